What follows belongs to an exercise in optimizing a design on an open flow for small area; a production flow would make more cautious choices. At most, simulation tests tie the RTL to the original design; equivalence was not proved. Order is by start time. A run may have started before the one above it ended, and the first run may already hold edits. Not every run is shown, and edits may drop behaviour that the tests do not exercise. Only the layout flow was run in runs 2, 3 and 7; the RTL was not checked for function there. The clock port is modelled as an ideal driver; clocking choices that lean on that would not hold on a real chip.

==> flow/design.v <==
package msi_ordering_pkg;
  localparam int NUM_VECTORS = 32;
  localparam int VEC_W       = 5;
  localparam int DATA_W      = 32;
  localparam int AXI_ADDR_W  = 36;
  localparam int AXI_ID_W    = 4;
  typedef logic [VEC_W-1:0]      vec_t;
  typedef logic [DATA_W-1:0]     msi_data_t;
  typedef logic [DATA_W/8-1:0]   byte_en_t;
  typedef logic [AXI_ADDR_W-1:0] axi_addr_t;
  typedef logic [7:0]            pend_cnt_t;
  typedef struct packed {
    vec_t      vec;
    msi_data_t data;
    byte_en_t  byte_en;
  } msi_req_t;
  typedef struct packed {
    vec_t      vec;
    msi_data_t data;
  } gic_msg_t;
  typedef struct packed {
    logic [AXI_ID_W-1:0] id;
    axi_addr_t           addr;
    logic [7:0]          len;
    logic [2:0]          prot;
  } aw_beat_t;
  typedef struct packed {
    logic [AXI_ID_W-1:0] id;
    logic [1:0]          resp;
  } b_beat_t;
endpackage
`timescale 1ns/1ps
module msi_ordering_bridge (
  input  logic        clk
 ,input  logic        rst
 ,input  logic        msi_valid
 ,input  logic [4:0]  msi_vec
 ,input  logic [31:0] msi_data
 ,input  logic [3:0]  msi_be
 ,output logic        msi_ready
 ,output logic        gic_valid
 ,output logic [4:0]  gic_vec
 ,output logic [31:0] gic_data
 ,input  logic        gic_ready
 ,output logic        flush_valid
 ,output logic [35:0] flush_addr
 ,input  logic        flush_ready
 ,input  logic        in_aw_valid
 ,input  logic [3:0]  in_aw_id
 ,input  logic [35:0] in_aw_addr
 ,input  logic [7:0]  in_aw_len
 ,input  logic [2:0]  in_aw_prot
 ,output logic        in_aw_ready
 ,output logic        out_aw_valid
 ,output logic [3:0]  out_aw_id
 ,output logic [35:0] out_aw_addr
 ,output logic [7:0]  out_aw_len
 ,output logic [2:0]  out_aw_prot
 ,input  logic        out_aw_ready
 ,input  logic        out_b_valid
 ,input  logic [3:0]  out_b_id
 ,input  logic [1:0]  out_b_resp
 ,output logic        out_b_ready
 ,output logic        in_b_valid
 ,output logic [3:0]  in_b_id
 ,output logic [1:0]  in_b_resp
 ,input  logic        in_b_ready
 ,input  logic [35:0] csr_flush_base
);
  logic [4:0]        wp;      
  logic [4:0]        op;      
  logic [4:0]        fp;      
  logic              boot;    
  logic [15:0][4:0]  vq;
  logic [15:0][31:0] dq;
  logic [15:0][30:0] bq;
  logic        o_full, o_empty, f_full, f_empty;
  logic        msi_accept, head_pop, flush_pop;
  logic [31:0] masked;
  logic        head_clear;
  assign o_empty = (wp == op);
  assign f_empty = (wp == fp);
  assign o_full  = (wp[3:0] == op[3:0]) & (wp[4] ^ op[4]);
  assign f_full  = (wp[3:0] == fp[3:0]) & (wp[4] ^ fp[4]);
  assign msi_ready  = ~boot & ~o_full & ~f_full;
  assign msi_accept = msi_valid & msi_ready;
  always_comb begin
    for (int i = 0; i < 4; i++) begin
      masked[8*i +: 8] = msi_data[8*i +: 8] & {8{msi_be[i]}};
    end
  end
  assign gic_valid = ~o_empty & head_clear;
  assign gic_vec   = vq[op[3:0]];
  assign gic_data  = dq[op[3:0]];
  assign head_pop  = gic_valid & gic_ready;
  assign flush_valid = ~f_empty;
  assign flush_addr  = {bq[fp[3:0]], 5'b0};
  assign flush_pop   = flush_valid & flush_ready;
  always_ff @(posedge clk) begin
    if (rst) begin
      wp   <= '0;
      op   <= '0;
      fp   <= '0;
      boot <= 1'b1;
    end else begin
      boot <= 1'b0;
      if (msi_accept) wp <= wp + 5'd1;
      if (head_pop)   op <= op + 5'd1;
      if (flush_pop)  fp <= fp + 5'd1;
    end
  end
  always_ff @(posedge clk) begin
    for (int i = 0; i < 16; i++) begin
      if (msi_accept & (wp[3:0] == 4'(i))) begin
        vq[i] <= msi_vec;
        bq[i] <= csr_flush_base[35:5];
      end
      if (msi_accept & ((wp[3:0] == 4'(i)) | (vq[i] == msi_vec))) begin
        dq[i] <= masked;
      end
    end
  end
  logic             base_match;
  logic             pend_full;
  logic             aw_fire, b_fire, flush_fire;
  logic [4:0]       pw, pr, pd;    
  logic [7:0]       aw_cnt, b_cnt;
  logic [7:0]       b_cnt_inc;
  logic [15:0][7:0] tq;
  assign base_match = (in_aw_addr[35:5] == csr_flush_base[35:5]);
  assign out_aw_id   = in_aw_id;
  assign out_aw_len  = in_aw_len;
  assign out_aw_prot = in_aw_prot;
  assign out_aw_addr = {in_aw_addr[35:5], in_aw_addr[4:0] & {5{~base_match}}};
  assign pend_full    = (pw[3:0] == pr[3:0]) & (pw[4] ^ pr[4]);
  assign out_aw_valid = in_aw_valid & ~pend_full;
  assign in_aw_ready  = out_aw_ready & ~pend_full;
  assign in_b_valid  = out_b_valid;
  assign in_b_id     = out_b_id;
  assign in_b_resp   = out_b_resp;
  assign out_b_ready = in_b_ready;
  assign aw_fire    = in_aw_valid & in_aw_ready;
  assign b_fire     = out_b_valid & in_b_ready;
  assign flush_fire = aw_fire & base_match;
  assign b_cnt_inc  = b_cnt + 8'd1;
  always_ff @(posedge clk) begin
    if (rst) begin
      pw         <= '0;
      pr         <= '0;
      pd         <= '0;
      aw_cnt     <= '0;
      b_cnt      <= '0;
      head_clear <= 1'b0;
    end else begin
      if (aw_fire) aw_cnt <= aw_cnt + 8'd1;
      if (b_fire)  b_cnt  <= b_cnt_inc;
      if (flush_fire) pw <= pw + 5'd1;
      if (head_pop)   pr <= pr + 5'd1;
      if (b_fire & (pd != pw) & (tq[pd[3:0]] == b_cnt_inc)) pd <= pd + 5'd1;
      head_clear <= ~head_pop & (pd != pr);
    end
  end
  always_ff @(posedge clk) begin
    for (int i = 0; i < 16; i++) begin
      if (flush_fire & (pw[3:0] == 4'(i))) begin
        tq[i] <= aw_cnt + 8'd1;
      end
    end
  end
endmodule
==> flow/run.sh <==
#!/bin/bash
# synth_recipe.tcl (not shown) runs the flow's synth.tcl, then flattens the netlist and writes it again
# the make line also repeats each setting of config.mk as NAME=value (left out here)
make -C /OpenROAD-flow-scripts/flow DESIGN_CONFIG=/design/flow/config.mk WORK_HOME=/design/flow/orfs CLKGATE_MAP_FILE= SYNTH_SCRIPT=/design/flow/synth_recipe.tcl finish
==> flow/config.mk <==
export PLATFORM = sky130hd
export DESIGN_NAME = msi_ordering_bridge
export DESIGN_NICKNAME = msi_ordering_bridge
export VERILOG_FILES = /design/flow/design.v
export SDC_FILE = /design/flow/constraint.sdc
export NUM_CORES = 4
export LEC_CHECK = 0
export ABC_AREA = 1
export CAP_MARGIN = 20
export CORE_MARGIN = 2
export CORE_UTILIZATION = 55
export SLEW_MARGIN = 20
==> flow/constraint.sdc <==
create_clock -name core_clock -period 7.0 [get_ports {clk}]
set_input_delay 1.4000 -clock core_clock [delete_from_list [all_inputs] [get_ports {clk}]]
set_output_delay 1.4000 -clock core_clock [all_outputs]
set_load 0.01 [all_outputs]
==> run summary, run 1 <==
STA:
- The final-report max-slew violation count is 0.
- The transition at the pin with the smallest max-transition slack is about 1.1 ns.
- The final setup violation count is 0.
- In the post-route analysis, the smallest setup slack over all paths is 1.364 ns.
- The relative slew slack is 0.2569.
- The worst clock skew is roughly 0.02 ns.
- For the final routed database, the setup TNS stands at 0 ns.
- The post-route clock period utilization is 0.8051.
- The maximum clock rate is around 180 MHz.
- Subtracting the final worst setup slack from the clock period gives 5.636 ns.
- The final hold violation count is 0.
- Setup repair after global routing left no endpoint under its margin.

Route:
- The routed length per placed instance is 23.40 µm.
- After the first detailed-routing iteration, the DRC count stood at 3259.
- After detailed routing, the number of vias per cell comes to approximately 5.8.
- The total number of vias is 32850.
- The count of unresolved DRC violations after routing is 0.
- The number of detailed-routing iterations run before antenna repair is 5.
- The remaining antenna violation count is 0.
- After detailed routing, the total wire length is 131900 µm.

Die:
- Pin placement for this block handled 280 I/O pins.
- The full die area is 0.09810 mm².
- After floorplanning, the core was sized to cover ~0.095 mm².
- The row count is 113.
- In this run the horizontal extent of the chip is 313.2 µm.
- The initial utilization of the core area, before any placement, comes to 0.5543.
- The die is 313.2 µm tall.

Global route:
- The aggregate global-route resource usage is 0.2683.
- The overall overflow remaining after global route is 0.
- The largest net degree at the start of global routing is 252.
- The first global-routing pass estimated 195900 µm of wire.
- The highest-utilization routing layer at the global route stage is met2.
- The met1 layer usage reported by global route is 0.3804.
- For this run, global-route usage on met2 was measured as 0.4285.
- The fraction of met3 tracks used by global routing is 0.04631.
- The via count of the first global-routing pass is 30940.
- The initial antenna violation count is 7.

Worst setup path:
- The worst register-to-register path has a setup slack of 2.33 ns.
- STA classifies the critical path startpoint as an input port.
- The worst register-to-register path ends at dq[210]$_DFFE_PP_.
- The worst setup path is of the input port to primary output kind.
- The beginning of the critical path is csr_flush_base[32].
- Of all nets on the critical path, the largest fanout is 17.
- The launching point of the worst reg2reg path is fp[0]$_SDFFE_PP0P_.
- The cell repeated most along the worst path is sky130_fd_sc_hd__clkdlybuf4s50_1.
- The type of destination of the critical path is a primary output.
- The slowest stage of the critical path is the sky130_fd_sc_hd__clkdlybuf4s50_1 cell.
- The peak per-stage delay on the critical path is 0.85 ns.
- Walking the worst path, the cells encountered are clkdlybuf4s50_1, xnor2_1, nand2_1, nor3_1, nand4_1, nor3_2, buf_4, nor2_1, clkdlybuf4s50_1.
- The number of cells on the worst reg-to-reg path is 11.
- STA puts the critical path data required time at approximately 5.6 ns.
- Following the worst setup path forward leads to its endpoint at out_aw_addr[0].
- The data arrival at the endpoint of the critical path is 4.24 ns.

Synth:
- After synthesis, the share of flip-flops with an asynchronous set or reset is 0.
- Counting flops with a built-in enable in the synthesized netlist gives 1216.
- A synthesized cell averages 12.65 µm².
- After synthesis, the netlist uses 43 different library cells.
- The share of the Yosys chip area taken by registers is 0.7126.
- After technology mapping, the gate count stands at 4157.
- In this run, synthesis produced a sequential element count of 1264.
- For this run, the number of Yosys warnings is 1.
- The cell area after technology mapping is 0.05259 mm².
- The flip-flop cell with the highest count after synthesis is sky130_fd_sc_hd__edfxtp_1.

Clocking:
- The TritonCTS clock tree is done.
- In this run the deepest clock path goes through 3 buffers.
- The clock-pin slew reported for the worst setup and hold paths after clock tree synthesis is about 0.060 ns.
- The total setup buffers inserted after CTS is 0.
- The number of buffers added by the clock tree synthesis step is approximately 130.
- In this run the clock root is driven by a sky130_fd_sc_hd__clkbuf_16.
- Gates resized during post-CTS repair numbered 0.
- The latest clock arrival within the worst-skew pair is 0.73 ns.
- The level count of the clock H-tree is 4.
- The clock drives 1264 sinks.
- The count of hold buffers inserted by post-cts repair is 0.

Finish:
- The library cells used most frequently in the layout, excluding fill and tap cells, are sky130_fd_sc_hd__edfxtp_1 (1216), sky130_fd_sc_hd__nor2_1 (693), sky130_fd_sc_hd__nand2_1 (455).
- The count of filler cells inserted in the layout is 7310.
- After the last flow step, the layout net total stands at 4432.
- The area used by multi-input combinational logic is 0.01295 mm².
- The end-of-flow core utilization is 0.6313.
- The most common library cell in the layout ignoring fill and taps is sky130_fd_sc_hd__edfxtp_1.
- The share of layout cells above drive strength 1 is 0.07092.
- The area growth from synthesis to layout is 13.89%.
- The flip-flop and latch area is 0.03749 mm².

Outcome:
- The run finished with no timing, DRC or antenna violations.

Placement:
- At the end of routability-driven placement, the weighted congestion stood at 0.7894.
- The wire-length estimate of the detail-placed layout is 68970 µm.
- The count of input and output buffers is 227.
- The worst-case setup slack after placement is around 1.3 ns.

Flow run:
- The number of max-cap violations is 0.

Min path:
- The type of the worst min-delay path is flip-flop to flip-flop.
synth_stat cells, types with 4 or more instances:
cell                       instances  area share
sky130_fd_sc_hd__or2_1            12      0.0014
sky130_fd_sc_hd__edfxtp_1       1216        0.69
sky130_fd_sc_hd__ha_1             14      0.0033
sky130_fd_sc_hd__o32ai_1         166       0.028
sky130_fd_sc_hd__clkbuf_1        167       0.012
sky130_fd_sc_hd__o221ai_1        106       0.018
sky130_fd_sc_hd__or2_2             4     0.00048
sky130_fd_sc_hd__mux2i_1         106       0.020
sky130_fd_sc_hd__nand2_2           6     0.00071
sky130_fd_sc_hd__nor4_1            6     0.00071
sky130_fd_sc_hd__o21ai_0         309       0.029
sky130_fd_sc_hd__nor3_1           26      0.0025
sky130_fd_sc_hd__dfxtp_1          48       0.018
sky130_fd_sc_hd__o211ai_1         30      0.0043
sky130_fd_sc_hd__nand2_1         455       0.032
sky130_fd_sc_hd__o21ai_1           7     0.00067
sky130_fd_sc_hd__buf_1            21      0.0015
sky130_fd_sc_hd__xor2_1           57      0.0095
sky130_fd_sc_hd__o22ai_1           6     0.00071
sky130_fd_sc_hd__buf_2            48      0.0046
sky130_fd_sc_hd__a21oi_1          34      0.0032
sky130_fd_sc_hd__nor2_1          714       0.051
sky130_fd_sc_hd__xnor2_1          72       0.012
sky130_fd_sc_hd__buf_6            11      0.0024
sky130_fd_sc_hd__nand4_1          23      0.0027
sky130_fd_sc_hd__buf_4            69      0.0099
sky130_fd_sc_hd__inv_1           198       0.014
sky130_fd_sc_hd__nand3_1         202       0.019
worst max-delay path, delay by kind of cell:
family | cells | cell delay [ns]
buf+inv | 3 | 1.60
simple gates | 5 | 1.04
xor+xnor | 1 | 0.18
registers in the layout, indices dropped and copies added, names as in the netlist:
name	flops
aw_cnt	8
b_cnt	8
boot	1
bq	496
dq	512
fp	5
head_clear	1
op	5
pd	5
pr	5
pw	5
tq	128
vq	80
wp	5
layout make-up:
cell class                      count  share of cell area
Clock inverter                     54            0.008440
Multi-Input combinational cell   2375              0.2163
Clock buffer                      178             0.06123
Sequential cell                  1264              0.6260
Timing Repair Buffer              294             0.04826
Inverter                          206             0.01329
Tap cell                         1265             0.02643
Antenna cell                        2          0.00008356
stage by stage:
step                      instances  hold slack, ns  instance area (µm²)
after detailed placement       5401          0.4589                55640
after floorplan                4161          0.4417                52600
after global placement         5401          0.4554                55640
final                          5638          0.4710                59890
after CTS                      5633          0.4742                59810
after global routing           5637          0.5170                59890
cells by family after synthesis:
logic type	synth area share
adders and majority gates	0.003331
AOI/OAI and AO/OA	0.08442
buffers and inverters	0.04509
muxes	0.02018
xor gates and xnor gates	0.02148
and+or+nand+nor	0.1128
other	0.00007131
DFF	0.7126
metal layers:
| metal | vias to the layer above | part of all wire |
|---|---|---|
| met5 | - | 0.00026 |
| met4 | 6 | 0.026 |
| met3 | 194 | 0.068 |
| met2 | 1080 | 0.47 |
| met1 | 16330 | 0.43 |
| li1 | 15250 | - |
worst min-delay path by stage:
stage / from / end / slack [ns] / cells after the start
2_1_floorplan: fp[4]$_SDFFE_PP0P_ / fp[4]$_SDFFE_PP0P_ / 0.44 / 1
3_3_place_gp: fp[4]$_SDFFE_PP0P_ / fp[4]$_SDFFE_PP0P_ / 0.46 / 1
3_5_place_dp: fp[4]$_SDFFE_PP0P_ / fp[4]$_SDFFE_PP0P_ / 0.46 / 1
4_1_cts: fp[4]$_SDFFE_PP0P_ / fp[4]$_SDFFE_PP0P_ / 0.47 / 1
5_1_grt: fp[4]$_SDFFE_PP0P_ / fp[4]$_SDFFE_PP0P_ / 0.52 / 1
6_report: fp[4]$_SDFFE_PP0P_ / fp[4]$_SDFFE_PP0P_ / 0.47 / 1
Power of run 1 is not shown: the default activity estimate is doubtful for this run.
==> inputs of run 2 (changes only) <==
--- a/flow/design.v
+++ b/flow/design.v
@@ -91,9 +91,19 @@
   end
   assign gic_valid = ~o_empty & head_clear;
-  assign gic_vec   = vq[op[3:0]];
-  assign gic_data  = dq[op[3:0]];
+  logic [15:0] op_sel, fp_sel;
+  assign op_sel = 16'd1 << op[3:0];
+  assign fp_sel = 16'd1 << fp[3:0];
+  always_comb begin
+    gic_vec  = '0;
+    gic_data = '0;
+    flush_addr = '0;
+    for (int i = 0; i < 16; i++) begin
+      gic_vec  = gic_vec  | (vq[i] & {5{op_sel[i]}});
+      gic_data = gic_data | (dq[i] & {32{op_sel[i]}});
+      flush_addr[35:5] = flush_addr[35:5] | (bq[i] & {31{fp_sel[i]}});
+    end
+  end
   assign head_pop  = gic_valid & gic_ready;
   assign flush_valid = ~f_empty;
-  assign flush_addr  = {bq[fp[3:0]], 5'b0};
   assign flush_pop   = flush_valid & flush_ready;
   always_ff @(posedge clk) begin
--- a/flow/config.mk
+++ b/flow/config.mk
@@ -6,5 +6,4 @@
 export NUM_CORES = 4
 export LEC_CHECK = 0
-export ABC_AREA = 1
 export CAP_MARGIN = 20
 export CORE_MARGIN = 2
==> run 2 against run 1 <==
  * Synthesized area shrank 6.2%
  * Sequential share of layout area grew 3.3 points
  * Highest routed layer unchanged
  * Flip-flop and latch count is the same
  * Via count shrank 16%
  * Count of clock-buffer cells in the layout grew 1
==> run summary, run 2 <==
Clocking:
- The total setup buffers inserted after CTS is 0 (unchanged).
- The number of clock sinks is 1264 (unchanged).
- CTS placed an instance of sky130_fd_sc_hd__clkbuf_16 at the clock tree root.
- The post-cts gate resize count was 0 (unchanged).
- The number of buffers added by the clock tree synthesis step is 132 (-1.5%).
- The TritonCTS clock tree is done.
- The count of hold buffers inserted by post-cts repair came to 0 (unchanged).
- The maximum number of buffers from clock root to sink was 3 (unchanged).
- The latest clock arrival within the worst-skew pair is 0.73 ns (about the same).
- The clock-pin slew reported for the worst setup and hold paths after clock tree synthesis is 0.05 ns (about the same).
- The level count of the clock H-tree is 4 (unchanged).

Finish:
- The flip-flop count of the largest register after layout is 512 (unchanged).
- In the layout the commonest cells are sky130_fd_sc_hd__edfxtp_1 (1216), sky130_fd_sc_hd__a22oi_1 (235), sky130_fd_sc_hd__clkdlybuf4s50_1 (226).
- Counting flops per register, the top entry is dq.
- The final-stage net count came to 3228 (-27%).
- The final standard cell area without fillers came to 0.05690 mm² (-5.0%).
- Compared with the post-synthesis result, the final layout area differs by 15.40%.
- Leaving out fill and tap cells, the most frequent cell in the layout is sky130_fd_sc_hd__edfxtp_1.
- The largest registers in the layout are dq: 512 flops, bq: 496 flops, tq: 128 flops.
- The count of filler cells inserted in the layout is 6198 (-15%).
- The share of layout cells above drive strength 1 is 0.1344 (+0.06349).

STA:
- The post-route clock period utilization is 0.8960 (+0.09086).
- The relative slew slack was 0.1765 (-0.08035).
- The final hold violation count is 0 (unchanged).
- The transition at the pin with the smallest max-transition slack is 1.235 ns (+0.1205 ns).
- The total negative slack came to 0 ns (unchanged).
- The final-report max-slew violation count is 0 (unchanged).
- Setup repair after global routing left no endpoint under its margin.
- The worst clock skew came to 0.02033 ns (+0.0004326 ns).
- The maximum clock rate is 159.4 MHz (-10%).
- The post-route minimum period is 6.272 ns (+0.6360 ns).
- The smallest setup slack after layout is 0.7283 ns (-0.6360 ns).
- The final setup violation count is 0 (unchanged).

Synth:
- The number of enable-type register cells in the synthesized netlist is 1216 (unchanged).
- Ranked by instance count, the synthesized netlist is headed by sky130_fd_sc_hd__edfxtp_1 (1216), sky130_fd_sc_hd__a22oi_1 (235), sky130_fd_sc_hd__a221oi_1 (137).
- The cell area after technology mapping is 0.04930 mm² (-6.2%).
- The average footprint of a synthesized cell came to 17.46 µm² (+38%).
- The distinct cell type count of the synthesized netlist is 68 (+58%).
- Sorting the synthesized cells by area gives the leading types as sky130_fd_sc_hd__edfxtp_1 (74%), sky130_fd_sc_hd__a22oi_1 (3.6%), sky130_fd_sc_hd__a221oi_1 (2.4%).
- The Yosys warning count is 1 (unchanged).
- The area share of the leading cell type in the synthesized netlist is 0.7406 (+0.04626).
- The async set-or-reset flop fraction in the synthesized netlist came to 0 (unchanged).
- The cell taking the most area after synthesis is sky130_fd_sc_hd__edfxtp_1.
- In the post-synthesis netlist, the cell with the most instances is sky130_fd_sc_hd__edfxtp_1.
- The number of cells produced by synthesis is 2824 (-32%).
- The flip-flop and latch count after synthesis was 1264 (unchanged).
- The post-synthesis sequential area ratio is 0.7601 (+0.04747).
- For this run, the leading register cell type out of synthesis is sky130_fd_sc_hd__edfxtp_1.

Worst setup path:
- The cell repeated most along the worst path is sky130_fd_sc_hd__clkdlybuf4s50_1.
- The worst setup path is launched from an input port.
- The data required time of the worst path came to 5.60 ns (about the same).
- Walking the worst path, the cells encountered are clkdlybuf4s50_1, xor2_1, nor4_1, buf_4, nand4_1, or2_2, and2_1, clkdlybuf4s50_1.
- The data arrival at the endpoint of the critical path is 4.87 ns (+0.63 ns).
- The peak per-stage delay on the critical path is 0.83 ns (-0.02 ns).
- The highest fanout seen on the critical path is 17 (unchanged).
- The largest individual stage delay along the critical path comes from the cell sky130_fd_sc_hd__clkdlybuf4s50_1.
- The worst setup path is of the input port to primary output kind.
- STA classifies the critical path endpoint as a primary output.

Route:
- The remaining antenna violation count came to 0 (unchanged).
- The total number of vias is 27590 (-16%).
- The count of unresolved DRC violations after routing is 0 (unchanged).
- The average via count per standard cell is 6.372 (+9.4%).
- The number of detailed-routing iterations run before antenna repair is 7 (+2).
- The overall routed net length was 129800 µm (-1.7%).
- The routed length per placed instance is 29.97 µm (+28%).
- The number of DRC violations after detailed-routing iteration 0 is 2562 (-21%).

Outcome:
- The run finished with no timing, DRC or antenna violations.

Die:
- The core footprint is 0.08865 mm² (-6.6%).
- The full die area is 0.09205 mm² (-6.2%).
- The vertical die dimension was 303.4 µm (-3.1%).
- The effective utilization at floorplan is 0.5562 (+0.001858).
- The die width is 303.4 µm (-3.1%).
- The row count is 109 (-3.5%).
- The number of placed I/O pins was 280 (unchanged).

Placement:
- The count of input and output buffers is 227 (unchanged).
- The area after detailed placement is 0.05285 mm² (-5.0%).
- The detailed-placement wirelength estimate is 72990 µm (+5.8%).
- The worst-case setup slack after placement is 0.7464 ns (-0.5402 ns).
- The weighted congestion reported at the end of routability-driven placement is 0.8138 (+3.1%).

Global route:
- The aggregate global-route resource usage is 0.2828 (+0.01443).
- The initial antenna violation count is 13 (+6).
- The via count of the first global-routing pass was 27540 (-11%).
- The first-pass GRT wire length came to 184900 µm (-5.6%).
- The overall overflow remaining after global route was 0 (unchanged).
- The largest net degree at the start of global routing is 54 (-79%).

Min path:
- The type of the worst min-delay path is flip-flop to flip-flop.

Flow run:
- The number of max-cap violations is 0 (unchanged).
[run 2: final cells by class]
type / count / area, µm² / area share
inverter: 19 / 71.32 / 0.001253
clock buffer: 179 / 3659 / 0.06430
clock inverter: 56 / 337.8 / 0.005937
antenna: 2 / 5.005 / 0.00008796
multi-input combinational: 1326 / 10930 / 0.1922
sequential: 1264 / 37480 / 0.6588
timing repair buffer: 318 / 2950 / 0.05185
tap: 1165 / 1458 / 0.02562
[run 2: final timing paths]
kind	from	end	slack (ns)	cells after the start
worst min-delay path	b_cnt[1]$_SDFFE_PP0P_	b_cnt[1]$_SDFFE_PP0P_	0.53	2
worst min register to register	b_cnt[1]$_SDFFE_PP0P_	b_cnt[1]$_SDFFE_PP0P_	0.53	2
worst max register to register	wp[2]$_SDFFE_PP0P_	bq[274]$_DFFE_PP_	3.03	7
worst max-delay path	csr_flush_base[33]	out_aw_addr[2]	0.73	8
[run 2: per-stage QoR]
stage,instances,hold slack (ns),util
after floorplan,2828,0.4705,-
after global placement,4092,0.4854,0.5962
after detailed placement,4092,0.4990,0.5962
after CTS,4327,0.5086,0.6413
after global routing,4328,0.5595,0.6418
final,4329,0.5324,0.6418
[run 2: cells by family (layout without fill, tap and decap cells)]
kind of cell | after synthesis | count (layout) | synth area share
adders and majority gates | 24 | 24 | 0.006091
xor gates and xnor gates | 177 | 177 | 0.03144
buffers and inverters | 238 | 572 | 0.02484
muxes | 132 | 132 | 0.03715
and+or+nand+nor | 413 | 413 | 0.04469
DFF | 1264 | 1264 | 0.7601
AOI/OAI and AO/OA | 575 | 575 | 0.09560
other | 1 | 7 | 0.00007606
[run 2: layer usage]
| metal | vias to the layer above | track usage | routed length, µm |
|---|---|---|---|
| li1 | 11910 | - | - |
| met1 | 14220 | 0.3797 | 51700 |
| met2 | 1196 | 0.4631 | 63180 |
| met3 | 233 | 0.06261 | 11040 |
| met4 | 20 | 0.09302 | 3715 |
| met5 | - | 0 | 122 |
[run 2: worst max-delay path, delay by kind of cell]
kind                      cells  cell delay, ns
and+or+nand+nor               4            1.58
buffers and inverters         3            1.54
xor gates and xnor gates      1            0.34
Power of run 2 is not shown: the default activity estimate is doubtful for this run.
==> inputs of run 3 (changes only) <==
--- a/flow/config.mk
+++ b/flow/config.mk
@@ -8,4 +8,6 @@
 export CAP_MARGIN = 20
 export CORE_MARGIN = 2
-export CORE_UTILIZATION = 55
+export CORE_UTILIZATION = 65
+export CTS_BUF_LIST = sky130_fd_sc_hd__clkbuf_4
+export CTS_CLUSTER_SIZE = 20
 export SLEW_MARGIN = 20
==> run 3 against run 2 <==
  * Non-clock buffer count decreased by 13
  * Utilization increased by 11 points
  * Wire length decreased by 3.1%
  * Cell area decreased by 1.0%
  * Synthesized cell count unchanged
  * Cell count increased by 1.7%
  * First-iteration DRC count increased by 20%
  * Highest routed layer unchanged
==> run summary, run 3 <==
Synth:
- The cell area after technology mapping is 0.04930 mm² (unchanged).
- The average footprint of a synthesized cell came to 17.46 µm² (unchanged).
- The distinct cell type count of the synthesized netlist is 68 (unchanged).
- After synthesis, the most frequently instantiated cells are sky130_fd_sc_hd__edfxtp_1 (1216), sky130_fd_sc_hd__a22oi_1 (235), sky130_fd_sc_hd__a221oi_1 (137).
- The number of cells produced by synthesis is 2824 (unchanged).
- The Yosys warning count is 1 (unchanged).
- The number of enable-type register cells in the synthesized netlist is 1216 (unchanged).
- The cell taking the most area after synthesis is sky130_fd_sc_hd__edfxtp_1.
- The async set-or-reset flop fraction in the synthesized netlist is 0 (unchanged).
- The post-synthesis sequential area ratio is 0.7601 (unchanged).
- The flip-flop and latch count after synthesis is 1264 (unchanged).
- Among all cell types in the netlist, the one instantiated most often is sky130_fd_sc_hd__edfxtp_1.
- The most used flip-flop cell after synthesis is sky130_fd_sc_hd__edfxtp_1.
- The area share of the leading cell type in the synthesized netlist is 0.7406 (unchanged).
- By area the synthesized netlist is led by sky130_fd_sc_hd__edfxtp_1 (74%), sky130_fd_sc_hd__a22oi_1 (3.6%), sky130_fd_sc_hd__a221oi_1 (2.4%).

Clocking:
- The count of hold buffers inserted by post-cts repair is 0 (unchanged).
- The TritonCTS clock tree is done.
- The number of buffers added by the clock tree synthesis step came to 321 (+140%).
- The total setup buffers inserted after CTS is 0 (unchanged).
- The post-cts gate resize count came to 0 (unchanged).
- The clock-pin slew reported for the worst setup and hold paths after clock tree synthesis is 0.06 ns (about the same).
- The level count of the clock H-tree is 5 (+1).
- The latest clock arrival within the worst-skew pair came to 1.15 ns (+0.42 ns).
- The number of clock sinks is 1264 (unchanged).
- The maximum number of buffers from clock root to sink is 4 (+1).
- The cell sitting at the root of the clock tree is a sky130_fd_sc_hd__clkbuf_4.

Global route:
- The aggregate global-route resource usage is 0.3227 (+0.03995).
- The first-pass GRT wire length is 182300 µm (-1.4%).
- The overall overflow remaining after global route came to 0 (unchanged).
- The initial antenna violation count is 3 (-10).
- The largest net degree at the start of global routing is 54 (unchanged).
- The via count of the first global-routing pass was 29070 (+5.6%).

Finish:
- The count of filler cells inserted in the layout is 4498 (-27%).
- The area used by multi-input combinational logic is 0.01093 mm² (about the same).
- The register with the most flip-flops in the final layout is dq.
- The largest registers in the layout are dq: 512 flops, bq: 496 flops, tq: 128 flops.
- The flip-flop and latch area is 0.03748 mm² (unchanged).
- The area growth from synthesis to layout is 14.19%.
- The final-stage net count is 3404 (+5.5%).
- The share of layout cells above drive strength 1 is 0.2051 (+0.07066).
- The flip-flop count of the largest register after layout is 512 (unchanged).
- The top cell types in the final layout, fill and taps aside, are sky130_fd_sc_hd__edfxtp_1 (1216), sky130_fd_sc_hd__clkbuf_4 (441), sky130_fd_sc_hd__a22oi_1 (235).
- The most common library cell in the layout ignoring fill and taps is sky130_fd_sc_hd__edfxtp_1.

STA:
- Setup repair after global routing left no endpoint under its margin.
- The final-report max-slew violation count is 0 (unchanged).
- The relative slew slack is 0.2164 (+0.03986).
- The worst clock skew is 0.1336 ns (+0.1133 ns).
- The maximum clock rate was 161.9 MHz (+1.5%).
- The post-route minimum period is 6.177 ns (-0.09516 ns).
- The final setup violation count is 0 (unchanged).
- The final hold violation count is 0 (unchanged).
- The total negative slack is 0 ns (unchanged).
- The transition at the pin with the smallest max-transition slack is 1.175 ns (-0.05979 ns).
- The post-route clock period utilization came to 0.8824 (-0.01359).

Die:
- The core footprint is 0.07482 mm² (-16%).
- The full die area was 0.07807 mm² (-15%).
- The vertical die dimension is 279.4 µm (-7.9%).
- The number of placed I/O pins came to 280 (unchanged).
- The effective utilization at floorplan is 0.6589 (+0.1028).
- The die width is 279.4 µm (-7.9%).
- The row count is 100 (-8.3%).

Route:
- The total number of vias was 28960 (+5.0%).
- The number of DRC violations after detailed-routing iteration 0 is 3076 (+20%).
- The routed length per placed instance is 28.55 µm (-4.8%).
- The remaining antenna violation count is 0 (unchanged).
- The count of unresolved DRC violations after routing is 0 (unchanged).
- The average via count per standard cell was 6.576 (+3.2%).
- The number of detailed-routing iterations run before antenna repair is 5 (-2).
- The overall routed net length was 125700 µm (-3.1%).

Worst setup path:
- The worst path buffer plus inverter count is 2 (-1).
- The type of element launching the critical path is a flip-flop.
- The data required time of the worst path was 5.60 ns (about the same).
- The data arrival at the endpoint of the critical path is 4.78 ns (-0.09 ns).
- The gate family responsible for the most delay along the worst path is buffers and inverters.
- Traced cell by cell, the critical path runs through buf_4, and3_2, a22o_1, a221oi_1, nand4_1, clkdlybuf4s50_1.
- The peak per-stage delay on the critical path is 1.11 ns (+0.28 ns).
- The cell type of the slowest stage on the worst timing path is sky130_fd_sc_hd__and3_2.
- The critical path is of the flip-flop to primary output type.
- The highest fanout seen on the critical path is 43 (+26).
- The worst setup path is captured at a primary output.

Outcome:
- The run finished with no timing, DRC or antenna violations.

Flow run:
- The number of max-cap violations came to 0 (unchanged).

Placement:
- The count of input and output buffers is 227 (unchanged).
- The detailed-placement wirelength estimate was 68200 µm (-6.6%).
- The weighted congestion reported at the end of routability-driven placement is 0.8490 (+4.3%).

Min path:
- The min-delay analysis places its worst path in the category flip-flop to flip-flop.
run 3: changes by cell type in the layout (fill, tap and decap cells not counted), sizes merged:
cell,delta
clkbuf,+262
clkinv,+19
buf,-13
bufinv,+1
clkinvlp,+1
diode,-1
inv,+1
run 3: cell type report:
class | count | share of cell area
flip-flops and latches | 1264 | 0.6658
multi-input cells | 1326 | 0.1941
clock buffers | 441 | 0.05880
repair buffers | 305 | 0.05089
well taps | 969 | 0.02153
clock inverters | 78 | 0.007578
inverters | 19 | 0.001267
diodes | 1 | 0.00004445
run 3: stage by stage:
step / worst slack, ns / utilization / hold slack [ns] / std cells / cell area (µm²)
2_1_floorplan: 2.245 / - / 0.4705 / 2828 / 49320
3_3_place_gp: 0.9688 / 0.7018 / 0.4808 / 3883 / 52510
3_5_place_dp: 0.9441 / 0.7019 / 0.4998 / 3883 / 52520
4_1_cts: 0.7517 / 0.7519 / 0.5116 / 4402 / 56260
5_1_grt: 0.6872 / 0.7525 / 0.5522 / 4403 / 56300
6_report: 0.8235 / 0.7525 / 0.5363 / 4403 / 56300
run 3: logic make-up (layout without fill, tap and decap cells):
group                    after synthesis  in the layout  share of synthesized area
buffers and inverters                238            843                    0.02484
adder cells (fa/ha/maj)               24             24                   0.006091
other                                  1              6                 0.00007606
AND/OR/NAND/NOR                      413            413                    0.04469
XOR/XNOR                             177            177                    0.03144
AO/OA/AOI/OAI                        575            575                    0.09560
flip-flops                          1264           1264                     0.7601
multiplexers                         132            132                    0.03715
run 3: path summary, 6_finish.rpt:
path,start,to,slack (ns),cells after the start
hold reg to reg,b_cnt[4]$_SDFFE_PP0P_,b_cnt[4]$_SDFFE_PP0P_,0.54,2
hold / removal,b_cnt[4]$_SDFFE_PP0P_,b_cnt[4]$_SDFFE_PP0P_,0.54,2
setup reg to reg,wp[2]$_SDFFE_PP0P_,bq[333]$_DFFE_PP_,3.11,7
setup / recovery,op[3]$_SDFFE_PP0P_,gic_data[30],0.82,6
run 3: worst reg2reg max path, delay by kind of cell, from the launching register on:
| family | cells | cell delay (ns) |
|---|---|---|
| DFF | 1 | 0.77 |
| buffers and inverters | 1 | 0.48 |
| AOI/OAI and AO/OA | 2 | 0.80 |
| and+or+nand+nor | 3 | 1.31 |
| xor gates and xnor gates | 1 | 0.21 |
run 3: per-layer routing:
metal / track usage / vias to the layer above / wire (µm)
li1: - / 12460 / -
met1: 0.4299 / 14570 / 47600
met2: 0.5345 / 1684 / 62890
met3: 0.06839 / 238 / 11880
met4: 0.1139 / 4 / 3292
met5: 0 / - / 22
Power of run 3 is not shown: the default activity estimate is doubtful for this run.
==> inputs of run 4 (changes only) <==
--- a/flow/design.v
+++ b/flow/design.v
@@ -68,19 +68,21 @@
  ,input  logic [35:0] csr_flush_base
 );
-  logic [4:0]        wp;      
-  logic [4:0]        op;      
-  logic [4:0]        fp;      
+  logic [15:0]       wp, op, fp;
+  logic              wp_w, op_w, fp_w;
   logic              boot;    
   logic [15:0][4:0]  vq;
   logic [15:0][31:0] dq;
   logic [15:0][30:0] bq;
+  logic        o_same, f_same;
   logic        o_full, o_empty, f_full, f_empty;
   logic        msi_accept, head_pop, flush_pop;
   logic [31:0] masked;
   logic        head_clear;
-  assign o_empty = (wp == op);
-  assign f_empty = (wp == fp);
-  assign o_full  = (wp[3:0] == op[3:0]) & (wp[4] ^ op[4]);
-  assign f_full  = (wp[3:0] == fp[3:0]) & (wp[4] ^ fp[4]);
+  assign o_same  = |(wp & op);
+  assign f_same  = |(wp & fp);
+  assign o_empty = o_same & (wp_w == op_w);
+  assign f_empty = f_same & (wp_w == fp_w);
+  assign o_full  = o_same & (wp_w ^ op_w);
+  assign f_full  = f_same & (wp_w ^ fp_w);
   assign msi_ready  = ~boot & ~o_full & ~f_full;
   assign msi_accept = msi_valid & msi_ready;
@@ -90,41 +92,50 @@
     end
   end
-  assign gic_valid = ~o_empty & head_clear;
-  logic [15:0] op_sel, fp_sel;
-  assign op_sel = 16'd1 << op[3:0];
-  assign fp_sel = 16'd1 << fp[3:0];
   always_comb begin
-    gic_vec  = '0;
-    gic_data = '0;
+    gic_vec    = '0;
+    gic_data   = '0;
     flush_addr = '0;
     for (int i = 0; i < 16; i++) begin
-      gic_vec  = gic_vec  | (vq[i] & {5{op_sel[i]}});
-      gic_data = gic_data | (dq[i] & {32{op_sel[i]}});
-      flush_addr[35:5] = flush_addr[35:5] | (bq[i] & {31{fp_sel[i]}});
+      gic_vec          = gic_vec          | (vq[i] & {5{op[i]}});
+      gic_data         = gic_data         | (dq[i] & {32{op[i]}});
+      flush_addr[35:5] = flush_addr[35:5] | (bq[i] & {31{fp[i]}});
     end
   end
-  assign head_pop  = gic_valid & gic_ready;
+  assign gic_valid   = ~o_empty & head_clear;
+  assign head_pop    = gic_valid & gic_ready;
   assign flush_valid = ~f_empty;
   assign flush_pop   = flush_valid & flush_ready;
   always_ff @(posedge clk) begin
     if (rst) begin
-      wp   <= '0;
-      op   <= '0;
-      fp   <= '0;
+      wp   <= 16'd1;
+      op   <= 16'd1;
+      fp   <= 16'd1;
+      wp_w <= 1'b0;
+      op_w <= 1'b0;
+      fp_w <= 1'b0;
       boot <= 1'b1;
     end else begin
       boot <= 1'b0;
-      if (msi_accept) wp <= wp + 5'd1;
-      if (head_pop)   op <= op + 5'd1;
-      if (flush_pop)  fp <= fp + 5'd1;
+      if (msi_accept) begin
+        wp   <= {wp[14:0], wp[15]};
+        wp_w <= wp_w ^ wp[15];
+      end
+      if (head_pop) begin
+        op   <= {op[14:0], op[15]};
+        op_w <= op_w ^ op[15];
+      end
+      if (flush_pop) begin
+        fp   <= {fp[14:0], fp[15]};
+        fp_w <= fp_w ^ fp[15];
+      end
     end
   end
   always_ff @(posedge clk) begin
     for (int i = 0; i < 16; i++) begin
-      if (msi_accept & (wp[3:0] == 4'(i))) begin
+      if (msi_accept & wp[i]) begin
         vq[i] <= msi_vec;
         bq[i] <= csr_flush_base[35:5];
       end
-      if (msi_accept & ((wp[3:0] == 4'(i)) | (vq[i] == msi_vec))) begin
+      if (msi_accept & (wp[i] | (vq[i] == msi_vec))) begin
         dq[i] <= masked;
       end
==> flow/flow/run.sh (new file) <==
#!/bin/bash
# The standard layout (standard.sh, ORFS on sky130hd), with three
# changes passed to its make:
#  - ports are buffered with buf_1 instead of the default buffer cell
#  - clock tree: clkbuf_16 only, sinks clustered up to 24 per buffer,
#    no dummy loads
set -uo pipefail
bash standard.sh \
  BUFFER_PORTS_ARGS="-buffer_cell sky130_fd_sc_hd__buf_1" \
  CTS_ARGS="-sink_clustering_enable -repair_clock_nets -dont_use_dummy_load -buf_list sky130_fd_sc_hd__clkbuf_16 -sink_clustering_size 24 -sink_clustering_max_diameter 100" \
  finish > standard.log 2>&1
st=$?
cp -r orfs/logs/sky130hd/msi_ordering_bridge/base ./orfs_logs 2>/dev/null || true
exit $st
==> flow/standard.sh (new file) <==
#!/bin/bash
# synth_recipe.tcl (not shown) runs the flow's synth.tcl, then flattens the netlist and writes it again
# the make line also repeats each setting of config.mk as NAME=value (left out here)
make -C /OpenROAD-flow-scripts/flow DESIGN_CONFIG=/design/flow/config.mk WORK_HOME=/design/flow/orfs CLKGATE_MAP_FILE= SYNTH_SCRIPT=/design/flow/synth_recipe.tcl "${@:-finish}"
--- a/flow/config.mk
+++ b/flow/config.mk
@@ -9,5 +9,3 @@
 export CORE_MARGIN = 2
 export CORE_UTILIZATION = 65
-export CTS_BUF_LIST = sky130_fd_sc_hd__clkbuf_4
-export CTS_CLUSTER_SIZE = 20
 export SLEW_MARGIN = 20
removed: flow/run.sh
==> run 4 against run 3 <==
  * Still clean
  * Global-route usage decreased by 0.14 points
  * Maximum frequency increased by 8.1%
  * First-iteration DRC count increased by 5.4%
  * Setup slack improved by 0.46 ns
  * Critical path depth increased by 1
  * Critical path type is now input port to primary output
  * Critical endpoint is now out_aw_addr[1]
  * Highest routed layer unchanged
==> run summary, run 4 <==
Outcome:
- The run finished with no timing, DRC or antenna violations.

Finish:
- The top register by number of flip-flops is dq.
- In the final layout, the registers with the most flip-flops are dq: 512 flops, bq: 496 flops, tq: 128 flops.
- The flip-flop count of the largest register after layout was 512 (unchanged).
- The flip-flop and latch area is 0.03824 mm² (+2.0%).
- The count of filler cells inserted in the layout is 4750 (+5.6%).
- The end-of-flow core utilization is 0.7031 (-0.04934).
- The library cells used most frequently in the layout, excluding fill and tap cells, are sky130_fd_sc_hd__edfxtp_1 (1216), sky130_fd_sc_hd__a22o_1 (280), sky130_fd_sc_hd__a221oi_1 (280).
- The share of layout cells above drive strength 1 is 0.08621 (-0.1189).
- The total inserted antenna cells was 0 (-1).
- The library cell used most frequently in the layout, excluding fill and tap cells, is sky130_fd_sc_hd__edfxtp_1.
- The area used by multi-input combinational logic is 0.01002 mm² (-8.3%).
- The final-stage net count is 3053 (-10%).
- The area growth from synthesis to layout is 6.625%.

Die:
- The vertical die dimension was 279.3 µm (about the same).
- The core footprint is 0.07470 mm² (-0.17%).
- The die width is 279.3 µm (about the same).
- The effective utilization at floorplan was 0.6594 (about the same).
- The row count is 100 (unchanged).
- The full die area is 0.07800 mm² (about the same).
- The number of placed I/O pins is 280 (unchanged).

Placement:
- The count of input and output buffers is 227 (unchanged).
- The weighted congestion reported at the end of routability-driven placement is 0.8343 (-1.7%).
- The detailed-placement wirelength estimate was 66560 µm (-2.4%).

Synth:
- In the synthesized netlist the dominant register cell turns out to be sky130_fd_sc_hd__edfxtp_1.
- The async set-or-reset flop fraction in the synthesized netlist was 0 (unchanged).
- The most used standard cell by instance count after synthesis is sky130_fd_sc_hd__edfxtp_1.
- The number of cells produced by synthesis came to 2756 (-2.4%).
- The cell area after technology mapping is 0.04926 mm² (about the same).
- The commonest cells after synthesis are sky130_fd_sc_hd__edfxtp_1 (1216), sky130_fd_sc_hd__a221oi_1 (280), sky130_fd_sc_hd__a22o_1 (280).
- The average footprint of a synthesized cell was 17.87 µm² (+2.4%).
- The post-synthesis sequential area ratio is 0.7755 (+0.01535).
- The flip-flop and latch count after synthesis is 1300 (+2.8%).
- Sorting the synthesized cells by area gives the leading types as sky130_fd_sc_hd__edfxtp_1 (74%), sky130_fd_sc_hd__a221oi_1 (5.0%), sky130_fd_sc_hd__a22o_1 (5.0%).
- The distinct cell type count of the synthesized netlist is 45 (-34%).
- Of all cell types, the one taking the most synthesized area is sky130_fd_sc_hd__edfxtp_1.
- The number of enable-type register cells in the synthesized netlist is 1216 (unchanged).
- The Yosys warning count is 1 (unchanged).
- The area share of the leading cell type in the synthesized netlist came to 0.7413 (about the same).

STA:
- Setup repair after global routing left no endpoint under its margin.
- The final hold violation count is 0 (unchanged).
- The relative slew slack is 0.2331 (+0.01672).
- The tightest hold margin is 0.5158 ns (-0.02046 ns).
- The post-route minimum period is 5.712 ns (-0.4650 ns).
- The post-route clock period utilization is 0.8159 (-0.06642).
- The transition at the pin with the smallest max-transition slack is 1.150 ns (-0.02507 ns).
- The final-report max-slew violation count is 0 (unchanged).
- The total negative slack is 0 ns (unchanged).
- The worst clock skew is 0.06494 ns (-0.06866 ns).
- The final setup violation count was 0 (unchanged).
- The maximum clock rate is 175.1 MHz (+8.1%).

Route:
- The total number of vias is 27430 (-5.3%).
- The overall routed net length was 125900 µm (+0.16%).
- The remaining antenna violation count is 0 (unchanged).
- The number of detailed-routing iterations run before antenna repair is 6 (+1).
- The count of unresolved DRC violations after routing was 0 (unchanged).
- The routed length per placed instance came to 32.54 µm (+14%).
- The number of DRC violations after detailed-routing iteration 0 is 3243 (+5.4%).
- The average via count per standard cell is 7.091 (+7.8%).

Global route:
- The initial antenna violation count is 4 (+1).
- The aggregate global-route resource usage is 0.3213 (-0.001407).
- The overall overflow remaining after global route is 0 (unchanged).
- The first-pass GRT wire length came to 179200 µm (-1.7%).
- The largest net degree at the start of global routing is 85 (+57%).
- The via count of the first global-routing pass is 26590 (-8.5%).

Worst setup path:
- The type of element launching the critical path is an input port.
- The data arrival at the endpoint of the critical path is 4.31 ns (-0.47 ns).
- STA classifies the critical path endpoint as a primary output.
- The highest fanout seen on the critical path was 17 (-60%).
- The data required time of the worst path is 5.60 ns (about the same).
- The category of the critical setup timing path is input port to primary output.

Clocking:
- The count of hold buffers inserted by post-cts repair was 0 (unchanged).
- The total setup buffers inserted after CTS is 0 (unchanged).
- The latest clock arrival within the worst-skew pair is 0.69 ns (-0.46 ns).
- The post-cts gate resize count is 0 (unchanged).
- The clock-pin slew reported for the worst setup and hold paths after clock tree synthesis is 0.09 ns (+0.03 ns).
- The number of clock sinks is 1300 (+2.8%).
- The level count of the clock H-tree was 2 (-3).
- The TritonCTS clock tree is done.
- The number of buffers added by the clock tree synthesis step is 60 (-81%).
- The maximum number of buffers from clock root to sink is 3 (-1).
- The root buffer cell chosen for the clock tree is sky130_fd_sc_hd__clkbuf_16.

Min path:
- The worst hold path belongs to the class flip-flop to flip-flop.

Flow run:
- The number of max-cap violations is 0 (unchanged).
## run 4: final timing paths
path / startpoint / to / slack [ns] / cells past startpoint
max: csr_flush_base[9] / out_aw_addr[1] / 1.29 / 7
min reg2reg: b_cnt[1]$_SDFFE_PP0P_ / b_cnt[1]$_SDFFE_PP0P_ / 0.52 / 2
min: b_cnt[1]$_SDFFE_PP0P_ / b_cnt[1]$_SDFFE_PP0P_ / 0.52 / 2
max reg2reg: op[15]$_SDFFE_PP0P_ / dq[348]$_DFFE_PP_ / 2.93 / 10
## run 4: stage by stage
stage / instance area [µm²] / cells / setup WS, ns
global placement: 51000 / 3809 / 1.306
finish: 52520 / 3869 / 1.288
CTS: 52500 / 3869 / 1.367
global route: 52520 / 3869 / 1.176
floorplan: 49270 / 2760 / 2.661
detailed placement: 51000 / 3809 / 1.146
## run 4: logic make-up after synthesis
logic type / synth area share
xor gates and xnor gates: 0.03058
DFF: 0.7755
AOI/OAI and AO/OA: 0.1069
other: 0.00007613
adders and majority gates: 0.002032
buffers and inverters: 0.02449
and+or+nand+nor: 0.03521
muxes: 0.02525
## run 4: critical path, cell delays in order
cell and delay, ns:
sky130_fd_sc_hd__buf_1 0.57, sky130_fd_sc_hd__xnor2_1 0.23, sky130_fd_sc_hd__nand4_1 0.17, sky130_fd_sc_hd__nor4_1 0.75, sky130_fd_sc_hd__nand4_1 0.66, sky130_fd_sc_hd__and2_1 0.39
sky130_fd_sc_hd__buf_1 0.12
## run 4: layer usage
layer | GRT usage | share of wire | up-vias | routed length, µm
met4 | 0.08630 | 0.028 | 2 | 3544
met5 | 0 | 0.00010 | - | 13
met1 | 0.4636 | 0.39 | 14110 | 48690
li1 | - | - | 11450 | -
met3 | 0.05581 | 0.10 | 239 | 13140
met2 | 0.5161 | 0.48 | 1630 | 60500
## run 4: cell type report
| class | instances | area share |
|---|---|---|
| sequential | 1300 | 0.7281 |
| multi-input combinational | 1215 | 0.1908 |
| clock buffer | 60 | 0.02859 |
| timing repair buffer | 313 | 0.02856 |
| tap | 969 | 0.02308 |
| inverter | 12 | 0.0008576 |
Power of run 4 is not shown: the default activity estimate is doubtful for this run.
==> inputs of run 5 (changes only) <==
==> flow/run.sh (new file) <==
#!/bin/bash
# synth_recipe.tcl (not shown) runs the flow's synth.tcl, then flattens the netlist and writes it again
# the make line also repeats each setting of config.mk as NAME=value (left out here)
make -C /OpenROAD-flow-scripts/flow DESIGN_CONFIG=/design/flow/config.mk WORK_HOME=/design/flow/orfs CLKGATE_MAP_FILE= SYNTH_SCRIPT=/design/flow/synth_recipe.tcl finish
--- a/flow/config.mk
+++ b/flow/config.mk
@@ -9,3 +9,6 @@
 export CORE_MARGIN = 2
 export CORE_UTILIZATION = 65
+export CTS_BUF_LIST = sky130_fd_sc_hd__clkbuf_16
+export CTS_CLUSTER_DIAMETER = 100
+export CTS_CLUSTER_SIZE = 24
 export SLEW_MARGIN = 20
removed: flow/flow/run.sh
removed: flow/standard.sh
==> run 5 against run 4 <==
  * Synthesized cell count unchanged
  * Synthesized area stayed put
  * Wire length is 0.37% higher
  * Utilization increased by 2.2 points
  * Register-to-register slack lost 0.24 ns
  * Clock skew shrank 0.024 ns
  * Largest cell class unchanged
==> run summary, run 5 <==
Worst setup path:
- The data arrival at the endpoint of the critical path was 4.66 ns (+0.35 ns).
- The number of cells on the critical path is 8 (+1).
- Walking the worst path, the cells encountered are clkdlybuf4s50_1, xnor2_1, nand4_1, nor4_1, nand4_1, buf_4, and2_1, clkdlybuf4s50_1.
- The register-to-register path setup slack is 2.69 ns (-0.24 ns).
- The type of destination of the critical path is a primary output.
- The data required time of the worst path is 5.60 ns (about the same).
- The peak per-stage delay on the critical path is 0.74 ns (about the same).
- The gate family responsible for the most delay along the worst path is buffers and inverters.
- The most critical setup path has its startpoint at csr_flush_base[9].
- In this run the critical register-to-register path is captured at dq[373]$_DFFE_PP_.
- The highest fanout seen on the critical path is 17 (unchanged).
- The worst path buffer plus inverter count was 3 (+1).
- The worst setup path is launched from an input port.
- The depth of the worst register-to-register path is 9 (-1).
- The largest individual stage delay along the critical path comes from the cell sky130_fd_sc_hd__clkdlybuf4s50_1.
- In this run the worst setup path terminates at out_aw_addr[0].
- The critical path in this run is classified as input port to primary output.
- The launching point of the worst reg2reg path is fp[1]$_SDFFE_PP0P_.

Global route:
- The first-pass GRT wire length is 180800 µm (+0.92%).
- The initial antenna violation count came to 3 (-1).
- The aggregate global-route resource usage is 0.3225 (+0.001224).
- The overall overflow remaining after global route came to 0 (unchanged).
- The via count of the first global-routing pass is 26870 (+1.1%).
- The largest net degree at the start of global routing is 85 (unchanged).

Synth:
- The distinct cell type count of the synthesized netlist is 45 (unchanged).
- The cell area after technology mapping is 0.04926 mm² (unchanged).
- The post-synthesis sequential area ratio came to 0.7755 (unchanged).
- The cell taking the most area after synthesis is sky130_fd_sc_hd__edfxtp_1.
- The async set-or-reset flop fraction in the synthesized netlist is 0 (unchanged).
- The area share of the leading cell type in the synthesized netlist is 0.7413 (unchanged).
- The number of enable-type register cells in the synthesized netlist came to 1216 (unchanged).
- After synthesis, the most frequently instantiated cells are sky130_fd_sc_hd__edfxtp_1 (1216), sky130_fd_sc_hd__a221oi_1 (280), sky130_fd_sc_hd__a22o_1 (280).
- In the synthesized netlist the dominant register cell turns out to be sky130_fd_sc_hd__edfxtp_1.
- In the post-synthesis netlist, the cell with the most instances is sky130_fd_sc_hd__edfxtp_1.
- The number of cells produced by synthesis came to 2756 (unchanged).
- The Yosys warning count is 1 (unchanged).
- The average footprint of a synthesized cell was 17.87 µm² (unchanged).
- By area the synthesized netlist is led by sky130_fd_sc_hd__edfxtp_1 (74%), sky130_fd_sc_hd__a221oi_1 (5.0%), sky130_fd_sc_hd__a22o_1 (5.0%).
- The flip-flop and latch count after synthesis came to 1300 (unchanged).

STA:
- Setup repair after global routing left no endpoint under its margin.
- The maximum clock rate is 164.9 MHz (-5.8%).
- The post-route minimum period is 6.063 ns (+0.3518 ns).
- The relative slew slack was 0.2150 (-0.01810).
- The total negative slack is 0 ns (unchanged).
- The final hold violation count was 0 (unchanged).
- The final setup violation count is 0 (unchanged).
- The smallest setup slack after layout is 0.9367 ns (-0.3518 ns).
- The final-report max-slew violation count came to 0 (unchanged).
- The post-route clock period utilization came to 0.8662 (+0.05025).
- The worst clock skew is 0.04090 ns (-0.02404 ns).
- The transition at the pin with the smallest max-transition slack is 1.177 ns (+0.02715 ns).

Route:
- The total number of vias came to 27450 (+0.069%).
- The overall routed net length is 126400 µm (+0.37%).
- The average via count per standard cell is 7.018 (-1.0%).
- The count of unresolved DRC violations after routing is 0 (unchanged).
- The number of DRC violations after detailed-routing iteration 0 is 3487 (+7.5%).
- The remaining antenna violation count is 0 (unchanged).
- The number of detailed-routing iterations run before antenna repair is 6 (unchanged).
- The routed length per placed instance is 32.30 µm (-0.73%).

Clocking:
- The latest clock arrival within the worst-skew pair is 0.68 ns (about the same).
- The number of buffers added by the clock tree synthesis step is 60 (unchanged).
- The count of hold buffers inserted by post-cts repair came to 0 (unchanged).
- The total setup buffers inserted after CTS is 0 (unchanged).
- The clock-pin slew reported for the worst setup and hold paths after clock tree synthesis was 0.10 ns (about the same).
- The root buffer selected by CTS is sky130_fd_sc_hd__clkbuf_16.
- The post-cts gate resize count is 0 (unchanged).
- The TritonCTS clock tree is done.
- The level count of the clock H-tree is 2 (unchanged).
- The number of clock sinks is 1300 (unchanged).
- The maximum number of buffers from clock root to sink is 3 (unchanged).

Outcome:
- The flow ran to the end and the layout has no timing, DRC or antenna violations.

Finish:
- The flip-flop count of the largest register after layout is 512 (unchanged).
- The share of layout cells above drive strength 1 came to 0.08603 (-0.0001817).
- The most common library cell in the layout ignoring fill and taps is sky130_fd_sc_hd__edfxtp_1.
- The library cells used most frequently in the layout, excluding fill and tap cells, are sky130_fd_sc_hd__edfxtp_1 (1216), sky130_fd_sc_hd__a22o_1 (280), sky130_fd_sc_hd__a221oi_1 (280).
- The count of filler cells inserted in the layout is 4562 (-4.0%).
- Ranked by flip-flop count, first place goes to dq.
- Compared with the post-synthesis result, the final layout area differs by 9.912%.
- In the final layout, the registers with the most flip-flops are dq: 512 flops, bq: 496 flops, tq: 128 flops.
- The final-stage net count was 3053 (unchanged).

Die:
- The die width was 279.3 µm (unchanged).
- The full die area is 0.07800 mm² (unchanged).
- The vertical die dimension came to 279.3 µm (unchanged).
- The number of placed I/O pins came to 280 (unchanged).
- The core footprint came to 0.07470 mm² (unchanged).
- The effective utilization at floorplan is 0.6594 (unchanged).
- The row count came to 100 (unchanged).

Placement:
- The weighted congestion reported at the end of routability-driven placement was 0.8579 (+2.8%).
- The detailed-placement wirelength estimate came to 66650 µm (+0.15%).
- The worst-case setup slack after placement is 0.9763 ns (-0.1696 ns).
- The count of input and output buffers is 227 (unchanged).

Min path:
- The type of the worst min-delay path is flip-flop to flip-flop.

Flow run:
- The number of max-cap violations is 0 (unchanged).
run 5: cell count changes in the layout (fill, tap and decap cells not counted):
cell                              change
sky130_fd_sc_hd__buf_1              -225
sky130_fd_sc_hd__clkbuf_16            +1
sky130_fd_sc_hd__clkbuf_2             -1
sky130_fd_sc_hd__clkdlybuf4s50_1    +226
sky130_fd_sc_hd__diode_2              +2
sky130_fd_sc_hd__inv_1               +37
sky130_fd_sc_hd__inv_16               +1
sky130_fd_sc_hd__inv_6                +2
run 5: how the worst min path moves through the flow:
stage | end | from | slack (ns) | cells past startpoint
finish | b_cnt[1]$_SDFFE_PP0P_ | b_cnt[1]$_SDFFE_PP0P_ | 0.51 | 2
global route | b_cnt[4]$_SDFFE_PP0P_ | b_cnt[4]$_SDFFE_PP0P_ | 0.54 | 2
CTS | b_cnt[1]$_SDFFE_PP0P_ | b_cnt[1]$_SDFFE_PP0P_ | 0.51 | 2
detailed placement | b_cnt[1]$_SDFFE_PP0P_ | b_cnt[1]$_SDFFE_PP0P_ | 0.50 | 2
global placement | b_cnt[1]$_SDFFE_PP0P_ | b_cnt[1]$_SDFFE_PP0P_ | 0.48 | 2
floorplan | b_cnt[1]$_SDFFE_PP0P_ | b_cnt[1]$_SDFFE_PP0P_ | 0.46 | 2
run 5: area by class of cell:
type	count	area [µm²]	share of cell area
inverter	12	45.04	0.0008320
multi-input combinational	1215	10020	0.1851
timing repair buffer	313	2913	0.05380
clock buffer	61	1526	0.02819
sequential	1300	38240	0.7063
antenna	2	5.005	0.00009244
tap	969	1212	0.02239
clock inverter	40	176.4	0.003259
run 5: kinds of logic (layout without fill, tap and decap cells):
group	after synthesis	after routing	synth area share
buffers and inverters	245	426	0.02449
AND/OR/NAND/NOR	329	329	0.03521
flip-flops	1300	1300	0.7755
adder cells (fa/ha/maj)	8	8	0.002032
AO/OA/AOI/OAI	622	622	0.1069
multiplexers	79	79	0.02525
XOR/XNOR	172	172	0.03058
other	1	7	0.00007613
run 5: layer usage:
layer	vias to the layer above	track usage	part of all wire
met4	2	0.07872	0.023
li1	11520	-	-
met2	1536	0.5237	0.48
met1	14200	0.4656	0.39
met5	-	0	0.000079
met3	194	0.05305	0.10
run 5: worst reg2reg max path, stage by stage, from the launching register on:
cell	delay (ns)
sky130_fd_sc_hd__dfxtp_2	0.70
sky130_fd_sc_hd__a22o_1	0.37
sky130_fd_sc_hd__a221oi_1	0.23
sky130_fd_sc_hd__and4_1	0.31
sky130_fd_sc_hd__o221ai_1	0.19
sky130_fd_sc_hd__a21oi_1	0.30
sky130_fd_sc_hd__nand2_2	0.25
sky130_fd_sc_hd__buf_4	0.37
sky130_fd_sc_hd__nor2_4	0.93
sky130_fd_sc_hd__buf_4	0.39
run 5: through the flow:
stage / instances / hold slack [ns] / area [µm²] / util
final: 3912 / 0.5139 / 54140 / 0.7248
after global routing: 3912 / 0.5419 / 54140 / 0.7248
after CTS: 3910 / 0.5130 / 54120 / 0.7245
after detailed placement: 3809 / 0.4987 / 52420 / 0.7017
after global placement: 3809 / 0.4822 / 52420 / 0.7017
after floorplan: 2760 / 0.4623 / 49270 / -
Power of run 5 is not shown: the default activity estimate is doubtful for this run.
==> inputs of run 6 (changes only) <==
==> flow/flow/run.sh (new file) <==
#!/bin/bash
# The standard layout (standard.sh, ORFS on sky130hd), with three
# changes passed to its make:
#  - ports are buffered with buf_1 instead of the default buffer cell
#  - clock tree: clkbuf_16 only, sinks clustered up to 28 per buffer,
#    no dummy loads
set -uo pipefail
bash standard.sh \
  BUFFER_PORTS_ARGS="-buffer_cell sky130_fd_sc_hd__buf_1" \
  CTS_ARGS="-sink_clustering_enable -repair_clock_nets -dont_use_dummy_load -buf_list sky130_fd_sc_hd__clkbuf_16 -sink_clustering_size 28 -sink_clustering_max_diameter 100" \
  finish > standard.log 2>&1
st=$?
cp -r orfs/logs/sky130hd/msi_ordering_bridge/base ./orfs_logs 2>/dev/null || true
exit $st
==> flow/standard.sh (new file) <==
#!/bin/bash
# synth_recipe.tcl (not shown) runs the flow's synth.tcl, then flattens the netlist and writes it again
# the make line also repeats each setting of config.mk as NAME=value (left out here)
make -C /OpenROAD-flow-scripts/flow DESIGN_CONFIG=/design/flow/config.mk WORK_HOME=/design/flow/orfs CLKGATE_MAP_FILE= SYNTH_SCRIPT=/design/flow/synth_recipe.tcl "${@:-finish}"
==> flow/config.mk (replaced) <==
export PLATFORM = sky130hd
export DESIGN_NAME = msi_ordering_bridge
export DESIGN_NICKNAME = msi_ordering_bridge
export VERILOG_FILES = /design/flow/design.v
export SDC_FILE = /design/flow/constraint.sdc
export NUM_CORES = 4
export LEC_CHECK = 0
export CAP_MARGIN = 10
export CORE_MARGIN = 2
export CORE_UTILIZATION = 75
export SLEW_MARGIN = 10
removed: flow/run.sh
==> run 6 against run 5 <==
  * Cell count decreased by 4.4%
  * Cell area is 3.8% lower
  * Clock skew increased by 0.0064 ns
  * Synthesized cell count is the same
  * Sequential share of layout area up 2.8 points
==> run summary, run 6 <==
Worst setup path:
- The data arrival at the endpoint of the critical path came to 4.42 ns (-0.24 ns).
- The critical path starts at csr_flush_base[24].
- The kind of cell with the highest combined delay along the critical path is simple AND/OR/NAND/NOR gates.
- The critical path is of the input port to primary output type.
- The type of destination of the critical path is a primary output.
- STA classifies the critical path startpoint as an input port.
- In this design, the critical path's most frequently occurring cell is sky130_fd_sc_hd__buf_1.
- The startpoint identified for the worst register-to-register timing path is fp[14]$_SDFFE_PP0P_.
- The peak per-stage delay on the critical path is 0.96 ns (+0.22 ns).
- The data required time of the worst path is 5.60 ns (about the same).
- The signal on the critical path passes through buf_1, xor2_1, nor4_1, nand4_1, and2_1, buf_1.
- The cell type of the slowest stage on the worst timing path is sky130_fd_sc_hd__nor4_1.
- The highest fanout seen on the critical path came to 17 (unchanged).
- The worst path buffer plus inverter count is 2 (-1).

Min path:
- The startpoint of the worst hold path is b_cnt[1]$_SDFFE_PP0P_.
- The tightest min-delay check is of the flip-flop to flip-flop type.

STA:
- The final setup violation count is 0 (unchanged).
- The worst clock skew was 0.04727 ns (+0.006365 ns).
- The final-report max-slew violation count is 0 (unchanged).
- The post-route clock period utilization is 0.8321 (-0.03407).
- The transition at the pin with the smallest max-transition slack is 1.219 ns (+0.04199 ns).
- The maximum clock rate is 171.7 MHz (+4.1%).
- Setup repair after global routing left no endpoint under its margin.
- The post-route minimum period came to 5.825 ns (-0.2385 ns).
- The total negative slack is 0 ns (unchanged).
- The final hold violation count was 0 (unchanged).
- The relative slew slack came to 0.1843 (-0.03075).

Route:
- The count of unresolved DRC violations after routing is 0 (unchanged).
- The routed length per placed instance is 33.46 µm (+3.6%).
- The number of DRC violations after detailed-routing iteration 0 came to 4052 (+16%).
- The number of detailed-routing iterations run before antenna repair is 6 (unchanged).
- The average via count per standard cell is 7.487 (+6.7%).
- The overall routed net length is 125200 µm (-0.94%).
- The remaining antenna violation count was 0 (unchanged).
- The total number of vias is 28010 (+2.0%).

Clocking:
- The TritonCTS clock tree is done.
- The clock-pin slew reported for the worst setup and hold paths after clock tree synthesis is 0.11 ns (about the same).
- The maximum number of buffers from clock root to sink is 3 (unchanged).
- The count of hold buffers inserted by post-cts repair is 0 (unchanged).
- The total setup buffers inserted after CTS came to 0 (unchanged).
- The number of buffers added by the clock tree synthesis step was 52 (-13%).
- The root buffer cell chosen for the clock tree is sky130_fd_sc_hd__clkbuf_16.
- The number of clock sinks is 1300 (unchanged).
- The post-cts gate resize count came to 0 (unchanged).
- The level count of the clock H-tree was 2 (unchanged).
- The latest clock arrival within the worst-skew pair is 0.66 ns (-0.02 ns).

Global route:
- The aggregate global-route resource usage is 0.3712 (+0.04865).
- The via count of the first global-routing pass is 27410 (+2.0%).
- The initial antenna violation count is 8 (+5).
- The first-pass GRT wire length is 179400 µm (-0.77%).
- The largest net degree at the start of global routing was 85 (unchanged).
- The overall overflow remaining after global route is 0 (unchanged).

Synth:
- Summed over all instances, the cell type with the most area after synthesis is sky130_fd_sc_hd__edfxtp_1.
- The area share of the leading cell type in the synthesized netlist is 0.7413 (unchanged).
- Yosys instantiated no cell more often than sky130_fd_sc_hd__edfxtp_1.
- The distinct cell type count of the synthesized netlist is 45 (unchanged).
- The number of cells produced by synthesis is 2756 (unchanged).
- The number of enable-type register cells in the synthesized netlist came to 1216 (unchanged).
- By count the netlist is led by sky130_fd_sc_hd__edfxtp_1 (1216), sky130_fd_sc_hd__a221oi_1 (280), sky130_fd_sc_hd__a22o_1 (280).
- The flip-flop cell with the highest count after synthesis is sky130_fd_sc_hd__edfxtp_1.
- The average footprint of a synthesized cell is 17.87 µm² (unchanged).
- The async set-or-reset flop fraction in the synthesized netlist was 0 (unchanged).
- The Yosys warning count is 1 (unchanged).
- The cell area after technology mapping is 0.04926 mm² (unchanged).
- Sorting the synthesized cells by area gives the leading types as sky130_fd_sc_hd__edfxtp_1 (74%), sky130_fd_sc_hd__a221oi_1 (5.0%), sky130_fd_sc_hd__a22o_1 (5.0%).
- The post-synthesis sequential area ratio is 0.7755 (unchanged).
- The flip-flop and latch count after synthesis came to 1300 (unchanged).

Placement:
- The detailed-placement wirelength estimate is 66500 µm (-0.23%).
- The count of input and output buffers came to 227 (unchanged).
- The weighted congestion reported at the end of routability-driven placement was 0.8568 (-0.13%).

Flow run:
- The number of max-cap violations is 0 (unchanged).

Finish:
- The count of filler cells inserted in the layout is 3253 (-29%).
- The flip-flop count of the largest register after layout came to 512 (unchanged).
- The share of layout cells above drive strength 1 is 0.08012 (-0.005900).
- In the layout the commonest cells are sky130_fd_sc_hd__edfxtp_1 (1216), sky130_fd_sc_hd__a22o_1 (280), sky130_fd_sc_hd__a221oi_1 (280).
- The final-stage net count is 3036 (-0.56%).
- The most common library cell in the layout ignoring fill and taps is sky130_fd_sc_hd__edfxtp_1.
- The top register by number of flip-flops is dq.
- The largest registers in the layout are dq: 512 flops, bq: 496 flops, tq: 128 flops.
- From synthesis to final layout, the design area changed by 5.784%.

Outcome:
- The run finished with no timing, DRC or antenna violations.

Die:
- The die width came to 260.3 µm (-6.8%).
- The effective utilization at floorplan came to 0.7614 (+0.1019).
- The row count is 93 (-7.0%).
- The vertical die dimension came to 260.3 µm (-6.8%).
- The number of placed I/O pins was 280 (unchanged).
- The core footprint is 0.06470 mm² (-13%).
- The full die area is 0.06774 mm² (-13%).
run 6: cell count changes in the layout (fill, tap and decap cells not counted), sizes merged:
cell / change
diode: +1
buf: +216
inv: -40
clkdlybuf4s50: -226
clkbuf: -8
run 6: final cells by class:
type | instances | area, µm² | area share
flip-flops and latches | 1300 | 38240 | 0.7338
clock buffers | 52 | 1301 | 0.02497
multi-input cells | 1215 | 10010 | 0.1922
diodes | 3 | 7.507 | 0.0001441
inverters | 12 | 45.04 | 0.0008644
well taps | 855 | 1070 | 0.02053
repair buffers | 304 | 1431 | 0.02747
run 6: stage by stage:
stage | worst slack [ns] | cells | hold slack (ns) | utilization | cell area (µm²)
after CTS | 1.429 | 3738 | 0.5061 | 0.8053 | 52100
final | 1.175 | 3741 | 0.5105 | 0.8054 | 52110
after floorplan | 2.661 | 2760 | 0.4623 | - | 49270
after global placement | 1.398 | 3686 | 0.4753 | 0.7851 | 50790
after detailed placement | 1.219 | 3686 | 0.4910 | 0.7852 | 50800
after global routing | 1.014 | 3741 | 0.5568 | 0.8054 | 52110
run 6: kinds of logic (layout without fill, tap and decap cells):
logic type | after synthesis | in the layout | share of synthesized area
simple gates | 329 | 329 | 0.03521
mux | 79 | 79 | 0.02525
other cells | 1 | 8 | 0.00007613
compound gates | 622 | 622 | 0.1069
flops | 1300 | 1300 | 0.7755
fa+ha+maj | 8 | 8 | 0.002032
buf+inv | 245 | 368 | 0.02449
xor+xnor | 172 | 172 | 0.03058
run 6: worst paths after layout:
| path | to | slack [ns] | cells after the start |
|---|---|---|---|
| max reg2reg | dq[190]$_DFFE_PP_ | 2.47 | 9 |
| min reg2reg | b_cnt[1]$_SDFFE_PP0P_ | 0.51 | 2 |
| max | out_aw_addr[3] | 1.18 | 6 |
| min | b_cnt[1]$_SDFFE_PP0P_ | 0.51 | 2 |
run 6: per-layer routing:
layer	global-route usage	vias up	share of wire
met5	0	-	0.00034
met4	0.1251	6	0.035
met3	0.07226	293	0.13
met2	0.5943	2201	0.49
met1	0.5264	14080	0.35
li1	-	11430	-
run 6: worst min-delay path, stage by stage (launching register included):
cell and delay, ns:
sky130_fd_sc_hd__dfxtp_1 0.35, sky130_fd_sc_hd__nand2_1 0.06, sky130_fd_sc_hd__a21oi_1 0.06
Power of run 6 is not shown: the default activity estimate is doubtful for this run.
==> inputs of run 7 (changes only) <==
--- a/flow/design.v
+++ b/flow/design.v
@@ -68,5 +68,6 @@
  ,input  logic [35:0] csr_flush_base
 );
-  logic [15:0]       wp, op, fp;
+  logic [3:0]        wp;
+  logic [15:0]       wp_sel, op, fp;
   logic              wp_w, op_w, fp_w;
   logic              boot;    
@@ -79,6 +80,7 @@
   logic [31:0] masked;
   logic        head_clear;
-  assign o_same  = |(wp & op);
-  assign f_same  = |(wp & fp);
+  assign wp_sel  = 16'd1 << wp;
+  assign o_same  = |(wp_sel & op);
+  assign f_same  = |(wp_sel & fp);
   assign o_empty = o_same & (wp_w == op_w);
   assign f_empty = f_same & (wp_w == fp_w);
@@ -108,5 +110,5 @@
   always_ff @(posedge clk) begin
     if (rst) begin
-      wp   <= 16'd1;
+      wp   <= '0;
       op   <= 16'd1;
       fp   <= 16'd1;
@@ -118,6 +120,6 @@
       boot <= 1'b0;
       if (msi_accept) begin
-        wp   <= {wp[14:0], wp[15]};
-        wp_w <= wp_w ^ wp[15];
+        wp   <= wp + 4'd1;
+        wp_w <= wp_w ^ (&wp);
       end
       if (head_pop) begin
@@ -133,9 +135,9 @@
   always_ff @(posedge clk) begin
     for (int i = 0; i < 16; i++) begin
-      if (msi_accept & wp[i]) begin
+      if (msi_accept & wp_sel[i]) begin
         vq[i] <= msi_vec;
         bq[i] <= csr_flush_base[35:5];
       end
-      if (msi_accept & (wp[i] | (vq[i] == msi_vec))) begin
+      if (msi_accept & (wp_sel[i] | (vq[i] == msi_vec))) begin
         dq[i] <= masked;
       end
--- a/flow/config.mk
+++ b/flow/config.mk
@@ -8,4 +8,4 @@
 export CAP_MARGIN = 10
 export CORE_MARGIN = 2
-export CORE_UTILIZATION = 75
+export CORE_UTILIZATION = 82
 export SLEW_MARGIN = 10
==> run 7 against run 6 <==
  * Synthesized cell count is 1.8% higher
  * Die area down 8.5%
  * Hold slack lost 0.015 ns
  * Flip-flop and latch count is 12 lower
  * Cell count shrank 1.2%
  * Non-clock buffer count is 5 lower
  * Setup slack lost 0.051 ns
  * Global-route usage up 3.9 points
  * Wire length is 1.1% higher
  * Cell area is essentially flat
  * Largest cell class unchanged
  * Utilization increased by 7.5 points
  * Highest routed layer unchanged
  * Count of clock-buffer cells in the layout shrank 1
==> run summary, run 7 <==
Route:
- The overall routed net length is 126600 µm (+1.1%).
- The count of unresolved DRC violations after routing was 0 (unchanged).
- The number of DRC violations after detailed-routing iteration 0 is 4731 (+17%).
- The remaining antenna violation count is 0 (unchanged).
- The number of detailed-routing iterations run before antenna repair is 8 (+2).
- The routed length per placed instance is 34.24 µm (+2.3%).
- The average via count per standard cell is 7.844 (+4.8%).
- The total number of vias was 29000 (+3.5%).

Finish:
- The area used by multi-input combinational logic is 0.01036 mm² (+3.5%).
- The top register by number of flip-flops is dq.
- The final-stage net count came to 3078 (+1.4%).
- Leaving out fill and tap cells, the most frequent cells in the layout are sky130_fd_sc_hd__edfxtp_1 (1216), sky130_fd_sc_hd__a221oi_1 (273), sky130_fd_sc_hd__a22o_1 (272).
- The flip-flop count of the largest register after layout is 512 (unchanged).
- The largest registers in the layout are dq: 512 flops, bq: 496 flops, tq: 128 flops.
- The flip-flop and latch area is 0.03800 mm² (-0.63%).
- The share of layout cells above drive strength 1 is 0.07982 (-0.0003030).
- The most common library cell in the layout ignoring fill and taps is sky130_fd_sc_hd__edfxtp_1.
- The count of filler cells inserted in the layout was 2240 (-31%).
- The area growth from synthesis to layout was 5.760% (about the same).
- The final standard cell area without fillers came to 0.05206 mm² (about the same).

Worst setup path:
- The worst path buffer plus inverter count is 2 (unchanged).
- The worst setup path is launched from an input port.
- The largest individual stage delay along the critical path comes from the cell sky130_fd_sc_hd__nor4_1.
- The data required time of the worst path was 5.60 ns (about the same).
- The critical register-to-register path endpoint is bq[260]$_DFFE_PP_.
- The highest fanout seen on the critical path is 17 (unchanged).
- The register-to-register path setup slack is 1.83 ns (-0.64 ns).
- The depth of the worst register-to-register path is 10 (+1).
- The critical path is of the input port to primary output type.
- The number of cells on the critical path was 7 (+1).
- The launching point of the worst reg2reg path is wp[2]$_SDFFE_PP0P_.
- The signal on the critical path passes through buf_1, xor2_1, nor4_1, nand4_1, or2_2, and2_1, buf_1.
- The peak per-stage delay on the critical path is 0.99 ns (+0.03 ns).
- The data arrival at the endpoint of the critical path was 4.48 ns (+0.06 ns).
- The gate family responsible for the most delay along the worst path is simple AND/OR/NAND/NOR gates.
- Counting stages on the worst path, the most repeated cell is sky130_fd_sc_hd__buf_1.
- The type of destination of the critical path is a primary output.

Synth:
- The largest total area in the synthesized netlist belongs to sky130_fd_sc_hd__edfxtp_1.
- Among all cell types in the netlist, the one instantiated most often is sky130_fd_sc_hd__edfxtp_1.
- The average footprint of a synthesized cell came to 17.54 µm² (-1.8%).
- By count the netlist is led by sky130_fd_sc_hd__edfxtp_1 (1216), sky130_fd_sc_hd__a221oi_1 (273), sky130_fd_sc_hd__a22o_1 (272).
- The Yosys warning count is 1 (unchanged).
- In the synthesized netlist the dominant register cell turns out to be sky130_fd_sc_hd__edfxtp_1.
- The cell area after technology mapping is 0.04922 mm² (about the same).
- The area share of the leading cell type in the synthesized netlist was 0.7418 (about the same).
- Sorting the synthesized cells by area gives the leading types as sky130_fd_sc_hd__edfxtp_1 (74%), sky130_fd_sc_hd__a221oi_1 (4.9%), sky130_fd_sc_hd__a22o_1 (4.8%).
- The async set-or-reset flop fraction in the synthesized netlist came to 0 (unchanged).
- The post-synthesis sequential area ratio was 0.7711 (-0.004348).
- The number of cells produced by synthesis came to 2806 (+1.8%).
- The flip-flop and latch count after synthesis was 1288 (-0.92%).
- The distinct cell type count of the synthesized netlist was 54 (+20%).
- The number of enable-type register cells in the synthesized netlist was 1216 (unchanged).

Clocking:
- The maximum number of buffers from clock root to sink is 3 (unchanged).
- The root buffer selected by CTS is sky130_fd_sc_hd__clkbuf_16.
- The latest clock arrival within the worst-skew pair is 0.66 ns (about the same).
- The number of buffers added by the clock tree synthesis step is 51 (-1.9%).
- The post-cts gate resize count is 0 (unchanged).
- The count of hold buffers inserted by post-cts repair came to 0 (unchanged).
- TritonCTS built the clock tree.
- The total setup buffers inserted after CTS is 0 (unchanged).
- The level count of the clock H-tree was 2 (unchanged).
- The number of clock sinks is 1288 (-0.92%).
- The clock-pin slew reported for the worst setup and hold paths after clock tree synthesis is 0.10 ns (about the same).

Global route:
- The largest net degree at the start of global routing is 74 (-13%).
- The initial antenna violation count is 6 (-2).
- The first-pass GRT wire length came to 184300 µm (+2.7%).
- The aggregate global-route resource usage is 0.4098 (+0.03863).
- The via count of the first global-routing pass was 29140 (+6.3%).
- The overall overflow remaining after global route came to 0 (unchanged).

Min path:
- The endpoint of the worst hold-timing path is b_cnt[1]$_SDFFE_PP0P_.
- The worst hold path depth came to 2 (unchanged).
- The path class of the tightest hold or removal check is flip-flop to flip-flop.
- The startpoint of the worst hold path is b_cnt[1]$_SDFFE_PP0P_.

STA:
- The transition at the pin with the smallest max-transition slack is 1.263 ns (+0.04375 ns).
- The worst clock skew is 0.05008 ns (+0.002811 ns).
- The maximum clock rate was 170.2 MHz (-0.87%).
- The post-route clock period utilization came to 0.8394 (+0.007294).
- The final setup violation count is 0 (unchanged).
- Setup repair after global routing left no endpoint under its margin.
- The final-report max-slew violation count was 0 (unchanged).
- The final hold violation count came to 0 (unchanged).
- The post-route minimum period is 5.876 ns (+0.05106 ns).
- The relative slew slack is 0.1559 (-0.02841).
- The total negative slack was 0 ns (unchanged).

Flow run:
- The number of max-cap violations is 0 (unchanged).

Placement:
- The weighted congestion reported at the end of routability-driven placement is 0.8551 (-0.20%).
- The count of input and output buffers is 227 (unchanged).
- The area after detailed placement is 0.05075 mm² (about the same).
- The detailed-placement wirelength estimate came to 68830 µm (+3.5%).

Outcome:
- The flow ran to the end and the layout has no timing, DRC or antenna violations.

Die:
- The vertical die dimension is 249.0 µm (-4.3%).
- The row count is 89 (-4.3%).
- The number of placed I/O pins is 280 (unchanged).
- The die width is 249.0 µm (-4.3%).
- The full die area is 0.06200 mm² (-8.5%).
- The effective utilization at floorplan is 0.8325 (+0.07110).
- The core footprint is 0.05913 mm² (-8.6%).
==> run 7: changes by cell type after synthesis, moves of 9 or more <==
cell                      before  now
sky130_fd_sc_hd__a22oi_1       0    9
sky130_fd_sc_hd__a31oi_1      17    2
sky130_fd_sc_hd__a32oi_1       0   10
sky130_fd_sc_hd__and2_1       53   41
sky130_fd_sc_hd__dfxtp_1      84   72
sky130_fd_sc_hd__mux2i_1      44   30
sky130_fd_sc_hd__nand2_1      31   53
sky130_fd_sc_hd__nand3_1      12   46
sky130_fd_sc_hd__nor2_1       99   89
sky130_fd_sc_hd__xnor2_1      75   53
sky130_fd_sc_hd__xor2_1       97  109
==> run 7: area by class of cell <==
class | instances | area share
sequential | 1288 | 0.7299
multi-input combinational | 1268 | 0.1991
antenna | 5 | 0.0002403
tap | 773 | 0.01858
clock buffer | 51 | 0.02452
timing repair buffer | 299 | 0.02677
inverter | 13 | 0.0009373
==> run 7: worst register-to-register path, delay by kind of cell, from the launching register on <==
| family | cells | cell delay [ns] |
|---|---|---|
| AOI/OAI and AO/OA | 4 | 0.83 |
| adders and majority gates | 1 | 0.40 |
| DFF | 1 | 0.98 |
| and+or+nand+nor | 3 | 1.89 |
| buffers and inverters | 2 | 0.72 |
==> run 7: cell families (layout without fill, tap and decap cells) <==
logic type                 after synthesis  after routing  share of synthesized area
AOI/OAI and AO/OA                      634            634                     0.1086
xor gates and xnor gates               162            162                    0.02883
DFF                                   1288           1288                     0.7711
other                                    1             10                 0.00007618
and+or+nand+nor                        383            383                    0.04011
adders and majority gates               14             14                   0.003559
muxes                                   70             70                    0.02333
buffers and inverters                  254            363                    0.02438
==> run 7: layer usage <==
| metal | GRT usage | wire [µm] | part of all wire | vias to the layer above |
|---|---|---|---|---|
| li1 | - | - | - | 11610 |
| met1 | 0.5568 | 40510 | 0.32 | 14270 |
| met2 | 0.6594 | 61880 | 0.49 | 2691 |
| met3 | 0.09916 | 18900 | 0.15 | 434 |
| met4 | 0.1598 | 5262 | 0.042 | 2 |
| met5 | 0 | 13 | 0.00010 | - |
==> run 7: worst max path at each step <==
stage          slack (ns)               to                from
2_1_floorplan        1.85  bq[0]$_DFFE_PP_  wp[2]$_SDFFE_PP0P_
6_report             1.12   out_aw_addr[3]  csr_flush_base[29]
5_1_grt              1.11   out_aw_addr[3]  csr_flush_base[29]
4_1_cts              1.31   out_aw_addr[3]  csr_flush_base[29]
3_5_place_dp         1.33   out_aw_addr[3]  csr_flush_base[29]
3_3_place_gp         1.47   out_aw_addr[0]  csr_flush_base[35]
==> run 7: stage by stage <==
| stage | worst slack (ns) | cells | util | hold WS (ns) |
|---|---|---|---|---|
| after CTS | 1.310 | 3692 | 0.8798 | 0.4959 |
| final | 1.124 | 3697 | 0.8804 | 0.4958 |
| after floorplan | 1.854 | 2810 | - | 0.4536 |
| after detailed placement | 1.331 | 3641 | 0.8582 | 0.4816 |
| after global placement | 1.467 | 3641 | 0.8582 | 0.4621 |
| after global routing | 1.112 | 3695 | 0.8803 | 0.5166 |
Power of run 7 is not shown: the default activity estimate is doubtful for this run.
==> inputs of run 8 (changes only) <==
--- a/flow/design.v
+++ b/flow/design.v
@@ -68,6 +68,5 @@
  ,input  logic [35:0] csr_flush_base
 );
-  logic [3:0]        wp;
-  logic [15:0]       wp_sel, op, fp;
+  logic [15:0]       wp, op, fp;
   logic              wp_w, op_w, fp_w;
   logic              boot;    
@@ -80,7 +79,6 @@
   logic [31:0] masked;
   logic        head_clear;
-  assign wp_sel  = 16'd1 << wp;
-  assign o_same  = |(wp_sel & op);
-  assign f_same  = |(wp_sel & fp);
+  assign o_same  = |(wp & op);
+  assign f_same  = |(wp & fp);
   assign o_empty = o_same & (wp_w == op_w);
   assign f_empty = f_same & (wp_w == fp_w);
@@ -110,5 +108,5 @@
   always_ff @(posedge clk) begin
     if (rst) begin
-      wp   <= '0;
+      wp   <= 16'd1;
       op   <= 16'd1;
       fp   <= 16'd1;
@@ -120,6 +118,6 @@
       boot <= 1'b0;
       if (msi_accept) begin
-        wp   <= wp + 4'd1;
-        wp_w <= wp_w ^ (&wp);
+        wp   <= {wp[14:0], wp[15]};
+        wp_w <= wp_w ^ wp[15];
       end
       if (head_pop) begin
@@ -135,9 +133,9 @@
   always_ff @(posedge clk) begin
     for (int i = 0; i < 16; i++) begin
-      if (msi_accept & wp_sel[i]) begin
+      if (msi_accept & wp[i]) begin
         vq[i] <= msi_vec;
         bq[i] <= csr_flush_base[35:5];
       end
-      if (msi_accept & (wp_sel[i] | (vq[i] == msi_vec))) begin
+      if (msi_accept & (wp[i] | (vq[i] == msi_vec))) begin
         dq[i] <= masked;
       end
--- a/flow/config.mk
+++ b/flow/config.mk
@@ -6,6 +6,7 @@
 export NUM_CORES = 4
 export LEC_CHECK = 0
-export CAP_MARGIN = 10
+export CAP_MARGIN = 5
 export CORE_MARGIN = 2
-export CORE_UTILIZATION = 82
-export SLEW_MARGIN = 10
+export CORE_UTILIZATION = 75
+export GPL_TIMING_DRIVEN = 0
+export SLEW_MARGIN = 5
==> run 8 against run 7 <==
  * Still clean
  * Register-to-register slack improved by 1.0 ns
  * Die area rose by 9.3%
  * Cell count rose by 7.0%
  * Clock skew rose by 0.030 ns
  * Sequential share of layout area fell by 1.6 points
  * Utilization fell by 5.3 points
  * Cell area rose by 2.8%
  * Largest cell class unchanged
==> run summary, run 8 <==
Outcome:
- The flow ran to the end and the layout has no timing, DRC or antenna violations.

Global route:
- The first-pass GRT wire length is 201200 µm (+9.2%).
- The largest net degree at the start of global routing is 38 (-49%).
- The initial antenna violation count is 13 (+7).
- The overall overflow remaining after global route was 0 (unchanged).
- The via count of the first global-routing pass came to 28950 (-0.66%).
- The aggregate global-route resource usage is 0.4298 (+0.02003).

Synth:
- The area share of the leading cell type in the synthesized netlist came to 0.7413 (about the same).
- The post-synthesis sequential area ratio is 0.7755 (+0.004348).
- The number of cells produced by synthesis came to 2756 (-1.8%).
- The synthesized design spends more area on one cell type than any other, namely sky130_fd_sc_hd__edfxtp_1.
- The most used standard cell by instance count after synthesis is sky130_fd_sc_hd__edfxtp_1.
- The Yosys warning count is 1 (unchanged).
- The number of enable-type register cells in the synthesized netlist was 1216 (unchanged).
- The async set-or-reset flop fraction in the synthesized netlist came to 0 (unchanged).
- By area the synthesized netlist is led by sky130_fd_sc_hd__edfxtp_1 (74%), sky130_fd_sc_hd__a221oi_1 (5.0%), sky130_fd_sc_hd__a22o_1 (5.0%).
- Counting instances in the post-synthesis netlist gives the leading cell types as sky130_fd_sc_hd__edfxtp_1 (1216), sky130_fd_sc_hd__a221oi_1 (280), sky130_fd_sc_hd__a22o_1 (280).
- The flip-flop and latch count after synthesis is 1300 (+0.93%).
- The average footprint of a synthesized cell was 17.87 µm² (+1.9%).
- The flip-flop cell with the highest count after synthesis is sky130_fd_sc_hd__edfxtp_1.
- The distinct cell type count of the synthesized netlist came to 45 (-17%).
- The cell area after technology mapping came to 0.04926 mm² (about the same).

Worst setup path:
- The gate family responsible for the most delay along the worst path is simple AND/OR/NAND/NOR gates.
- The category of the critical setup timing path is input port to primary output.
- The cell type of the slowest stage on the worst timing path is sky130_fd_sc_hd__nor4_1.
- The register-to-register path setup slack is 2.87 ns (+1.04 ns).
- The peak per-stage delay on the critical path came to 0.93 ns (-0.06 ns).
- The worst setup path is captured at a primary output.
- The worst register-to-register path ends at dq[194]$_DFFE_PP_.
- The data arrival at the endpoint of the critical path came to 4.57 ns (+0.09 ns).
- The launching point of the worst reg2reg path is fp[1]$_SDFFE_PP0P_.
- Walking the worst path, the cells encountered are buf_1, xnor2_1, nand4_1, nor4_1, nand4_1, and2_1, buf_1.
- The data required time of the worst path was 5.60 ns (about the same).
- The depth of the worst register-to-register path is 10 (unchanged).
- The worst setup path is launched from an input port.
- The worst path buffer plus inverter count is 2 (unchanged).
- The highest fanout seen on the critical path is 17 (unchanged).

STA:
- Setup repair after global routing left no endpoint under its margin.
- The total negative slack is 0 ns (unchanged).
- The post-route minimum period is 5.971 ns (+0.09551 ns).
- The relative slew slack was 0.03202 (-0.1238).
- The final hold violation count is 0 (unchanged).
- The final setup violation count is 0 (unchanged).
- The final-report max-slew violation count is 0 (unchanged).
- The post-route clock period utilization is 0.8531 (+0.01364).
- The transition at the pin with the smallest max-transition slack is 1.452 ns (+0.1887 ns).
- The worst clock skew is 0.07984 ns (+0.02976 ns).
- The maximum clock rate is 167.5 MHz (-1.6%).

Flow run:
- The number of max-cap violations is 0 (unchanged).

Die:
- The vertical die dimension is 260.3 µm (+4.5%).
- The row count is 93 (+4.5%).
- The number of placed I/O pins is 280 (unchanged).
- The core footprint is 0.06470 mm² (+9.4%).
- The die width came to 260.3 µm (+4.5%).
- The effective utilization at floorplan is 0.7614 (-0.07110).
- The full die area was 0.06774 mm² (+9.3%).

Clocking:
- The total setup buffers inserted after CTS was 0 (unchanged).
- The level count of the clock H-tree came to 2 (unchanged).
- The number of buffers added by the clock tree synthesis step is 52 (+2.0%).
- The maximum number of buffers from clock root to sink is 3 (unchanged).
- The latest clock arrival within the worst-skew pair is 0.68 ns (+0.02 ns).
- The post-cts gate resize count is 0 (unchanged).
- The clock-pin slew reported for the worst setup and hold paths after clock tree synthesis is 0.10 ns (about the same).
- The root buffer selected by CTS is sky130_fd_sc_hd__clkbuf_16.
- The TritonCTS clock tree is done.
- The number of clock sinks came to 1300 (+0.93%).
- The count of hold buffers inserted by post-cts repair is 0 (unchanged).

Finish:
- In the layout the commonest cells are sky130_fd_sc_hd__edfxtp_1 (1216), sky130_fd_sc_hd__a22o_1 (280), sky130_fd_sc_hd__a221oi_1 (280).
- The final-stage net count is 3251 (+5.6%).
- The flip-flop count of the largest register after layout was 512 (unchanged).
- The share of layout cells above drive strength 1 is 0.07424 (-0.005580).
- The end-of-flow core utilization is 0.8272 (-0.05318).
- The area growth from synthesis to layout is 8.652%.
- The largest registers in the layout are dq: 512 flops, bq: 496 flops, tq: 128 flops.
- The library cell used most frequently in the layout, excluding fill and tap cells, is sky130_fd_sc_hd__edfxtp_1.
- The top register by number of flip-flops is dq.

Route:
- The count of unresolved DRC violations after routing was 0 (unchanged).
- The overall routed net length was 145200 µm (+15%).
- The average via count per standard cell is 7.625 (-2.8%).
- The number of detailed-routing iterations run before antenna repair is 6 (-2).
- The routed length per placed instance was 36.71 µm (+7.2%).
- The number of DRC violations after detailed-routing iteration 0 is 6037 (+28%).
- The total number of vias came to 30170 (+4.0%).
- The remaining antenna violation count was 0 (unchanged).

Min path:
- For hold timing, the worst endpoint is b_cnt[1]$_SDFFE_PP0P_.
- The startpoint of the worst hold path is b_cnt[1]$_SDFFE_PP0P_.
- The worst hold path depth came to 2 (unchanged).
- The worst hold path belongs to the class flip-flop to flip-flop.

Placement:
- The count of input and output buffers came to 248 (+9.3%).
- The weighted congestion reported at the end of routability-driven placement is 0.8969 (+4.9%).
- The detailed-placement wirelength estimate came to 90130 µm (+31%).
## run 8: cell types whose count changed after synthesis, sizes merged, moves of 14 or more
| cell | previous run | this run |
|---|---|---|
| a31oi | 2 | 17 |
| mux2i | 30 | 44 |
| nand2 | 53 | 31 |
| nand3 | 46 | 12 |
| xnor2 | 53 | 75 |
## run 8: worst min-delay path, stage by stage (launching register included)
cell and delay (ns):
sky130_fd_sc_hd__dfxtp_1 0.35, sky130_fd_sc_hd__nand2_1 0.06, sky130_fd_sc_hd__a21oi_1 0.06
## run 8: cell families (layout without fill, tap and decap cells)
kind of cell / count (synthesis) / in the layout / synth area share
muxes: 79 / 79 / 0.02525
DFF: 1300 / 1300 / 0.7755
other: 1 / 8 / 0.00007613
xor gates and xnor gates: 172 / 172 / 0.03058
buffers and inverters: 245 / 583 / 0.02449
adders and majority gates: 8 / 8 / 0.002032
and+or+nand+nor: 329 / 329 / 0.03521
AOI/OAI and AO/OA: 622 / 622 / 0.1069
## run 8: through the flow
stage                     hold WS [ns]  setup WS, ns  cell area, µm²  std cells
after floorplan                 0.4623         2.661           49270       2760
after global placement          0.4720       -0.6121           51270       3863
after detailed placement        0.4903         1.073           52210       3901
after CTS                       0.5047         1.220           53510       3953
after global routing            0.5467        0.8789           53520       3955
final                           0.5000         1.029           53520       3956
## run 8: worst max-delay path by stage
stage,startpoint,slack (ns),to,depth (start not counted)
floorplan,msi_vec[2],2.66,dq[0]$_DFFE_PP_,6
global placement,msi_vec[4],-0.61,dq[46]$_DFFE_PP_,7
detailed placement,csr_flush_base[9],1.07,tq[109]$_DFFE_PP_,9
CTS,csr_flush_base[9],1.22,out_aw_addr[3],7
global route,csr_flush_base[9],0.88,out_aw_addr[4],7
finish,csr_flush_base[9],1.03,out_aw_addr[3],7
## run 8: final cells by class
class	count	area (µm²)
well taps	855	1070
plain buffers	233	1161
multi-input cells	1215	10030
flip-flops and latches	1300	38200
fillers	3146	11180
clock buffers	52	1301
diodes	3	7.507
inverters	12	45.04
repair buffers	286	1710
## run 8: per-layer routing
| layer | part of all wire | vias up | global-route usage |
|---|---|---|---|
| li1 | - | 11860 | - |
| met1 | 0.32 | 14720 | 0.5903 |
| met2 | 0.45 | 3007 | 0.6418 |
| met3 | 0.17 | 567 | 0.1470 |
| met4 | 0.055 | 12 | 0.1829 |
| met5 | 0.00056 | - | 0 |
Power of run 8 is not shown: the default activity estimate is doubtful for this run.
==> inputs of run 9 (changes only) <==
==> flow/flow/run.sh (replaced) <==
#!/bin/bash
# The standard layout (standard.sh, ORFS on sky130hd), with three
# changes passed to its make:
#  - ports are buffered with buf_1 instead of the default buffer cell
#  - clock tree: clkbuf_16 only, sinks clustered up to 31 per buffer,
#    no dummy loads
set -uo pipefail
bash standard.sh \
  BUFFER_PORTS_ARGS="-buffer_cell sky130_fd_sc_hd__buf_1" \
  CTS_ARGS="-sink_clustering_enable -repair_clock_nets -dont_use_dummy_load -buf_list sky130_fd_sc_hd__clkbuf_16 -sink_clustering_size 31 -sink_clustering_max_diameter 100" \
  finish > standard.log 2>&1
st=$?
cp -r orfs/logs/sky130hd/msi_ordering_bridge/base ./orfs_logs 2>/dev/null || true
exit $st
--- a/flow/config.mk
+++ b/flow/config.mk
@@ -6,7 +6,6 @@
 export NUM_CORES = 4
 export LEC_CHECK = 0
-export CAP_MARGIN = 5
+export CAP_MARGIN = 0
 export CORE_MARGIN = 2
 export CORE_UTILIZATION = 75
-export GPL_TIMING_DRIVEN = 0
-export SLEW_MARGIN = 5
+export SLEW_MARGIN = 0
==> run 9 against run 8 <==
  * Still clean on timing, DRC and antenna
  * Register-to-register slack worse by 0.33 ns
  * Count of clock-buffer cells in the layout is 5 lower
  * Synthesized cell count stayed put
  * Maximum frequency is 2.1% higher
  * Via count is 7.0% lower
  * Critical path depth is 1 lower
  * Critical endpoint is now out_aw_addr[2]
==> run summary, run 9 <==
Outcome:
- The run finished with no timing, DRC or antenna violations.

Synth:
- The number of enable-type register cells in the synthesized netlist came to 1216 (unchanged).
- The flip-flop and latch count after synthesis was 1300 (unchanged).
- The distinct cell type count of the synthesized netlist was 45 (unchanged).
- The number of cells produced by synthesis came to 2756 (unchanged).
- The average footprint of a synthesized cell came to 17.87 µm² (unchanged).
- The cell area after technology mapping came to 0.04926 mm² (unchanged).
- Ranked by total cell area, the synthesized netlist is headed by sky130_fd_sc_hd__edfxtp_1 (74%), sky130_fd_sc_hd__a221oi_1 (5.0%), sky130_fd_sc_hd__a22o_1 (5.0%).
- The area share of and/or/nand/nor cells after synthesis is 0.03521 (unchanged).
- The adder-cell share of the synthesized area came to 0.002032 (unchanged).
- The post-synthesis sequential area ratio is 0.7755 (unchanged).
- The compound-gate portion of the synthesized area is 0.1069 (unchanged).
- Counting instances in the post-synthesis netlist gives the leading cell types as sky130_fd_sc_hd__edfxtp_1 (1216), sky130_fd_sc_hd__a221oi_1 (280), sky130_fd_sc_hd__a22o_1 (280).
- The multiplexer share of the synthesized area is 0.02525 (unchanged).
- The share of the synthesized netlist area taken by xor and xnor gates is 0.03058 (unchanged).
- The most used flip-flop cell after synthesis is sky130_fd_sc_hd__edfxtp_1.
- The most used standard cell by instance count after synthesis is sky130_fd_sc_hd__edfxtp_1.
- The cell taking the most area after synthesis is sky130_fd_sc_hd__edfxtp_1.
- The async set-or-reset flop fraction in the synthesized netlist is 0 (unchanged).
- After synthesis, the largest family of logic cells by area is compound AO/OA/AOI/OAI gates.
- The area share of the leading cell type in the synthesized netlist was 0.7413 (unchanged).
- The Yosys warning count is 1 (unchanged).

Route:
- The routed length per placed instance is 33.55 µm (-8.6%).
- The total number of vias is 28060 (-7.0%).
- The average via count per standard cell is 7.508 (-1.5%).
- The number of detailed-routing iterations run before antenna repair came to 5 (-1).
- The remaining antenna violation count was 0 (unchanged).
- The count of unresolved DRC violations after routing is 0 (unchanged).
- The number of DRC violations after detailed-routing iteration 0 is 4139 (-31%).
- The overall routed net length is 125400 µm (-14%).

Die:
- The core footprint is 0.06470 mm² (unchanged).
- The die width came to 260.3 µm (unchanged).
- The row count is 93 (unchanged).
- The vertical die dimension is 260.3 µm (unchanged).
- The effective utilization at floorplan is 0.7614 (unchanged).
- The number of placed I/O pins came to 280 (unchanged).
- The full die area is 0.06774 mm² (unchanged).

Min path:
- The startpoint of the worst hold path is b_cnt[1]$_SDFFE_PP0P_.
- The worst hold path depth is 2 (unchanged).
- The endpoint of the worst hold-timing path is b_cnt[1]$_SDFFE_PP0P_.
- The worst hold path belongs to the class flip-flop to flip-flop.

Worst setup path:
- The launching point of the worst reg2reg path is fp[14]$_SDFFE_PP0P_.
- The type of element launching the critical path is an input port.
- The peak per-stage delay on the critical path is 0.98 ns (+0.05 ns).
- In this run the critical register-to-register path is captured at dq[169]$_DFFE_PP_.
- The data arrival at the endpoint of the critical path is 4.45 ns (-0.12 ns).
- STA classifies the critical path endpoint as a primary output.
- The critical path is of the input port to primary output type.
- Traced cell by cell, the critical path runs through buf_1, xor2_1, nor4_1, nand4_1, and2_1, buf_1.
- The data required time of the worst path came to 5.60 ns (about the same).
- The depth of the worst register-to-register path came to 9 (-1).
- Among all stages on the critical path, the largest delay is contributed by sky130_fd_sc_hd__nor4_1.
- The highest fanout seen on the critical path is 17 (unchanged).
- The cell repeated most along the worst path is sky130_fd_sc_hd__buf_1.
- The register-to-register path setup slack is 2.54 ns (-0.33 ns).

STA:
- The post-route minimum period was 5.847 ns (-0.1241 ns).
- The final setup violation count was 0 (unchanged).
- Setup repair after global routing left no endpoint under its margin.
- The post-route clock period utilization is 0.8353 (-0.01773).
- The maximum clock rate was 171.0 MHz (+2.1%).
- The relative slew slack is 0.1916 (+0.1595).
- The final hold violation count came to 0 (unchanged).
- The transition at the pin with the smallest max-transition slack is 1.210 ns (-0.2422 ns).
- The worst clock skew is 0.03085 ns (-0.04899 ns).
- The final-report max-slew violation count is 0 (unchanged).
- The total negative slack is 0 ns (unchanged).

Finish:
- The flip-flop count of the largest register after layout was 512 (unchanged).
- In the final layout, the registers with the most flip-flops are dq: 512 flops, bq: 496 flops, tq: 128 flops.
- The non-filler instance count after layout is 3738 (-5.5%).
- The count of filler cells inserted in the layout is 3287 (+4.5%).
- The most common library cell in the layout ignoring fill and taps is sky130_fd_sc_hd__edfxtp_1.
- The share of layout cells above drive strength 1 was 0.07853 (+0.004285).
- Leaving out fill and tap cells, the most frequent cells in the layout are sky130_fd_sc_hd__edfxtp_1 (1216), sky130_fd_sc_hd__a22o_1 (280), sky130_fd_sc_hd__a221oi_1 (280).
- dq holds more flip-flops than any other register.
- The final-stage net count came to 3031 (-6.8%).
- Compared with the post-synthesis result, the final layout area differs by 5.540%.

Clocking:
- The latest clock arrival within the worst-skew pair is 0.65 ns (-0.03 ns).
- The root buffer selected by CTS is sky130_fd_sc_hd__clkbuf_16.
- TritonCTS built the clock tree.
- The clock-pin slew reported for the worst setup and hold paths after clock tree synthesis is 0.11 ns (about the same).
- The post-cts gate resize count is 0 (unchanged).
- The maximum number of buffers from clock root to sink came to 3 (unchanged).
- The number of clock sinks is 1300 (unchanged).
- The number of buffers added by the clock tree synthesis step is 47 (-9.6%).
- The total setup buffers inserted after CTS is 0 (unchanged).
- The count of hold buffers inserted by post-cts repair is 0 (unchanged).
- The level count of the clock H-tree is 2 (unchanged).

Flow run:
- The number of max-cap violations is 0 (unchanged).

Placement:
- The count of input and output buffers was 227 (-8.5%).
- The number of instances in the placed design is 3686 (-5.5%).
- The detailed-placement wirelength estimate is 66440 µm (-26%).
- The weighted congestion reported at the end of routability-driven placement came to 0.8568 (-4.5%).

Global route:
- The first-pass GRT wire length came to 180300 µm (-10%).
- The initial antenna violation count is 7 (-6).
- The largest net degree at the start of global routing is 85 (+120%).
- The overall overflow remaining after global route came to 0 (unchanged).
- The via count of the first global-routing pass is 27400 (-5.4%).
- The aggregate global-route resource usage was 0.3731 (-0.05677).
==> run 9: cell types whose count changed in the layout (fill, tap and decap cells not counted), moves of 4 or more <==
cell,change
sky130_fd_sc_hd__buf_6,-6
sky130_fd_sc_hd__buf_4,+14
sky130_fd_sc_hd__buf_12,-29
sky130_fd_sc_hd__nor3_1,+4
sky130_fd_sc_hd__nor3_2,-4
sky130_fd_sc_hd__dfxtp_1,-33
sky130_fd_sc_hd__dfxtp_2,+33
sky130_fd_sc_hd__clkbuf_16,-5
sky130_fd_sc_hd__clkbuf_1,-142
sky130_fd_sc_hd__buf_16,-7
sky130_fd_sc_hd__buf_1,-43
==> run 9: worst max path at each step <==
stage	from	endpoint	cells past startpoint
after CTS	csr_flush_base[24]	out_aw_addr[2]	6
after floorplan	msi_vec[2]	dq[0]$_DFFE_PP_	6
final	csr_flush_base[24]	out_aw_addr[2]	6
after detailed placement	csr_flush_base[24]	tq[92]$_DFFE_PP_	7
after global routing	csr_flush_base[24]	out_aw_addr[0]	6
after global placement	csr_flush_base[15]	tq[97]$_DFFE_PP_	8
==> run 9: cell families (layout without fill, tap and decap cells) <==
logic type | after synthesis | after routing
multiplexers | 79 | 79
AO/OA/AOI/OAI | 622 | 622
adder cells (fa/ha/maj) | 8 | 8
flip-flops | 1300 | 1300
AND/OR/NAND/NOR | 329 | 329
other | 1 | 10
buffers and inverters | 245 | 363
XOR/XNOR | 172 | 172
==> run 9: area by class of cell <==
| cell class | count | area [µm²] | share of cell area |
|---|---|---|---|
| sequential | 1300 | 38240 | 0.7355 |
| multi-input combinational | 1215 | 10010 | 0.1926 |
| timing repair buffer | 304 | 1431 | 0.02753 |
| clock buffer | 47 | 1176 | 0.02262 |
| tap | 855 | 1070 | 0.02058 |
| inverter | 12 | 45.04 | 0.0008664 |
| antenna | 5 | 12.51 | 0.0002407 |
==> run 9: critical path: cells and delay by family <==
kind | cells | cell delay [ns]
xor+xnor | 1 | 0.28
buf+inv | 2 | 0.68
simple gates | 3 | 2.08
==> run 9: metrics by stage <==
stage	area [µm²]	hold WS (ns)	setup slack (ns)	util
final	51990	0.5157	1.153	0.8035
after global routing	51980	0.5575	1.090	0.8035
after CTS	51970	0.5070	1.443	0.8033
after detailed placement	50790	0.4910	1.244	0.7851
after global placement	50790	0.4753	1.398	0.7851
after floorplan	49270	0.4623	2.661	-
==> run 9: metal layers <==
layer  share of wire  track usage  vias up
met5         0.00021            0        -
met1            0.36       0.5388    14220
met4           0.034       0.1237        4
met2            0.48       0.5966     2120
li1                -            -    11420
met3            0.13      0.06206      298
Power of run 9 is not shown: the default activity estimate is doubtful for this run.
==> inputs of run 10 (changes only) <==
--- a/flow/config.mk
+++ b/flow/config.mk
@@ -9,3 +9,4 @@
 export CORE_MARGIN = 2
 export CORE_UTILIZATION = 75
+export PLACE_DENSITY = 0.88
 export SLEW_MARGIN = 0
==> run 10 against run 9 <==
  * Utilization is essentially flat
  * Setup slack lost 0.091 ns
  * Still clean
  * Count of clock-buffer cells in the layout is the same
  * Wire length grew 1.9%
  * Non-clock buffer count grew 2
  * Hold slack lost 0.011 ns
  * Cell area is essentially flat
  * Highest routed layer unchanged
  * Sequential share of layout area is essentially flat
  * Die area is the same
  * Critical endpoint is now out_aw_addr[1]
==> run summary, run 10 <==
Outcome:
- The run finished with no timing, DRC or antenna violations.

Synth:
- Sorting the synthesized cells by area gives the leading types as sky130_fd_sc_hd__edfxtp_1 (74%), sky130_fd_sc_hd__a221oi_1 (5.0%), sky130_fd_sc_hd__a22o_1 (5.0%).
- The cell taking the most area after synthesis is sky130_fd_sc_hd__edfxtp_1.
- The number of cells produced by synthesis is 2756 (unchanged).
- The Yosys warning count is 1 (unchanged).
- The async set-or-reset flop fraction in the synthesized netlist was 0 (unchanged).
- The cell area after technology mapping was 0.04926 mm² (unchanged).
- The most used standard cell by instance count after synthesis is sky130_fd_sc_hd__edfxtp_1.
- The number of enable-type register cells in the synthesized netlist is 1216 (unchanged).
- The flip-flop cell with the highest count after synthesis is sky130_fd_sc_hd__edfxtp_1.
- The area share of the leading cell type in the synthesized netlist is 0.7413 (unchanged).
- The post-synthesis sequential area ratio is 0.7755 (unchanged).
- Counting instances in the post-synthesis netlist gives the leading cell types as sky130_fd_sc_hd__edfxtp_1 (1216), sky130_fd_sc_hd__a221oi_1 (280), sky130_fd_sc_hd__a22o_1 (280).
- The distinct cell type count of the synthesized netlist is 45 (unchanged).
- The flip-flop and latch count after synthesis came to 1300 (unchanged).
- The average footprint of a synthesized cell is 17.87 µm² (unchanged).

Worst setup path:
- In this run the critical register-to-register path is launched from fp[15]$_SDFFE_PP0P_.
- The type of destination of the critical path is a primary output.
- The highest fanout seen on the critical path came to 17 (unchanged).
- The worst setup path is of the input port to primary output kind.
- The data required time of the worst path is 5.60 ns (about the same).
- The register-to-register path setup slack is 2.63 ns (+0.09 ns).
- Tracing the worst setup path back leads to its startpoint at csr_flush_base[33].
- The type of element launching the critical path is an input port.
- The data arrival at the endpoint of the critical path is 4.54 ns (+0.09 ns).
- The depth of the worst register-to-register path is 9 (unchanged).

Die:
- The row count was 93 (unchanged).
- The die width was 260.3 µm (unchanged).
- The core footprint is 0.06470 mm² (unchanged).
- The vertical die dimension came to 260.3 µm (unchanged).
- The number of placed I/O pins is 280 (unchanged).
- The full die area is 0.06774 mm² (unchanged).
- The effective utilization at floorplan was 0.7614 (unchanged).

Finish:
- The most common library cell in the layout ignoring fill and taps is sky130_fd_sc_hd__edfxtp_1.
- In the final layout, the registers with the most flip-flops are dq: 512 flops, bq: 496 flops, tq: 128 flops.
- The area growth from synthesis to layout is 5.525% (about the same).
- The final-stage net count is 3033 (+0.066%).
- In the layout the commonest cells are sky130_fd_sc_hd__edfxtp_1 (1216), sky130_fd_sc_hd__a22o_1 (280), sky130_fd_sc_hd__a221oi_1 (280).
- The count of filler cells inserted in the layout came to 3009 (-8.5%).
- The top register by number of flip-flops is dq.
- The share of layout cells above drive strength 1 is 0.07535 (-0.003180).
- The flip-flop count of the largest register after layout is 512 (unchanged).

STA:
- The final hold violation count is 0 (unchanged).
- The worst clock skew is 0.05802 ns (+0.02717 ns).
- The total negative slack is 0 ns (unchanged).
- Setup repair after global routing left no endpoint under its margin.
- The transition at the pin with the smallest max-transition slack was 1.174 ns (-0.03591 ns).
- The post-route minimum period came to 5.939 ns (+0.09144 ns).
- The maximum clock rate is 168.4 MHz (-1.5%).
- The final-report max-slew violation count is 0 (unchanged).
- The post-route clock period utilization came to 0.8484 (+0.01306).
- The relative slew slack was 0.2163 (+0.02472).
- The final setup violation count is 0 (unchanged).

Placement:
- The weighted congestion reported at the end of routability-driven placement is 0.9016 (+5.2%).
- The detailed-placement wirelength estimate is 67650 µm (+1.8%).
- The count of input and output buffers was 227 (unchanged).

Clocking:
- The TritonCTS clock tree is done.
- The total setup buffers inserted after CTS is 0 (unchanged).
- The latest clock arrival within the worst-skew pair is 0.66 ns (about the same).
- The level count of the clock H-tree is 2 (unchanged).
- The maximum number of buffers from clock root to sink is 3 (unchanged).
- The root buffer selected by CTS is sky130_fd_sc_hd__clkbuf_16.
- The number of buffers added by the clock tree synthesis step is 47 (unchanged).
- The count of hold buffers inserted by post-cts repair is 0 (unchanged).
- The post-cts gate resize count is 0 (unchanged).
- The number of clock sinks is 1300 (unchanged).
- The clock-pin slew reported for the worst setup and hold paths after clock tree synthesis came to 0.11 ns (about the same).

Route:
- The average via count per standard cell is 7.727 (+2.9%).
- The total number of vias is 28880 (+2.9%).
- The remaining antenna violation count is 0 (unchanged).
- The overall routed net length was 127800 µm (+1.9%).
- The count of unresolved DRC violations after routing is 0 (unchanged).
- The routed length per placed instance is 34.20 µm (+1.9%).
- The number of detailed-routing iterations run before antenna repair was 9 (+4).
- The number of DRC violations after detailed-routing iteration 0 is 5321 (+29%).

Global route:
- The largest net degree at the start of global routing is 85 (unchanged).
- The first-pass GRT wire length is 183500 µm (+1.8%).
- The initial antenna violation count came to 3 (-4).
- The overall overflow remaining after global route is 0 (unchanged).
- The aggregate global-route resource usage is 0.3763 (+0.003221).
- The via count of the first global-routing pass came to 28780 (+5.1%).

Min path:
- The worst hold path depth is 2 (unchanged).
- In this run the worst hold path is classified as flip-flop to flip-flop.
- The startpoint of the worst hold path is b_cnt[1]$_SDFFE_PP0P_.

Flow run:
- The number of max-cap violations is 0 (unchanged).
## run 10: cell counts after synthesis
No cell type changed its count.
## run 10: logic make-up (layout without fill, tap and decap cells)
group | after synthesis | after routing | synth area share
other cells | 1 | 8 | 0.00007613
compound gates | 622 | 622 | 0.1069
fa+ha+maj | 8 | 8 | 0.002032
simple gates | 329 | 329 | 0.03521
xor+xnor | 172 | 172 | 0.03058
mux | 79 | 79 | 0.02525
flops | 1300 | 1300 | 0.7755
buf+inv | 245 | 365 | 0.02449
## run 10: layout make-up
| type | instances | area, µm² | area share |
|---|---|---|---|
| sequential | 1300 | 38230 | 0.7354 |
| tap | 855 | 1070 | 0.02058 |
| multi-input combinational | 1215 | 10010 | 0.1925 |
| timing repair buffer | 306 | 1446 | 0.02783 |
| antenna | 3 | 7.507 | 0.0001444 |
| clock buffer | 47 | 1176 | 0.02263 |
| inverter | 12 | 45.04 | 0.0008666 |
## run 10: final timing paths
kind,end
setup / recovery,out_aw_addr[1]
hold / removal,b_cnt[1]$_SDFFE_PP0P_
setup reg to reg,dq[481]$_DFFE_PP_
hold reg to reg,b_cnt[1]$_SDFFE_PP0P_
## run 10: worst max-delay path, cell delays in order
cell                      delay [ns]
sky130_fd_sc_hd__buf_1          0.26
sky130_fd_sc_hd__xnor2_1        0.70
sky130_fd_sc_hd__nand4_1        0.36
sky130_fd_sc_hd__nor4_1         0.61
sky130_fd_sc_hd__nand4_1        0.67
sky130_fd_sc_hd__and2_1         0.41
sky130_fd_sc_hd__buf_1          0.13
## run 10: per-stage QoR
step | utilization | hold slack, ns | setup slack (ns) | cells | instance area [µm²]
2_1_floorplan | - | 0.4623 | 2.661 | 2760 | 49270
3_3_place_gp | 0.7851 | 0.4805 | 1.494 | 3688 | 50800
3_5_place_dp | 0.7851 | 0.4821 | 1.238 | 3688 | 50800
4_1_cts | 0.8033 | 0.4985 | 1.377 | 3735 | 51970
5_1_grt | 0.8033 | 0.5335 | 1.166 | 3735 | 51970
6_report | 0.8034 | 0.5046 | 1.061 | 3738 | 51980
## run 10: per-layer routing
metal | track usage | routed length (µm)
met2 | 0.5956 | 60550
met3 | 0.09955 | 20400
met5 | 0 | 34
met4 | 0.1700 | 6685
met1 | 0.5008 | 40160
Power of run 10 is not shown: the default activity estimate is doubtful for this run.
==> inputs of run 11 (changes only) <==
--- a/flow/design.v
+++ b/flow/design.v
@@ -68,21 +68,19 @@
  ,input  logic [35:0] csr_flush_base
 );
-  logic [15:0]       wp, op, fp;
-  logic              wp_w, op_w, fp_w;
+  logic [4:0]        wp;      
+  logic [4:0]        op;      
+  logic [4:0]        fp;      
   logic              boot;    
   logic [15:0][4:0]  vq;
   logic [15:0][31:0] dq;
   logic [15:0][30:0] bq;
-  logic        o_same, f_same;
   logic        o_full, o_empty, f_full, f_empty;
   logic        msi_accept, head_pop, flush_pop;
   logic [31:0] masked;
   logic        head_clear;
-  assign o_same  = |(wp & op);
-  assign f_same  = |(wp & fp);
-  assign o_empty = o_same & (wp_w == op_w);
-  assign f_empty = f_same & (wp_w == fp_w);
-  assign o_full  = o_same & (wp_w ^ op_w);
-  assign f_full  = f_same & (wp_w ^ fp_w);
+  assign o_empty = (wp == op);
+  assign f_empty = (wp == fp);
+  assign o_full  = (wp[3:0] == op[3:0]) & (wp[4] ^ op[4]);
+  assign f_full  = (wp[3:0] == fp[3:0]) & (wp[4] ^ fp[4]);
   assign msi_ready  = ~boot & ~o_full & ~f_full;
   assign msi_accept = msi_valid & msi_ready;
@@ -92,50 +90,41 @@
     end
   end
+  assign gic_valid = ~o_empty & head_clear;
+  logic [15:0] op_sel, fp_sel;
+  assign op_sel = 16'd1 << op[3:0];
+  assign fp_sel = 16'd1 << fp[3:0];
   always_comb begin
-    gic_vec    = '0;
-    gic_data   = '0;
+    gic_vec  = '0;
+    gic_data = '0;
     flush_addr = '0;
     for (int i = 0; i < 16; i++) begin
-      gic_vec          = gic_vec          | (vq[i] & {5{op[i]}});
-      gic_data         = gic_data         | (dq[i] & {32{op[i]}});
-      flush_addr[35:5] = flush_addr[35:5] | (bq[i] & {31{fp[i]}});
+      gic_vec  = gic_vec  | (vq[i] & {5{op_sel[i]}});
+      gic_data = gic_data | (dq[i] & {32{op_sel[i]}});
+      flush_addr[35:5] = flush_addr[35:5] | (bq[i] & {31{fp_sel[i]}});
     end
   end
-  assign gic_valid   = ~o_empty & head_clear;
-  assign head_pop    = gic_valid & gic_ready;
+  assign head_pop  = gic_valid & gic_ready;
   assign flush_valid = ~f_empty;
   assign flush_pop   = flush_valid & flush_ready;
   always_ff @(posedge clk) begin
     if (rst) begin
-      wp   <= 16'd1;
-      op   <= 16'd1;
-      fp   <= 16'd1;
-      wp_w <= 1'b0;
-      op_w <= 1'b0;
-      fp_w <= 1'b0;
+      wp   <= '0;
+      op   <= '0;
+      fp   <= '0;
       boot <= 1'b1;
     end else begin
       boot <= 1'b0;
-      if (msi_accept) begin
-        wp   <= {wp[14:0], wp[15]};
-        wp_w <= wp_w ^ wp[15];
-      end
-      if (head_pop) begin
-        op   <= {op[14:0], op[15]};
-        op_w <= op_w ^ op[15];
-      end
-      if (flush_pop) begin
-        fp   <= {fp[14:0], fp[15]};
-        fp_w <= fp_w ^ fp[15];
-      end
+      if (msi_accept) wp <= wp + 5'd1;
+      if (head_pop)   op <= op + 5'd1;
+      if (flush_pop)  fp <= fp + 5'd1;
     end
   end
   always_ff @(posedge clk) begin
     for (int i = 0; i < 16; i++) begin
-      if (msi_accept & wp[i]) begin
+      if (msi_accept & (wp[3:0] == 4'(i))) begin
         vq[i] <= msi_vec;
         bq[i] <= csr_flush_base[35:5];
       end
-      if (msi_accept & (wp[i] | (vq[i] == msi_vec))) begin
+      if (msi_accept & ((wp[3:0] == 4'(i)) | (vq[i] == msi_vec))) begin
         dq[i] <= masked;
       end
@@ -165,4 +154,13 @@
   assign flush_fire = aw_fire & base_match;
   assign b_cnt_inc  = b_cnt + 8'd1;
+  logic [15:0] pd_sel;
+  logic [7:0]  pd_t;
+  assign pd_sel = 16'd1 << pd[3:0];
+  always_comb begin
+    pd_t = '0;
+    for (int i = 0; i < 16; i++) begin
+      pd_t = pd_t | (tq[i] & {8{pd_sel[i]}});
+    end
+  end
   always_ff @(posedge clk) begin
     if (rst) begin
@@ -178,5 +176,5 @@
       if (flush_fire) pw <= pw + 5'd1;
       if (head_pop)   pr <= pr + 5'd1;
-      if (b_fire & (pd != pw) & (tq[pd[3:0]] == b_cnt_inc)) pd <= pd + 5'd1;
+      if (b_fire & (pd != pw) & (pd_t == b_cnt_inc)) pd <= pd + 5'd1;
       head_clear <= ~head_pop & (pd != pr);
     end
==> flow/flow/run.sh (replaced) <==
#!/bin/bash
# The standard layout (standard.sh, ORFS on sky130hd), with these
# changes passed to its make:
#  - synthesis: synth_recipe.tcl run through flow/synth_area.tcl, which only
#    swaps ABC's mapping script for flow/nf_area.script (area-oriented)
#  - ports are buffered with buf_1 instead of the default buffer cell
#  - clock tree: clkbuf_16 only, sinks clustered up to 31 per buffer,
#    no dummy loads
# make's output goes to standard.log; ORFS's per-step logs are copied to
# orfs_logs/.
set -uo pipefail
export FLOW_WORK="$PWD"
bash standard.sh \
  SYNTH_SCRIPT="$PWD/flow/synth_area.tcl" \
  BUFFER_PORTS_ARGS="-buffer_cell sky130_fd_sc_hd__buf_1" \
  CTS_ARGS="-sink_clustering_enable -repair_clock_nets -dont_use_dummy_load -buf_list sky130_fd_sc_hd__clkbuf_16 -sink_clustering_size 31 -sink_clustering_max_diameter 100" \
  finish > standard.log 2>&1
st=$?
cp -r orfs/logs/sky130hd/msi_ordering_bridge/base ./orfs_logs 2>/dev/null || true
exit $st
==> flow/flow/nf_area.script (new file) <==
&get -n
&st
&dch
&nf -R 100
&put
topo
==> flow/flow/synth_area.tcl (new file) <==
# The standard flow's synthesis (synth_recipe.tcl in the work folder, which runs ORFS's
# synth.tcl), with one change: ABC maps the logic with nf_area.script, an
# area-oriented mapping (delay relaxed, no buffering or upsizing in ABC),
# in place of ORFS's speed script. Flip-flops are mapped as before.
set nf_area_script [file normalize [file join [file dirname [info script]] nf_area.script]]
proc abc {args} {
  global nf_area_script
  set i [lsearch -exact $args -script]
  if {$i >= 0} { lset args [expr {$i + 1}] $nf_area_script }
  yosys abc {*}$args
}
source $::env(FLOW_WORK)/synth_recipe.tcl
--- a/flow/config.mk
+++ b/flow/config.mk
@@ -9,4 +9,3 @@
 export CORE_MARGIN = 2
 export CORE_UTILIZATION = 75
-export PLACE_DENSITY = 0.88
 export SLEW_MARGIN = 0
==> run 11 against run 10 <==
  * Still clean
  * Utilization grew 0.55 points
  * Global-route usage down 1.9 points
  * Cell area down 2.4%
  * Die area down 3.8%
  * Register-to-register slack got worse by 0.21 ns
==> run summary, run 11 <==
Clocking:
- The number of clock sinks is 1264 (-2.8%).
- The TritonCTS clock tree is done.
- The tree is rooted in a sky130_fd_sc_hd__clkbuf_16.
- The level count of the clock H-tree is 2 (unchanged).
- The clock-pin slew reported for the worst setup and hold paths after clock tree synthesis is 0.11 ns (about the same).
- The total setup buffers inserted after CTS is 0 (unchanged).
- The number of buffers added by the clock tree synthesis step came to 46 (-2.1%).
- The post-cts gate resize count was 0 (unchanged).
- The latest clock arrival within the worst-skew pair was 0.65 ns (about the same).
- The maximum number of buffers from clock root to sink came to 3 (unchanged).
- The count of hold buffers inserted by post-cts repair is 0 (unchanged).

Placement:
- The weighted congestion reported at the end of routability-driven placement was 0.8967 (-0.54%).
- The count of input and output buffers was 227 (unchanged).
- The area after detailed placement is 0.04959 mm² (-2.4%).
- The detailed-placement wirelength estimate came to 64030 µm (-5.4%).

STA:
- The post-route minimum period is 5.586 ns (-0.3532 ns).
- The post-route clock period utilization came to 0.7979 (-0.05046).
- The final hold violation count is 0 (unchanged).
- The final-report max-slew violation count is 0 (unchanged).
- The maximum clock rate is 179.0 MHz (+6.3%).
- The final setup violation count is 0 (unchanged).
- The worst clock skew is 0.03359 ns (-0.02443 ns).
- Setup repair after global routing left no endpoint under its margin.
- The total negative slack is 0 ns (unchanged).
- The relative slew slack is 0.05580 (-0.1605).
- The transition at the pin with the smallest max-transition slack is 1.410 ns (+0.2363 ns).

Die:
- The effective utilization at floorplan is 0.7546 (-0.006725).
- The die width is 255.2 µm (-1.9%).
- The full die area is 0.06515 mm² (-3.8%).
- The core footprint was 0.06274 mm² (-3.0%).
- The number of placed I/O pins came to 280 (unchanged).
- The row count was 92 (-1.1%).
- The vertical die dimension is 255.2 µm (-1.9%).

Synth:
- The flip-flop and latch count after synthesis is 1264 (-2.8%).
- The most common cell in the synthesized netlist is sky130_fd_sc_hd__edfxtp_1.
- The post-synthesis sequential area ratio is 0.7916 (+0.01615).
- The average footprint of a synthesized cell was 17.59 µm² (-1.6%).
- The number of enable-type register cells in the synthesized netlist is 1216 (unchanged).
- Counting instances in the post-synthesis netlist gives the leading cell types as sky130_fd_sc_hd__edfxtp_1 (1216), sky130_fd_sc_hd__nand2_1 (238), sky130_fd_sc_hd__a222oi_1 (221).
- The distinct cell type count of the synthesized netlist is 36 (-20%).
- The flip-flop cell with the highest count after synthesis is sky130_fd_sc_hd__edfxtp_1.
- The cell taking the most area after synthesis is sky130_fd_sc_hd__edfxtp_1.
- The number of cells produced by synthesis is 2692 (-2.3%).
- The Yosys warning count is 1 (unchanged).
- The async set-or-reset flop fraction in the synthesized netlist came to 0 (unchanged).
- The cell area after technology mapping is 0.04734 mm² (-3.9%).
- The area share of the leading cell type in the synthesized netlist is 0.7713 (+0.03000).
- After synthesis, the cell types taking the most area are sky130_fd_sc_hd__edfxtp_1 (77%), sky130_fd_sc_hd__a222oi_1 (4.7%), sky130_fd_sc_hd__a22oi_1 (2.6%).

Worst setup path:
- Traced cell by cell, the critical path runs through buf_1, xor2_1, nor4_1, nand4_1, and2_0, buf_1.
- The depth of the worst register-to-register path is 15 (+6).
- The most critical setup path has its endpoint at out_aw_addr[4].
- The peak per-stage delay on the critical path is 0.86 ns (+0.16 ns).
- The register-to-register path setup slack was 2.42 ns (-0.21 ns).
- The critical path is of the input port to primary output type.
- The worst path buffer plus inverter count is 2 (unchanged).
- The kind of cell with the highest combined delay along the critical path is simple AND/OR/NAND/NOR gates.
- The number of cells on the critical path is 6 (-1).
- STA classifies the critical path endpoint as a primary output.
- The cell repeated most along the worst path is sky130_fd_sc_hd__buf_1.
- The data arrival at the endpoint of the critical path is 4.19 ns (-0.35 ns).
- For this design, the slowest cell found on the critical path is sky130_fd_sc_hd__nor4_1.
- The data required time of the worst path is 5.60 ns (about the same).
- The launching point of the worst reg2reg path is pd[0]$_SDFFE_PP0P_.
- The beginning of the critical path is csr_flush_base[34].
- The type of element launching the critical path is an input port.
- The critical register-to-register path endpoint is pd[2]$_SDFFE_PP0P_.
- The highest fanout seen on the critical path is 17 (unchanged).

Finish:
- The final standard cell area without fillers is 0.05075 mm² (-2.4%).
- The count of filler cells inserted in the layout came to 3184 (+5.8%).
- The library cells used most frequently in the layout, excluding fill and tap cells, are sky130_fd_sc_hd__edfxtp_1 (1216), sky130_fd_sc_hd__nand2_1 (238), sky130_fd_sc_hd__buf_1 (226).
- The flip-flop count of the largest register after layout was 512 (unchanged).
- The top register by number of flip-flops is dq.
- The share of layout cells above drive strength 1 was 0.05805 (-0.01729).
- The final-stage net count was 3154 (+4.0%).
- From synthesis to final layout, the design area changed by 7.191%.
- The largest registers in the layout are dq: 512 flops, bq: 496 flops, tq: 128 flops.
- The most common library cell in the layout ignoring fill and taps is sky130_fd_sc_hd__edfxtp_1.

Global route:
- The largest net degree at the start of global routing is 49 (-42%).
- The first-pass GRT wire length was 166700 µm (-9.1%).
- The initial antenna violation count came to 2 (-1).
- The via count of the first global-routing pass is 26960 (-6.3%).
- The aggregate global-route resource usage is 0.3575 (-0.01882).
- The overall overflow remaining after global route came to 0 (unchanged).

Route:
- The number of DRC violations after detailed-routing iteration 0 came to 4271 (-20%).
- The count of unresolved DRC violations after routing is 0 (unchanged).
- The number of detailed-routing iterations run before antenna repair is 9 (unchanged).
- The average via count per standard cell is 7.206 (-6.7%).
- The total number of vias came to 27580 (-4.5%).
- The routed length per placed instance is 30.36 µm (-11%).
- The remaining antenna violation count is 0 (unchanged).
- The overall routed net length came to 116200 µm (-9.1%).

Flow run:
- The number of max-cap violations was 0 (unchanged).

Min path:
- The worst hold path belongs to the class flip-flop to flip-flop.
- The worst hold path depth was 2 (unchanged).

Outcome:
- The run finished with no timing, DRC or antenna violations.
## run 11: stage by stage
stage	util	worst slack [ns]	hold WS [ns]	cells
global placement	0.7905	1.468	0.4991	3780
floorplan	-	0.9962	0.4850	2696
global route	0.8089	1.320	0.5732	3827
finish	0.8089	1.414	0.5240	3828
detailed placement	0.7905	1.239	0.5118	3780
CTS	0.8088	1.504	0.5269	3826
## run 11: logic make-up (layout without fill, tap and decap cells)
logic type	count (synthesis)	in the layout	synth area share
DFF	1264	1264	0.7916
and+or+nand+nor	704	704	0.07503
buffers and inverters	75	359	0.01062
AOI/OAI and AO/OA	442	442	0.08201
muxes	9	9	0.001903
adders and majority gates	29	29	0.007664
xor gates and xnor gates	168	168	0.03108
other	1	7	0.00007921
## run 11: layout make-up
cell class	count	area, µm²	share of cell area
Clock buffer	46	1151	0.02268
Timing Repair Buffer	297	1379	0.02717
Antenna cell	2	5.005	0.00009862
Tap cell	846	1059	0.02086
Sequential cell	1264	37480	0.7385
Inverter	16	60.06	0.001183
Multi-Input combinational cell	1357	9617	0.1895
## run 11: worst min-delay path by stage
| stage | from | to | slack (ns) |
|---|---|---|---|
| after global routing | b_cnt[7]$_SDFFE_PP0P_ | b_cnt[7]$_SDFFE_PP0P_ | 0.57 |
| after global placement | b_cnt[1]$_SDFFE_PP0P_ | b_cnt[1]$_SDFFE_PP0P_ | 0.50 |
| final | b_cnt[7]$_SDFFE_PP0P_ | b_cnt[7]$_SDFFE_PP0P_ | 0.52 |
| after detailed placement | b_cnt[7]$_SDFFE_PP0P_ | b_cnt[7]$_SDFFE_PP0P_ | 0.51 |
| after CTS | b_cnt[7]$_SDFFE_PP0P_ | b_cnt[7]$_SDFFE_PP0P_ | 0.53 |
| after floorplan | b_cnt[7]$_SDFFE_PP0P_ | b_cnt[7]$_SDFFE_PP0P_ | 0.49 |
## run 11: worst min-delay path: stages (launching register included)
cell and delay (ns):
sky130_fd_sc_hd__dfxtp_1 0.34, sky130_fd_sc_hd__nor2_1 0.10, sky130_fd_sc_hd__a211oi_1 0.05
## run 11: layer usage
layer / global-route usage / vias up / routed length, µm
li1: - / 11620 / -
met1: 0.4810 / 13580 / 40130
met2: 0.5845 / 2048 / 56750
met3: 0.06092 / 335 / 14180
met4: 0.1647 / 0 / 5137
met5: 0 / - / 0
Power of run 11 is not shown: the default activity estimate is doubtful for this run.
==> inputs of run 12 (changes only) <==
--- a/flow/design.v
+++ b/flow/design.v
@@ -134,5 +134,6 @@
   logic             pend_full;
   logic             aw_fire, b_fire, flush_fire;
-  logic [4:0]       pw, pr, pd;    
+  logic [4:0]       pw, pd;        
+  logic [4:0]       pr;            
   logic [7:0]       aw_cnt, b_cnt;
   logic [7:0]       b_cnt_inc;
@@ -143,4 +144,5 @@
   assign out_aw_prot = in_aw_prot;
   assign out_aw_addr = {in_aw_addr[35:5], in_aw_addr[4:0] & {5{~base_match}}};
+  assign pr           = op;
   assign pend_full    = (pw[3:0] == pr[3:0]) & (pw[4] ^ pr[4]);
   assign out_aw_valid = in_aw_valid & ~pend_full;
@@ -166,5 +168,4 @@
     if (rst) begin
       pw         <= '0;
-      pr         <= '0;
       pd         <= '0;
       aw_cnt     <= '0;
@@ -175,5 +176,4 @@
       if (b_fire)  b_cnt  <= b_cnt_inc;
       if (flush_fire) pw <= pw + 5'd1;
-      if (head_pop)   pr <= pr + 5'd1;
       if (b_fire & (pd != pw) & (pd_t == b_cnt_inc)) pd <= pd + 5'd1;
       head_clear <= ~head_pop & (pd != pr);
==> run 12 against run 11 <==
  * Hold slack got worse by 0.0059 ns
  * Critical path depth rose by 3
  * Flip-flop and latch count fell by 5
  * Register-to-register slack got worse by 0.20 ns
  * Still clean
  * First-iteration DRC count rose by 10%
  * Critical path type is now flip-flop to primary output
==> run summary, run 12 <==
Clocking:
- The maximum number of buffers from clock root to sink is 3 (unchanged).
- The level count of the clock H-tree came to 2 (unchanged).
- The post-cts gate resize count is 0 (unchanged).
- The TritonCTS clock tree is done.
- The number of clock sinks is 1259 (-0.40%).
- The root buffer selected by CTS is sky130_fd_sc_hd__clkbuf_16.
- The clock-pin slew reported for the worst setup and hold paths after clock tree synthesis came to 0.12 ns (about the same).
- The count of hold buffers inserted by post-cts repair was 0 (unchanged).
- The total setup buffers inserted after CTS is 0 (unchanged).
- The number of buffers added by the clock tree synthesis step is 46 (unchanged).
- The latest clock arrival within the worst-skew pair came to 0.66 ns (about the same).

Global route:
- The largest net degree at the start of global routing is 44 (-10%).
- The via count of the first global-routing pass is 26840 (-0.43%).
- The aggregate global-route resource usage is 0.3600 (+0.002547).
- The first-pass GRT wire length is 167600 µm (+0.53%).
- The overall overflow remaining after global route is 0 (unchanged).
- The initial antenna violation count is 1 (-1).

Finish:
- The flip-flop count of the largest register after layout is 512 (unchanged).
- The share of layout cells above drive strength 1 is 0.06202 (+0.003962).
- The final standard cell area without fillers is 0.05061 mm² (-0.27%).
- The flip-flop and latch area is 0.03738 mm² (-0.27%).
- More flip-flops sit in one register than any other, and that register is dq.
- The final-stage net count is 3140 (-0.44%).
- The count of filler cells inserted in the layout is 3178 (-0.19%).
- The largest registers in the layout are dq: 512 flops, bq: 496 flops, tq: 128 flops.
- Leaving out fill and tap cells, the most frequent cell in the layout is sky130_fd_sc_hd__edfxtp_1.
- The area growth from synthesis to layout is 7.332%.
- In the layout the commonest cells are sky130_fd_sc_hd__edfxtp_1 (1216), sky130_fd_sc_hd__nand2_1 (237), sky130_fd_sc_hd__buf_1 (226).
- The area used by multi-input combinational logic is 0.009525 mm² (-0.95%).

Synth:
- The post-synthesis sequential area ratio was 0.7927 (+0.001091).
- The area share of the leading cell type in the synthesized netlist is 0.7744 (+0.003132).
- The distinct cell type count of the synthesized netlist is 35 (-2.8%).
- The async set-or-reset flop fraction in the synthesized netlist is 0 (unchanged).
- The cell taking the most area after synthesis is sky130_fd_sc_hd__edfxtp_1.
- The Yosys warning count is 1 (unchanged).
- The number of cells produced by synthesis is 2670 (-0.82%).
- The cell area after technology mapping is 0.04715 mm² (-0.40%).
- The number of enable-type register cells in the synthesized netlist was 1216 (unchanged).
- After synthesis, the most frequently instantiated cells are sky130_fd_sc_hd__edfxtp_1 (1216), sky130_fd_sc_hd__nand2_1 (237), sky130_fd_sc_hd__a222oi_1 (220).
- By area the synthesized netlist is led by sky130_fd_sc_hd__edfxtp_1 (77%), sky130_fd_sc_hd__a222oi_1 (4.7%), sky130_fd_sc_hd__a22oi_1 (2.6%).
- The flip-flop and latch count after synthesis is 1259 (-0.40%).
- The average footprint of a synthesized cell is 17.66 µm² (+0.42%).
- Among all flip-flop cells after synthesis, the most frequent one is sky130_fd_sc_hd__edfxtp_1.
- Among all cell types in the netlist, the one instantiated most often is sky130_fd_sc_hd__edfxtp_1.

STA:
- The relative slew slack was 0.08581 (+0.03001).
- The transition at the pin with the smallest max-transition slack is 1.371 ns (-0.03884 ns).
- Setup repair after global routing left no endpoint under its margin.
- The post-route clock period utilization came to 0.7762 (-0.02175).
- The maximum clock rate was 184.1 MHz (+2.8%).
- The final-report max-slew violation count is 0 (unchanged).
- The final hold violation count came to 0 (unchanged).
- The total negative slack was 0 ns (unchanged).
- The worst clock skew was 0.05710 ns (+0.02351 ns).
- The post-route minimum period was 5.433 ns (-0.1523 ns).
- The final setup violation count was 0 (unchanged).

Worst setup path:
- The highest fanout seen on the critical path came to 37 (+20).
- The worst setup path is of the flip-flop to primary output kind.
- The data arrival at the endpoint of the critical path was 4.03 ns (-0.16 ns).
- The type of destination of the critical path is a primary output.
- The register-to-register path setup slack came to 2.22 ns (-0.20 ns).
- The critical register-to-register path endpoint is pd[2]$_SDFFE_PP0P_.
- In this run the critical register-to-register path is launched from pd[0]$_SDFFE_PP0P_.
- The depth of the worst register-to-register path is 17 (+2).
- The data required time of the worst path is 5.60 ns (about the same).
- The type of element launching the critical path is a flip-flop.

Placement:
- The detailed-placement wirelength estimate was 63240 µm (-1.2%).
- The area after detailed placement is 0.04945 mm² (-0.29%).
- The count of input and output buffers is 227 (unchanged).
- The weighted congestion reported at the end of routability-driven placement is 0.8402 (-6.3%).

Route:
- The total number of vias is 27600 (+0.047%).
- The number of detailed-routing iterations run before antenna repair is 11 (+2).
- The routed length per placed instance was 30.52 µm (+0.53%).
- The overall routed net length is 116200 µm (about the same).
- The count of unresolved DRC violations after routing is 0 (unchanged).
- The average via count per standard cell is 7.251 (+0.63%).
- The number of DRC violations after detailed-routing iteration 0 is 4703 (+10%).
- The remaining antenna violation count is 0 (unchanged).

Min path:
- In this run the most critical hold path is launched from b_cnt[7]$_SDFFE_PP0P_.
- In this run the worst hold path is classified as flip-flop to flip-flop.
- The worst hold path depth was 2 (unchanged).
- The path with the worst hold slack has its endpoint at b_cnt[7]$_SDFFE_PP0P_.

Die:
- The number of placed I/O pins is 280 (unchanged).
- The core footprint was 0.06194 mm² (-1.3%).
- The vertical die dimension came to 254.7 µm (-0.20%).
- The row count is 91 (-1.1%).
- The effective utilization at floorplan is 0.7612 (+0.006604).
- The die width came to 254.7 µm (-0.20%).
- The full die area is 0.06489 mm² (-0.40%).

Outcome:
- The run finished with no timing, DRC or antenna violations.

Flow run:
- The number of max-cap violations came to 0 (unchanged).
-- run 12: cell count changes after synthesis, moves of 4 or more --
| cell | before | now |
|---|---|---|
| sky130_fd_sc_hd__dfxtp_1 | 48 | 43 |
| sky130_fd_sc_hd__xnor2_1 | 70 | 64 |
| sky130_fd_sc_hd__a221o_1 | 4 | 8 |
| sky130_fd_sc_hd__and3_1 | 26 | 22 |
-- run 12: critical path, stage by stage, from the launching register on --
cell and delay, ns:
sky130_fd_sc_hd__dfxtp_1 0.77, sky130_fd_sc_hd__clkinv_1 0.29, sky130_fd_sc_hd__ha_1 0.28, sky130_fd_sc_hd__and2_2 0.57, sky130_fd_sc_hd__a222oi_1 0.47, sky130_fd_sc_hd__nand2_1 0.10
sky130_fd_sc_hd__a21oi_1 0.29, sky130_fd_sc_hd__nand3_1 0.12, sky130_fd_sc_hd__or2_0 0.35, sky130_fd_sc_hd__buf_1 0.17
-- run 12: cell type report --
class | count | share of cell area
Antenna cell | 2 | 0.00009889
Clock buffer | 46 | 0.02275
Inverter | 15 | 0.001113
Tap cell | 837 | 0.02069
Sequential cell | 1259 | 0.7385
Multi-Input combinational cell | 1341 | 0.1882
Timing Repair Buffer | 306 | 0.02858
-- run 12: layer usage --
layer  global-route usage  wire, µm  vias to the layer above
li1                     -         -                    11560
met1               0.5112     40360                    13570
met2               0.5658     54980                     2178
met3              0.08196     16980                      289
met4               0.1223      3813                        2
met5                    0        12                        -
-- run 12: through the flow --
step	setup slack [ns]	utilization	std cells	hold WS (ns)
2_1_floorplan	0.9962	-	2674	0.4843
3_3_place_gp	2.314	0.7983	3758	0.5001
3_5_place_dp	2.089	0.7983	3758	0.5054
4_1_cts	1.657	0.8169	3804	0.5215
5_1_grt	1.396	0.8170	3804	0.5489
6_report	1.567	0.8170	3806	0.5182
-- run 12: how the worst max path moves through the flow --
stage	start	to	slack, ns	cells after the start
after floorplan	msi_valid	dq[100]$_DFFE_PP_	1.0	4
after global placement	csr_flush_base[21]	tq[58]$_DFFE_PP_	2.31	8
after detailed placement	csr_flush_base[21]	tq[97]$_DFFE_PP_	2.09	8
after CTS	fp[0]$_SDFFE_PP0P_	flush_addr[25]	1.66	8
after global routing	op[2]$_SDFFE_PP0P_	gic_vec[4]	1.40	9
final	op[2]$_SDFFE_PP0P_	gic_vec[4]	1.57	9
-- run 12: cell families (layout without fill, tap and decap cells) --
| logic type | after synthesis | count (layout) | share of synthesized area |
|---|---|---|---|
| adders and majority gates | 28 | 28 | 0.007430 |
| DFF | 1259 | 1259 | 0.7927 |
| and+or+nand+nor | 690 | 690 | 0.07390 |
| muxes | 8 | 8 | 0.001698 |
| AOI/OAI and AO/OA | 445 | 445 | 0.08295 |
| other | 1 | 7 | 0.00007953 |
| buffers and inverters | 74 | 367 | 0.01059 |
| xor gates and xnor gates | 165 | 165 | 0.03065 |
Power of run 12 is not shown: the default activity estimate is doubtful for this run.
==> inputs of run 13 (changes only) <==
==> flow/flow/nf_area.script (replaced) <==
&get -n
&st
&dc2
&dch
&nf -R 100 -C 32 -F 8
&put
topo
==> run 13 against run 12 <==
  * Global-route usage up 0.67 points
  * Critical path depth down 2
  * Die area decreased by 0.45%
  * Register-to-register slack got worse by 0.10 ns
  * Utilization down 0.47 points
  * Synthesized area shrank 0.46%
  * Count of clock-buffer cells in the layout unchanged
  * Still clean
  * Wire length rose by 2.1%
  * Synthesized cell count is 2.7% lower
  * Via count about the same
  * Flip-flop and latch count did not move
  * Hold slack worse by 0.040 ns
==> run summary, run 13 <==
Outcome:
- The flow ran to the end and the layout has no timing, DRC or antenna violations.

Die:
- The effective utilization at floorplan is 0.7592 (-0.002079).
- The vertical die dimension was 254.2 µm (-0.22%).
- The die width was 254.2 µm (-0.22%).
- The core footprint is 0.06183 mm² (-0.18%).
- The row count is 91 (unchanged).
- The number of placed I/O pins was 280 (unchanged).
- The full die area came to 0.06460 mm² (-0.45%).

Synth:
- The post-synthesis sequential area ratio is 0.7963 (+0.003635).
- The Yosys warning count is 1 (unchanged).
- The number of cells produced by synthesis is 2597 (-2.7%).
- The cell taking the most area after synthesis is sky130_fd_sc_hd__edfxtp_1.
- By area the synthesized netlist is led by sky130_fd_sc_hd__edfxtp_1 (78%), sky130_fd_sc_hd__a222oi_1 (4.9%), sky130_fd_sc_hd__dfxtp_1 (1.8%).
- The most used standard cell by instance count after synthesis is sky130_fd_sc_hd__edfxtp_1.
- The flip-flop and latch count after synthesis is 1259 (unchanged).
- The average footprint of a synthesized cell is 18.07 µm² (+2.3%).
- The cell area after technology mapping is 0.04694 mm² (-0.46%).
- The area share of the leading cell type in the synthesized netlist is 0.7780 (+0.003551).
- The number of enable-type register cells in the synthesized netlist is 1216 (unchanged).
- The async set-or-reset flop fraction in the synthesized netlist is 0 (unchanged).
- The commonest cells after synthesis are sky130_fd_sc_hd__edfxtp_1 (1216), sky130_fd_sc_hd__a222oi_1 (231), sky130_fd_sc_hd__nand2_1 (153).
- The distinct cell type count of the synthesized netlist came to 37 (+5.7%).
- The flip-flop cell with the highest count after synthesis is sky130_fd_sc_hd__edfxtp_1.

Clocking:
- The clock-pin slew reported for the worst setup and hold paths after clock tree synthesis is 0.11 ns (about the same).
- The number of clock sinks is 1259 (unchanged).
- The tree is rooted in a sky130_fd_sc_hd__clkbuf_16.
- The number of buffers added by the clock tree synthesis step is 46 (unchanged).
- The level count of the clock H-tree is 2 (unchanged).
- The post-cts gate resize count came to 0 (unchanged).
- The total setup buffers inserted after CTS is 0 (unchanged).
- The maximum number of buffers from clock root to sink is 3 (unchanged).
- The count of hold buffers inserted by post-cts repair came to 0 (unchanged).
- The TritonCTS clock tree is done.
- The latest clock arrival within the worst-skew pair is 0.65 ns (about the same).

STA:
- The smallest setup slack after layout is 0.9093 ns (-0.6574 ns).
- The final hold violation count came to 0 (unchanged).
- The worst clock skew is 0.04033 ns (-0.01677 ns).
- The final setup violation count came to 0 (unchanged).
- The post-route clock period utilization was 0.8701 (+0.09392).
- The transition at the pin with the smallest max-transition slack is 1.298 ns (-0.07334 ns).
- The post-route minimum period came to 6.091 ns (+0.6574 ns).
- The total negative slack is 0 ns (unchanged).
- Setup repair after global routing left no endpoint under its margin.
- The maximum clock rate is 164.2 MHz (-11%).
- The relative slew slack is 0.1347 (+0.04889).
- The final-report max-slew violation count is 0 (unchanged).

Worst setup path:
- The type of element launching the critical path is an input port.
- The data required time of the worst path is 5.60 ns (about the same).
- The data arrival at the endpoint of the critical path is 4.69 ns (+0.66 ns).
- The launching point of the worst reg2reg path is op[3]$_SDFFE_PP0P_.
- The highest fanout seen on the critical path is 17 (-54%).
- The beginning of the critical path is csr_flush_base[8].
- The category of the critical setup timing path is input port to primary output.
- The type of destination of the critical path is a primary output.

Route:
- The total number of vias is 27600 (+0.018%).
- The average via count per standard cell is 7.430 (+2.5%).
- The count of unresolved DRC violations after routing came to 0 (unchanged).
- The wire length the detailed router placed on met1 is 41240 µm (+2.2%).
- The length of routed met3 wiring is 16520 µm (-2.7%).
- The number of detailed-routing iterations run before antenna repair is 9 (-2).
- The highest layer touched by signal routing is met5.
- The remaining antenna violation count is 0 (unchanged).
- The overall routed net length is 118600 µm (+2.1%).
- The number of DRC violations after detailed-routing iteration 0 is 5039 (+7.1%).
- The length of routed met2 wiring is 57440 µm (+4.5%).
- The routed length per placed instance is 31.94 µm (+4.7%).

Global route:
- The first-pass GRT wire length came to 168600 µm (+0.59%).
- The aggregate global-route resource usage is 0.3668 (+0.006728).
- The via count of the first global-routing pass is 26590 (-0.93%).
- The largest net degree at the start of global routing came to 44 (unchanged).
- The overall overflow remaining after global route is 0 (unchanged).
- The initial antenna violation count was 1 (unchanged).

Flow run:
- The number of max-cap violations was 0 (unchanged).

Finish:
- The final-stage net count is 3051 (-2.8%).
- The library cell used most frequently in the layout, excluding fill and tap cells, is sky130_fd_sc_hd__edfxtp_1.
- The flip-flop count of the largest register after layout came to 512 (unchanged).
- The largest registers in the layout are dq: 512 flops, bq: 496 flops, tq: 128 flops.
- Compared with the post-synthesis result, the final layout area differs by 7.011%.
- The share of layout cells above drive strength 1 came to 0.05664 (-0.005379).
- In the layout the commonest cells are sky130_fd_sc_hd__edfxtp_1 (1216), sky130_fd_sc_hd__a222oi_1 (231), sky130_fd_sc_hd__buf_1 (226).
- The end-of-flow core utilization is 0.8124 (-0.004668).
- The top register by number of flip-flops is dq.
- The total inserted antenna cells is 0 (-2).

Min path:
- The type of the worst min-delay path is flip-flop to flip-flop.
- The startpoint of the worst hold path is pd[4]$_SDFFE_PP0P_.

Placement:
- The weighted congestion reported at the end of routability-driven placement was 0.8946 (+6.5%).
- The worst-case setup slack after placement is 1.085 ns (-1.003 ns).
- The detailed-placement wirelength estimate was 62470 µm (-1.2%).
- The count of input and output buffers was 227 (unchanged).
## run 13: changes by cell type in the layout (fill, tap and decap cells not counted), moves of 47 or more
cell and change:
sky130_fd_sc_hd__nand2_1 -84, sky130_fd_sc_hd__a21oi_1 +97, sky130_fd_sc_hd__nand4_1 -65, sky130_fd_sc_hd__a22o_1 +47
sky130_fd_sc_hd__a22oi_1 -80, sky130_fd_sc_hd__or2_0 -68
## run 13: cell families (layout without fill, tap and decap cells)
kind of cell | Yosys count | after routing | synth area share
DFF | 1259 | 1259 | 0.7963
xor gates and xnor gates | 140 | 140 | 0.02613
other | 1 | 5 | 0.00007990
and+or+nand+nor | 504 | 504 | 0.05441
adders and majority gates | 28 | 28 | 0.007464
AOI/OAI and AO/OA | 581 | 581 | 0.1042
buffers and inverters | 84 | 361 | 0.01144
## run 13: per-stage QoR
stage          hold WS [ns]  instance area (µm²)  instances
6_report             0.4785                50230       3715
5_1_grt              0.5210                50230       3715
3_5_place_dp         0.4583                49070       3669
2_1_floorplan        0.4346                46950       2601
3_3_place_gp         0.4478                49070       3669
4_1_cts              0.4818                50230       3715
## run 13: layer usage
layer,GRT usage,vias to the layer above
met3,0.06614,278
met1,0.5267,13700
met2,0.5882,2189
met4,0.1171,2
li1,-,11440
met5,0,-
## run 13: final cells by class
type	count	area (µm²)
multi-input combinational	1258	9231
fill	3108	11600
inverter	25	93.84
tap	837	1047
sequential	1259	37380
timing repair buffer	290	1326
clock buffer	46	1151
## run 13: path summary, 6_finish.rpt
check	endpoint	slack, ns	depth (start not counted)
min reg2reg	pd[4]$_SDFFE_PP0P_	0.48	1
max	out_aw_addr[4]	0.91	7
max reg2reg	dq[416]$_DFFE_PP_	2.12	8
min	pd[4]$_SDFFE_PP0P_	0.48	1
## run 13: worst max-delay path: stages
cell,delay (ns)
sky130_fd_sc_hd__buf_1,0.49
sky130_fd_sc_hd__clkinv_1,0.22
sky130_fd_sc_hd__a221o_1,0.36
sky130_fd_sc_hd__nor4_1,0.94
sky130_fd_sc_hd__nand4_1,0.73
sky130_fd_sc_hd__and2_0,0.40
sky130_fd_sc_hd__buf_1,0.13
Power of run 13 is not shown: the default activity estimate is doubtful for this run.

[afterwards: timing with drivers on the ports]
How much do the figures lean on ideal ports? The routed layouts below were timed once more, with nothing changed but the port constraints. Step 1 (the two cells are an assumption about what drives the block):
set clk [get_ports {clk}]
set_driving_cell -lib_cell sky130_fd_sc_hd__clkbuf_16 $clk
set_driving_cell -lib_cell sky130_fd_sc_hd__buf_2 [delete_from_list [all_inputs] $clk]
Step 2 times the ports against the registers' clock, not the clock port: input delays grow and output delays shrink by t, the midpoint of the rising clock arrivals with the driver on. Three values: ideal ports, drivers, drivers and shift; two values: the first two.
run	t (ns)	setup WS [ns]	worst setup path after step 2
run 1	0.786	1.364 / 1.339 / 1.339	input to output
run 2	0.778	0.728 / 0.663 / 0.663	input to output
run 3	1.148	0.823 / 0.758 / 0.957	input to output
run 4	0.734	1.288 / 1.265 / 0.990	input to register
run 5	0.738	0.937 / 0.917 / 0.917	input to output
run 6	0.704	1.175 / 1.135 / 0.976	input to register
run 7	0.706	1.124 / 1.095 / 1.095	input to output
run 8	0.709	1.029 / 0.998 / 0.814	input to register
run 9	0.705	1.153 / 1.109 / 0.985	input to register
run 10	0.695	1.061 / 1.040 / 0.896	input to register
run 11	0.693	1.414 / 1.387 / 1.050	input to register
run 12	0.693	1.567 / 1.500 / 2.064	input to register
run 13	0.697	0.909 / 0.873 / 0.709	input to register
After both steps every run listed still meets setup and hold. The setup slack of run 11, which loses most, moves by -0.027 ns with the drivers and by -0.364 ns with both steps.
